Source: an optimization exercise on an open RTL-to-GDS flow (aim: small area, a short achievable clock period and few clock cycles per item). Production flows keep margins and buffers that such runs may drop.
RTL that was checked went through simulation tests only; none was proved equivalent to the original.
Runs are listed by start time; runs that overlapped did not see each other's results, and the first one shown may already differ from the original design.
The series may have gaps, and a smaller design here may also do less where the tests do not look.
For runs 1 to 6, only the layout was checked, not whether the RTL still works.

### flow/design.v
package ia_pkg;
    localparam int tile_size         = 8;    
    localparam int tile_log2         = 3;    
    localparam int data_width        = 16;   
    localparam int bus_width         = 32;                           
    localparam int bytes_per_beat    = 4;
    localparam int beats_per_row_max = tile_size / bytes_per_beat;   
    localparam int reg_width         = 16;   
    localparam int len_width         = 3;    
    typedef enum logic [1:0] {
        IDLE = 2'b00,
        INIT = 2'b11,   
        LOAD = 2'b01,
        SEND = 2'b10
    } loader_state_e;
    typedef enum logic {
        WRITE = 1'b0,
        READ  = 1'b1
    } icb_op_e;
endpackage
module ia_loader_top (
    input  logic                                          clk,
    input  logic                                          rst_n,
    input  logic                                          init_cfg,
    input  logic [ia_pkg::reg_width-1:0]                  k,
    input  logic [ia_pkg::reg_width-1:0]                  n,
    input  logic [ia_pkg::reg_width-1:0]                  m,
    input  logic [ia_pkg::reg_width-1:0]                  lhs_base,
    input  logic [ia_pkg::reg_width-1:0]                  lhs_row_stride_b,
    input  logic signed [ia_pkg::reg_width-1:0]           lhs_zp,
    input  logic                                          send_ia_trigger,
    output logic                                          icb_cmd_valid,
    input  logic                                          icb_cmd_ready,
    output logic                                          icb_cmd_read,
    output logic [ia_pkg::reg_width-1:0]                  icb_cmd_addr,
    output logic [ia_pkg::len_width-1:0]                  icb_cmd_len,
    input  logic                                          icb_rsp_valid,
    output logic                                          icb_rsp_ready,
    input  logic [ia_pkg::bus_width-1:0]                  icb_rsp_rdata,
    output logic [ia_pkg::tile_size*ia_pkg::data_width-1:0] ia_out,
    output logic                                          ia_row_valid,
    output logic                                          ia_is_init_data,
    output logic                                          ia_calc_done,
    output logic                                          ia_sending_done,
    output logic                                          ia_data_valid
);
    logic [12:0] n_hi, m_hi;      
    logic        n_lo_z, m_lo_z;  
    logic        k_lo_z;          
    logic [2:0]  k_lo_m1;         
    logic        n_lo_two;        
    logic        ct1, lt1;        
    logic [15:0] stride;
    logic [15:0] zp;
    logic        w_act;           
    logic [12:0] c_rem, l_rem, r_rem;
    logic [15:0] tile_addr, row_base;
    logic [2:0]  c_row;           
    logic        w_first, w_lc, w_ll, w_lr;   
    logic        c_v;             
    logic        r_v, r_done;
    logic [2:0]  r_rows_m1;
    logic        r_two, r_first, r_lc;
    logic [2:0]  wr_row;
    logic        wr_beat;
    logic        cont;            
    logic [2:0]  rd_row;
    logic [2:0]  s_rows_m1;
    logic        s_first, s_lc;
    logic [63:0] store [8];
    wire [2:0] w_rows_m1 = w_lr ? k_lo_m1 : 3'd7;
    wire       w_two     = !w_lc || n_lo_two;
    wire       more_rows = (c_row != w_rows_m1);
    wire       more_tiles = !(w_lc && w_ll && w_lr);
    wire       adv       = !icb_cmd_valid || icb_cmd_ready;
    wire idle = !w_act && !icb_cmd_valid && !c_v && !r_v && !ia_data_valid && !cont;
    wire init = init_cfg && idle;
    wire acc       = icb_rsp_valid && icb_rsp_ready;
    wire r_lbeat   = !r_two || wr_beat;
    wire r_lrow    = (wr_row == r_rows_m1);
    wire tile_in   = r_v && (r_done || (acc && r_lbeat && r_lrow));
    wire trig_acc  = ia_data_valid && send_ia_trigger;
    wire reading   = trig_acc || cont;
    wire s_last    = (rd_row == s_rows_m1);
    wire snd_free  = (!reading || s_last) && (!ia_data_valid || trig_acc);
    wire handoff   = tile_in && snd_free;
    wire r_take    = c_v && (!r_v || handoff);
    wire       dv_n      = handoff || (ia_data_valid && !trig_acc);
    wire       cont_n    = reading && !s_last;
    wire [2:0] rd_row_n  = reading ? (s_last ? 3'd0 : rd_row + 3'd1) : rd_row;
    wire [2:0] s_rows_n  = handoff ? r_rows_m1 : s_rows_m1;
    wire       r_v_n     = r_take || (r_v && !handoff);
    wire       r_done_n  = r_v && tile_in && !handoff;
    wire [2:0] wr_row_n  = handoff ? 3'd0 : (acc && r_lbeat) ? wr_row + 3'd1 : wr_row;
    wire       wr_beat_n = handoff ? 1'b0 : acc ? (r_two && !wr_beat) : wr_beat;
    wire       free_n    = dv_n   ? (wr_row_n > s_rows_n) :
                           cont_n ? (wr_row_n <= rd_row_n || wr_row_n > s_rows_n) : 1'b1;
    wire       rdy_n     = r_v_n && !r_done_n && free_n;
    wire in_lc = (n[15:3] == {12'd0, n[2:0] == 3'd0});
    wire in_ll = (m[15:3] == {12'd0, m[2:0] == 3'd0});
    wire in_lr = (k[15:3] == {12'd0, k[2:0] == 3'd0});
    always_ff @(posedge clk) begin
        if (init) begin
            n_hi     <= n[15:3];
            m_hi     <= m[15:3];
            n_lo_z   <= (n[2:0] == 3'd0);
            m_lo_z   <= (m[2:0] == 3'd0);
            k_lo_z   <= (k[2:0] == 3'd0);
            k_lo_m1  <= k[2:0] - 3'd1;
            n_lo_two <= (n[2:0] == 3'd0) || (n[2:0] > 3'd4);
            ct1      <= in_lc;
            lt1      <= in_ll;
            stride   <= lhs_row_stride_b;
            zp       <= lhs_zp;
        end
    end
    logic [12:0] c_rem_nt, l_rem_nt, r_rem_nt;
    logic [15:0] row_base_nt, tile_addr_nt;
    logic        first_nt, lc_nt, ll_nt, lr_nt;
    always_comb begin
        c_rem_nt     = c_rem;
        l_rem_nt     = l_rem;
        r_rem_nt     = r_rem;
        row_base_nt  = row_base;
        tile_addr_nt = tile_addr;
        first_nt     = 1'b1;
        lc_nt        = ct1;
        ll_nt        = w_ll;
        lr_nt        = w_lr;
        if (!w_lc) begin
            c_rem_nt     = c_rem - 13'd1;
            tile_addr_nt = {tile_addr[15:3] + 13'd1, tile_addr[2:0]};
            first_nt     = 1'b0;
            lc_nt        = (c_rem == {12'd0, n_lo_z} + 13'd1);
        end else if (!w_ll) begin
            c_rem_nt     = n_hi;
            l_rem_nt     = l_rem - 13'd1;
            tile_addr_nt = row_base;
            ll_nt        = (l_rem == {12'd0, m_lo_z} + 13'd1);
        end else begin
            c_rem_nt     = n_hi;
            l_rem_nt     = m_hi;
            r_rem_nt     = r_rem - 13'd1;
            row_base_nt  = row_base + {stride[12:0], 3'd0};
            tile_addr_nt = row_base_nt;
            ll_nt        = lt1;
            lr_nt        = (r_rem == {12'd0, k_lo_z} + 13'd1);
        end
    end
    wire load_row  = w_act && adv && more_rows;
    wire load_tile = w_act && adv && !more_rows && more_tiles && !c_v;
    always_ff @(posedge clk) begin
        if (init) begin
            c_rem        <= n[15:3];
            l_rem        <= m[15:3];
            r_rem        <= k[15:3];
            tile_addr    <= lhs_base;
            row_base     <= lhs_base;
            icb_cmd_addr <= lhs_base;
            c_row        <= 3'd0;
            w_first      <= 1'b1;
            w_lc         <= in_lc;
            w_ll         <= in_ll;
            w_lr         <= in_lr;
        end else if (load_row) begin
            icb_cmd_addr <= icb_cmd_addr + stride;
            c_row        <= c_row + 3'd1;
        end else if (load_tile) begin
            c_rem        <= c_rem_nt;
            l_rem        <= l_rem_nt;
            r_rem        <= r_rem_nt;
            tile_addr    <= tile_addr_nt;
            row_base     <= row_base_nt;
            icb_cmd_addr <= tile_addr_nt;
            c_row        <= 3'd0;
            w_first      <= first_nt;
            w_lc         <= lc_nt;
            w_ll         <= ll_nt;
            w_lr         <= lr_nt;
        end
    end
    logic cmd_len0;
    always_ff @(posedge clk or negedge rst_n) begin
        if (!rst_n) begin
            w_act         <= 1'b0;
            icb_cmd_valid <= 1'b0;
            cmd_len0      <= 1'b0;
            c_v           <= 1'b0;
        end else if (init) begin
            w_act         <= 1'b1;
            icb_cmd_valid <= 1'b1;
            cmd_len0      <= (n[15:3] != 13'd0) || (n[2:0] > 3'd4);
            c_v           <= 1'b1;
        end else begin
            if (load_tile) begin
                icb_cmd_valid <= 1'b1;
                cmd_len0      <= !lc_nt || n_lo_two;
                c_v           <= 1'b1;
            end else begin
                if (load_row)
                    icb_cmd_valid <= 1'b1;
                else if (adv)
                    icb_cmd_valid <= 1'b0;
                if (r_take)
                    c_v <= 1'b0;
            end
            if (w_act && adv && !more_rows && !more_tiles)
                w_act <= 1'b0;
        end
    end
    assign icb_cmd_len  = {2'b00, cmd_len0};
    assign icb_cmd_read = 1'b1;
    always_ff @(posedge clk or negedge rst_n) begin
        if (!rst_n) begin
            r_v             <= 1'b0;
            r_done          <= 1'b0;
            wr_row          <= 3'd0;
            wr_beat         <= 1'b0;
            icb_rsp_ready   <= 1'b0;
            ia_data_valid   <= 1'b0;
            cont            <= 1'b0;
            rd_row          <= 3'd0;
            ia_row_valid    <= 1'b0;
            ia_is_init_data <= 1'b0;
            ia_calc_done    <= 1'b0;
            ia_sending_done <= 1'b0;
        end else begin
            r_v             <= r_v_n;
            r_done          <= r_done_n;
            wr_row          <= wr_row_n;
            wr_beat         <= wr_beat_n;
            icb_rsp_ready   <= rdy_n;
            ia_data_valid   <= dv_n;
            cont            <= cont_n;
            rd_row          <= rd_row_n;
            ia_row_valid    <= reading;
            ia_is_init_data <= reading && s_first;
            ia_calc_done    <= reading && s_lc;
            ia_sending_done <= reading && s_last;
        end
    end
    always_ff @(posedge clk) begin
        if (r_take) begin
            r_rows_m1 <= w_rows_m1;
            r_two     <= w_two;
            r_first   <= w_first;
            r_lc      <= w_lc;
        end
        if (handoff) begin
            s_rows_m1 <= r_rows_m1;
            s_first   <= r_first;
            s_lc      <= r_lc;
        end
    end
    for (genvar r = 0; r < 8; r++) begin : g_row
        for (genvar b = 0; b < 2; b++) begin : g_beat
            always_ff @(posedge clk) begin
                if (acc && wr_row == 3'(r) && wr_beat == 1'(b))
                    store[r][32*b +: 32] <= icb_rsp_rdata;
            end
        end
    end
    wire [63:0] row     = store[rd_row];
    wire [7:0]  zp_hi   = zp[15:8];
    wire [7:0]  zp_hi_p = zp_hi + 8'd1;
    wire [7:0]  zp_hi_m = zp_hi - 8'd1;
    wire        zp_max  = (zp_hi == 8'h7f);
    wire        zp_min  = (zp_hi == 8'h80);
    for (genvar c = 0; c < 8; c++) begin : g_cvt
        wire [7:0] b = row[8*c +: 8];
        wire [8:0] lo = {1'b0, b} + {1'b0, zp[7:0]};
        wire       up = lo[8] && !b[7];
        wire       dn = !lo[8] && b[7];
        logic [15:0] v;
        always_comb begin
            if (up && zp_max)      v = 16'h7fff;
            else if (dn && zp_min) v = 16'h8000;
            else if (up)           v = {zp_hi_p, lo[7:0]};
            else if (dn)           v = {zp_hi_m, lo[7:0]};
            else                   v = {zp_hi, lo[7:0]};
        end
        always_ff @(posedge clk) ia_out[16*c +: 16] <= v;
    end
endmodule
### flow/run.sh
#!/bin/bash
# synth_recipe.tcl (not shown) runs the flow's synth.tcl, then flattens the netlist and writes it again
# the make line also repeats each setting of config.mk as NAME=value (left out here)
make -C /OpenROAD-flow-scripts/flow DESIGN_CONFIG=/design/flow/config.mk WORK_HOME=/design/flow/orfs CLKGATE_MAP_FILE= SYNTH_SCRIPT=/design/flow/synth_recipe.tcl finish
### flow/config.mk
export PLATFORM = sky130hd
export DESIGN_NAME = ia_loader_top
export DESIGN_NICKNAME = ia_loader_top
export VERILOG_FILES = /design/flow/design.v
export SDC_FILE = /design/flow/constraint.sdc
export NUM_CORES = 4
export LEC_CHECK = 0
export CAP_MARGIN = 20
export CORE_MARGIN = 2
export CORE_UTILIZATION = 40
export SLEW_MARGIN = 20
### flow/constraint.sdc
create_clock -name core_clock -period 5.5 [get_ports {clk}]
set_input_delay 1.1000 -clock core_clock [delete_from_list [all_inputs] [get_ports {clk}]]
set_output_delay 1.1000 -clock core_clock [all_outputs]
set_load 0.01 [all_outputs]
==> reports/metrics.csv, run 1 <==
metric,value,unit
final_hold_viol_count,0,
tritoncts,built,
ys.flop_type,edfxtp_1,
worstSetupEndpointType,flop,
critical-path-slowest-cell,a41oi_1,
io_pins,289,
grt-ovfl-total,0,
post_cts_buffers,0,
dieHeight,307,um
num_rows,111,
grt_pass1_vias,25400,
setup_violations,0,
ctsHoldBuffers,0,
max-slew-margin-rel,22.7,%
initial_core_util,40.3,%
synthArstFlopShare,2.40,%
synthTopCellsByArea,"edfxtp_1 55%, dfxtp_1 7.3%, ha_1 4.3%",
cpMostUsedCell,nor2_1,
cts.repair.resized,0,
area_growth,20.6,%
fin_setup_tns,0,ps
root_buffer,clkbuf_16,
nets,3437,
cts.sinks,832,
dr.pass1.iters,8,
cts.clk_slew.worst_paths,60,ps
skew,44.9,ps
antenna_found_initial,7,
die_area,94400,um^2
clock_path_buffers,3,
status,no timing/DRC/antenna violations,
drc_errors,0,
routed_via_density,5.72,
netlist_area,36800,um^2
maxCapViolations,0,
yosys.area.top_type,edfxtp_1,
drtAntennaViolNets,0,
worstPathRequired,6060,ps
ys_types,93,
hpwlAfterDp,71.3,mm
die_w,307,um
fmax,224,MHz
synth_top_area_share,55.3,%
cts_buffers,89,
wire_per_inst,24.1,um
clk-insertion-delay-late,680,ps
worst_setup_path_start_kind,flop,
post-route-min-period,4460,ps
antenna_cells,0,
critPathMaxStageDelay,780,ps
worstMarginPinSlew,1130,ps
grt_max_degree,159,
grtUsageTotal,22.2,%
syn_avg_cell_area,12.9,um^2
ys_warn_count,2,
syn-instance-count,2858,
seqCellArea,23500,um^2
multiInputGateArea,12500,um^2
placeableCoreArea,91400,um^2
yosys-top-cells-count,"677 x edfxtp_1, 272 x nand2_1, 232 x nor2_1, 165 x o21ai_0, 135 x dfxtp_1",
grt_first_pass_wirelength,158,mm
drt-initial-drc-count,2287,
fillers,7939,
gp_congestion,0.910,
arrival,5020,ps
layout-drive-gt1-share,11.4,%
synth_edf_count,677,
period_share,81.1,%
drv_slew,0,
ys_seq_elements,832,
cp_max_fo,28,
vias,25300,
htree_levels,3,
path_cells,"inv_1, ha_2, buf_4, a222oi_1, a41oi_1, ha_1, o21ai_0, a21o_1, a21oi_1, nor2_1, nor2_1, a221o_1",
synth_most_common_cell,edfxtp_1,
rsz0062_at_grt,false,
ys_seq_area_share,64.0,%
crit_type,flop to flop,
totalWireLength,107,mm
hold_class,primary input to asynchronous set/reset pin,
portBuffers,285,
## layer usage
metal | track usage (%) | vias to the layer above | share of wire [%]
li1 | - | 11600 | -
met1 | 27.8 | 12600 | 40
met2 | 38.3 | 930 | 49
met3 | 3.66 | 199 | 6.2
met4 | 8.89 | 10 | 4.0
met5 | 0 | - | 0.052
## path summary, 6_finish.rpt
kind                              endpoint      start  slack [ps]  depth (start not counted)
max                             ia_out[44]  rd_row[2]        1040                         12
min                        ia_sending_done      rst_n         410                          1
max reg2reg                     ia_out[44]  rd_row[2]        1040                         12
min reg2reg                        s_first    r_first         430                          0
max in group asynchronous        rd_row[2]      rst_n        4640                          1
min in group core_clock            s_first    r_first         430                          0
## per-stage QoR
stage	setup WS (ps)	util (%)	std cells	hold slack, ps	cell area, um^2
final	1040	48.5	4428	411	44400
after global routing	861	48.5	4428	427	44400
after CTS	1060	48.5	4427	436	44400
after detailed placement	885	45.1	4260	411	41200
after global placement	969	45.1	4260	406	41200
after floorplan	1080	-	2859	400	36800
## worst max-delay path: cells and delay by family (launching register included)
kind,cells,cell delay [ps]
buffers and inverters,2,450
AND/OR/NAND/NOR,2,580
flip-flops,1,670
AO/OA/AOI/OAI,6,1620
adder cells (fa/ha/maj),2,1040
## layout make-up
class / count / area share [%]
clock buffer: 107 / 5.45
clock inverter: 60 / 1.63
inverter: 67 / 0.578
multi-input combinational: 1829 / 28.2
sequential: 832 / 53.1
tap: 1186 / 3.34
timing repair buffer: 347 / 7.74
## registers in the layout (all words and copies together), names as in the netlist, 13 cells and up
register and count:
ia_out 128, tile_addr 16, c_rem 13, stride 16, row_base 16, zp 16
l_rem 13, icb_cmd_addr 16, store 512, n_hi 13, r_rem 13, m_hi 13
## kinds of logic (layout without fill, tap and decap cells)
family          count (synthesis)  count (layout)  share of synthesized area [%]
other cells                     2               3                         0.0204
xor+xnor                      127             127                           3.02
simple gates                  775             775                           9.63
flops                         832             832                           64.0
mux                           112             112                           3.42
compound gates                674             674                           12.9
buf+inv                       198             581                           2.18
fa+ha+maj                     138             138                           4.89
## cells in the final DEF, fill, tap and decap left out, types with 17 or more instances in the layout
cell / n
a211oi_1: 24
a21o_1: 25
a21oi_1: 127
a221oi_1: 17
a222oi_1: 59
a22oi_1: 39
a41oi_1: 58
and2_1: 19
buf_4: 52
clkbuf_16: 92
clkdlybuf4s50_1: 284
clkinv_2: 18
dfrtp_1: 19
dfxtp_1: 135
edfxtp_1: 677
ha_1: 123
inv_1: 57
mux2_2: 93
nand2_1: 271
nand3_1: 44
nor2_1: 228
nor2b_1: 19
nor3_1: 77
nor4_1: 27
o21a_1: 22
o21ai_0: 164
xnor2_1: 72
xor2_1: 55
Power of run 1 is not shown: the default activity estimate is doubtful for this run.
==> inputs of run 2 (changes only) <==
--- a/flow/config.mk
+++ b/flow/config.mk
@@ -6,6 +6,8 @@
 export NUM_CORES = 4
 export LEC_CHECK = 0
+export ABC_CLOCK_PERIOD_IN_PS = 2500
 export CAP_MARGIN = 20
 export CORE_MARGIN = 2
-export CORE_UTILIZATION = 40
+export CORE_UTILIZATION = 60
+export SETUP_SLACK_MARGIN = 2.5
 export SLEW_MARGIN = 20
==> run 2 against run 1 <==
Compared with the run above:
- critical path depth did not move
- die area is 33% lower
- register-to-register slack improved by 660 ps
- critical endpoint is now ia_out[95]
- final area is 8.1% higher
- sequential share of layout area fell by 3.9 points
- wire length increased by 7.7%
- setup slack improved by 660 ps
- clock skew shrank 19 ps
- non-clock buffer count increased by 185
==> reports/metrics.csv, run 2 <==
metric,value,unit,change
dp_cells,3851,,-9.6%
final_common_cell,edfxtp_1,,
vias,27700,,+9.3%
cts.sinks,832,,unchanged
die_area,63300,um^2,-33%
maxCapViolations,0,,unchanged
netlist_area,36800,um^2,unchanged
final_hold_viol_count,0,,unchanged
synth_top_area_share,55.3,%,unchanged
max-slew-margin-rel,34.4,%,+12 points
r2r_cells,12,,unchanged
skew,26.1,ps,-18.8 ps
antenna_found_initial,5,,-2
synthXorXnorAreaFrac,3.02,%,unchanged
synthTopCellsByArea,"edfxtp_1 55%, dfxtp_1 7.3%, ha_1 4.3%",,
fin_setup_tns,0,ps,unchanged
ys.flop_type,edfxtp_1,,
status,no timing/DRC/antenna violations,,
synth_most_common_cell,edfxtp_1,,
rsz0062_at_grt,true,,
synthArstFlopShare,2.40,%,unchanged
die_w,252,um,-18%
cp_max_fo,8,,-71%
synth_fa_ha_area_share,4.89,%,unchanged
cts_buffers,86,,-3.4%
post-route-min-period,3800,ps,-658 ps
muxShareOfSynthArea,3.42,%,unchanged
drt-initial-drc-count,2923,,+28%
yosys.area.top_type,edfxtp_1,,
hold_class,primary input to asynchronous set/reset pin,,
drv_slew,0,,unchanged
drc_errors,0,,unchanged
hpwlAfterDp,67.0,mm,-5.9%
final_cell_mix,"677 x edfxtp_1, 282 x clkdlybuf4s50_1, 235 x nand2_1, 186 x nor2_1, 147 x buf_4",,
yosys-top-cells-count,"677 x edfxtp_1, 272 x nand2_1, 232 x nor2_1, 165 x o21ai_0, 135 x dfxtp_1",,
worstSetupEndpointType,flop,,
clk-insertion-delay-late,650,ps,-30 ps
wire_per_inst,27.3,um,+13%
ctsHoldBuffers,0,,unchanged
largest_reg_flops,512,,unchanged
grt_first_pass_wirelength,166,mm,+5.1%
ys_seq_area_share,64.0,%,unchanged
dr.pass1.iters,9,,+1
grtUsageTotal,34.9,%,+13 points
syn_avg_cell_area,12.9,um^2,unchanged
initial_core_util,60.8,%,+21 points
grt_max_degree,80,,-50%
area_growth,30.3,%,
finish.utilization,79.3,%,+31 points
ys_seq_elements,832,,unchanged
final_cells,4204,,-5.1%
ys_types,93,,unchanged
io_pins,289,,unchanged
routed_via_density,6.58,,+15%
clock_path_buffers,3,,unchanged
period_share,69.2,%,-12 points
dieHeight,252,um,-18%
regMostFlops,store,,
worstMarginPinSlew,984,ps,-144 ps
grt_pass1_vias,27400,,+7.7%
grt-ovfl-total,0,,unchanged
fmax,263,MHz,+17%
arrival,4350,ps,-670 ps
top_regs,"store (512), ia_out (128)",,
synth-simple-area-share,9.63,%,unchanged
worst_setup_path_start_kind,flop,,
gp_congestion,0.928,,+2.0%
setup_violations,0,,unchanged
cts.clk_slew.worst_paths,60,ps,about the same
tritoncts,built,,
nets,3624,,+5.4%
synth_edf_count,677,,unchanged
placeableCoreArea,60500,um^2,-34%
htree_levels,3,,unchanged
syn-instance-count,2858,,unchanged
layout-drive-gt1-share,26.2,%,+15 points
num_rows,90,,-19%
root_buffer,clkbuf_16,,
portBuffers,285,,unchanged
totalWireLength,115,mm,+7.7%
worstPathRequired,6040,ps,-20 ps
ys_warn_count,2,,unchanged
synth_comb_area_leader,compound AO/OA/AOI/OAI gates,,
synth_compound_area_share,12.9,%,unchanged
drtAntennaViolNets,0,,unchanged
crit_type,flop to flop,,
[run 2: cell counts after synthesis]
No cell type changed its count.
[run 2: what timing repair did]
action / CTS / global route
resized for setup: 270 / 223
setup endpoints to repair: 391 / 169
cloned: 15 / 1
pin swaps: 143 / 174
setup buffers: 121 / 58
[run 2: metal layers]
layer / vias up / track usage (%) / routed length, um
li1: 11900 / - / -
met1: 13700 / 43.7 / 41600
met2: 1679 / 59.3 / 56400
met3: 376 / 6.09 / 10200
met4: 6 / 16.9 / 6670
met5: - / 0 / 46
[run 2: path summary, 6_finish.rpt]
check	start	end	slack [ps]
worst max-delay path	rd_row[0]	ia_out[95]	1700
worst min-delay path	rst_n	cmd_len0	420
worst max register to register	rd_row[0]	ia_out[95]	1700
worst min register to register	r_lc	s_lc	440
max in group asynchronous	rst_n	rd_row[2]	4670
min in group core_clock	r_lc	s_lc	440
[run 2: cell type report]
| type | count | area, um^2 |
|---|---|---|
| antenna | 2 | 5.00 |
| sequential | 832 | 23500 |
| clock buffer | 121 | 2370 |
| fill | 3435 | 12500 |
| timing repair buffer | 532 | 5550 |
| multi-input combinational | 1834 | 14900 |
| tap | 782 | 978 |
| inverter | 67 | 275 |
| clock inverter | 34 | 280 |
[run 2: metrics by stage]
stage / hold slack (ps) / instance area [um^2] / worst slack [ps]
final: 425 / 47900 / 1700
after global placement: 413 / 41200 / 999
after global routing: 443 / 47900 / 1570
after detailed placement: 417 / 41200 / 945
after CTS: 440 / 46500 / 1930
after floorplan: 400 / 37400 / 1860
[run 2: cells by family (layout without fill, tap and decap cells)]
family | count (synthesis) | after routing
AO/OA/AOI/OAI | 674 | 674
buffers and inverters | 198 | 754
XOR/XNOR | 127 | 127
adder cells (fa/ha/maj) | 138 | 138
multiplexers | 112 | 112
flip-flops | 832 | 832
AND/OR/NAND/NOR | 775 | 780
other | 2 | 5
[run 2: critical path: stages (launching register included)]
cell and delay, ps:
dfrtp_2 460, ha_4 210, ha_4 240, buf_16 180, a222oi_1 540, a41oi_2 300, ha_4 330, a211oi_4 260
a21oi_4 120, o41a_1 510, nor2_2 200, nor2_2 80, a211o_1 250
Power of run 2 is not shown: the default activity estimate is doubtful for this run.
==> inputs of run 3 (changes only) <==
--- a/flow/design.v
+++ b/flow/design.v
@@ -64,8 +64,11 @@
     logic [2:0]  wr_row;
     logic        wr_beat;
-    logic        cont;            
+    logic        s_v;             
     logic [2:0]  rd_row;
     logic [2:0]  s_rows_m1;
     logic        s_first, s_lc;
+    logic [63:0] rowreg;          
+    logic        rr_v;            
+    logic        rr_first, rr_lc, rr_last;   
     logic [63:0] store [8];
     wire [2:0] w_rows_m1 = w_lr ? k_lo_m1 : 3'd7;
@@ -74,5 +77,5 @@
     wire       more_tiles = !(w_lc && w_ll && w_lr);
     wire       adv       = !icb_cmd_valid || icb_cmd_ready;
-    wire idle = !w_act && !icb_cmd_valid && !c_v && !r_v && !ia_data_valid && !cont;
+    wire idle = !w_act && !icb_cmd_valid && !c_v && !r_v && !s_v && !rr_v;
     wire init = init_cfg && idle;
     wire acc       = icb_rsp_valid && icb_rsp_ready;
@@ -81,19 +84,22 @@
     wire tile_in   = r_v && (r_done || (acc && r_lbeat && r_lrow));
     wire trig_acc  = ia_data_valid && send_ia_trigger;
-    wire reading   = trig_acc || cont;
+    wire show      = rr_v && (!ia_data_valid || send_ia_trigger);   
+    wire rr_free   = !rr_v || show;
+    wire rd        = s_v && rr_free;                                 
     wire s_last    = (rd_row == s_rows_m1);
-    wire snd_free  = (!reading || s_last) && (!ia_data_valid || trig_acc);
+    wire snd_free  = !s_v || (rd && s_last);
     wire handoff   = tile_in && snd_free;
     wire r_take    = c_v && (!r_v || handoff);
-    wire       dv_n      = handoff || (ia_data_valid && !trig_acc);
-    wire       cont_n    = reading && !s_last;
-    wire [2:0] rd_row_n  = reading ? (s_last ? 3'd0 : rd_row + 3'd1) : rd_row;
+    wire       s_v_n     = handoff || (s_v && !(rd && s_last));
+    wire [2:0] rd_row_n  = handoff ? 3'd0 : rd ? rd_row + 3'd1 : rd_row;
     wire [2:0] s_rows_n  = handoff ? r_rows_m1 : s_rows_m1;
+    wire       rr_v_n    = rd || (rr_v && !show);
+    wire       dv_n      = rd ? (rd_row == 3'd0) : (ia_data_valid && !trig_acc);
     wire       r_v_n     = r_take || (r_v && !handoff);
     wire       r_done_n  = r_v && tile_in && !handoff;
     wire [2:0] wr_row_n  = handoff ? 3'd0 : (acc && r_lbeat) ? wr_row + 3'd1 : wr_row;
     wire       wr_beat_n = handoff ? 1'b0 : acc ? (r_two && !wr_beat) : wr_beat;
-    wire       free_n    = dv_n   ? (wr_row_n > s_rows_n) :
-                           cont_n ? (wr_row_n <= rd_row_n || wr_row_n > s_rows_n) : 1'b1;
+    wire       free_n    = !s_v_n || (wr_row_n > s_rows_n) || (wr_row_n < rd_row_n) ||
+                           ((wr_row_n == rd_row_n) && (!rr_v_n || !dv_n));
     wire       rdy_n     = r_v_n && !r_done_n && free_n;
     wire in_lc = (n[15:3] == {12'd0, n[2:0] == 3'd0});
@@ -218,7 +224,8 @@
             wr_beat         <= 1'b0;
             icb_rsp_ready   <= 1'b0;
+            s_v             <= 1'b0;
+            rd_row          <= 3'd0;
+            rr_v            <= 1'b0;
             ia_data_valid   <= 1'b0;
-            cont            <= 1'b0;
-            rd_row          <= 3'd0;
             ia_row_valid    <= 1'b0;
             ia_is_init_data <= 1'b0;
@@ -231,11 +238,12 @@
             wr_beat         <= wr_beat_n;
             icb_rsp_ready   <= rdy_n;
+            s_v             <= s_v_n;
+            rd_row          <= rd_row_n;
+            rr_v            <= rr_v_n;
             ia_data_valid   <= dv_n;
-            cont            <= cont_n;
-            rd_row          <= rd_row_n;
-            ia_row_valid    <= reading;
-            ia_is_init_data <= reading && s_first;
-            ia_calc_done    <= reading && s_lc;
-            ia_sending_done <= reading && s_last;
+            ia_row_valid    <= show;
+            ia_is_init_data <= show && rr_first;
+            ia_calc_done    <= show && rr_lc;
+            ia_sending_done <= show && rr_last;
         end
     end
@@ -252,4 +260,10 @@
             s_lc      <= r_lc;
         end
+        if (rd) begin
+            rowreg   <= store[rd_row];
+            rr_first <= s_first;
+            rr_lc    <= s_lc;
+            rr_last  <= s_last;
+        end
     end
     for (genvar r = 0; r < 8; r++) begin : g_row
@@ -261,5 +275,5 @@
         end
     end
-    wire [63:0] row     = store[rd_row];
+    wire [63:0] row     = rowreg;
     wire [7:0]  zp_hi   = zp[15:8];
     wire [7:0]  zp_hi_p = zp_hi + 8'd1;
==> run 3 against run 2 <==
Compared with the run above:
- still clean on timing, DRC and antenna
- sequential share of layout area is 5.1 points higher
- count of clock-buffer cells in the layout is 10 lower
- first-iteration DRC count is 17% higher
- wire length is 3.3% lower
- global-route usage is 3.1 points lower
- critical path depth is 2 lower
- fmax is 27% higher
- synthesized area is 6.9% higher
- sequential cell count is 68 higher
- final area is 1.6% lower
- non-clock buffer count is 135 lower
- synthesized cell count is 3.8% higher
- critical endpoint is now ia_out[110]
- largest cell class unchanged
==> reports/metrics.csv, run 3 <==
metric,value,unit,change
synthArstFlopShare,2.33,%,-0.071 points
ys_seq_area_share,65.0,%,+1.1 points
drtAntennaViolNets,0,,unchanged
cp_max_fo,7,,-1
min_path_cells,0,,
grt_pass1_vias,25600,,-6.3%
wire_per_inst,26.3,um,-3.9%
cts.sinks,900,,+8.2%
fmax,333,MHz,+27%
cts.clk_slew.worst_paths,60,ps,about the same
area_growth,20.0,%,
final_cell_mix,"744 x edfxtp_1, 283 x clkdlybuf4s50_1, 256 x nand2_1, 175 x nor2_1, 141 x mux2_2",,
status,no timing/DRC/antenna violations,,
io_pins,289,,unchanged
r2r_cells,10,,-2
dr.pass1.iters,8,,-1
ys.flop_type,edfxtp_1,,
period_share,54.7,%,-15 points
root_buffer,clkbuf_16,,
arrival,3520,ps,-830 ps
critical-path-slowest-cell,mux4_2,,
nets,3570,,-1.5%
die_area,67600,um^2,+6.8%
setup_violations,0,,unchanged
synth_most_common_cell,edfxtp_1,,
die_w,260,um,+3.3%
grt_max_degree,113,,+41%
final_hold_viol_count,0,,unchanged
netlist_area,39300,um^2,+6.9%
num_rows,93,,+3.3%
drt-initial-drc-count,3418,,+17%
fin_setup_tns,0,ps,unchanged
vias,26900,,-2.7%
rsz0062_at_grt,true,,
ctsHoldBuffers,0,,unchanged
clock_path_buffers,3,,unchanged
worstPathRequired,6020,ps,-20 ps
layout-drive-gt1-share,16.0,%,-10 points
hpwlAfterDp,69.5,mm,+3.7%
max-slew-margin-rel,31.1,%,-3.3 points
portBuffers,285,,unchanged
path_cells,"buf_12, buf_4, ha_1, fa_2, a21o_1, a21oi_2, o21bai_2, a21oi_4, a21o_4, mux4_2",,
grt_first_pass_wirelength,160,mm,-3.6%
worstSetupEndpointType,flop,,
tritoncts,built,,
post-route-min-period,3010,ps,-799 ps
dp_cells,3989,,+3.6%
hold_class,flop to flop,,
routed_via_density,6.37,,-3.3%
drv_slew,0,,unchanged
whs,424,ps,-1.27 ps
maxCapViolations,0,,unchanged
regMostFlops,store,,
placeableCoreArea,64600,um^2,+6.8%
gp_congestion,0.916,,-1.3%
ys_warn_count,2,,unchanged
yosys.area.top_type,edfxtp_1,,
clk-insertion-delay-late,680,ps,+30 ps
htree_levels,3,,unchanged
totalWireLength,111,mm,-3.3%
synth_top_area_share,56.8,%,+1.6 points
top_regs,"store (512), ia_out (128), rowreg (64)",,
grtUsageTotal,31.8,%,-3.1 points
worst_setup_path_start_kind,flop,,
yosys-top-cells-count,"744 x edfxtp_1, 259 x nand2_1, 183 x nor2_1, 143 x o21ai_0, 141 x mux2_2",,
grt-ovfl-total,0,,unchanged
initial_core_util,60.9,%,about the same
final_common_cell,edfxtp_1,,
largest_reg_flops,512,,unchanged
skew,41.8,ps,+15.7 ps
critPathMaxStageDelay,500,ps,-40 ps
dieHeight,260,um,+3.3%
worstMarginPinSlew,1030,ps,+49.3 ps
syn_avg_cell_area,13.3,um^2,+3.0%
drc_errors,0,,unchanged
final_cells,4230,,+0.62%
antenna_found_initial,12,,+7
fillers,4258,,+24%
cts_buffers,90,,+4.7%
crit_type,flop to flop,,
synthTopCellsByArea,"edfxtp_1 57%, dfxtp_1 6.9%, mux2_2 4.0%",,
ys_types,76,,-18%
synth_edf_count,744,,+9.9%
syn-instance-count,2966,,+3.8%
ys_seq_elements,900,,+8.2%
==> run 3: changes by cell type after synthesis, sizes merged, moves of 13 or more <==
cell	before	now
a221oi	23	0
a211o	4	24
a22oi	39	1
mux2	98	141
clkbuf	88	127
a21o	25	43
nand2	272	259
mux2i	14	39
and3	13	58
nor2	239	183
o21a	22	8
or2	7	21
edfxtp	677	744
o21ai	169	146
==> run 3: final timing paths <==
check	from	to	slack [ps]
hold / removal	s_first	rr_first	420
setup reg to reg	zp[0]	ia_out[110]	2490
hold reg to reg	s_first	rr_first	420
setup / recovery	zp[0]	ia_out[110]	2490
min in group asynchronous	rst_n	ia_data_valid	820
max in group asynchronous	rst_n	rd_row[2]	4400
==> run 3: kinds of logic after synthesis <==
logic type	synth area share [%]
AOI/OAI and AO/OA	10.5
xor gates and xnor gates	2.83
adders and majority gates	4.33
buffers and inverters	2.43
DFF	65.0
muxes	5.49
other	0.0191
and+or+nand+nor	9.36
==> run 3: per-stage QoR <==
step | area, um^2 | util (%) | setup slack [ps]
finish | 47200 | 73.0 | 2490
detailed placement | 43000 | 66.7 | 1000
global route | 47200 | 73.0 | 2340
floorplan | 39300 | - | 2120
global placement | 43000 | 66.6 | 1050
CTS | 46600 | 72.1 | 2280
==> run 3: repair_timing <==
| item | CTS | global route |
|---|---|---|
| pin swaps | 16 | 34 |
| setup buffers | 35 | 33 |
| gates resized for setup | 63 | 74 |
| endpoints found under the setup margin | 379 | 253 |
| gates cloned | 7 | 5 |
==> run 3: critical path, delay by kind of cell (launching register included) <==
| family | cells | cell delay [ps] |
|---|---|---|
| buffers and inverters | 2 | 310 |
| adders and majority gates | 2 | 570 |
| muxes | 1 | 500 |
| DFF | 1 | 420 |
| AOI/OAI and AO/OA | 5 | 1030 |
==> run 3: area by class of cell <==
class,count,area [um^2],share of cell area [%]
Inverter,80,312,0.660
Clock buffer,111,2390,5.07
Antenna cell,2,5.00,0.0106
Timing Repair Buffer,397,3830,8.11
Tap cell,855,1070,2.27
Multi-Input combinational cell,1837,13500,28.7
Clock inverter,48,474,1.01
Sequential cell,900,25600,54.2
==> run 3: layer usage <==
layer	global-route usage, %	up-vias	part of all wire (%)
met5	0	-	0.046
met4	10.9	8	3.4
met3	5.42	245	9.5
met2	50.8	1412	47
met1	44.5	13300	40
li1	-	11900	-
Power of run 3 is not shown: the default activity estimate is doubtful for this run.
==> inputs of run 4 (changes only) <==
--- a/flow/design.v
+++ b/flow/design.v
@@ -100,7 +100,26 @@
     wire [2:0] wr_row_n  = handoff ? 3'd0 : (acc && r_lbeat) ? wr_row + 3'd1 : wr_row;
     wire       wr_beat_n = handoff ? 1'b0 : acc ? (r_two && !wr_beat) : wr_beat;
-    wire       free_n    = !s_v_n || (wr_row_n > s_rows_n) || (wr_row_n < rd_row_n) ||
-                           ((wr_row_n == rd_row_n) && (!rr_v_n || !dv_n));
-    wire       rdy_n     = r_v_n && !r_done_n && free_n;
+    logic [3:0] rdy_c;
+    for (genvar i = 0; i < 4; i++) begin : g_rdy
+        wire       x_acc      = (i % 2 == 1) && icb_rsp_ready;
+        wire       x_trig     = (i / 2 == 1);
+        wire       x_tile_in  = r_v && (r_done || (x_acc && r_lbeat && r_lrow));
+        wire       x_show     = rr_v && (!ia_data_valid || x_trig);
+        wire       x_rd       = s_v && (!rr_v || x_show);
+        wire       x_handoff  = x_tile_in && (!s_v || (x_rd && s_last));
+        wire       x_r_take   = c_v && (!r_v || x_handoff);
+        wire       x_s_v_n    = x_handoff || (s_v && !(x_rd && s_last));
+        wire [2:0] x_rd_row_n = x_handoff ? 3'd0 : x_rd ? rd_row + 3'd1 : rd_row;
+        wire [2:0] x_s_rows_n = x_handoff ? r_rows_m1 : s_rows_m1;
+        wire       x_rr_v_n   = x_rd || (rr_v && !x_show);
+        wire       x_dv_n     = x_rd ? (rd_row == 3'd0) : (ia_data_valid && !x_trig);
+        wire       x_r_v_n    = x_r_take || (r_v && !x_handoff);
+        wire       x_r_done_n = r_v && x_tile_in && !x_handoff;
+        wire [2:0] x_wr_row_n = x_handoff ? 3'd0 : (x_acc && r_lbeat) ? wr_row + 3'd1 : wr_row;
+        wire       x_free_n   = !x_s_v_n || (x_wr_row_n > x_s_rows_n) || (x_wr_row_n < x_rd_row_n) ||
+                                ((x_wr_row_n == x_rd_row_n) && (!x_rr_v_n || !x_dv_n));
+        assign rdy_c[i] = x_r_v_n && !x_r_done_n && x_free_n;
+    end
+    wire       rdy_n     = rdy_c[{send_ia_trigger, icb_rsp_valid}];
     wire in_lc = (n[15:3] == {12'd0, n[2:0] == 3'd0});
     wire in_ll = (m[15:3] == {12'd0, m[2:0] == 3'd0});
==> run 4 against run 3 <==
Compared with the run above:
- count of clock-buffer cells in the layout shrank 3
- fmax shrank 0.44%
- clock skew grew 9.2 ps
- final area grew 0.82%
- utilization shrank 0.71 points
- critical path depth grew 1
- die area grew 1.2%
- critical endpoint is now icb_cmd_addr[15]
- synthesized area grew 1.2%
- synthesized cell count grew 3.2%
- non-clock buffer count shrank 13
- sequential share of layout area shrank 0.37 points
- wire length shrank 4.3%
==> reports/metrics.csv, run 4 <==
metric,value,unit,change
drv_slew,0,,unchanged
routed_via_density,6.28,,-1.3%
synth_edf_count,747,,+0.40%
fin_setup_tns,0,ps,unchanged
wire_per_inst,24.7,um,-6.1%
status,no timing/DRC/antenna violations,,
io_pins,289,,unchanged
synthXorXnorAreaFrac,3.13,%,+0.30 points
ys_types,86,,+13%
ys_warn_count,2,,unchanged
ys.flop_type,edfxtp_1,,
max-slew-margin-rel,22.6,%,-8.5 points
root_buffer,clkbuf_16,,
dieHeight,262,um,+0.58%
arrival,3400,ps,-120 ps
top_regs,"store (512), ia_out (128), rowreg (64)",,
nets,3649,,+2.2%
synth_compound_area_share,11.6,%,+1.1 points
clk-insertion-delay-late,670,ps,about the same
min_path_cells,0,,unchanged
met1_usage,41.8,%,-2.7 points
synth_most_common_cell,edfxtp_1,,
cts.clk_slew.worst_paths,60,ps,about the same
grt_util_met3,5.33,%,-0.086 points
synth_top_area_share,56.4,%,-0.44 points
clock_path_buffers,3,,unchanged
final_common_cell,edfxtp_1,,
cts_buffers,90,,unchanged
totalWireLength,106,mm,-4.3%
gp_congestion,0.903,,-1.5%
grt_max_degree,72,,-36%
netlist_area,39800,um^2,+1.2%
yosys.area.top_type,edfxtp_1,,
hold_path_end,rr_first,,
initial_core_util,60.5,%,-0.37 points
drc_errors,0,,unchanged
setup_violations,0,,unchanged
num_rows,94,,+1.1%
crit_type,flop to flop,,
grt-ovfl-total,0,,unchanged
synth_comb_area_leader,compound AO/OA/AOI/OAI gates,,
hpwlAfterDp,66.4,mm,-4.4%
drtAntennaViolNets,0,,unchanged
htree_levels,3,,unchanged
synth-simple-area-share,9.16,%,-0.20 points
dr.pass1.iters,8,,unchanged
worst_setup_path_start_kind,flop,,
rsz0062_at_grt,true,,
skew,51.0,ps,+9.24 ps
cts.sinks,900,,unchanged
yosys-top-cells-count,"747 x edfxtp_1, 301 x nand2_1, 206 x nor2_1, 154 x o21ai_0, 146 x a21oi_1",,
synth_fa_ha_area_share,4.65,%,+0.33 points
die_w,262,um,+0.58%
maxCapViolations,0,,unchanged
ys_seq_area_share,64.3,%,-0.69 points
cp_max_fo,2,,-5
synthTopCellsByArea,"edfxtp_1 56%, dfxtp_1 6.6%, ha_1 4.2%",,
ys_seq_elements,900,,unchanged
ctsHoldBuffers,0,,unchanged
fmax,331,MHz,-0.44%
hold_path_startpoint,s_first,,
pre_cts_slack,1550,ps,+547 ps
r2r_slack,2480,ps,about the same
muxShareOfSynthArea,4.72,%,-0.77 points
regMostFlops,store,,
layout-drive-gt1-share,14.4,%,-1.6 points
area_growth,19.5,%,
vias,27100,,+0.69%
r2r_cells,11,,+1
synthArstFlopShare,2.33,%,unchanged
final_hold_viol_count,0,,unchanged
portBuffers,285,,unchanged
worstSetupEndpointType,flop,,
placeableCoreArea,65700,um^2,+1.8%
tritoncts,built,,
final_cell_mix,"747 x edfxtp_1, 294 x nand2_1, 285 x clkdlybuf4s50_1, 195 x nor2_1, 146 x o21ai_0",,
grt_most_used_layer,met2,,
syn-instance-count,3061,,+3.2%
r2r-end,icb_cmd_addr[15],,
post-route-min-period,3020,ps,+13.1 ps
grt_first_pass_wirelength,157,mm,-1.7%
antenna_found_initial,6,,-6
worst_r2r_startpoint,stride[0],,
globalRouteMet2Util,50.6,%,-0.20 points
syn_avg_cell_area,13.0,um^2,-2.0%
hold_class,flop to flop,,
period_share,54.9,%,+0.24 points
worstPathRequired,5880,ps,-140 ps
drt-initial-drc-count,2977,,-13%
worstMarginPinSlew,1160,ps,+128 ps
grt_pass1_vias,26200,,+2.2%
setup_ws,2480,ps,-13.1 ps
grtUsageTotal,30.6,%,-1.2 points
die_area,68400,um^2,+1.2%
largest_reg_flops,512,,unchanged
-- run 4: cell types whose count changed after synthesis, moves of 22 or more --
| cell | change |
|---|---|
| nand2_1 | +42 |
| and3_1 | -29 |
| o21a_1 | +26 |
| nor2_1 | +23 |
| xnor2_1 | +23 |
| a31oi_1 | +22 |
-- run 4: stage by stage --
stage | cell area, um^2 | cells | utilization (%) | hold slack (ps)
after floorplan | 39800 | 3062 | - | 400
after global placement | 43300 | 4069 | 65.9 | 407
after detailed placement | 43300 | 4069 | 65.9 | 410
after CTS | 46900 | 4268 | 71.4 | 432
after global routing | 47600 | 4314 | 72.3 | 443
final | 47600 | 4314 | 72.3 | 435
-- run 4: metal layers --
metal | part of all wire (%) | vias to the layer above | routed length [um]
met5 | 0.063 | - | 67
met4 | 2.6 | 10 | 2760
met3 | 8.1 | 201 | 8660
met2 | 48 | 1257 | 51400
met1 | 41 | 13400 | 43500
li1 | - | 12300 | -
-- run 4: layout make-up --
| cell class | count | area, um^2 |
|---|---|---|
| repair buffers | 384 | 3750 |
| inverters | 66 | 250 |
| clock buffers | 108 | 2370 |
| flip-flops and latches | 900 | 25600 |
| fillers | 4368 | 18200 |
| well taps | 864 | 1080 |
| multi-input cells | 1931 | 13800 |
| clock inverters | 60 | 697 |
| diodes | 1 | 2.50 |
-- run 4: kinds of logic (layout without fill, tap and decap cells) --
family	Yosys count	in the layout
DFF	900	900
and+or+nand+nor	801	802
AOI/OAI and AO/OA	674	675
buffers and inverters	233	618
muxes	171	171
adders and majority gates	142	142
xor gates and xnor gates	138	138
other	2	4
-- run 4: how the worst max path moves through the flow --
| stage | depth (start not counted) | to | start | slack, ps |
|---|---|---|---|---|
| finish | 11 | icb_cmd_addr[15] | stride[0] | 2480 |
| global route | 15 | icb_rsp_ready | rd_row[0] | 2320 |
| CTS | 5 | rowreg[24] | rd_row[2] | 2500 |
| detailed placement | 6 | r_rem[2] | init_cfg | 1550 |
| global placement | 6 | r_rem[12] | icb_cmd_ready | 1680 |
| floorplan | 5 | l_rem[0] | icb_cmd_ready | 2450 |
-- run 4: what timing repair did --
action,CTS,global route
setup buffers,29,43
endpoints found under the setup margin,271,293
gates resized for setup,62,51
cloned,2,0
pin swaps,9,30
hold endpoints to repair,0,0
-- run 4: worst max-delay path: stages (launching register included) --
cell and delay [ps]:
edfxtp_1 400, ha_2 210, inv_1 60, fa_2 370
nor2b_2 140, o31a_1 290, o2111a_2 290, nor3_1 70
or3_1 350, a21oi_4 240, mux2i_1 240, o211ai_1 110
Power of run 4 is not shown: the default activity estimate is doubtful for this run.
==> inputs of run 5 (changes only) <==
--- a/flow/design.v
+++ b/flow/design.v
@@ -56,5 +56,5 @@
     logic [12:0] c_rem, l_rem, r_rem;
     logic [15:0] tile_addr, row_base;
-    logic [2:0]  c_row;           
+    logic [2:0]  c_left;          
     logic        w_first, w_lc, w_ll, w_lr;   
     logic        c_v;             
@@ -66,4 +66,5 @@
     logic        s_v;             
     logic [2:0]  rd_row;
+    logic [7:0]  rd_oh;           
     logic [2:0]  s_rows_m1;
     logic        s_first, s_lc;
@@ -72,10 +73,16 @@
     logic        rr_first, rr_lc, rr_last;   
     logic [63:0] store [8];
+    logic [63:0] rd_mux;
+    always_comb begin
+        rd_mux = '0;
+        for (int r = 0; r < 8; r++)
+            rd_mux = rd_mux | ({64{rd_oh[r]}} & store[r]);
+    end
     wire [2:0] w_rows_m1 = w_lr ? k_lo_m1 : 3'd7;
     wire       w_two     = !w_lc || n_lo_two;
-    wire       more_rows = (c_row != w_rows_m1);
+    wire       more_rows = (c_left != 3'd0);
     wire       more_tiles = !(w_lc && w_ll && w_lr);
     wire       adv       = !icb_cmd_valid || icb_cmd_ready;
-    wire idle = !w_act && !icb_cmd_valid && !c_v && !r_v && !s_v && !rr_v;
+    logic idle;                  
     wire init = init_cfg && idle;
     wire acc       = icb_rsp_valid && icb_rsp_ready;
@@ -183,5 +190,5 @@
             row_base     <= lhs_base;
             icb_cmd_addr <= lhs_base;
-            c_row        <= 3'd0;
+            c_left       <= in_lr ? k[2:0] - 3'd1 : 3'd7;
             w_first      <= 1'b1;
             w_lc         <= in_lc;
@@ -190,5 +197,5 @@
         end else if (load_row) begin
             icb_cmd_addr <= icb_cmd_addr + stride;
-            c_row        <= c_row + 3'd1;
+            c_left       <= c_left - 3'd1;
         end else if (load_tile) begin
             c_rem        <= c_rem_nt;
@@ -198,5 +205,5 @@
             row_base     <= row_base_nt;
             icb_cmd_addr <= tile_addr_nt;
-            c_row        <= 3'd0;
+            c_left       <= lr_nt ? k_lo_m1 : 3'd7;
             w_first      <= first_nt;
             w_lc         <= lc_nt;
@@ -245,4 +252,6 @@
             s_v             <= 1'b0;
             rd_row          <= 3'd0;
+            rd_oh           <= 8'd1;
+            idle            <= 1'b1;
             rr_v            <= 1'b0;
             ia_data_valid   <= 1'b0;
@@ -259,4 +268,7 @@
             s_v             <= s_v_n;
             rd_row          <= rd_row_n;
+            rd_oh           <= handoff ? 8'd1 : rd ? {rd_oh[6:0], rd_oh[7]} : rd_oh;
+            idle            <= !(init || (w_act && !(adv && !more_rows && !more_tiles)) || (icb_cmd_valid && !adv) ||
+                                 (c_v && !r_take) || load_tile || r_v_n || s_v_n || rr_v_n);
             rr_v            <= rr_v_n;
             ia_data_valid   <= dv_n;
@@ -280,5 +292,5 @@
         end
         if (rd) begin
-            rowreg   <= store[rd_row];
+            rowreg   <= rd_mux;
             rr_first <= s_first;
             rr_lc    <= s_lc;
@@ -296,22 +308,28 @@
     wire [63:0] row     = rowreg;
     wire [7:0]  zp_hi   = zp[15:8];
-    wire [7:0]  zp_hi_p = zp_hi + 8'd1;
-    wire [7:0]  zp_hi_m = zp_hi - 8'd1;
     wire        zp_max  = (zp_hi == 8'h7f);
     wire        zp_min  = (zp_hi == 8'h80);
+    wire [7:0]  hi_up   = zp_max ? zp_hi : zp_hi + 8'd1;
+    wire [7:0]  hi_dn   = zp_min ? zp_hi : zp_hi - 8'd1;
     for (genvar c = 0; c < 8; c++) begin : g_cvt
         wire [7:0] b = row[8*c +: 8];
-        wire [8:0] lo = {1'b0, b} + {1'b0, zp[7:0]};
-        wire       up = lo[8] && !b[7];
-        wire       dn = !lo[8] && b[7];
-        logic [15:0] v;
+        logic [7:0] g, p, cy;
         always_comb begin
-            if (up && zp_max)      v = 16'h7fff;
-            else if (dn && zp_min) v = 16'h8000;
-            else if (up)           v = {zp_hi_p, lo[7:0]};
-            else if (dn)           v = {zp_hi_m, lo[7:0]};
-            else                   v = {zp_hi, lo[7:0]};
+            g = b & zp[7:0];
+            p = b ^ zp[7:0];
+            for (int d = 1; d < 8; d = d * 2)
+                for (int i = 7; i >= d; i--) begin
+                    g[i] = g[i] | (p[i] & g[i-d]);
+                    p[i] = p[i] & p[i-d];
+                end
+            cy = {g[6:0], 1'b0};    
         end
-        always_ff @(posedge clk) ia_out[16*c +: 16] <= v;
+        wire       c8 = g[7];       
+        wire [7:0] s  = b ^ zp[7:0] ^ cy;
+        wire [7:0] hi_c1 = b[7] ? zp_hi : hi_up;
+        wire [7:0] hi_c0 = b[7] ? hi_dn : zp_hi;
+        wire [7:0] lo_c1 = s | {8{!b[7] && zp_max}};
+        wire [7:0] lo_c0 = s & ~{8{b[7] && zp_min}};
+        always_ff @(posedge clk) ia_out[16*c +: 16] <= c8 ? {hi_c1, lo_c1} : {hi_c0, lo_c0};
     end
 endmodule
--- a/flow/config.mk
+++ b/flow/config.mk
@@ -10,4 +10,4 @@
 export CORE_MARGIN = 2
 export CORE_UTILIZATION = 60
-export SETUP_SLACK_MARGIN = 2.5
+export SETUP_SLACK_MARGIN = 3.0
 export SLEW_MARGIN = 20
==> run 5 against run 4 <==
Compared with the run above:
- synthesized area shrank 0.67%
- first-iteration DRC count is 23% higher
- synthesized cell count is 1.1% higher
- clock skew grew 15 ps
- non-clock buffer count rose by 149
- via count is 9.3% higher
- critical path depth grew 4
- global-route usage up 3.9 points
- setup slack lost 49 ps
- critical path type unchanged
==> reports/metrics.csv, run 5 <==
metric,value,unit,change
status,no timing/DRC/antenna violations,,
synthArstFlopShare,3.30,%,+0.97 points
routed_via_density,6.56,,+4.4%
grt_max_degree,111,,+54%
r2r_slack,2430,ps,-50 ps
layout-drive-gt1-share,21.9,%,+7.6 points
drtAntennaViolNets,0,,unchanged
grt_pass1_vias,27800,,+6.1%
yosys-top-cells-count,"750 x edfxtp_1, 257 x a22oi_1, 235 x nor2_1, 224 x nand2_1, 166 x a21oi_1",,
synth_edf_count,750,,+0.40%
dieHeight,261,um,-0.33%
period_share,55.8,%,+0.88 points
syn_avg_cell_area,12.8,um^2,-1.7%
final_hold_viol_count,0,,unchanged
r2r_cells,15,,+4
hpwlAfterDp,71.2,mm,+7.2%
synth_top_area_share,57.0,%,+0.61 points
cp_max_fo,6,,+4
fin_setup_tns,0,ps,unchanged
critPathMaxStageDelay,420,ps,+20 ps
fmax,326,MHz,-1.6%
cp_top_family,compound AO/OA/AOI/OAI gates,,
drc_errors,0,,unchanged
synthTopCellsByArea,"edfxtp_1 57%, dfxtp_1 6.5%, a22oi_1 4.9%",,
startpoint,zp[0],,
min_path_cells,0,,unchanged
antenna_found_initial,8,,+2
max-slew-margin-rel,12.2,%,-10 points
critical-path-slowest-cell,edfxtp_1,,
cts.sinks,909,,+1.0%
initial_core_util,60.3,%,-0.19 points
setup_violations,0,,unchanged
totalWireLength,124,mm,+16%
dr.pass1.iters,7,,-1
yosys.area.top_type,edfxtp_1,,
root_buffer,clkbuf_16,,
arrival,3610,ps,+210 ps
drt-initial-drc-count,3660,,+23%
die_w,261,um,-0.33%
io_pins,289,,unchanged
r2r-end,ia_out[10],,
grtUsageTotal,34.5,%,+3.9 points
path_cells,"buf_6, buf_6, ha_4, fa_2, a21o_1, a21oi_2, nor2b_1, o21a_1, o41ai_4, buf_6, buf_12, buf_6, nor2_2, o32ai_1, o21ai_1",,
cts_buffers,92,,+2.2%
drv_slew,0,,unchanged
ys_seq_area_share,65.4,%,+1.1 points
vias,29600,,+9.3%
num_rows,94,,unchanged
crit_type,flop to flop,,
worstMarginPinSlew,1320,ps,+155 ps
grt-ovfl-total,0,,unchanged
ys_seq_elements,909,,+1.0%
rsz0062_at_grt,true,,
whs,439,ps,+3.93 ps
gp_congestion,0.931,,+3.1%
syn-instance-count,3094,,+1.1%
final_cell_mix,"750 x edfxtp_1, 257 x a22oi_1, 206 x nor2_1, 170 x nand2_1, 148 x buf_4",,
setup_ws,2430,ps,-48.5 ps
ys.flop_type,edfxtp_1,,
largest_reg_flops,512,,unchanged
top_regs,"store (512), ia_out (128), rowreg (64)",,
regMostFlops,store,,
clock_path_buffers,3,,unchanged
cp-endpoint,ia_out[10],,
hold_class,flop to flop,,
ys_types,82,,-4.7%
cpMostUsedCell,buf_6,,
placeableCoreArea,65500,um^2,-0.36%
worstPathRequired,6040,ps,+160 ps
ys_warn_count,2,,unchanged
pre_cts_slack,1770,ps,+219 ps
htree_levels,3,,unchanged
path_depth,15,,+4
maxCapViolations,0,,unchanged
post-route-min-period,3070,ps,+48.5 ps
worst_r2r_startpoint,zp[0],,
clk-insertion-delay-late,690,ps,+20 ps
final_common_cell,edfxtp_1,,
worstSetupEndpointType,flop,,
area_growth,28.3,%,
nets,3846,,+5.4%
portBuffers,285,,unchanged
cts.clk_slew.worst_paths,70,ps,about the same
wire_per_inst,27.4,um,+11%
tritoncts,built,,
die_area,67900,um^2,-0.66%
synth_most_common_cell,edfxtp_1,,
critPathBufInv,5,,+4
netlist_area,39500,um^2,-0.67%
worst_setup_path_start_kind,flop,,
skew,66.1,ps,+15.0 ps
grt_first_pass_wirelength,174,mm,+11%
[run 5: cell types whose count changed after synthesis, moves of 18 or more]
cell      delta
nand2_1     -77
a22oi_1    +256
nand4_1     +61
a21oi_1     +20
a41oi_1     -63
mux2_2     -126
a222oi_1    -64
nor2_1      +29
o21a_1      +22
a31oi_1     +27
mux2i_1     -18
[run 5: timing repair]
action | in CTS | in global routing
pin swaps | 149 | 139
endpoints found under the hold margin | 0 | 0
endpoints found under the setup margin | 991 | 645
cloned | 19 | 15
hold buffers | 0 | 0
setup buffers | 162 | 48
gates resized for setup | 478 | 222
[run 5: worst min path at each step]
stage,start,end,slack [ps]
after floorplan,s_first,rr_first,400
after global placement,r_lc,s_lc,450
after detailed placement,r_lc,s_lc,420
after CTS,r_lc,s_lc,440
after global routing,r_lc,s_lc,450
final,r_lc,s_lc,440
[run 5: kinds of logic after synthesis]
group,after synthesis,synth area share (%)
flops,909,65.4
compound gates,829,13.9
simple gates,804,9.54
buf+inv,232,2.38
xor+xnor,149,3.30
fa+ha+maj,140,4.62
mux,29,0.776
other cells,2,0.0190
[run 5: cell type report]
class                           count  area [um^2]
Antenna cell                        7         17.5
Sequential cell                   909        25900
Fill cell                        3874        14800
Clock buffer                      110         2510
Timing Repair inverter              1         7.51
Multi-Input combinational cell   1974        15200
Timing Repair Buffer              533         5190
Tap cell                          864         1080
Inverter                           62          263
Clock inverter                     58          548
[run 5: worst reg2reg max path, stage by stage (launching register included)]
cell,delay (ps)
edfxtp_1,420
buf_6,160
buf_6,120
ha_4,160
fa_2,340
a21o_1,170
a21oi_2,170
nor2b_1,70
o21a_1,210
o41ai_4,220
buf_6,180
buf_12,160
buf_6,120
nor2_2,40
o32ai_1,220
o21ai_1,190
[run 5: stage by stage]
step,instances,util [%],cell area (um^2)
final,4518,77.4,50700
after global placement,4099,66.4,43500
after global routing,4514,77.4,50700
after detailed placement,4099,66.4,43500
after floorplan,3095,-,40100
after CTS,4448,75.1,49200
[run 5: per-layer routing]
layer | up-vias | GRT usage, % | wire length (um)
met1 | 14600 | 48.2 | 47200
met4 | 2 | 11.5 | 4550
met3 | 344 | 5.34 | 12500
met5 | - | 0 | 13
met2 | 1881 | 55.8 | 59500
li1 | 12800 | - | -
Power of run 5 is not shown: the default activity estimate is doubtful for this run.
==> inputs of run 6 (changes only) <==
--- a/flow/config.mk
+++ b/flow/config.mk
@@ -12,2 +12,3 @@
 export SETUP_SLACK_MARGIN = 3.0
 export SLEW_MARGIN = 20
+export TNS_END_PERCENT = 10
==> run 6 against run 5 <==
Compared with the run above:
- sequential cell count unchanged
- register-to-register slack worse by 40 ps
- final cell count down 1.1%
- clock skew down 10 ps
- die area unchanged
- highest routed layer unchanged
- global-route usage down 1.6 points
- final area down 2.4%
- first-iteration DRC count down 4.8%
- utilization down 1.9 points
==> reports/metrics.csv, run 6 <==
metric,value,unit,change
status,no timing/DRC/antenna violations,,
synth_edf_count,750,,unchanged
clock_path_buffers,3,,unchanged
synth_compound_area_share,13.9,%,unchanged
gp_congestion,0.886,,-4.8%
synth-simple-area-share,9.54,%,unchanged
nets,3798,,-1.2%
grt_max_degree,108,,-2.7%
ys.flop_type,edfxtp_1,,
cts_buffers,94,,+2.2%
routed_via_density,6.44,,-1.9%
netlist_area,39500,um^2,unchanged
regMostFlops,store,,
setup_violations,0,,unchanged
top_regs,"store (512), ia_out (128), rowreg (64)",,
ys_seq_elements,909,,unchanged
synth_most_common_cell,edfxtp_1,,
dieHeight,261,um,unchanged
synthArstFlopShare,3.30,%,unchanged
yosys-top-cells-count,"750 x edfxtp_1, 257 x a22oi_1, 235 x nor2_1, 224 x nand2_1, 166 x a21oi_1",,
totalWireLength,116,mm,-6.7%
worstMarginPinSlew,1280,ps,-39.8 ps
min_path_cells,0,,unchanged
tritoncts,built,,
layout-drive-gt1-share,18.0,%,-3.9 points
fmax,322,MHz,-1.3%
r2r_cells,22,,+7
hold_class,flop to flop,,
ctsHoldBuffers,0,,unchanged
ys_types,82,,unchanged
muxShareOfSynthArea,0.776,%,unchanged
area_growth,25.1,%,
io_pins,289,,unchanged
vias,28800,,-2.9%
drc_errors,0,,unchanged
final_hold_viol_count,0,,unchanged
portBuffers,285,,unchanged
grt-ovfl-total,0,,unchanged
drv_slew,0,,unchanged
grt_pass1_vias,27100,,-2.4%
syn-instance-count,3094,,unchanged
wire_per_inst,25.9,um,-5.6%
synth_top_area_share,57.0,%,unchanged
synth_comb_area_leader,compound AO/OA/AOI/OAI gates,,
initial_core_util,60.3,%,unchanged
crit_type,flop to flop,,
cp_max_fo,7,,+1
period_share,56.5,%,+0.73 points
cts.clk_slew.worst_paths,60,ps,about the same
maxCapViolations,0,,unchanged
num_rows,94,,unchanged
yosys.area.top_type,edfxtp_1,,
cts.sinks,909,,unchanged
post-route-min-period,3110,ps,+40.4 ps
placeableCoreArea,65500,um^2,unchanged
clk-insertion-delay-late,690,ps,about the same
fin_setup_tns,0,ps,unchanged
ys_warn_count,2,,unchanged
skew,55.8,ps,-10.3 ps
dr.pass1.iters,6,,-1
max-slew-margin-rel,12.4,%,+0.22 points
largest_reg_flops,512,,unchanged
final_cell_mix,"750 x edfxtp_1, 283 x clkdlybuf4s50_1, 257 x a22oi_1, 209 x nor2_1, 194 x nand2_1",,
arrival,3710,ps,+100 ps
grt_first_pass_wirelength,166,mm,-4.2%
drt-initial-drc-count,3485,,-4.8%
rsz0062_at_grt,true,,
hpwlAfterDp,67.8,mm,-4.8%
die_area,67900,um^2,unchanged
die_w,261,um,unchanged
worst_setup_path_start_kind,flop,,
htree_levels,3,,unchanged
fillers,4050,,+4.5%
final_common_cell,edfxtp_1,,
antenna_found_initial,5,,-3
synth_fa_ha_area_share,4.62,%,unchanged
worstPathRequired,6100,ps,+60 ps
grtUsageTotal,32.8,%,-1.6 points
drtAntennaViolNets,0,,unchanged
ys_seq_area_share,65.4,%,unchanged
root_buffer,clkbuf_16,,
worstSetupEndpointType,flop,,
synthTopCellsByArea,"edfxtp_1 57%, dfxtp_1 6.5%, a22oi_1 4.9%",,
syn_avg_cell_area,12.8,um^2,unchanged
synthXorXnorAreaFrac,3.30,%,unchanged
## run 6: metal layers
metal / wire length (um) / up-vias / GRT usage, %
met5: 67 / - / 0
met4: 3610 / 10 / 10.5
met3: 11900 / 278 / 6.93
met2: 52900 / 1615 / 50.3
met1: 47000 / 14200 / 47.4
li1: - / 12700 / -
## run 6: worst paths after layout
kind	end	slack [ps]	startpoint
min in group asynchronous	rd_oh[6]	520	rst_n
max in group asynchronous	rd_oh[3]	4370	rst_n
hold reg to reg	rr_lc	420	s_lc
hold / removal	rr_lc	420	s_lc
setup reg to reg	ia_out[52]	2390	zp[0]
setup / recovery	ia_out[52]	2390	zp[0]
## run 6: area by class of cell
type / instances / area, um^2 / share of cell area, %
Timing Repair Buffer: 494 / 4740 / 9.59
Clock inverter: 62 / 712 / 1.44
Antenna cell: 1 / 2.50 / 0.00506
Tap cell: 864 / 1080 / 2.19
Multi-Input combinational cell: 1964 / 14400 / 29.0
Sequential cell: 909 / 25900 / 52.4
Clock buffer: 112 / 2430 / 4.91
Inverter: 62 / 245 / 0.496
## run 6: cell families (layout without fill, tap and decap cells)
logic type | count (synthesis) | after routing
flops | 909 | 909
fa+ha+maj | 140 | 140
xor+xnor | 149 | 149
other cells | 2 | 4
mux | 29 | 29
compound gates | 829 | 836
simple gates | 804 | 807
buf+inv | 232 | 730
## run 6: critical path: stages (launching register included)
cell,delay (ps)
edfxtp_1,400
buf_6,160
buf_4,130
buf_6,110
ha_4,160
fa_2,350
a21o_1,180
a21oi_2,170
buf_4,130
buf_4,100
buf_6,90
buf_6,90
buf_6,80
buf_4,100
buf_4,100
buf_6,90
buf_6,80
buf_6,80
buf_6,80
buf_6,100
xnor2_4,110
nand2_1,80
a21oi_2,120
## run 6: metrics by stage
stage               instances  area [um^2]  utilization, %  setup slack [ps]  hold WS (ps)
floorplan                3095        39700               -              2720           400
CTS                      4397        48200            73.5              2520           424
global placement         4090        43000            65.7              1760           411
global route             4467        49500            75.5              2300           437
finish                   4468        49500            75.5              2390           423
detailed placement       4090        43000            65.7              1730           410
## run 6: timing repair
item / CTS / global route
endpoints found under the setup margin: 1045 / 1059
pin swaps: 135 / 88
cloned: 15 / 2
setup buffers: 118 / 67
resized for setup: 240 / 168
Power of run 6 is not shown: the default activity estimate is doubtful for this run.
==> inputs of run 7 (changes only) <==
--- a/flow/design.v
+++ b/flow/design.v
@@ -19,4 +19,23 @@
     } icb_op_e;
 endpackage
+module ia_pfx_add #(
+    parameter int W = 16
+) (
+    input  logic [W-1:0] a,
+    input  logic [W-1:0] b,
+    output logic [W-1:0] s
+);
+    logic [W-1:0] g, p;
+    always_comb begin
+        g = a & b;
+        p = a ^ b;
+        for (int d = 1; d < W; d = d * 2)
+            for (int i = W - 1; i >= d; i--) begin
+                g[i] = g[i] | (p[i] & g[i-d]);
+                p[i] = p[i] & p[i-d];
+            end
+    end
+    assign s = a ^ b ^ {g[W-2:0], 1'b0};
+endmodule
 module ia_loader_top (
     input  logic                                          clk,
@@ -45,4 +64,7 @@
     output logic                                          ia_data_valid
 );
+    function automatic logic [7:0] rot1(input logic [7:0] x);
+        rot1 = {x[6:0], x[7]};
+    endfunction
     logic [12:0] n_hi, m_hi;      
     logic        n_lo_z, m_lo_z;  
@@ -53,57 +75,53 @@
     logic [15:0] stride;
     logic [15:0] zp;
+    logic [2:0]  base_lo;         
     logic        w_act;           
     logic [12:0] c_rem, l_rem, r_rem;
-    logic [15:0] tile_addr, row_base;
+    logic [12:0] tile_hi, row_hi;  
     logic [2:0]  c_left;          
     logic        w_first, w_lc, w_ll, w_lr;   
     logic        c_v;             
+    logic        cmd_len0;
     logic        r_v, r_done;
-    logic [2:0]  r_rows_m1;
+    logic [7:0]  r_lastoh;        
+    logic [7:0]  r_mask;          
     logic        r_two, r_first, r_lc;
-    logic [2:0]  wr_row;
+    logic [7:0]  wr_oh;
     logic        wr_beat;
     logic        s_v;             
-    logic [2:0]  rd_row;
     logic [7:0]  rd_oh;           
-    logic [2:0]  s_rows_m1;
+    logic [7:0]  s_lastoh;
     logic        s_first, s_lc;
+    logic [7:0]  occ;             
     logic [63:0] rowreg;          
+    logic [7:0]  rowc4;           
     logic        rr_v;            
     logic        rr_first, rr_lc, rr_last;   
+    logic        idle;            
     logic [63:0] store [8];
-    logic [63:0] rd_mux;
-    always_comb begin
-        rd_mux = '0;
-        for (int r = 0; r < 8; r++)
-            rd_mux = rd_mux | ({64{rd_oh[r]}} & store[r]);
-    end
-    wire [2:0] w_rows_m1 = w_lr ? k_lo_m1 : 3'd7;
-    wire       w_two     = !w_lc || n_lo_two;
-    wire       more_rows = (c_left != 3'd0);
+    wire [2:0] w_rows_m1  = w_lr ? k_lo_m1 : 3'd7;
+    wire       w_two      = !w_lc || n_lo_two;
+    wire       more_rows  = (c_left != 3'd0);
     wire       more_tiles = !(w_lc && w_ll && w_lr);
-    wire       adv       = !icb_cmd_valid || icb_cmd_ready;
-    logic idle;                  
-    wire init = init_cfg && idle;
+    wire       adv        = !icb_cmd_valid || icb_cmd_ready;
+    wire       init       = init_cfg && idle;
     wire acc       = icb_rsp_valid && icb_rsp_ready;
     wire r_lbeat   = !r_two || wr_beat;
-    wire r_lrow    = (wr_row == r_rows_m1);
+    wire r_lrow    = |(wr_oh & r_lastoh);
     wire tile_in   = r_v && (r_done || (acc && r_lbeat && r_lrow));
     wire trig_acc  = ia_data_valid && send_ia_trigger;
     wire show      = rr_v && (!ia_data_valid || send_ia_trigger);   
-    wire rr_free   = !rr_v || show;
-    wire rd        = s_v && rr_free;                                 
-    wire s_last    = (rd_row == s_rows_m1);
-    wire snd_free  = !s_v || (rd && s_last);
-    wire handoff   = tile_in && snd_free;
+    wire rd        = s_v && (!rr_v || show);                         
+    wire s_last    = |(rd_oh & s_lastoh);
+    wire handoff   = tile_in && (!s_v || (rd && s_last));
     wire r_take    = c_v && (!r_v || handoff);
     wire       s_v_n     = handoff || (s_v && !(rd && s_last));
-    wire [2:0] rd_row_n  = handoff ? 3'd0 : rd ? rd_row + 3'd1 : rd_row;
-    wire [2:0] s_rows_n  = handoff ? r_rows_m1 : s_rows_m1;
+    wire [7:0] rd_oh_n   = handoff ? 8'd1 : rd ? rot1(rd_oh) : rd_oh;
+    wire [7:0] occ_n     = handoff ? r_mask : (occ & ~({8{rd}} & rd_oh));
     wire       rr_v_n    = rd || (rr_v && !show);
-    wire       dv_n      = rd ? (rd_row == 3'd0) : (ia_data_valid && !trig_acc);
+    wire       dv_n      = rd ? rd_oh[0] : (ia_data_valid && !trig_acc);
     wire       r_v_n     = r_take || (r_v && !handoff);
     wire       r_done_n  = r_v && tile_in && !handoff;
-    wire [2:0] wr_row_n  = handoff ? 3'd0 : (acc && r_lbeat) ? wr_row + 3'd1 : wr_row;
+    wire [7:0] wr_oh_n   = handoff ? 8'd1 : (acc && r_lbeat) ? rot1(wr_oh) : wr_oh;
     wire       wr_beat_n = handoff ? 1'b0 : acc ? (r_two && !wr_beat) : wr_beat;
     logic [3:0] rdy_c;
@@ -116,14 +134,13 @@
         wire       x_handoff  = x_tile_in && (!s_v || (x_rd && s_last));
         wire       x_r_take   = c_v && (!r_v || x_handoff);
-        wire       x_s_v_n    = x_handoff || (s_v && !(x_rd && s_last));
-        wire [2:0] x_rd_row_n = x_handoff ? 3'd0 : x_rd ? rd_row + 3'd1 : rd_row;
-        wire [2:0] x_s_rows_n = x_handoff ? r_rows_m1 : s_rows_m1;
+        wire [7:0] x_rd_oh_n  = x_handoff ? 8'd1 : x_rd ? rot1(rd_oh) : rd_oh;
+        wire [7:0] x_occ_n    = x_handoff ? r_mask : (occ & ~({8{x_rd}} & rd_oh));
         wire       x_rr_v_n   = x_rd || (rr_v && !x_show);
-        wire       x_dv_n     = x_rd ? (rd_row == 3'd0) : (ia_data_valid && !x_trig);
+        wire       x_dv_n     = x_rd ? rd_oh[0] : (ia_data_valid && !x_trig);
         wire       x_r_v_n    = x_r_take || (r_v && !x_handoff);
         wire       x_r_done_n = r_v && x_tile_in && !x_handoff;
-        wire [2:0] x_wr_row_n = x_handoff ? 3'd0 : (x_acc && r_lbeat) ? wr_row + 3'd1 : wr_row;
-        wire       x_free_n   = !x_s_v_n || (x_wr_row_n > x_s_rows_n) || (x_wr_row_n < x_rd_row_n) ||
-                                ((x_wr_row_n == x_rd_row_n) && (!x_rr_v_n || !x_dv_n));
+        wire [7:0] x_wr_oh_n  = x_handoff ? 8'd1 : (x_acc && r_lbeat) ? rot1(wr_oh) : wr_oh;
+        wire       x_free_n   = !(|(x_occ_n & x_wr_oh_n)) ||
+                                ((|(x_wr_oh_n & x_rd_oh_n)) && (!x_rr_v_n || !x_dv_n));
         assign rdy_c[i] = x_r_v_n && !x_r_done_n && x_free_n;
     end
@@ -145,37 +162,53 @@
             stride   <= lhs_row_stride_b;
             zp       <= lhs_zp;
+            base_lo  <= lhs_base[2:0];
         end
     end
+    wire [15:0] addr_row;         
+    logic [12:0] tile_inc;        
+    logic [12:0] row_next;        
+    wire  [12:0] tile_inc_c, row_next_c;
+    wire [12:0] c_dec, l_dec, r_dec;
+    ia_pfx_add #(16) u_add_row  (.a(icb_cmd_addr), .b(stride),        .s(addr_row));
+    ia_pfx_add #(13) u_add_col  (.a(tile_hi),      .b(13'd1),         .s(tile_inc_c));
+    ia_pfx_add #(13) u_add_trow (.a(row_hi),       .b(stride[12:0]),  .s(row_next_c));
+    always_ff @(posedge clk) begin
+        tile_inc <= tile_inc_c;
+        row_next <= row_next_c;
+    end
+    ia_pfx_add #(13) u_dec_c    (.a(c_rem),        .b(13'h1fff),      .s(c_dec));
+    ia_pfx_add #(13) u_dec_l    (.a(l_rem),        .b(13'h1fff),      .s(l_dec));
+    ia_pfx_add #(13) u_dec_r    (.a(r_rem),        .b(13'h1fff),      .s(r_dec));
     logic [12:0] c_rem_nt, l_rem_nt, r_rem_nt;
-    logic [15:0] row_base_nt, tile_addr_nt;
+    logic [12:0] row_hi_nt, tile_hi_nt;
     logic        first_nt, lc_nt, ll_nt, lr_nt;
     always_comb begin
-        c_rem_nt     = c_rem;
-        l_rem_nt     = l_rem;
-        r_rem_nt     = r_rem;
-        row_base_nt  = row_base;
-        tile_addr_nt = tile_addr;
-        first_nt     = 1'b1;
-        lc_nt        = ct1;
-        ll_nt        = w_ll;
-        lr_nt        = w_lr;
+        c_rem_nt   = c_rem;
+        l_rem_nt   = l_rem;
+        r_rem_nt   = r_rem;
+        row_hi_nt  = row_hi;
+        tile_hi_nt = tile_hi;
+        first_nt   = 1'b1;
+        lc_nt      = ct1;
+        ll_nt      = w_ll;
+        lr_nt      = w_lr;
         if (!w_lc) begin
-            c_rem_nt     = c_rem - 13'd1;
-            tile_addr_nt = {tile_addr[15:3] + 13'd1, tile_addr[2:0]};
-            first_nt     = 1'b0;
-            lc_nt        = (c_rem == {12'd0, n_lo_z} + 13'd1);
+            c_rem_nt   = c_dec;
+            tile_hi_nt = tile_inc;
+            first_nt   = 1'b0;
+            lc_nt      = (c_rem[12:2] == 11'd0) && (c_rem[1:0] == (n_lo_z ? 2'd2 : 2'd1));
         end else if (!w_ll) begin
-            c_rem_nt     = n_hi;
-            l_rem_nt     = l_rem - 13'd1;
-            tile_addr_nt = row_base;
-            ll_nt        = (l_rem == {12'd0, m_lo_z} + 13'd1);
+            c_rem_nt   = n_hi;
+            l_rem_nt   = l_dec;
+            tile_hi_nt = row_hi;
+            ll_nt      = (l_rem[12:2] == 11'd0) && (l_rem[1:0] == (m_lo_z ? 2'd2 : 2'd1));
         end else begin
-            c_rem_nt     = n_hi;
-            l_rem_nt     = m_hi;
-            r_rem_nt     = r_rem - 13'd1;
-            row_base_nt  = row_base + {stride[12:0], 3'd0};
-            tile_addr_nt = row_base_nt;
-            ll_nt        = lt1;
-            lr_nt        = (r_rem == {12'd0, k_lo_z} + 13'd1);
+            c_rem_nt   = n_hi;
+            l_rem_nt   = m_hi;
+            r_rem_nt   = r_dec;
+            row_hi_nt  = row_next;
+            tile_hi_nt = row_next;
+            ll_nt      = lt1;
+            lr_nt      = (r_rem[12:2] == 11'd0) && (r_rem[1:0] == (k_lo_z ? 2'd2 : 2'd1));
         end
     end
@@ -187,6 +220,6 @@
             l_rem        <= m[15:3];
             r_rem        <= k[15:3];
-            tile_addr    <= lhs_base;
-            row_base     <= lhs_base;
+            tile_hi      <= lhs_base[15:3];
+            row_hi       <= lhs_base[15:3];
             icb_cmd_addr <= lhs_base;
             c_left       <= in_lr ? k[2:0] - 3'd1 : 3'd7;
@@ -196,5 +229,5 @@
             w_lr         <= in_lr;
         end else if (load_row) begin
-            icb_cmd_addr <= icb_cmd_addr + stride;
+            icb_cmd_addr <= addr_row;
             c_left       <= c_left - 3'd1;
         end else if (load_tile) begin
@@ -202,7 +235,7 @@
             l_rem        <= l_rem_nt;
             r_rem        <= r_rem_nt;
-            tile_addr    <= tile_addr_nt;
-            row_base     <= row_base_nt;
-            icb_cmd_addr <= tile_addr_nt;
+            tile_hi      <= tile_hi_nt;
+            row_hi       <= row_hi_nt;
+            icb_cmd_addr <= {tile_hi_nt, base_lo};
             c_left       <= lr_nt ? k_lo_m1 : 3'd7;
             w_first      <= first_nt;
@@ -212,5 +245,4 @@
         end
     end
-    logic cmd_len0;
     always_ff @(posedge clk or negedge rst_n) begin
         if (!rst_n) begin
@@ -247,11 +279,10 @@
             r_v             <= 1'b0;
             r_done          <= 1'b0;
-            wr_row          <= 3'd0;
+            wr_oh           <= 8'd1;
             wr_beat         <= 1'b0;
             icb_rsp_ready   <= 1'b0;
             s_v             <= 1'b0;
-            rd_row          <= 3'd0;
             rd_oh           <= 8'd1;
-            idle            <= 1'b1;
+            occ             <= 8'd0;
             rr_v            <= 1'b0;
             ia_data_valid   <= 1'b0;
@@ -260,15 +291,14 @@
             ia_calc_done    <= 1'b0;
             ia_sending_done <= 1'b0;
+            idle            <= 1'b1;
         end else begin
             r_v             <= r_v_n;
             r_done          <= r_done_n;
-            wr_row          <= wr_row_n;
+            wr_oh           <= wr_oh_n;
             wr_beat         <= wr_beat_n;
             icb_rsp_ready   <= rdy_n;
             s_v             <= s_v_n;
-            rd_row          <= rd_row_n;
-            rd_oh           <= handoff ? 8'd1 : rd ? {rd_oh[6:0], rd_oh[7]} : rd_oh;
-            idle            <= !(init || (w_act && !(adv && !more_rows && !more_tiles)) || (icb_cmd_valid && !adv) ||
-                                 (c_v && !r_take) || load_tile || r_v_n || s_v_n || rr_v_n);
+            rd_oh           <= rd_oh_n;
+            occ             <= occ_n;
             rr_v            <= rr_v_n;
             ia_data_valid   <= dv_n;
@@ -277,9 +307,15 @@
             ia_calc_done    <= show && rr_lc;
             ia_sending_done <= show && rr_last;
+            idle            <= !(init || (w_act && !(adv && !more_rows && !more_tiles)) ||
+                                 (icb_cmd_valid && !adv) || (c_v && !r_take) || load_tile ||
+                                 r_v_n || s_v_n || rr_v_n);
         end
     end
     always_ff @(posedge clk) begin
         if (r_take) begin
-            r_rows_m1 <= w_rows_m1;
+            for (int r = 0; r < 8; r++) begin
+                r_lastoh[r] <= (w_rows_m1 == 3'(r));
+                r_mask[r]   <= (w_rows_m1 >= 3'(r));
+            end
             r_two     <= w_two;
             r_first   <= w_first;
@@ -287,24 +323,43 @@
         end
         if (handoff) begin
-            s_rows_m1 <= r_rows_m1;
+            s_lastoh  <= r_lastoh;
             s_first   <= r_first;
             s_lc      <= r_lc;
         end
-        if (rd) begin
-            rowreg   <= rd_mux;
-            rr_first <= s_first;
-            rr_lc    <= s_lc;
-            rr_last  <= s_last;
-        end
     end
     for (genvar r = 0; r < 8; r++) begin : g_row
         for (genvar b = 0; b < 2; b++) begin : g_beat
             always_ff @(posedge clk) begin
-                if (acc && wr_row == 3'(r) && wr_beat == 1'(b))
+                if (acc && wr_oh[r] && wr_beat == 1'(b))
                     store[r][32*b +: 32] <= icb_rsp_rdata;
             end
         end
     end
-    wire [63:0] row     = rowreg;
+    logic [63:0] rd_mux;
+    always_comb begin
+        rd_mux = '0;
+        for (int r = 0; r < 8; r++)
+            rd_mux = rd_mux | ({64{rd_oh[r]}} & store[r]);
+    end
+    logic [7:0] rd_c4;
+    always_comb begin
+        for (int c = 0; c < 8; c++) begin
+            logic [3:0] bb, gg, pp;
+            bb = rd_mux[8*c +: 4];
+            gg = bb & zp[3:0];
+            pp = bb | zp[3:0];
+            rd_c4[c] = gg[3] | (pp[3] & gg[2]) | (pp[3] & pp[2] & gg[1]) |
+                       (pp[3] & pp[2] & pp[1] & gg[0]);
+        end
+    end
+    always_ff @(posedge clk) begin
+        if (rd) begin
+            rowreg   <= rd_mux;
+            rowc4    <= rd_c4;
+            rr_first <= s_first;
+            rr_lc    <= s_lc;
+            rr_last  <= s_last;
+        end
+    end
     wire [7:0]  zp_hi   = zp[15:8];
     wire        zp_max  = (zp_hi == 8'h7f);
@@ -313,18 +368,21 @@
     wire [7:0]  hi_dn   = zp_min ? zp_hi : zp_hi - 8'd1;
     for (genvar c = 0; c < 8; c++) begin : g_cvt
-        wire [7:0] b = row[8*c +: 8];
-        logic [7:0] g, p, cy;
-        always_comb begin
-            g = b & zp[7:0];
-            p = b ^ zp[7:0];
-            for (int d = 1; d < 8; d = d * 2)
-                for (int i = 7; i >= d; i--) begin
-                    g[i] = g[i] | (p[i] & g[i-d]);
-                    p[i] = p[i] & p[i-d];
-                end
-            cy = {g[6:0], 1'b0};    
-        end
-        wire       c8 = g[7];       
-        wire [7:0] s  = b ^ zp[7:0] ^ cy;
+        wire [7:0] b  = rowreg[8*c +: 8];
+        wire [7:0] z  = zp[7:0];
+        wire [7:0] g  = b & z;
+        wire [7:0] p  = b | z;
+        wire       c4 = rowc4[c];
+        wire [8:1] cy;
+        assign cy[1] = g[0];
+        assign cy[2] = g[1] | (p[1] & g[0]);
+        assign cy[3] = g[2] | (p[2] & g[1]) | (p[2] & p[1] & g[0]);
+        assign cy[4] = c4;
+        assign cy[5] = g[4] | (p[4] & c4);
+        assign cy[6] = g[5] | (p[5] & g[4]) | (p[5] & p[4] & c4);
+        assign cy[7] = g[6] | (p[6] & g[5]) | (p[6] & p[5] & g[4]) | (p[6] & p[5] & p[4] & c4);
+        assign cy[8] = g[7] | (p[7] & g[6]) | (p[7] & p[6] & g[5]) | (p[7] & p[6] & p[5] & g[4]) |
+                       (p[7] & p[6] & p[5] & p[4] & c4);
+        wire       c8 = cy[8];
+        wire [7:0] s  = b ^ z ^ {cy[7:1], 1'b0};
         wire [7:0] hi_c1 = b[7] ? zp_hi : hi_up;
         wire [7:0] hi_c0 = b[7] ? hi_dn : zp_hi;
--- a/flow/config.mk
+++ b/flow/config.mk
@@ -12,3 +12,2 @@
 export SETUP_SLACK_MARGIN = 3.0
 export SLEW_MARGIN = 20
-export TNS_END_PERCENT = 10
==> run 7 against run 6 <==
Compared with the run above:
- still clean
- non-clock buffer count fell by 50
- sequential share of layout area grew 1.9 points
- clock skew decreased by 31 ps
- fmax grew 19%
- synthesized area grew 5.0%
- largest cell class unchanged
==> reports/metrics.csv, run 7 <==
metric,value,unit,change
hold_class,flop to flop,,
grt_first_pass_wirelength,167,mm,+0.12%
fmax,382,MHz,+19%
htree_levels,3,,unchanged
initial_core_util,60.5,%,+0.18 points
cts.clk_slew.worst_paths,60,ps,about the same
die_area,71300,um^2,+4.9%
portBuffers,285,,unchanged
cts_buffers,96,,+2.1%
crit_type,flop to flop,,
tritoncts,built,,
final_cell_mix,"772 x edfxtp_1, 254 x a22oi_1, 225 x nand2_1, 180 x nor2_1, 158 x o21ai_0",,
finish.utilization,73.4,%,-2.1 points
area_growth,21.4,%,
syn_avg_cell_area,12.8,um^2,+0.58%
drtAntennaViolNets,0,,unchanged
dr.pass1.iters,6,,unchanged
r2r_cells,10,,-55%
yosys.area.top_type,edfxtp_1,,
post-route-min-period,2620,ps,-490 ps
path_cells,"buf_6, ha_4, a211oi_4, or3_1, nand2_2, o41ai_4, o21ai_2, a31oi_1, mux2i_1, nand3_1",,
synth_top_area_share,55.9,%,-1.1 points
worst_setup_path_start_kind,flop,,
worstPathRequired,5890,ps,-210 ps
synth_edf_count,772,,+2.9%
die_w,267,um,+2.4%
ys_seq_area_share,65.8,%,+0.34 points
ys_types,88,,+7.3%
clock_path_buffers,3,,unchanged
critPathMaxStageDelay,440,ps,+40 ps
drv_slew,0,,unchanged
worstMarginPinSlew,1000,ps,-273 ps
cts.sinks,967,,+6.4%
setup_violations,0,,unchanged
synthTopCellsByArea,"edfxtp_1 56%, dfxtp_1 7.5%, a22oi_1 4.9%",,
syn-instance-count,3230,,+4.4%
gp_congestion,0.908,,+2.4%
antenna_found_initial,6,,+1
period_share,47.6,%,-8.9 points
nets,3882,,+2.2%
grt_pass1_vias,27700,,+2.0%
totalWireLength,114,mm,-1.4%
final_hold_viol_count,0,,unchanged
ys_warn_count,4,,+2
critical-path-slowest-cell,edfxtp_1,,
worstSetupEndpointType,flop,,
synth_most_common_cell,edfxtp_1,,
r2r_slack,2880,ps,+490 ps
grtUsageTotal,31.1,%,-1.7 points
netlist_area,41500,um^2,+5.0%
grt-ovfl-total,0,,unchanged
placeableCoreArea,68600,um^2,+4.7%
arrival,3010,ps,-700 ps
vias,28800,,+0.23%
status,no timing/DRC/antenna violations,,
worst_r2r_startpoint,icb_cmd_addr[1],,
drc_errors,0,,unchanged
num_rows,96,,+2.1%
synthArstFlopShare,4.14,%,+0.84 points
regMostFlops,store,,
root_buffer,clkbuf_16,,
fin_setup_tns,0,ps,unchanged
r2r-end,icb_cmd_addr[15],,
maxCapViolations,0,,unchanged
hpwlAfterDp,67.8,mm,about the same
max-slew-margin-rel,33.0,%,+21 points
wire_per_inst,24.8,um,-4.2%
clk-insertion-delay-late,660,ps,-30 ps
cp-endpoint,icb_cmd_addr[15],,
cp_max_fo,3,,-4
io_pins,289,,unchanged
largest_reg_flops,512,,unchanged
layout-drive-gt1-share,14.9,%,-3.1 points
skew,24.8,ps,-31.0 ps
grt_max_degree,105,,-2.8%
startpoint,icb_cmd_addr[1],,
drt-initial-drc-count,3188,,-8.5%
dieHeight,267,um,+2.4%
final_common_cell,edfxtp_1,,
ys_seq_elements,967,,+6.4%
yosys-top-cells-count,"772 x edfxtp_1, 272 x a22oi_1, 231 x nand2_1, 187 x nor2_1, 176 x o21ai_0",,
ys.flop_type,edfxtp_1,,
top_regs,"store (512), ia_out (128), rowreg (64)",,
rsz0062_at_grt,true,,
routed_via_density,6.27,,-2.6%
[run 7: per-layer routing]
metal / track usage, % / vias to the layer above / wire, um
met2: 51.5 / 1478 / 55900
met5: 0 / - / 44
li1: - / 12900 / -
met4: 10.2 / 6 / 3280
met1: 42.4 / 14300 / 44600
met3: 5.16 / 205 / 10100
[run 7: timing repair]
item	in CTS	in global routing
endpoints found under the setup margin	1030	381
cloned	10	6
hold buffers	0	0
resized for setup	288	86
setup buffers	64	62
endpoints found under the hold margin	0	0
pin swaps	26	38
[run 7: how the worst min path moves through the flow]
| stage | startpoint | end | slack [ps] | cells after the start |
|---|---|---|---|---|
| floorplan | s_first | rr_first | 400 | 0 |
| global placement | s_first | rr_first | 420 | 0 |
| detailed placement | s_first | rr_first | 410 | 0 |
| CTS | s_first | rr_first | 440 | 0 |
| global route | s_lc | rr_lc | 450 | 0 |
| finish | s_lc | rr_lc | 430 | 0 |
[run 7: critical path, delay by kind of cell, from the launching register on]
family                   cells  cell delay [ps]
adder cells (fa/ha/maj)      1              220
AO/OA/AOI/OAI                4              970
buffers and inverters        1              150
flip-flops                   1              440
multiplexers                 1              230
AND/OR/NAND/NOR              3              350
[run 7: cells by family (layout without fill, tap and decap cells)]
logic type | after synthesis | count (layout) | synth area share [%]
adders and majority gates | 177 | 177 | 5.57
other | 2 | 5 | 0.0181
DFF | 967 | 967 | 65.8
AOI/OAI and AO/OA | 816 | 818 | 12.7
muxes | 33 | 33 | 0.823
buffers and inverters | 316 | 748 | 3.22
xor gates and xnor gates | 128 | 128 | 2.72
and+or+nand+nor | 791 | 792 | 9.16
[run 7: layout make-up]
| type | instances | area, um^2 |
|---|---|---|
| Clock inverter | 55 | 602 |
| Multi-Input combinational cell | 1951 | 13900 |
| Tap cell | 931 | 1160 |
| Sequential cell | 967 | 27300 |
| Clock buffer | 122 | 2540 |
| Inverter | 121 | 487 |
| Timing Repair Buffer | 444 | 4340 |
| Timing Repair inverter | 6 | 42.5 |
| Antenna cell | 2 | 5.00 |
| Fill cell | 4519 | 18200 |
[run 7: through the flow]
step / setup WS [ps] / instances / hold WS [ps] / cell area, um^2
global placement: 1550 / 4278 / 424 / 45200
detailed placement: 1470 / 4278 / 405 / 45200
finish: 2880 / 4599 / 434 / 50400
CTS: 2790 / 4529 / 439 / 49400
floorplan: 2880 / 3231 / 400 / 42000
global route: 2780 / 4598 / 452 / 50400
Testbench counts for the RTL of run 7, summed over its fixed seeds: cycles 40,413, tiles 2,306.
Power of run 7 is not shown: the default activity estimate is doubtful for this run.
==> inputs of run 8 (changes only) <==
--- a/flow/design.v
+++ b/flow/design.v
@@ -363,8 +363,12 @@
     end
     wire [7:0]  zp_hi   = zp[15:8];
-    wire        zp_max  = (zp_hi == 8'h7f);
-    wire        zp_min  = (zp_hi == 8'h80);
-    wire [7:0]  hi_up   = zp_max ? zp_hi : zp_hi + 8'd1;
-    wire [7:0]  hi_dn   = zp_min ? zp_hi : zp_hi - 8'd1;
+    logic       zp_max, zp_min;
+    logic [7:0] hi_up, hi_dn;    
+    always_ff @(posedge clk) begin
+        zp_max <= (zp_hi == 8'h7f);
+        zp_min <= (zp_hi == 8'h80);
+        hi_up  <= (zp_hi == 8'h7f) ? zp_hi : zp_hi + 8'd1;
+        hi_dn  <= (zp_hi == 8'h80) ? zp_hi : zp_hi - 8'd1;
+    end
     for (genvar c = 0; c < 8; c++) begin : g_cvt
         wire [7:0] b  = rowreg[8*c +: 8];
--- a/flow/config.mk
+++ b/flow/config.mk
@@ -6,5 +6,5 @@
 export NUM_CORES = 4
 export LEC_CHECK = 0
-export ABC_CLOCK_PERIOD_IN_PS = 2500
+export ABC_CLOCK_PERIOD_IN_PS = 1800
 export CAP_MARGIN = 20
 export CORE_MARGIN = 2
==> run 8 against run 7 <==
Compared with the run above:
- count of clock-buffer cells in the layout up 5
- setup slack worse by 88 ps
- critical path type unchanged
- critical endpoint is now icb_cmd_addr[14]
- clock skew up 5.0 ps
- sequential cell count up 18
- wire length down 2.5%
- still clean on timing, DRC and antenna
==> reports/metrics.csv, run 8 <==
metric,value,unit,change
status,no timing/DRC/antenna violations,,
cp_max_fo,3,,unchanged
io_pins,289,,unchanged
die_area,71300,um^2,about the same
final_cell_mix,"772 x edfxtp_1, 258 x a22oi_1, 242 x a21oi_1, 191 x nand2_1, 172 x dfxtp_1",,
worstPathRequired,5850,ps,-40 ps
ys_warn_count,4,,unchanged
die_w,267,um,about the same
worstMarginPinSlew,1030,ps,+22.8 ps
clock_path_buffers,3,,unchanged
grt_pass1_vias,27100,,-1.9%
root_buffer,clkbuf_16,,
cts_buffers,97,,+1.0%
setup_violations,0,,unchanged
ys.flop_type,edfxtp_1,,
critPathBufInv,1,,unchanged
num_rows,96,,unchanged
ys_types,95,,+8.0%
maxCapViolations,0,,unchanged
finish.utilization,73.2,%,-0.29 points
hold_class,flop to flop,,
hpwlAfterDp,66.7,mm,-1.6%
htree_levels,3,,unchanged
synth_top_area_share,55.9,%,about the same
netlist_area,41500,um^2,about the same
synth_edf_count,772,,unchanged
clk-insertion-delay-late,670,ps,about the same
crit_type,flop to flop,,
dr.pass1.iters,6,,unchanged
worstSetupEndpointType,flop,,
post-route-min-period,2710,ps,+87.9 ps
syn_avg_cell_area,13.1,um^2,+2.1%
arrival,3060,ps,+50 ps
drv_slew,0,,unchanged
drt-initial-drc-count,3052,,-4.3%
critical-path-slowest-cell,edfxtp_1,,
wire_per_inst,24.8,um,about the same
antenna_found_initial,10,,+4
period_share,49.2,%,+1.6 points
grt_max_degree,114,,+8.6%
skew,29.8,ps,+5.02 ps
drtAntennaViolNets,0,,unchanged
fmax,370,MHz,-3.2%
portBuffers,285,,unchanged
dieHeight,267,um,about the same
max-slew-margin-rel,31.5,%,-1.5 points
placeableCoreArea,68500,um^2,-0.18%
regMostFlops,store,,
fin_setup_tns,0,ps,unchanged
critPathMaxStageDelay,410,ps,-30 ps
rsz0062_at_grt,true,,
synthArstFlopShare,4.06,%,-0.076 points
ys_seq_area_share,66.6,%,+0.89 points
routed_via_density,6.27,,about the same
top_regs,"store (512), ia_out (128), rowreg (64)",,
synth_most_common_cell,edfxtp_1,,
gp_congestion,0.909,,+0.19%
whs,428,ps,-6.62 ps
ctsHoldBuffers,0,,unchanged
largest_reg_flops,512,,unchanged
grt-ovfl-total,0,,unchanged
area_growth,20.7,%,
yosys-top-cells-count,"772 x edfxtp_1, 272 x a22oi_1, 250 x a21oi_1, 205 x nand2_1, 183 x nor2_1",,
yosys.area.top_type,edfxtp_1,,
path_cells,"ha_2, inv_2, fa_2, and2b_1, o31a_4, o21ai_4, o21ai_4, o311a_1, nor2_2, or4b_4, a41oi_2",,
ys_seq_elements,985,,+1.9%
drc_errors,0,,unchanged
tritoncts,built,,
nets,3807,,-1.9%
final_hold_viol_count,0,,unchanged
grt_first_pass_wirelength,162,mm,-2.6%
totalWireLength,111,mm,-2.5%
cpMostUsedCell,o21ai_4,,
worst_setup_path_start_kind,flop,,
cp_top_family,compound AO/OA/AOI/OAI gates,,
vias,28100,,-2.6%
final_common_cell,edfxtp_1,,
initial_core_util,60.6,%,+0.086 points
syn-instance-count,3164,,-2.0%
cts.sinks,985,,+1.9%
synthTopCellsByArea,"edfxtp_1 56%, dfxtp_1 8.3%, a22oi_1 4.9%",,
layout-drive-gt1-share,14.1,%,-0.81 points
cts.clk_slew.worst_paths,60,ps,about the same
grtUsageTotal,30.2,%,-0.97 points
run 8: path summary, 6_finish.rpt:
| kind | slack [ps] | to | start | cells past startpoint |
|---|---|---|---|---|
| max | 2790 | icb_cmd_addr[14] | stride[0] | 11 |
| min | 430 | rr_first | s_first | 0 |
| min in group asynchronous | 570 | ia_calc_done | rst_n | 1 |
| min reg2reg | 430 | rr_first | s_first | 0 |
| max in group asynchronous | 4230 | rd_oh[6] | rst_n | 1 |
| max reg2reg | 2790 | icb_cmd_addr[14] | stride[0] | 11 |
run 8: routing by layer:
| layer | wire length [um] | vias to the layer above | global-route usage (%) |
|---|---|---|---|
| met1 | 44400 | 13800 | 40.9 |
| met3 | 9570 | 216 | 5.27 |
| met4 | 3300 | 14 | 10.8 |
| met5 | 88 | - | 0 |
| li1 | - | 12600 | - |
| met2 | 53700 | 1415 | 49.4 |
run 8: cell families after synthesis:
group                      after synthesis  share of synthesized area (%)
DFF                                    985                           66.6
AOI/OAI and AO/OA                      836                           13.0
and+or+nand+nor                        682                           7.88
buffers and inverters                  309                           3.05
adders and majority gates              178                           5.62
xor gates and xnor gates               124                           2.62
muxes                                   48                           1.19
other                                    2                         0.0181
run 8: repair_timing:
item / 4_1_cts / 5_1_grt
pin swaps: 21 / 46
setup endpoints to repair: 982 / 514
setup buffers: 49 / 45
cloned: 4 / 9
resized for setup: 249 / 78
run 8: stage by stage:
stage                     area (um^2)  instances  worst slack, ps
final                           50100       4480             2790
after global routing            50100       4478             2700
after CTS                       49300       4422             2750
after detailed placement        45200       4187             1830
after global placement          45200       4186             1900
after floorplan                 41900       3165             2610
run 8: area by class of cell:
| cell class | instances | area, um^2 |
|---|---|---|
| clock buffers | 127 | 2760 |
| clock inverters | 55 | 515 |
| diodes | 4 | 10.0 |
| inverters | 140 | 567 |
| well taps | 882 | 1100 |
| fillers | 4502 | 18400 |
| repair inverters | 1 | 7.51 |
| flip-flops and latches | 985 | 27700 |
| repair buffers | 408 | 4050 |
| multi-input cells | 1878 | 13400 |
run 8: worst register-to-register path: stages, from the launching register on:
cell      delay [ps]
edfxtp_1         410
ha_2             220
inv_2             50
fa_2             190
and2b_1          200
o31a_4           310
o21ai_4          200
o21ai_4          100
o311a_1          330
nor2_2           160
or4b_4           140
a41oi_2          100
Testbench counts for the RTL of run 8, summed over its fixed seeds: cycles 40,413, tiles 2,306.
Power of run 8 is not shown: the default activity estimate is doubtful for this run.
==> inputs of run 9 (changes only) <==
--- a/flow/design.v
+++ b/flow/design.v
@@ -38,4 +38,21 @@
     assign s = a ^ b ^ {g[W-2:0], 1'b0};
 endmodule
+module ia_csel_add #(
+    parameter int W = 16
+) (
+    input  logic [W-1:0] a,
+    input  logic [W-1:0] b,
+    output logic [W-1:0] s
+);
+    localparam int L = W / 2;
+    localparam int H = W - L;
+    logic [L:0]   lo;     
+    logic [H-1:0] hi0, hi1;
+    logic         lo_unused;
+    ia_pfx_add #(L + 1) u_lo  (.a({1'b0, a[L-1:0]}), .b({1'b0, b[L-1:0]}), .s(lo));
+    ia_pfx_add #(H)     u_hi0 (.a(a[W-1:L]),          .b(b[W-1:L]),          .s(hi0));
+    ia_pfx_add #(H + 1) u_hi1 (.a({a[W-1:L], 1'b1}),  .b({b[W-1:L], 1'b1}),  .s({hi1, lo_unused}));
+    assign s = {lo[L] ? hi1 : hi0, lo[L-1:0]};
+endmodule
 module ia_loader_top (
     input  logic                                          clk,
@@ -80,4 +97,5 @@
     logic [12:0] tile_hi, row_hi;  
     logic [2:0]  c_left;          
+    logic        w_nv;            
     logic        w_first, w_lc, w_ll, w_lr;   
     logic        c_v;             
@@ -170,5 +188,5 @@
     wire  [12:0] tile_inc_c, row_next_c;
     wire [12:0] c_dec, l_dec, r_dec;
-    ia_pfx_add #(16) u_add_row  (.a(icb_cmd_addr), .b(stride),        .s(addr_row));
+    ia_csel_add #(16) u_add_row (.a(icb_cmd_addr), .b(stride),        .s(addr_row));
     ia_pfx_add #(13) u_add_col  (.a(tile_hi),      .b(13'd1),         .s(tile_inc_c));
     ia_pfx_add #(13) u_add_trow (.a(row_hi),       .b(stride[12:0]),  .s(row_next_c));
@@ -213,6 +231,11 @@
         end
     end
-    wire load_row  = w_act && adv && more_rows;
-    wire load_tile = w_act && adv && !more_rows && more_tiles && !c_v;
+    wire w_adv      = w_act && !w_nv && !c_v && more_tiles;
+    wire w_done     = w_act && !w_nv && !more_tiles;
+    wire load_row   = adv && icb_cmd_valid && more_rows;
+    wire load_first = adv && !(icb_cmd_valid && more_rows) && w_nv;
+    wire w_act_n    = init || (w_act && !w_done);
+    wire cmd_vld_n  = init || load_row || load_first || (icb_cmd_valid && !adv);
+    wire c_v_n      = init || w_adv || (c_v && !r_take);
     always_ff @(posedge clk) begin
         if (init) begin
@@ -222,14 +245,9 @@
             tile_hi      <= lhs_base[15:3];
             row_hi       <= lhs_base[15:3];
-            icb_cmd_addr <= lhs_base;
-            c_left       <= in_lr ? k[2:0] - 3'd1 : 3'd7;
             w_first      <= 1'b1;
             w_lc         <= in_lc;
             w_ll         <= in_ll;
             w_lr         <= in_lr;
-        end else if (load_row) begin
-            icb_cmd_addr <= addr_row;
-            c_left       <= c_left - 3'd1;
-        end else if (load_tile) begin
+        end else if (w_adv) begin
             c_rem        <= c_rem_nt;
             l_rem        <= l_rem_nt;
@@ -237,6 +255,4 @@
             tile_hi      <= tile_hi_nt;
             row_hi       <= row_hi_nt;
-            icb_cmd_addr <= {tile_hi_nt, base_lo};
-            c_left       <= lr_nt ? k_lo_m1 : 3'd7;
             w_first      <= first_nt;
             w_lc         <= lc_nt;
@@ -245,30 +261,35 @@
         end
     end
+    always_ff @(posedge clk) begin
+        if (init) begin
+            icb_cmd_addr <= lhs_base;
+            c_left       <= in_lr ? k[2:0] - 3'd1 : 3'd7;
+        end else if (load_row) begin
+            icb_cmd_addr <= addr_row;
+            c_left       <= c_left - 3'd1;
+        end else if (load_first) begin
+            icb_cmd_addr <= {tile_hi, base_lo};
+            c_left       <= w_rows_m1;
+        end
+    end
     always_ff @(posedge clk or negedge rst_n) begin
         if (!rst_n) begin
             w_act         <= 1'b0;
+            w_nv          <= 1'b0;
             icb_cmd_valid <= 1'b0;
             cmd_len0      <= 1'b0;
             c_v           <= 1'b0;
-        end else if (init) begin
-            w_act         <= 1'b1;
-            icb_cmd_valid <= 1'b1;
-            cmd_len0      <= (n[15:3] != 13'd0) || (n[2:0] > 3'd4);
-            c_v           <= 1'b1;
         end else begin
-            if (load_tile) begin
-                icb_cmd_valid <= 1'b1;
-                cmd_len0      <= !lc_nt || n_lo_two;
-                c_v           <= 1'b1;
-            end else begin
-                if (load_row)
-                    icb_cmd_valid <= 1'b1;
-                else if (adv)
-                    icb_cmd_valid <= 1'b0;
-                if (r_take)
-                    c_v <= 1'b0;
-            end
-            if (w_act && adv && !more_rows && !more_tiles)
-                w_act <= 1'b0;
+            w_act         <= w_act_n;
+            icb_cmd_valid <= cmd_vld_n;
+            c_v           <= c_v_n;
+            if (init || load_first)
+                w_nv <= 1'b0;
+            else if (w_adv)
+                w_nv <= 1'b1;
+            if (init)
+                cmd_len0 <= (n[15:3] != 13'd0) || (n[2:0] > 3'd4);
+            else if (load_first)
+                cmd_len0 <= w_two;
         end
     end
@@ -307,7 +328,5 @@
             ia_calc_done    <= show && rr_lc;
             ia_sending_done <= show && rr_last;
-            idle            <= !(init || (w_act && !(adv && !more_rows && !more_tiles)) ||
-                                 (icb_cmd_valid && !adv) || (c_v && !r_take) || load_tile ||
-                                 r_v_n || s_v_n || rr_v_n);
+            idle            <= !(w_act_n || cmd_vld_n || c_v_n || r_v_n || s_v_n || rr_v_n);
         end
     end
--- a/flow/config.mk
+++ b/flow/config.mk
@@ -6,5 +6,5 @@
 export NUM_CORES = 4
 export LEC_CHECK = 0
-export ABC_CLOCK_PERIOD_IN_PS = 1800
+export ABC_CLOCK_PERIOD_IN_PS = 2500
 export CAP_MARGIN = 20
 export CORE_MARGIN = 2
==> run 9 against run 8 <==
Compared with the run above:
- still clean
- final area is 0.86% higher
- die area is 0.49% lower
- hold slack better by 12 ps
- fmax hardly changed
- register-to-register slack hardly changed
- final cell count is 1.0% higher
- synthesized area is 0.50% lower
- count of clock-buffer cells in the layout is 5 higher
- non-clock buffer count is 42 higher
- clock skew is 2.1 ps lower
- wire length is 4.3% higher
- critical path depth is 2 lower
- largest cell class unchanged
==> reports/metrics.csv, run 9 <==
metric,value,unit,change
status,no timing/DRC/antenna violations,,
clk-insertion-delay-late,660,ps,about the same
setup_ws,2790,ps,-0.870 ps
grt_pass1_vias,27500,,+1.3%
tritoncts,built,,
layout-drive-gt1-share,14.9,%,+0.84 points
die_w,266,um,-0.25%
synthArstFlopShare,4.16,%,+0.097 points
fillers,4499,,-0.067%
drv_slew,0,,unchanged
num_rows,96,,unchanged
clock_path_buffers,3,,unchanged
skew,27.7,ps,-2.12 ps
yosys-top-cells-count,"772 x edfxtp_1, 277 x a22oi_1, 265 x a21oi_1, 210 x nand2_1, 178 x nor2_1",,
drt-initial-drc-count,3122,,+2.3%
finish.utilization,73.9,%,+0.76 points
yosys.area.top_type,edfxtp_1,,
worstMarginPinSlew,1120,ps,+88.9 ps
final_cell_mix,"772 x edfxtp_1, 251 x a22oi_1, 248 x a21oi_1, 193 x nand2_1, 173 x dfxtp_1",,
crit_type,flop to flop,,
cts_buffers,97,,unchanged
cp_max_fo,4,,+1
drtAntennaViolNets,0,,unchanged
grt_max_degree,116,,+1.8%
ys_types,76,,-20%
synth_top_area_share,56.2,%,+0.28 points
synth_most_common_cell,edfxtp_1,,
htree_levels,3,,unchanged
regMostFlops,store,,
grtUsageTotal,31.9,%,+1.8 points
area_growth,22.4,%,
largest_reg_flops,512,,unchanged
io_pins,289,,unchanged
post-route-min-period,2710,ps,+0.870 ps
ys_seq_elements,986,,+0.10%
worstSetupEndpointType,flop,,
fmax,369,MHz,about the same
die_area,70900,um^2,-0.49%
dieHeight,266,um,-0.25%
arrival,3110,ps,+50 ps
portBuffers,285,,unchanged
antenna_found_initial,8,,-2
routed_via_density,6.25,,-0.24%
hpwlAfterDp,67.0,mm,+0.48%
wire_per_inst,25.6,um,+3.2%
hold_class,flop to flop,,
totalWireLength,116,mm,+4.3%
period_share,49.2,%,about the same
ys.flop_type,edfxtp_1,,
rsz0062_at_grt,true,,
whs,440,ps,+12.3 ps
cts.sinks,986,,+0.10%
syn_avg_cell_area,13.1,um^2,-0.41%
root_buffer,clkbuf_16,,
synth_edf_count,772,,unchanged
cts.clk_slew.worst_paths,60,ps,about the same
top_regs,"store (512), ia_out (128), rowreg (64)",,
worstPathRequired,5910,ps,+60 ps
synthTopCellsByArea,"edfxtp_1 56%, dfxtp_1 8.4%, a22oi_1 5.0%",,
pre_cts_slack,1670,ps,-153 ps
max-slew-margin-rel,25.6,%,-5.9 points
initial_core_util,60.4,%,-0.20 points
ys_warn_count,5,,+1
fin_setup_tns,0,ps,unchanged
grt_first_pass_wirelength,169,mm,+3.9%
setup_violations,0,,unchanged
dr.pass1.iters,7,,+1
worst_setup_path_start_kind,flop,,
nets,3859,,+1.4%
gp_congestion,0.902,,-0.85%
final_hold_viol_count,0,,unchanged
ys_seq_area_share,67.0,%,+0.40 points
syn-instance-count,3161,,-0.095%
placeableCoreArea,68300,um^2,-0.18%
final_common_cell,edfxtp_1,,
drc_errors,0,,unchanged
maxCapViolations,0,,unchanged
grt-ovfl-total,0,,unchanged
netlist_area,41300,um^2,-0.50%
vias,28300,,+0.79%
[run 9: area by class of cell]
| cell class | count | area, um^2 | share of cell area, % |
|---|---|---|---|
| Antenna cell | 4 | 10.0 | 0.0198 |
| Clock buffer | 132 | 2640 | 5.23 |
| Clock inverter | 45 | 389 | 0.770 |
| Inverter | 152 | 601 | 1.19 |
| Multi-Input combinational cell | 1874 | 13500 | 26.7 |
| Sequential cell | 986 | 27700 | 54.9 |
| Tap cell | 882 | 1100 | 2.18 |
| Timing Repair Buffer | 450 | 4560 | 9.02 |
| Timing Repair inverter | 1 | 7.51 | 0.0149 |
[run 9: stage by stage]
| stage | instances | cell area (um^2) |
|---|---|---|
| floorplan | 3162 | 41700 |
| global placement | 4190 | 45200 |
| detailed placement | 4190 | 45200 |
| CTS | 4475 | 49600 |
| global route | 4525 | 50500 |
| finish | 4526 | 50500 |
[run 9: path summary, 6_finish.rpt]
kind | startpoint | end | slack (ps) | depth (start not counted)
setup / recovery | stride[5] | icb_cmd_addr[15] | 2790 | 9
hold / removal | s_first | rr_first | 440 | 0
setup reg to reg | stride[5] | icb_cmd_addr[15] | 2790 | 9
hold reg to reg | s_first | rr_first | 440 | 0
max in group asynchronous | rst_n | rd_oh[7] | 4260 | 1
min in group asynchronous | rst_n | c_v | 560 | 1
[run 9: layer usage]
metal	vias to the layer above	GRT usage, %	share of wire [%]
met5	-	0	0.020
met4	4	12.7	3.8
met3	290	5.43	9.6
met2	1482	51.6	48
met1	13900	43.5	39
li1	12700	-	-
[run 9: worst max-delay path: stages, from the launching register on]
cell and delay [ps]:
edfxtp_1 470, ha_4 300, a21o_1 210, or4_4 440, o32ai_4 160, o31ai_4 90
nand2_2 110, a31oi_2 100, or4_1 410, and3_1 170
[run 9: cell families after synthesis]
family / share of synthesized area, %
AO/OA/AOI/OAI: 12.9
AND/OR/NAND/NOR: 7.64
adder cells (fa/ha/maj): 5.66
flip-flops: 67.0
other: 0.0182
XOR/XNOR: 2.72
multiplexers: 1.08
buffers and inverters: 2.98
[run 9: repair_timing]
action	4_1_cts	5_1_grt
hold buffers	0	0
resized for setup	307	129
gates cloned	21	3
endpoints found under the hold margin	0	0
setup buffers	87	44
setup endpoints to repair	1062	602
pin swaps	41	58
Testbench counts for the RTL of run 9, summed over its fixed seeds: cycles 40,453, tiles 2,306.
Power of run 9 is not shown: the default activity estimate is doubtful for this run.
==> inputs of run 10 (changes only) <==
--- a/flow/config.mk
+++ b/flow/config.mk
@@ -6,4 +6,5 @@
 export NUM_CORES = 4
 export LEC_CHECK = 0
+export ABC_AREA = 1
 export ABC_CLOCK_PERIOD_IN_PS = 2500
 export CAP_MARGIN = 20
==> run 10 against run 9 <==
Compared with the run above:
- highest routed layer is now met4
- synthesized cell count is 18% higher
- hold slack got worse by 18 ps
- final area up 0.42%
- wire length up 3.0%
- sequential share of layout area decreased by 0.23 points
- setup slack improved by 190 ps
- register-to-register slack better by 230 ps
- clock skew is 4.8 ps lower
- die area rose by 3.1%
- global-route usage is 0.050 points higher
- largest cell class unchanged
==> reports/metrics.csv, run 10 <==
metric,value,unit,change
status,no timing/DRC/antenna violations,,
dieHeight,270,um,+1.5%
finish.utilization,72.3,%,-1.6 points
root_buffer,clkbuf_16,,
fin_setup_tns,0,ps,unchanged
crit_type,flop to output pin,,
synthArstFlopShare,4.16,%,unchanged
ys_types,66,,-13%
final_hold_viol_count,0,,unchanged
grt_first_pass_wirelength,177,mm,+4.9%
drt-initial-drc-count,3560,,+14%
placeableCoreArea,70100,um^2,+2.6%
rsz0062_at_grt,true,,
initial_core_util,60.7,%,+0.30 points
critPathMaxStageDelay,390,ps,-80 ps
ys_seq_elements,986,,unchanged
worstPathRequired,4400,ps,-1510 ps
multiInputGateArea,13600,um^2,+0.97%
fmax,397,MHz,+7.4%
routed_via_density,6.02,,-3.8%
area_growth,19.2,%,
cp_top_family,flip-flops,,
synthTopCellsByArea,"edfxtp_1 54%, dfxtp_1 8.1%, nand2_1 6.9%",,
ys_seq_area_share,65.0,%,-2.0 points
whs,422,ps,-18.2 ps
ctsHoldBuffers,0,,unchanged
syn_avg_cell_area,11.4,um^2,-12%
tritoncts,built,,
period_share,45.8,%,-3.4 points
grt_pass1_vias,29100,,+5.9%
dr.pass1.iters,6,,-1
synth-simple-area-share,13.1,%,+5.5 points
syn-instance-count,3726,,+18%
antenna_found_initial,4,,-4
portBuffers,285,,unchanged
nets,4358,,+13%
hold_class,flop to flop,,
grt-ovfl-total,0,,unchanged
final_cell_mix,"779 x nand2_1, 772 x edfxtp_1, 288 x o21ai_0, 255 x inv_1, 205 x nor2_1",,
yosys-top-cells-count,"787 x nand2_1, 772 x edfxtp_1, 294 x o21ai_0, 264 x inv_1, 214 x nor2_1",,
clock_path_buffers,3,,unchanged
worstSetupEndpointType,output pin,,
netlist_area,42600,um^2,+3.1%
worst_setup_path_start_kind,flop,,
regMostFlops,store,,
synth_edf_count,772,,unchanged
top_regs,"store (512), ia_out (128), rowreg (64)",,
hpwlAfterDp,75.7,mm,+13%
ys_warn_count,5,,unchanged
grt_max_degree,75,,-35%
synth_top_area_share,54.4,%,-1.7 points
drc_errors,0,,unchanged
largest_reg_flops,512,,unchanged
skew,22.9,ps,-4.85 ps
die_w,270,um,+1.5%
grtUsageTotal,32.0,%,+0.050 points
maxCapViolations,0,,unchanged
setup_violations,0,,unchanged
synth_comb_area_leader,simple AND/OR/NAND/NOR gates,,
io_pins,289,,unchanged
num_rows,97,,+1.0%
final_common_cell,nand2_1,,
cts.sinks,986,,unchanged
vias,30600,,+8.2%
synth_most_common_cell,nand2_1,,
max-slew-margin-rel,33.3,%,+7.8 points
layout-drive-gt1-share,10.2,%,-4.7 points
yosys.area.top_type,edfxtp_1,,
critical-path-slowest-cell,edfxtp_1,,
gp_congestion,0.951,,+5.4%
ys.flop_type,edfxtp_1,,
fillers,4842,,+7.6%
seqCellArea,27700,um^2,unchanged
path_cells,"buf_4, clkdlybuf4s15_1",,
critPathBufInv,2,,+2
cts_buffers,99,,+2.1%
muxShareOfSynthArea,0,%,-1.1 points
die_area,73100,um^2,+3.1%
drv_slew,0,,unchanged
worstMarginPinSlew,1000,ps,-116 ps
totalWireLength,119,mm,+3.0%
synth_fa_ha_area_share,5.11,%,-0.55 points
htree_levels,3,,unchanged
wire_per_inst,23.5,um,-8.4%
cp_max_fo,2,,-2
clk-insertion-delay-late,660,ps,about the same
post-route-min-period,2520,ps,-186 ps
arrival,1420,ps,-1690 ps
drtAntennaViolNets,0,,unchanged
cts.clk_slew.worst_paths,60,ps,about the same
synthXorXnorAreaFrac,2.00,%,-0.72 points
synth_compound_area_share,10.5,%,-2.3 points
run 10: area by class of cell:
| class | instances | area share (%) |
|---|---|---|
| repair inverters | 2 | 0.0296 |
| clock buffers | 136 | 5.44 |
| well taps | 940 | 2.32 |
| flip-flops and latches | 986 | 54.6 |
| clock inverters | 50 | 1.08 |
| repair buffers | 394 | 7.45 |
| inverters | 281 | 2.19 |
| diodes | 2 | 0.00986 |
| multi-input cells | 2297 | 26.8 |
run 10: stage by stage:
step	instance area, um^2	worst slack [ps]	instances
floorplan	42900	2030	3727
global placement	46400	1930	4823
detailed placement	46400	1870	4823
CTS	50100	3000	5045
global route	50700	2920	5088
finish	50700	2980	5088
run 10: kinds of logic after synthesis:
kind of cell    Yosys count
buf+inv                 445
flops                   986
simple gates           1319
xor+xnor                 97
fa+ha+maj               163
compound gates          714
other cells               2
run 10: per-layer routing:
layer  global-route usage, %  vias up  part of all wire, %  wire, um
li1                        -    13900                    -         -
met1                    43.8    14800                   39     47100
met2                    52.1     1608                   48     57200
met3                    4.25      302                  8.2      9780
met4                    13.0        0                  4.4      5250
met5                       0        -                    0         0
run 10: timing repair:
item                        CTS  global route
setup endpoints to repair  1003           424
setup buffers                33            38
resized for setup           256            65
pin swaps                    13            26
cloned                        3             2
run 10: worst paths after layout:
kind	startpoint	to	slack, ps	cells after the start
max	icb_cmd_addr[4]	icb_cmd_addr[4]	2980	2
min	s_first	rr_first	420	0
max reg2reg	icb_cmd_addr[0]	icb_cmd_addr[15]	3020	14
min reg2reg	s_first	rr_first	420	0
max in group asynchronous	rst_n	rd_oh[5]	4150	1
min in group asynchronous	rst_n	occ[0]	600	1
run 10: worst reg2reg max path, cell delays in order, from the launching register on:
cell	delay (ps)
edfxtp_1	390
ha_2	190
inv_1	50
fa_2	340
nand3b_1	180
nand2_2	120
nand4_1	120
nand2_2	180
o211ai_1	180
nand3_2	140
nand2_1	60
nand2_1	80
nand3_2	80
nand2_1	80
nand2_1	50
Power of run 10 is not shown: the default activity estimate is doubtful for this run.
==> inputs of run 11 (changes only) <==
--- a/flow/config.mk
+++ b/flow/config.mk
@@ -11,4 +11,4 @@
 export CORE_MARGIN = 2
 export CORE_UTILIZATION = 60
-export SETUP_SLACK_MARGIN = 3.0
+export SETUP_SLACK_MARGIN = 3.25
 export SLEW_MARGIN = 20
==> run 11 against run 10 <==
Compared with the run above:
- largest cell class unchanged
- synthesized area is the same
- critical path depth grew 9
- fmax grew 2.1%
- still clean on timing, DRC and antenna
- global-route usage grew 2.3 points
- non-clock buffer count grew 200
- synthesized cell count is the same
- final area grew 6.0%
- hold slack lost 3.3 ps
==> reports/metrics.csv, run 11 <==
metric,value,unit,change
ys_seq_elements,986,,unchanged
drtAntennaViolNets,0,,unchanged
status,no timing/DRC/antenna violations,,
nets,4567,,+4.8%
fmax,405,MHz,+2.1%
netlist_area,42600,um^2,unchanged
die_w,270,um,unchanged
wire_per_inst,25.4,um,+8.3%
layout-drive-gt1-share,23.7,%,+13 points
largest_reg_flops,512,,unchanged
synthXorXnorAreaFrac,2.00,%,unchanged
grt_first_pass_wirelength,188,mm,+6.2%
critical-path-slowest-cell,edfxtp_1,,
clock_path_buffers,3,,unchanged
cts.sinks,986,,unchanged
totalWireLength,134,mm,+13%
initial_core_util,60.7,%,unchanged
skew,39.9,ps,+17.0 ps
grt-ovfl-total,0,,unchanged
final_hold_viol_count,0,,unchanged
drt-initial-drc-count,4093,,+15%
routed_via_density,6.14,,+2.0%
htree_levels,3,,unchanged
post-route-min-period,2470,ps,-51.7 ps
fin_setup_tns,0,ps,unchanged
clk-insertion-delay-late,670,ps,about the same
ys.flop_type,edfxtp_1,,
regMostFlops,store,,
ys_warn_count,5,,unchanged
root_buffer,clkbuf_16,,
drc_errors,0,,unchanged
path_cells,"clkinvlp_4, buf_6, ha_1, inv_1, a221oi_2, nor2_1, nor2_2, o21bai_4, nor2_4, buf_4, a21oi_2",,
synth_top_area_share,54.4,%,unchanged
num_rows,97,,unchanged
muxShareOfSynthArea,0,%,unchanged
ys_seq_area_share,65.0,%,unchanged
crit_type,flop to flop,,
gp_congestion,0.936,,-1.5%
setup_ws,3030,ps,+51.7 ps
rsz0062_at_grt,true,,
worstSetupEndpointType,flop,,
period_share,44.9,%,-0.94 points
grt_max_degree,59,,-21%
cp_top_family,simple AND/OR/NAND/NOR gates,,
tritoncts,built,,
critPathMaxStageDelay,500,ps,+110 ps
grtUsageTotal,34.3,%,+2.3 points
antenna_found_initial,5,,+1
synthArstFlopShare,4.16,%,unchanged
final_common_cell,edfxtp_1,,
die_area,73100,um^2,unchanged
synth_edf_count,772,,unchanged
critPathBufInv,4,,+2
finish.utilization,76.6,%,+4.3 points
drv_slew,0,,unchanged
max-slew-margin-rel,32.8,%,-0.56 points
top_regs,"store (512), ia_out (128), rowreg (64)",,
worstMarginPinSlew,1010,ps,+7.05 ps
maxCapViolations,0,,unchanged
worstPathRequired,6050,ps,+1650 ps
syn-instance-count,3726,,unchanged
io_pins,289,,unchanged
synth_most_common_cell,nand2_1,,
yosys-top-cells-count,"787 x nand2_1, 772 x edfxtp_1, 294 x o21ai_0, 264 x inv_1, 214 x nor2_1",,
worst_setup_path_start_kind,flop,,
synth_fa_ha_area_share,5.11,%,unchanged
hold_class,flop to flop,,
pre_cts_slack,1630,ps,-244 ps
fillers,4491,,-7.2%
vias,32500,,+6.1%
grt_pass1_vias,30600,,+5.3%
area_growth,26.3,%,
synthTopCellsByArea,"edfxtp_1 54%, dfxtp_1 8.1%, nand2_1 6.9%",,
setup_violations,0,,unchanged
dr.pass1.iters,6,,unchanged
dieHeight,270,um,unchanged
synth_compound_area_share,10.5,%,unchanged
synth-simple-area-share,13.1,%,unchanged
hpwlAfterDp,80.3,mm,+6.1%
cp_max_fo,5,,+3
placeableCoreArea,70100,um^2,unchanged
portBuffers,285,,unchanged
syn_avg_cell_area,11.4,um^2,unchanged
ys_types,66,,unchanged
arrival,3020,ps,+1600 ps
cts_buffers,99,,unchanged
final_cell_mix,"772 x edfxtp_1, 743 x nand2_1, 240 x inv_1, 214 x buf_4, 210 x o21ai_0",,
synth_comb_area_leader,simple AND/OR/NAND/NOR gates,,
yosys.area.top_type,edfxtp_1,,
cts.clk_slew.worst_paths,60,ps,about the same
r2r_slack,3030,ps,about the same
run 11: cell counts after synthesis:
Identical to the previous run, type by type.
run 11: stage by stage:
| stage | instances | hold slack, ps | instance area (um^2) |
|---|---|---|---|
| 2_1_floorplan | 3727 | 400 | 43100 |
| 3_3_place_gp | 4837 | 405 | 46700 |
| 3_5_place_dp | 4837 | 411 | 46700 |
| 4_1_cts | 5161 | 422 | 51100 |
| 5_1_grt | 5291 | 420 | 53800 |
| 6_report | 5293 | 419 | 53800 |
run 11: cells by family after synthesis:
| family | after synthesis |
|---|---|
| AND/OR/NAND/NOR | 1319 |
| buffers and inverters | 445 |
| AO/OA/AOI/OAI | 714 |
| other | 2 |
| adder cells (fa/ha/maj) | 163 |
| XOR/XNOR | 97 |
| flip-flops | 986 |
run 11: metal layers:
layer  GRT usage [%]  part of all wire [%]
met4            12.5                   4.4
met5               0                 0.062
met1            47.1                    38
met2            54.7                    47
met3            6.81                    10
run 11: worst paths after layout:
kind | to | start | depth (start not counted)
setup / recovery | ia_out[2] | zp[5] | 11
hold / removal | rr_lc | s_lc | 0
setup reg to reg | ia_out[2] | zp[5] | 11
hold reg to reg | rr_lc | s_lc | 0
max in group asynchronous | rd_oh[2] | rst_n | 1
min in group asynchronous | icb_cmd_valid | rst_n | 1
run 11: what timing repair did:
item / CTS / global route
hold buffers: 0 / 0
setup buffers: 135 / 112
endpoints found under the hold margin: 0 / 0
endpoints found under the setup margin: 1139 / 551
pin swaps: 67 / 123
gates cloned: 11 / 14
resized for setup: 833 / 422
run 11: area by class of cell:
type                       instances  area (um^2)  share of cell area, %
timing repair buffer             594         5520                   10.3
multi-input combinational       2303        15000                   27.8
sequential                       986        27800                   51.7
clock buffer                     122         2590                   4.82
tap                              940         1180                   2.19
antenna                            6         15.0                 0.0279
clock inverter                    56          532                  0.989
timing repair inverter             5         30.0                 0.0559
inverter                         281         1160                   2.16
Power of run 11 is not shown: the default activity estimate is doubtful for this run.
==> inputs of run 12 (changes only) <==
--- a/flow/config.mk
+++ b/flow/config.mk
@@ -11,4 +11,5 @@
 export CORE_MARGIN = 2
 export CORE_UTILIZATION = 60
+export CTS_CLUSTER_SIZE = 30
 export SETUP_SLACK_MARGIN = 3.25
 export SLEW_MARGIN = 20
==> run 12 against run 11 <==
Compared with the run above:
- register-to-register slack is essentially flat
- hold slack is the same
- setup slack is the same
- critical endpoint unchanged
- via count is the same
- count of clock-buffer cells in the layout is the same
- utilization is the same
- wire length is the same
- sequential cell count is the same
==> reports/metrics.csv, run 12 <==
metric,value,unit,change
netlist_area,42600,um^2,unchanged
r2r_cells,11,,unchanged
cts.clk_slew.worst_paths,60,ps,about the same
worstSetupEndpointType,flop,,
ys_warn_count,5,,unchanged
gp_congestion,0.936,,unchanged
cts.sinks,986,,unchanged
dr.pass1.iters,6,,unchanged
ctsHoldBuffers,0,,unchanged
regMostFlops,store,,
vias,32500,,unchanged
r2r_slack,3030,ps,about the same
portBuffers,285,,unchanged
startpoint,zp[5],,
r2r-end,ia_out[2],,
fin_setup_tns,0,ps,unchanged
placeableCoreArea,70100,um^2,unchanged
hold_path_startpoint,s_lc,,
worst_r2r_startpoint,zp[5],,
cp_max_fo,5,,unchanged
rsz0062_at_grt,true,,
syn_avg_cell_area,11.4,um^2,unchanged
max-slew-margin-rel,32.8,%,unchanged
drv_slew,0,,unchanged
routed_via_density,6.14,,unchanged
hpwlAfterDp,80.3,mm,unchanged
dieHeight,270,um,unchanged
min_path_cells,0,,unchanged
grt_max_degree,59,,unchanged
num_rows,97,,unchanged
critPathMaxStageDelay,500,ps,about the same
nets,4567,,unchanged
synth_comb_area_leader,simple AND/OR/NAND/NOR gates,,
critPathBufInv,4,,unchanged
synth_compound_area_share,10.5,%,unchanged
root_buffer,clkbuf_16,,
io_pins,289,,unchanged
worstPathRequired,6050,ps,about the same
worstMarginPinSlew,1010,ps,unchanged
ys_seq_area_share,65.0,%,unchanged
maxCapViolations,0,,unchanged
drtAntennaViolNets,0,,unchanged
grt-ovfl-total,0,,unchanged
path_depth,11,,unchanged
hold_path_end,rr_lc,,
synth_fa_ha_area_share,5.11,%,unchanged
largest_reg_flops,512,,unchanged
syn-instance-count,3726,,unchanged
drt-initial-drc-count,4093,,unchanged
ys_types,66,,unchanged
fillers,4491,,unchanged
initial_core_util,60.7,%,unchanged
totalWireLength,134,mm,unchanged
cp_top_family,simple AND/OR/NAND/NOR gates,,
final_common_cell,edfxtp_1,,
muxShareOfSynthArea,0,%,unchanged
skew,39.9,ps,unchanged
synth-simple-area-share,13.1,%,unchanged
tritoncts,built,,
synth_edf_count,772,,unchanged
die_area,73100,um^2,unchanged
fmax,405,MHz,unchanged
clk-insertion-delay-late,670,ps,about the same
hold_class,flop to flop,,
cts_buffers,99,,unchanged
htree_levels,3,,unchanged
final_hold_viol_count,0,,unchanged
ys.flop_type,edfxtp_1,,
grtUsageTotal,34.3,%,unchanged
grt_first_pass_wirelength,188,mm,unchanged
multiInputGateArea,15000,um^2,unchanged
drc_errors,0,,unchanged
crit_type,flop to flop,,
yosys.area.top_type,edfxtp_1,,
post-route-min-period,2470,ps,unchanged
area_growth,26.3,%,unchanged
synth_top_area_share,54.4,%,unchanged
period_share,44.9,%,unchanged
worst_setup_path_start_kind,flop,,
setup_violations,0,,unchanged
synthTopCellsByArea,"edfxtp_1 54%, dfxtp_1 8.1%, nand2_1 6.9%",,
clock_path_buffers,3,,unchanged
status,no timing/DRC/antenna violations,,
path_cells,"clkinvlp_4, buf_6, ha_1, inv_1, a221oi_2, nor2_1, nor2_2, o21bai_4, nor2_4, buf_4, a21oi_2",,
final_cell_mix,"772 x edfxtp_1, 743 x nand2_1, 240 x inv_1, 214 x buf_4, 210 x o21ai_0",,
seqCellArea,27800,um^2,unchanged
synth_most_common_cell,nand2_1,,
top_regs,"store (512), ia_out (128), rowreg (64)",,
critical-path-slowest-cell,edfxtp_1,,
yosys-top-cells-count,"787 x nand2_1, 772 x edfxtp_1, 294 x o21ai_0, 264 x inv_1, 214 x nor2_1",,
wire_per_inst,25.4,um,unchanged
grt_pass1_vias,30600,,unchanged
ys_seq_elements,986,,unchanged
arrival,3020,ps,about the same
die_w,270,um,unchanged
synthXorXnorAreaFrac,2.00,%,unchanged
layout-drive-gt1-share,23.7,%,unchanged
antenna_found_initial,5,,unchanged
synthArstFlopShare,4.16,%,unchanged
## run 12: cell counts after synthesis
No cell type changed its count.
## run 12: worst max-delay path by stage
stage,end,slack [ps]
after detailed placement,row_hi[12],1630
after floorplan,r_first,2030
after global routing,icb_cmd_addr[15],2980
final,ia_out[2],3030
after global placement,row_hi[7],1690
after CTS,icb_rsp_ready,3070
## run 12: layout make-up
cell class,count,share of cell area (%)
antenna,6,0.0279
clock buffer,122,4.82
clock inverter,56,0.989
inverter,281,2.16
multi-input combinational,2303,27.8
sequential,986,51.7
tap,940,2.19
timing repair buffer,594,10.3
timing repair inverter,5,0.0559
## run 12: per-layer routing
metal	GRT usage [%]	vias to the layer above	share of wire, %
met2	54.7	2023	47
met5	0	-	0.062
met3	6.81	372	10
met4	12.5	4	4.4
li1	-	14300	-
met1	47.1	15800	38
## run 12: cell families after synthesis
group                    count (synthesis)
other                                    2
XOR/XNOR                                97
AND/OR/NAND/NOR                       1319
AO/OA/AOI/OAI                          714
flip-flops                             986
buffers and inverters                  445
adder cells (fa/ha/maj)                163
## run 12: repair_timing
item / CTS / global route
pin swaps: 67 / 123
resized for setup: 833 / 422
endpoints found under the setup margin: 1139 / 551
gates cloned: 11 / 14
hold endpoints to repair: 0 / 0
setup buffers: 135 / 112
## run 12: worst reg2reg max path: stages (launching register included)
cell        delay (ps)
edfxtp_1           500
clkinvlp_4         170
buf_6              110
ha_1               180
inv_1               70
a221oi_2           360
nor2_1             140
nor2_2             220
o21bai_4           140
nor2_4             240
buf_4              170
a21oi_2             40
## run 12: stage by stage
step	hold WS [ps]	instances	util (%)	setup WS (ps)	instance area [um^2]
final	419	5293	76.6	3030	53800
after global routing	420	5291	76.6	2980	53800
after CTS	422	5161	72.9	3070	51100
after detailed placement	411	4837	66.5	1630	46700
after global placement	405	4837	66.5	1690	46700
after floorplan	400	3727	-	2030	43100
Power of run 12 is not shown: the default activity estimate is doubtful for this run.
==> inputs of run 13 (changes only) <==
--- a/flow/config.mk
+++ b/flow/config.mk
@@ -10,6 +10,5 @@
 export CAP_MARGIN = 20
 export CORE_MARGIN = 2
-export CORE_UTILIZATION = 60
-export CTS_CLUSTER_SIZE = 30
-export SETUP_SLACK_MARGIN = 3.25
+export CORE_UTILIZATION = 70
+export SETUP_SLACK_MARGIN = 3.0
 export SLEW_MARGIN = 20
==> run 13 against run 12 <==
Compared with the run above:
- die area fell by 14%
- final area decreased by 5.6%
- synthesized area is the same
- sequential cell count is the same
- utilization is 7.6 points higher
- register-to-register slack got worse by 70 ps
- final cell count is 6.3% lower
- fmax down 2.9%
- still clean on timing, DRC and antenna
- critical endpoint is now rowc4[3]
- sequential share of layout area is 3.0 points higher
==> reports/metrics.csv, run 13 <==
metric,value,unit,change
grtUsageTotal,40.5,%,+6.2 points
cts.sinks,986,,unchanged
routed_via_density,6.59,,+7.4%
antenna_found_initial,9,,+4
critical-path-slowest-cell,dfrtp_4,,
worst_setup_path_start_kind,flop,,
drv_slew,0,,unchanged
synthTopCellsByArea,"edfxtp_1 54%, dfxtp_1 8.1%, nand2_1 6.9%",,
synth_fa_ha_area_share,5.11,%,unchanged
synth_compound_area_share,10.5,%,unchanged
ys_seq_area_share,65.0,%,unchanged
hold_class,flop to flop,,
grt_max_degree,79,,+34%
syn_avg_cell_area,11.4,um^2,unchanged
path_cells,"buf_12, nand2_1, nand3_1, a221oi_2, nand4_1, buf_4, or2_2, o21ai_0, inv_1, nand3_1, nand3_1",,
max-slew-margin-rel,26.0,%,-6.8 points
synthXorXnorAreaFrac,2.00,%,unchanged
arrival,2930,ps,-90 ps
fmax,393,MHz,-2.9%
placeableCoreArea,60200,um^2,-14%
cts.clk_slew.worst_paths,60,ps,about the same
cts_buffers,95,,-4.0%
tritoncts,built,,
drc_errors,0,,unchanged
die_area,62800,um^2,-14%
worstPathRequired,5880,ps,-170 ps
synthArstFlopShare,4.16,%,unchanged
portBuffers,285,,unchanged
ctsHoldBuffers,0,,unchanged
muxShareOfSynthArea,0,%,unchanged
grt_pass1_vias,31300,,+2.1%
synth_top_area_share,54.4,%,unchanged
vias,32700,,+0.59%
num_rows,90,,-7.2%
final_cell_mix,"777 x nand2_1, 772 x edfxtp_1, 288 x o21ai_0, 256 x inv_1, 201 x nor2_1",,
cpMostUsedCell,nand3_1,,
initial_core_util,70.7,%,+10 points
layout-drive-gt1-share,10.7,%,-13 points
status,no timing/DRC/antenna violations,,
skew,44.6,ps,+4.69 ps
period_share,46.2,%,+1.3 points
area_growth,19.1,%,
io_pins,289,,unchanged
final_hold_viol_count,0,,unchanged
netlist_area,42600,um^2,unchanged
final_common_cell,nand2_1,,
ys_warn_count,5,,unchanged
post-route-min-period,2540,ps,+73.6 ps
cp_top_family,simple AND/OR/NAND/NOR gates,,
critPathMaxStageDelay,530,ps,+30 ps
root_buffer,clkbuf_16,,
setup_violations,0,,unchanged
crit_type,flop to flop,,
regMostFlops,store,,
fillers,3025,,-33%
ys_types,66,,unchanged
clk-insertion-delay-late,690,ps,+20 ps
worstMarginPinSlew,1110,ps,+103 ps
syn-instance-count,3726,,unchanged
drt-initial-drc-count,4582,,+12%
cp_max_fo,49,,+44
critPathBufInv,3,,-1
grt_first_pass_wirelength,189,mm,+0.35%
gp_congestion,0.987,,+5.4%
synth_edf_count,772,,unchanged
largest_reg_flops,512,,unchanged
drtAntennaViolNets,0,,unchanged
synth_most_common_cell,nand2_1,,
yosys.area.top_type,edfxtp_1,,
htree_levels,3,,unchanged
fin_setup_tns,0,ps,unchanged
clock_path_buffers,3,,unchanged
die_w,251,um,-7.3%
dieHeight,251,um,-7.3%
worstSetupEndpointType,flop,,
yosys-top-cells-count,"787 x nand2_1, 772 x edfxtp_1, 294 x o21ai_0, 264 x inv_1, 214 x nor2_1",,
nets,4392,,-3.8%
hpwlAfterDp,79.5,mm,-1.0%
maxCapViolations,0,,unchanged
ys_seq_elements,986,,unchanged
grt-ovfl-total,0,,unchanged
rsz0062_at_grt,true,,
top_regs,"store (512), ia_out (128), rowreg (64)",,
synth-simple-area-share,13.1,%,unchanged
dr.pass1.iters,9,,+3
wire_per_inst,26.6,um,+4.8%
synth_comb_area_leader,simple AND/OR/NAND/NOR gates,,
totalWireLength,132,mm,-1.8%
ys.flop_type,edfxtp_1,,
[run 13: path summary, 6_finish.rpt]
path,from,slack (ps),cells past startpoint,to
setup / recovery,rd_oh[6],2960,11,rowc4[3]
min in group asynchronous,rst_n,600,1,w_nv
max in group asynchronous,rst_n,4130,1,icb_rsp_ready
setup reg to reg,rd_oh[6],2960,11,rowc4[3]
hold reg to reg,s_lc,430,0,rr_lc
hold / removal,s_lc,430,0,rr_lc
[run 13: logic make-up after synthesis]
kind of cell               after synthesis
AOI/OAI and AO/OA                      714
xor gates and xnor gates                97
adders and majority gates              163
buffers and inverters                  445
DFF                                    986
other                                    2
and+or+nand+nor                       1319
[run 13: cell type report]
| type | instances | area [um^2] | share of cell area, % |
|---|---|---|---|
| diodes | 5 | 12.5 | 0.0247 |
| clock buffers | 128 | 2580 | 5.09 |
| clock inverters | 46 | 513 | 1.01 |
| inverters | 281 | 1110 | 2.19 |
| multi-input cells | 2298 | 13700 | 27.0 |
| flip-flops and latches | 986 | 27700 | 54.6 |
| well taps | 782 | 978 | 1.93 |
| repair buffers | 431 | 4120 | 8.12 |
| repair inverters | 2 | 15.0 | 0.0296 |
[run 13: repair_timing]
action | CTS | global route
setup endpoints to repair | 692 | 331
pin swaps | 24 | 15
cloned | 3 | 2
gates resized for setup | 239 | 70
setup buffers | 54 | 48
[run 13: through the flow]
| stage | setup slack [ps] | hold slack [ps] | utilization (%) | instance area, um^2 | std cells |
|---|---|---|---|---|---|
| 2_1_floorplan | 2030 | 400 | - | 42900 | 3727 |
| 3_3_place_gp | 1930 | 403 | 76.7 | 46200 | 4672 |
| 3_5_place_dp | 1790 | 408 | 76.8 | 46200 | 4672 |
| 4_1_cts | 2930 | 431 | 83.0 | 50000 | 4903 |
| 5_1_grt | 2890 | 431 | 84.2 | 50700 | 4957 |
| 6_report | 2960 | 432 | 84.2 | 50700 | 4959 |
[run 13: worst reg2reg max path, cell delays in order (launching register included)]
cell and delay (ps):
dfrtp_4 530, buf_12 210, nand2_1 180, nand3_1 90
a221oi_2 230, nand4_1 160, buf_4 190, or2_2 290
o21ai_0 90, inv_1 80, nand3_1 90, nand3_1 130
[run 13: routing by layer]
layer	GRT usage, %	part of all wire [%]
met5	0	0.023
met1	51.8	34
met3	11.4	14
met2	65.0	47
met4	18.2	4.9
Power of run 13 is not shown: the default activity estimate is doubtful for this run.
==> inputs of run 14 (changes only) <==
--- a/flow/config.mk
+++ b/flow/config.mk
@@ -10,5 +10,5 @@
 export CAP_MARGIN = 20
 export CORE_MARGIN = 2
-export CORE_UTILIZATION = 70
-export SETUP_SLACK_MARGIN = 3.0
+export CORE_UTILIZATION = 60
+export SETUP_SLACK_MARGIN = 2.8
 export SLEW_MARGIN = 20
==> run 14 against run 13 <==
Compared with the run above:
- still clean
- final cell count increased by 2.0%
- critical path depth decreased by 7
- global-route usage decreased by 8.4 points
- count of clock-buffer cells in the layout increased by 2
- first-iteration DRC count decreased by 28%
- die area increased by 16%
- sequential cell count unchanged
- synthesized area unchanged
- setup slack got worse by 130 ps
- clock skew decreased by 12 ps
- final area decreased by 1.0%
==> reports/metrics.csv, run 14 <==
metric,value,unit,change
ys_types,66,,unchanged
fin_setup_tns,0,ps,unchanged
htree_levels,3,,unchanged
initial_core_util,60.7,%,-10 points
totalWireLength,119,mm,-10%
cts_buffers,100,,+5.3%
syn-instance-count,3726,,unchanged
hold_path_startpoint,r_lc,,
placeableCoreArea,70100,um^2,+16%
grt_pass1_vias,29300,,-6.3%
synthTopCellsByArea,"edfxtp_1 54%, dfxtp_1 8.1%, nand2_1 6.9%",,
cts.clk_slew.worst_paths,60,ps,about the same
min_path_cells,0,,unchanged
die_w,270,um,+7.9%
crit_type,primary input to flop,,
ctsHoldBuffers,0,,unchanged
portBuffers,285,,unchanged
final_hold_viol_count,0,,unchanged
ys_seq_area_share,65.0,%,unchanged
finish.utilization,71.6,%,-13 points
syn_avg_cell_area,11.4,um^2,unchanged
clock_path_buffers,3,,unchanged
hpwlAfterDp,76.9,mm,-3.3%
grt_max_degree,79,,unchanged
drt-initial-drc-count,3310,,-28%
yosys-top-cells-count,"787 x nand2_1, 772 x edfxtp_1, 294 x o21ai_0, 264 x inv_1, 214 x nor2_1",,
r2r-end,rowc4[0],,
critPathMaxStageDelay,750,ps,+220 ps
area_growth,17.9,%,
dr.pass1.iters,6,,-3
routed_via_density,6.00,,-9.0%
netlist_area,42600,um^2,unchanged
top_regs,"store (512), ia_out (128), rowreg (64)",,
fmax,374,MHz,-4.9%
worst_setup_path_start_kind,primary input,,
ys_warn_count,5,,unchanged
drtAntennaViolNets,0,,unchanged
final_cell_mix,"783 x nand2_1, 772 x edfxtp_1, 291 x o21ai_0, 260 x inv_1, 218 x clkdlybuf4s50_1",,
layout-drive-gt1-share,8.56,%,-2.1 points
hold_class,flop to flop,,
largest_reg_flops,512,,unchanged
path_cells,"clkdlybuf4s50_1, nand2_8, nor3_4, buf_4",,
final_common_cell,nand2_1,,
grt-ovfl-total,0,,unchanged
setup_violations,0,,unchanged
io_pins,289,,unchanged
die_area,73100,um^2,+16%
cts.sinks,986,,unchanged
ys_seq_elements,986,,unchanged
clk-insertion-delay-late,670,ps,-20 ps
arrival,2980,ps,+50 ps
worstSetupEndpointType,flop,,
drv_slew,0,,unchanged
fillers,4860,,+61%
status,no timing/DRC/antenna violations,,
num_rows,97,,+7.8%
dieHeight,270,um,+7.9%
antenna_found_initial,4,,-5
worstMarginPinSlew,1030,ps,-77.5 ps
vias,30300,,-7.2%
maxCapViolations,0,,unchanged
root_buffer,clkbuf_16,,
synth_top_area_share,54.4,%,unchanged
synth_most_common_cell,nand2_1,,
max-slew-margin-rel,31.2,%,+5.2 points
worstPathRequired,5800,ps,-80 ps
nets,4324,,-1.5%
regMostFlops,store,,
drc_errors,0,,unchanged
hold_path_end,s_lc,,
cp_max_fo,32,,-35%
worst_r2r_startpoint,rd_oh[1],,
r2r_slack,2870,ps,-90 ps
grtUsageTotal,32.1,%,-8.4 points
ys.flop_type,edfxtp_1,,
synthArstFlopShare,4.16,%,unchanged
skew,32.7,ps,-11.9 ps
synth_edf_count,772,,unchanged
post-route-min-period,2670,ps,+130 ps
gp_congestion,0.946,,-4.2%
rsz0062_at_grt,true,,
critical-path-slowest-cell,clkdlybuf4s50_1,,
wire_per_inst,23.4,um,-12%
grt_first_pass_wirelength,177,mm,-6.2%
tritoncts,built,,
period_share,48.6,%,+2.4 points
yosys.area.top_type,edfxtp_1,,
r2r_cells,9,,-2
[run 14: repair_timing]
item | in CTS | in global routing
gates cloned | 2 | 0
pin swaps | 4 | 6
gates resized for setup | 94 | 28
setup buffers | 10 | 29
setup endpoints to repair | 471 | 161
[run 14: cell families after synthesis]
group	synth area share, %
flip-flops	65.0
adder cells (fa/ha/maj)	5.11
AND/OR/NAND/NOR	13.1
other	0.0176
XOR/XNOR	2.00
buffers and inverters	4.23
AO/OA/AOI/OAI	10.5
[run 14: per-layer routing]
metal  GRT usage, %  vias up  part of all wire (%)
li1               -    13800                     -
met1           42.5    14800                    39
met2           52.5     1443                    48
met3           5.06      307                   7.8
met4           14.6        2                   4.9
met5              0        -                 0.011
[run 14: how the worst max path moves through the flow]
stage,startpoint,to,slack (ps),cells after the start
2_1_floorplan,send_ia_trigger,r_first,2030,6
3_3_place_gp,init_cfg,tile_hi[8],1850,8
3_5_place_dp,init_cfg,tile_hi[10],1690,8
4_1_cts,zp[5],ia_out[81],2680,9
5_1_grt,zp[5],ia_out[103],2780,10
6_report,icb_rsp_valid,store[2][15],2830,4
[run 14: per-stage QoR]
stage	setup slack, ps	instance area, um^2	hold WS (ps)	instances
2_1_floorplan	2030	42900	400	3727
4_1_cts	2680	49900	423	5025
5_1_grt	2780	50200	426	5057
3_5_place_dp	1690	46400	410	4824
6_report	2830	50200	422	5057
3_3_place_gp	1850	46400	405	4824
[run 14: worst max-delay path, delay by kind of cell]
family | cells | cell delay [ps]
buf+inv | 2 | 1320
simple gates | 2 | 510
[run 14: area by class of cell]
| class | count | area, um^2 | share of cell area, % |
|---|---|---|---|
| repair buffers | 360 | 3420 | 6.82 |
| repair inverters | 1 | 7.51 | 0.0150 |
| multi-input cells | 2297 | 13400 | 26.7 |
| flip-flops and latches | 986 | 27700 | 55.2 |
| clock buffers | 130 | 2750 | 5.48 |
| clock inverters | 59 | 607 | 1.21 |
| diodes | 3 | 7.51 | 0.0150 |
| well taps | 940 | 1180 | 2.34 |
| inverters | 281 | 1100 | 2.19 |
Power of run 14 is not shown: the default activity estimate is doubtful for this run.
==> inputs of run 15 (changes only) <==
==> flow/design.v: back to that of run 7 <==
--- a/flow/config.mk
+++ b/flow/config.mk
@@ -11,4 +11,4 @@
 export CORE_MARGIN = 2
 export CORE_UTILIZATION = 60
-export SETUP_SLACK_MARGIN = 2.8
+export SETUP_SLACK_MARGIN = 3.0
 export SLEW_MARGIN = 20
==> run 15 against run 14 <==
Compared with the run above:
- still clean on timing, DRC and antenna
- final cell count fell by 0.28%
- sequential cell count fell by 19
- synthesized cell count fell by 1.9%
- non-clock buffer count rose by 53
- count of clock-buffer cells in the layout fell by 1
- sequential share of layout area fell by 1.0 points
- hold slack got worse by 1.5 ps
- critical path type is now flop to output pin
- critical endpoint is now icb_cmd_addr[1]
- highest routed layer unchanged
==> reports/metrics.csv, run 15 <==
metric,value,unit,change
crit_type,flop to output pin,,
final_cell_mix,"772 x edfxtp_1, 701 x nand2_1, 259 x inv_1, 221 x a21oi_1, 181 x o21ai_0",,
cpMostUsedCell,buf_6,,
wire_per_inst,23.6,um,+0.84%
worstMarginPinSlew,1020,ps,-10.9 ps
synthTopCellsByArea,"edfxtp_1 55%, dfxtp_1 7.3%, nand2_1 6.3%",,
rsz0062_at_grt,true,,
grt-ovfl-total,0,,unchanged
max-slew-margin-rel,31.9,%,+0.73 points
ys_seq_elements,967,,-1.9%
netlist_area,42400,um^2,-0.31%
initial_core_util,60.6,%,-0.084 points
yosys-top-cells-count,"772 x edfxtp_1, 713 x nand2_1, 286 x inv_1, 228 x a21oi_1",,
io_pins,289,,unchanged
die_w,270,um,-0.15%
layout-drive-gt1-share,12.3,%,+3.8 points
hold_class,flop to flop,,
largest_reg_flops,512,,unchanged
totalWireLength,119,mm,+0.56%
worstPathRequired,4400,ps,-1400 ps
fmax,392,MHz,+4.9%
regMostFlops,store,,
nets,4320,,-0.093%
dieHeight,270,um,-0.15%
synthXorXnorAreaFrac,2.23,%,+0.23 points
routed_via_density,6.04,,+0.69%
drtAntennaViolNets,0,,unchanged
cp-endpoint,icb_cmd_addr[1],,
critical-path-slowest-cell,edfxtp_1,,
synth_top_area_share,54.6,%,+0.17 points
worst_r2r_startpoint,icb_cmd_addr[1],,
num_rows,97,,unchanged
syn_avg_cell_area,11.6,um^2,+1.6%
setup_violations,0,,unchanged
antenna_found_initial,9,,+5
finish.utilization,72.1,%,+0.50 points
drv_slew,0,,unchanged
placed_cell_area,46300,um^2,-0.28%
path_cells,"buf_6, buf_6",,
drt-initial-drc-count,3335,,+0.76%
final_common_cell,edfxtp_1,,
synth_most_common_cell,edfxtp_1,,
r2r_cells,10,,+1
dr.pass1.iters,6,,unchanged
portBuffers,285,,unchanged
synth_comb_area_leader,simple AND/OR/NAND/NOR gates,,
ys_warn_count,4,,-1
r2r-end,icb_cmd_addr[7],,
grt_max_degree,78,,-1.3%
area_growth,18.9,%,
placeableCoreArea,70000,um^2,-0.17%
maxCapViolations,0,,unchanged
htree_levels,3,,unchanged
cts.sinks,967,,-1.9%
clock_path_buffers,3,,unchanged
tritoncts,built,,
final_cell_area,50500,um^2,+0.52%
final_cells,5043,,-0.28%
startpoint,icb_cmd_addr[1],,
arrival,1450,ps,-1530 ps
synth_fa_ha_area_share,5.06,%,-0.043 points
yosys.area.top_type,edfxtp_1,,
synth_compound_area_share,11.2,%,+0.69 points
hpwlAfterDp,76.4,mm,-0.65%
post-route-min-period,2550,ps,-125 ps
synth_edf_count,772,,unchanged
fin_setup_tns,0,ps,unchanged
critPathMaxStageDelay,480,ps,-270 ps
vias,30500,,+0.41%
r2r_slack,2990,ps,+120 ps
top_regs,"store (512), ia_out (128), rowreg (64)",,
worstSetupEndpointType,output pin,,
grtUsageTotal,31.7,%,-0.38 points
grt_pass1_vias,29400,,+0.31%
ctsHoldBuffers,0,,unchanged
worst_setup_path_start_kind,flop,,
cts_buffers,96,,-4.0%
synthArstFlopShare,4.14,%,-0.022 points
grt_first_pass_wirelength,175,mm,-1.0%
status,no timing/DRC/antenna violations,,
period_share,46.3,%,-2.3 points
ys_types,65,,-1.5%
cts.clk_slew.worst_paths,60,ps,about the same
root_buffer,clkbuf_16,,
dp_cells,4765,,-1.2%
skew,43.0,ps,+10.3 ps
ys.flop_type,edfxtp_1,,
final_hold_viol_count,0,,unchanged
syn-instance-count,3655,,-1.9%
gp_congestion,0.971,,+2.7%
die_area,72900,um^2,-0.31%
cp_max_fo,2,,-94%
ys_seq_area_share,64.3,%,-0.70 points
synth-simple-area-share,12.4,%,-0.74 points
clk-insertion-delay-late,680,ps,about the same
drc_errors,0,,unchanged
muxShareOfSynthArea,0.283,%,+0.28 points
run 15: cell types whose count changed after synthesis, sizes merged, moves of 25 or more:
cell,change
o21ai,-75
nand2,-71
clkbuf,-33
inv,+29
nor2,-25
a21oi,+96
o211ai,-52
run 15: per-layer routing:
layer  vias up  GRT usage (%)  routed length (um)
li1      13700              -                   -
met1     14900           41.3               45600
met2      1541           53.7               58900
met3       285           4.77                9620
met4        14           12.6                4980
met5         -              0                  92
run 15: kinds of logic (layout without fill, tap and decap cells):
| family | Yosys count | count (layout) |
|---|---|---|
| AND/OR/NAND/NOR | 1206 | 1208 |
| flip-flops | 967 | 967 |
| AO/OA/AOI/OAI | 748 | 748 |
| buffers and inverters | 452 | 894 |
| adder cells (fa/ha/maj) | 161 | 161 |
| XOR/XNOR | 107 | 107 |
| multiplexers | 12 | 12 |
| other | 2 | 6 |
run 15: worst min-delay path by stage:
stage	endpoint	slack, ps	depth (start not counted)	startpoint
2_1_floorplan	rr_first	400	0	s_first
3_3_place_gp	s_first	400	0	r_first
3_5_place_dp	s_first	400	0	r_first
4_1_cts	rr_lc	410	0	s_lc
5_1_grt	rr_lc	420	0	s_lc
6_report	s_first	420	0	r_first
run 15: critical path: cells and delay by family, from the launching register on:
kind,cells,cell delay [ps]
buffers and inverters,2,280
flip-flops,1,480
run 15: timing repair:
item                       4_1_cts  5_1_grt
pin swaps                        9       20
gates cloned                     4        8
setup buffers                   37       53
setup endpoints to repair      846      223
resized for setup              256       72
run 15: layout make-up:
cell class              instances  area [um^2]
flip-flops and latches        967        27300
fillers                      4865        19600
multi-input cells            2239        13800
repair buffers                413         3770
clock buffers                 129         2670
inverters                     298         1220
well taps                     940         1180
clock inverters                44          435
repair inverters               10         50.0
diodes                          3         7.51
run 15: stage by stage:
step           setup slack (ps)  hold WS [ps]
5_1_grt                    2920           418
2_1_floorplan              2030           400
6_report                   2950           420
4_1_cts                    2940           407
3_3_place_gp               1710           404
3_5_place_dp               1690           405
Testbench counts for the RTL of run 15, summed over its fixed seeds: cycles 40,413, tiles 2,306.
Power of run 15 is not shown: the default activity estimate is doubtful for this run.

[separate check: timing with driven ports]
Ports are ideal in the flow. The routed layouts listed here were re-timed in OpenROAD.
Step 1 assumes that a clkbuf_16 drives the clock port and a buf_2 every other input.
Step 2 times the ports against the registers' clock, not the clock port: input delays grow and output delays shrink by t, the midpoint of the rising clock arrivals with the driver on.
a / b / c = ideal / step 1 / step 2; a / b = the first two.
run	t (ns)	setup slack, ns	pins driven straight from the clock port
run 1	0.724	1.037 / 1.037 / 0.839	1
run 2	0.710	1.695 / 1.695 / 1.695	1
run 3	0.722	2.494 / 2.494 / 1.791	1
run 4	0.707	2.481 / 2.481 / 1.884	1
run 5	0.730	2.432 / 2.432 / 2.105	1
run 6	0.724	2.392 / 2.392 / 1.995	1
run 7	0.719	2.882 / 2.866 / 2.365	1
run 8	0.722	2.794 / 2.794 / 2.158	1
run 9	0.714	2.793 / 2.793 / 2.327	1
run 10	0.721	2.979 / 2.911 / 2.382	1
run 11	0.722	3.031 / 3.016 / 2.493	1
run 12	0.722	3.031 / 3.016 / 2.493	1
run 13	0.730	2.957 / 2.926 / 2.359	1
run 14	0.725	2.827 / 2.763 / 2.050	1
run 15	0.734	2.952 / 2.883 / 2.332	1
After both steps every run listed still meets setup and hold. The setup slack of run 14, which loses most, moves by -0.064 ns with the drivers and by -0.777 ns with both steps.
